From an optimization exercise on the open Yosys and OpenROAD flow, aimed at small area, a short achievable clock period and few clock cycles per item; shortcuts taken in it are not production practice.
Where RTL was checked, it was by simulation tests only, not by an equivalence proof against the original.
Runs are listed by start time; runs that overlapped did not see each other's results, and the first one shown may already differ from the original design.
Not every run is shown, and edits may drop behaviour that the tests do not exercise.
For run 1, only the layout was checked, not whether the RTL still works.

===== design/flow/run.sh =====
#!/bin/bash
# synth_recipe.tcl (not shown) runs the flow's synth.tcl, then flattens the netlist and writes it again
# the make line also repeats each setting of config.mk as NAME=value (left out here)
make -C /OpenROAD-flow-scripts/flow DESIGN_CONFIG=/design/flow/config.mk WORK_HOME=/design/flow/orfs CLKGATE_MAP_FILE= SYNTH_SCRIPT=/design/flow/synth_recipe.tcl finish

===== design/flow/config.mk =====
export PLATFORM = sky130hd
export DESIGN_NAME = rgb_to_xy_chromaticity
export DESIGN_NICKNAME = rgb_to_xy_chromaticity
export VERILOG_FILES = /design/flow/design.v
export SDC_FILE = /design/flow/constraint.sdc
export NUM_CORES = 4
export LEC_CHECK = 0
export CAP_MARGIN = 20
export CORE_MARGIN = 2
export CORE_UTILIZATION = 40
export SLEW_MARGIN = 20

===== design/flow/constraint.sdc =====
create_clock -name core_clock -period 8.0 [get_ports {i_clk}]
set_input_delay 1.6000 -clock core_clock [delete_from_list [all_inputs] [get_ports {i_clk}]]
set_output_delay 1.6000 -clock core_clock [all_outputs]
set_load 0.01 [all_outputs]

===== design/flow/design.v =====
package rgbxy_pkg;
    localparam int CHAN_W     = 8;
    localparam int LIN_W      = 16;
    localparam int COEF_W     = 16;
    localparam int PRD_W      = LIN_W + COEF_W;
    localparam int XYZ_W      = PRD_W + 2;
    localparam int SUM_W      = XYZ_W + 2;
    localparam int OUT_W      = 16;
    localparam int FRAC_BITS  = 16;
    localparam int FRONT_STG  = 4;
    localparam int N_STG      = FRONT_STG + FRAC_BITS;
    localparam int LIN_SIZE   = 1 << CHAN_W;
    localparam logic [63:0] ONE30    = 64'd1 << 30;
    localparam logic [63:0] LIN_DIV  = 64'd269025;
    localparam logic [63:0] LOW_DIV  = 64'd32946;
    localparam logic [63:0] LOW_HALF = 64'd16473;
    typedef logic [LIN_SIZE-1:0][LIN_W-1:0]        t_lin_tab;
    typedef logic [2:0][2:0][COEF_W-1:0]           t_coef;
    typedef logic [3*LIN_W-1:0]                    t_lin3;    
    localparam t_coef COEF = {
        {16'd64621, 16'd4739,  16'd6},
        {16'd3125,  16'd43806, 16'd18604},
        {16'd10619, 16'd10114, 16'd43549}
    };
    function automatic logic [63:0] mul30(input logic [63:0] a, input logic [63:0] b);
        logic [63:0] p;
        p = a * b;
        mul30 = p >> 30;
    endfunction
    function automatic logic [63:0] pow5_30(input logic [63:0] r);
        logic [63:0] p;
        p = mul30(r, r);
        p = mul30(p, r);
        p = mul30(p, r);
        pow5_30 = mul30(p, r);
    endfunction
    function automatic logic [LIN_W-1:0] lin_entry(input logic [63:0] c);
        logic [63:0] q;
        logic [63:0] w;
        logic [63:0] lo;
        logic [63:0] hi;
        logic [63:0] mid;
        logic [63:0] l;
        logic [63:0] e;
        if (c * 64'd100000 <= 64'd1031475) begin
            e = (c * 64'd5 * 64'd65536 * 64'd2 + LOW_HALF) / LOW_DIV;
        end else begin
            q  = ((c * 64'd1000 + 64'd14025) << 30) / LIN_DIV;
            w  = mul30(q, q);
            lo = 64'd0;
            hi = ONE30;
            for (int k = 0; k < 40; k++) begin
                if (lo < hi) begin
                    mid = lo + ((hi - lo + 64'd1) >> 1);
                    if (pow5_30(mid) <= w) begin
                        lo = mid;
                    end else begin
                        hi = mid - 64'd1;
                    end
                end
            end
            l = mul30(w, lo);
            e = (l + (64'd1 << 13)) >> 14;
            if (e > 64'd65535) begin
                e = 64'd65535;
            end
        end
        lin_entry = e[LIN_W-1:0];
    endfunction
    function automatic t_lin_tab build_lin_tab();
        t_lin_tab t;
        for (int c = 0; c < LIN_SIZE; c++) begin
            t[c] = lin_entry(64'(c));
        end
        build_lin_tab = t;
    endfunction
    localparam t_lin_tab LIN_TAB = {
        16'hffff, 16'hfdb9, 16'hfb75, 16'hf934, 16'hf6f6, 16'hf4bb, 16'hf283, 16'hf04e,   
        16'hee1c, 16'hebed, 16'he9c1, 16'he798, 16'he572, 16'he34f, 16'he12f, 16'hdf12,   
        16'hdcf8, 16'hdae1, 16'hd8cd, 16'hd6bc, 16'hd4ad, 16'hd2a2, 16'hd09a, 16'hce94,   
        16'hcc92, 16'hca93, 16'hc896, 16'hc69c, 16'hc4a6, 16'hc2b2, 16'hc0c1, 16'hbed3,   
        16'hbce8, 16'hbaff, 16'hb91a, 16'hb738, 16'hb558, 16'hb37b, 16'hb1a2, 16'hafcb,   
        16'hadf6, 16'hac25, 16'haa57, 16'ha88b, 16'ha6c3, 16'ha4fd, 16'ha33a, 16'ha179,   
        16'h9fbc, 16'h9e01, 16'h9c49, 16'h9a94, 16'h98e2, 16'h9733, 16'h9586, 16'h93dc,   
        16'h9235, 16'h9091, 16'h8eef, 16'h8d51, 16'h8bb5, 16'h8a1b, 16'h8885, 16'h86f1,   
        16'h8560, 16'h83d2, 16'h8246, 16'h80bd, 16'h7f37, 16'h7db4, 16'h7c33, 16'h7ab5,   
        16'h7939, 16'h77c1, 16'h764b, 16'h74d7, 16'h7367, 16'h71f9, 16'h708d, 16'h6f25,   
        16'h6dbf, 16'h6c5b, 16'h6afb, 16'h699c, 16'h6841, 16'h66e8, 16'h6592, 16'h643e,   
        16'h62ed, 16'h619f, 16'h6053, 16'h5f09, 16'h5dc3, 16'h5c7f, 16'h5b3d, 16'h59fe,   
        16'h58c2, 16'h5788, 16'h5650, 16'h551c, 16'h53e9, 16'h52ba, 16'h518c, 16'h5062,   
        16'h4f39, 16'h4e14, 16'h4cf0, 16'h4bd0, 16'h4ab1, 16'h4996, 16'h487c, 16'h4766,   
        16'h4651, 16'h453f, 16'h4430, 16'h4323, 16'h4218, 16'h4110, 16'h400a, 16'h3f07,   
        16'h3e06, 16'h3d08, 16'h3c0c, 16'h3b12, 16'h3a1a, 16'h3925, 16'h3833, 16'h3743,   
        16'h3655, 16'h3569, 16'h3480, 16'h3399, 16'h32b5, 16'h31d2, 16'h30f3, 16'h3015,   
        16'h2f3a, 16'h2e61, 16'h2d8a, 16'h2cb6, 16'h2be4, 16'h2b14, 16'h2a46, 16'h297b,   
        16'h28b2, 16'h27eb, 16'h2726, 16'h2664, 16'h25a4, 16'h24e6, 16'h242a, 16'h2370,   
        16'h22b9, 16'h2204, 16'h2151, 16'h20a0, 16'h1ff1, 16'h1f44, 16'h1e9a, 16'h1df2,   
        16'h1d4c, 16'h1ca8, 16'h1c06, 16'h1b66, 16'h1ac8, 16'h1a2d, 16'h1993, 16'h18fb,   
        16'h1866, 16'h17d3, 16'h1741, 16'h16b2, 16'h1625, 16'h159a, 16'h1510, 16'h1489,   
        16'h1404, 16'h1381, 16'h1300, 16'h1280, 16'h1203, 16'h1188, 16'h110e, 16'h1097,   
        16'h1021, 16'h0fae, 16'h0f3c, 16'h0ecc, 16'h0e5e, 16'h0df2, 16'h0d88, 16'h0d20,   
        16'h0cba, 16'h0c55, 16'h0bf2, 16'h0b91, 16'h0b32, 16'h0ad5, 16'h0a79, 16'h0a20,   
        16'h09c8, 16'h0972, 16'h091d, 16'h08ca, 16'h087a, 16'h082a, 16'h07dd, 16'h0791,   
        16'h0747, 16'h06ff, 16'h06b8, 16'h0673, 16'h062f, 16'h05ed, 16'h05ad, 16'h056f,   
        16'h0532, 16'h04f6, 16'h04bc, 16'h0484, 16'h044d, 16'h0418, 16'h03e5, 16'h03b3,   
        16'h0382, 16'h0353, 16'h0325, 16'h02f9, 16'h02ce, 16'h02a5, 16'h027d, 16'h0257,   
        16'h0232, 16'h020e, 16'h01eb, 16'h01ca, 16'h01ab, 16'h018c, 16'h016f, 16'h0154,   
        16'h0139, 16'h0120, 16'h0108, 16'h00f1, 16'h00db, 16'h00c7, 16'h00b3, 16'h009f,   
        16'h008b, 16'h0077, 16'h0063, 16'h0050, 16'h003c, 16'h0028, 16'h0014, 16'h0000    
    };
endpackage
module rgbxy_lin (
    input  logic                           i_clk,
    input  logic                           i_en,
    input  logic [rgbxy_pkg::CHAN_W-1:0]   i_red,
    input  logic [rgbxy_pkg::CHAN_W-1:0]   i_green,
    input  logic [rgbxy_pkg::CHAN_W-1:0]   i_blue,
    output rgbxy_pkg::t_lin3               o_lin
);
    rgbxy_pkg::t_lin3 r_lin;
    rgbxy_pkg::t_lin3 n_lin;
    localparam logic [rgbxy_pkg::LIN_SIZE*rgbxy_pkg::LIN_W-1:0] TAB = rgbxy_pkg::LIN_TAB;
    always_comb begin
        n_lin[0*rgbxy_pkg::LIN_W +: rgbxy_pkg::LIN_W] = TAB[32'(i_red) * rgbxy_pkg::LIN_W +: rgbxy_pkg::LIN_W];
        n_lin[1*rgbxy_pkg::LIN_W +: rgbxy_pkg::LIN_W] = TAB[32'(i_green) * rgbxy_pkg::LIN_W +: rgbxy_pkg::LIN_W];
        n_lin[2*rgbxy_pkg::LIN_W +: rgbxy_pkg::LIN_W] = TAB[32'(i_blue) * rgbxy_pkg::LIN_W +: rgbxy_pkg::LIN_W];
    end
    always_ff @(posedge i_clk) begin
        if (i_en) begin
            r_lin <= n_lin;
        end
    end
    assign o_lin = r_lin;
endmodule
module rgbxy_mat (
    input  logic                          i_clk,
    input  logic [2:0]                    i_en,
    input  rgbxy_pkg::t_lin3              i_lin,
    output logic [rgbxy_pkg::XYZ_W-1:0]   o_num_x,
    output logic [rgbxy_pkg::XYZ_W-1:0]   o_num_y,
    output logic [rgbxy_pkg::SUM_W-1:0]   o_den
);
    logic [rgbxy_pkg::PRD_W-1:0] r_prd [3][3];
    logic [rgbxy_pkg::XYZ_W-1:0] r_xyz [3];
    logic [rgbxy_pkg::XYZ_W-1:0] r_num_x;
    logic [rgbxy_pkg::XYZ_W-1:0] r_num_y;
    logic [rgbxy_pkg::SUM_W-1:0] r_den;
    for (genvar i = 0; i < 3; i++) begin : g_row
        for (genvar j = 0; j < 3; j++) begin : g_col
            localparam logic [9*rgbxy_pkg::COEF_W-1:0] CF = rgbxy_pkg::COEF;
            localparam logic [rgbxy_pkg::COEF_W-1:0] C = CF[(i*3+j)*rgbxy_pkg::COEF_W +: rgbxy_pkg::COEF_W];
            always_ff @(posedge i_clk) begin
                if (i_en[0]) begin
                    r_prd[i][j] <= rgbxy_pkg::PRD_W'(i_lin[j*rgbxy_pkg::LIN_W +: rgbxy_pkg::LIN_W])
                                 * rgbxy_pkg::PRD_W'(C);
                end
            end
        end
    end
    always_ff @(posedge i_clk) begin
        if (i_en[1]) begin
            for (int i = 0; i < 3; i++) begin
                r_xyz[i] <= rgbxy_pkg::XYZ_W'(r_prd[i][0])
                          + rgbxy_pkg::XYZ_W'(r_prd[i][1])
                          + rgbxy_pkg::XYZ_W'(r_prd[i][2]);
            end
        end
        if (i_en[2]) begin
            r_num_x <= r_xyz[0];
            r_num_y <= r_xyz[1];
            r_den   <= rgbxy_pkg::SUM_W'(r_xyz[0]) + rgbxy_pkg::SUM_W'(r_xyz[1])
                     + rgbxy_pkg::SUM_W'(r_xyz[2]);
        end
    end
    assign o_num_x = r_num_x;
    assign o_num_y = r_num_y;
    assign o_den   = r_den;
endmodule
module rgbxy_div (
    input  logic                             i_clk,
    input  logic [rgbxy_pkg::FRAC_BITS-1:0]  i_en,
    input  logic [rgbxy_pkg::XYZ_W-1:0]      i_num_x,
    input  logic [rgbxy_pkg::XYZ_W-1:0]      i_num_y,
    input  logic [rgbxy_pkg::SUM_W-1:0]      i_den,
    output logic                             o_valid_res,
    output logic [rgbxy_pkg::OUT_W-1:0]      o_x_chroma,
    output logic [rgbxy_pkg::OUT_W-1:0]      o_y_chroma
);
    localparam int NS = rgbxy_pkg::FRAC_BITS;
    localparam int RW = rgbxy_pkg::SUM_W;
    localparam int QW = rgbxy_pkg::FRAC_BITS;
    logic [RW-1:0] r_rem_x [NS];
    logic [RW-1:0] r_rem_y [NS];
    logic [QW-1:0] r_q_x   [NS];
    logic [QW-1:0] r_q_y   [NS];
    logic [RW-1:0] r_den   [NS];
    logic          r_sat_x [NS];
    logic          r_sat_y [NS];
    logic [RW-1:0] w_rem_x [NS];
    logic [RW-1:0] w_rem_y [NS];
    logic [QW-1:0] w_q_x   [NS];
    logic [QW-1:0] w_q_y   [NS];
    logic [RW-1:0] w_den   [NS];
    logic          w_sat_x [NS];
    logic          w_sat_y [NS];
    always_comb begin
        w_rem_x[0] = RW'(i_num_x);
        w_rem_y[0] = RW'(i_num_y);
        w_q_x[0]   = '0;
        w_q_y[0]   = '0;
        w_den[0]   = i_den;
        w_sat_x[0] = RW'(i_num_x) >= i_den;
        w_sat_y[0] = RW'(i_num_y) >= i_den;
        for (int s = 1; s < NS; s++) begin
            w_rem_x[s] = r_rem_x[s-1];
            w_rem_y[s] = r_rem_y[s-1];
            w_q_x[s]   = r_q_x[s-1];
            w_q_y[s]   = r_q_y[s-1];
            w_den[s]   = r_den[s-1];
            w_sat_x[s] = r_sat_x[s-1];
            w_sat_y[s] = r_sat_y[s-1];
        end
    end
    for (genvar s = 0; s < NS; s++) begin : g_step
        logic [RW:0] w_r2_x;
        logic [RW:0] w_r2_y;
        logic        w_ge_x;
        logic        w_ge_y;
        always_comb begin
            w_r2_x = {w_rem_x[s], 1'b0};
            w_r2_y = {w_rem_y[s], 1'b0};
            w_ge_x = w_r2_x >= {1'b0, w_den[s]};
            w_ge_y = w_r2_y >= {1'b0, w_den[s]};
        end
        always_ff @(posedge i_clk) begin
            if (i_en[s]) begin
                r_rem_x[s] <= w_ge_x ? RW'(w_r2_x - {1'b0, w_den[s]}) : RW'(w_r2_x);
                r_rem_y[s] <= w_ge_y ? RW'(w_r2_y - {1'b0, w_den[s]}) : RW'(w_r2_y);
                r_q_x[s]   <= {w_q_x[s][QW-2:0], w_ge_x};
                r_q_y[s]   <= {w_q_y[s][QW-2:0], w_ge_y};
                r_den[s]   <= w_den[s];
                r_sat_x[s] <= w_sat_x[s];
                r_sat_y[s] <= w_sat_y[s];
            end
        end
    end
    always_comb begin
        o_valid_res = r_den[NS-1] != '0;
        o_x_chroma  = '0;
        o_y_chroma  = '0;
        if (o_valid_res) begin
            o_x_chroma = r_sat_x[NS-1] ? '1 : rgbxy_pkg::OUT_W'(r_q_x[NS-1]);
            o_y_chroma = r_sat_y[NS-1] ? '1 : rgbxy_pkg::OUT_W'(r_q_y[NS-1]);
        end
    end
endmodule
module rgb_to_xy_chromaticity (
    input  logic        i_clk,
    input  logic        i_rst_n,
    input  logic        i_s_tvalid,
    output logic        o_s_tready,
    input  logic [23:0] i_s_tdata,    
    output logic        o_m_tvalid,
    input  logic        i_m_tready,
    output logic [31:0] o_m_tdata,    
    output logic [0:0]  o_m_tuser     
);
    localparam int NS = rgbxy_pkg::N_STG;
    localparam int FS = rgbxy_pkg::FRONT_STG;
    logic [NS-1:0] r_vld;
    logic [NS:0]   w_en;
    rgbxy_pkg::t_lin3                w_lin;
    logic [rgbxy_pkg::XYZ_W-1:0]     w_num_x;
    logic [rgbxy_pkg::XYZ_W-1:0]     w_num_y;
    logic [rgbxy_pkg::SUM_W-1:0]     w_den;
    logic                            w_valid_res;
    logic [rgbxy_pkg::OUT_W-1:0]     w_x_chroma;
    logic [rgbxy_pkg::OUT_W-1:0]     w_y_chroma;
    assign w_en[NS] = i_m_tready;
    for (genvar k = 0; k < NS; k++) begin : g_en
        assign w_en[k] = ~r_vld[k] | w_en[k+1];
    end
    always_ff @(posedge i_clk) begin
        if (!i_rst_n) begin
            r_vld <= '0;
        end else begin
            if (w_en[0]) begin
                r_vld[0] <= i_s_tvalid;
            end
            for (int k = 1; k < NS; k++) begin
                if (w_en[k]) begin
                    r_vld[k] <= r_vld[k-1];
                end
            end
        end
    end
    rgbxy_lin u_lin (
        .i_clk   (i_clk),
        .i_en    (w_en[0]),
        .i_red   (i_s_tdata[7:0]),
        .i_green (i_s_tdata[15:8]),
        .i_blue  (i_s_tdata[23:16]),
        .o_lin   (w_lin)
    );
    rgbxy_mat u_mat (
        .i_clk   (i_clk),
        .i_en    (w_en[FS-1:1]),
        .i_lin   (w_lin),
        .o_num_x (w_num_x),
        .o_num_y (w_num_y),
        .o_den   (w_den)
    );
    rgbxy_div u_div (
        .i_clk       (i_clk),
        .i_en        (w_en[NS-1:FS]),
        .i_num_x     (w_num_x),
        .i_num_y     (w_num_y),
        .i_den       (w_den),
        .o_valid_res (w_valid_res),
        .o_x_chroma  (w_x_chroma),
        .o_y_chroma  (w_y_chroma)
    );
    assign o_s_tready = w_en[0];
    assign o_m_tvalid = r_vld[NS-1];
    assign o_m_tdata  = {w_y_chroma, w_x_chroma};
    assign o_m_tuser  = w_valid_res;
endmodule

==> flow_results.xml, run 1 <==
<?xml version="1.0" encoding="UTF-8"?>
<metrics>
  <group name="logic_synthesis">
    <metric name="netlist_instances" unit="">19800</metric>
    <metric name="synth_comb_area_leader" unit="">adder cells</metric>
    <metric name="synth.avg_cell_area" unit="um2">9.94</metric>
    <metric name="synth_xor_area_share" unit="%">5.62</metric>
    <metric name="synth-compound-area-share" unit="%">18.4</metric>
    <metric name="synth_enable_flop_cells" unit="">2460</metric>
    <metric name="synthFlopType" unit="">edfxtp_1</metric>
    <metric name="ys_seq_area_share" unit="%">37.7</metric>
    <metric name="async_reset_ff_share" unit="%">0</metric>
    <metric name="synthesized_area_fraction_occupied_by_and_or_nand_nor_cells" unit="%">11.0</metric>
    <metric name="post_synthesis_cell_area" unit="mm2">0.197</metric>
    <metric name="synth_cell_type_count" unit="">106</metric>
    <metric name="ys.warnings.count" unit="">20</metric>
    <metric name="ys_ff_latch" unit="">2480</metric>
    <metric name="synth_mux_area_share" unit="%">2.59</metric>
    <metric name="post_synth_fa_ha_maj_area_fraction" unit="%">20.0</metric>
  </group>
  <group name="route">
    <metric name="detail_route.first_pass.iterations" unit="">9</metric>
    <metric name="vias_per_cell" unit="">5.68</metric>
    <metric name="routed-via-count" unit="">151000</metric>
    <metric name="route.detailed.drc" unit="">0</metric>
    <metric name="finalWirelength" unit="mm">637</metric>
    <metric name="wl_per_cell" unit="um">24.0</metric>
    <metric name="ant_nets" unit="">0</metric>
    <metric name="drt_first_iter_violations" unit="">11300</metric>
  </group>
  <group name="grt">
    <metric name="antenna_found_initial" unit="">24</metric>
    <metric name="globalRouteOverflowTotal" unit="">0</metric>
    <metric name="maximum_number_of_pins_on_one_net_before_global_route_repair" unit="">158</metric>
    <metric name="grt_use_total" unit="%">24.9</metric>
    <metric name="global_route_wire_length_before_repair" unit="mm">942</metric>
    <metric name="vias_in_the_first_global_route" unit="">149000</metric>
  </group>
  <group name="cells_and_area">
    <metric name="area_growth_syn_to_layout" unit="%">9.41</metric>
    <metric name="num-fill-cells" unit="">46800</metric>
    <metric name="final_layout_size_suffix_gt1_share" unit="%">6.37</metric>
    <metric name="layout.nets" unit="">22700</metric>
    <metric name="layout_commonest_cell" unit="">edfxtp_1</metric>
    <metric name="top_library_cells_by_usage_in_the_layout_fill_and_taps_aside" unit="">edfxtp_1 (2,460), ha_1 (2,298), inv_1 (1,847)</metric>
    <metric name="utilization" unit="%">44.0</metric>
  </group>
  <group name="worst_setup_path">
    <metric name="worst-path-max-fanout" unit="">14</metric>
    <metric name="worstPathArrival" unit="ns">5.26</metric>
    <metric name="critical_path.startpoint_type" unit="">input pin</metric>
    <metric name="worstPathRequired" unit="ns">6.40</metric>
    <metric name="critPathKind" unit="">input pin to output port</metric>
    <metric name="setup.reg_to_reg.worst_slack" unit="ns">1.14</metric>
    <metric name="worst_setup_path_end_kind" unit="">output port</metric>
  </group>
  <group name="die">
    <metric name="initial_utilization" unit="%">40.2</metric>
    <metric name="die_area" unit="mm2">0.498</metric>
    <metric name="die_width" unit="um">706</metric>
    <metric name="floorplan.die.height" unit="um">706</metric>
    <metric name="num_rows" unit="">257</metric>
    <metric name="number_of_top_level_design_ports" unit="">63</metric>
    <metric name="core" unit="mm2">0.490</metric>
  </group>
  <group name="clock_tree">
    <metric name="cts-buffers-inserted" unit="">297</metric>
    <metric name="clkSlewWorstSetupHoldPaths" unit="ns">0.06</metric>
    <metric name="cts_hold_repair.buffers" unit="">0</metric>
    <metric name="ctsRootBufferMaster" unit="">clkbuf_16</metric>
    <metric name="postcts_setup_bufs" unit="">0</metric>
    <metric name="clkLatencyLatePin" unit="ns">1.01</metric>
    <metric name="ctsLongestPathBuffers" unit="">4</metric>
    <metric name="tritoncts_clock_tree" unit="">done</metric>
    <metric name="cts_htree_levels" unit="">5</metric>
    <metric name="cts_resized" unit="">0</metric>
    <metric name="clock_sink_count" unit="">2480</metric>
  </group>
  <group name="sta">
    <metric name="slew_viol_final" unit="">0</metric>
    <metric name="finClkSkew" unit="ns">0.0650</metric>
    <metric name="report.final.hold_viol_count" unit="">0</metric>
    <metric name="max_slew.worst_pin.slew" unit="ns">1.19</metric>
    <metric name="tmin_final" unit="ns">6.86</metric>
    <metric name="fmax" unit="MHz">146</metric>
    <metric name="slew-limit-headroom" unit="%">19.8</metric>
    <metric name="setup_violations" unit="">0</metric>
    <metric name="unrepaired_setup_endpoints_after_global_routing" unit="">no</metric>
    <metric name="part_of_the_cycle_the_worst_path_needs" unit="%">85.8</metric>
  </group>
  <group name="placed_design">
    <metric name="buffer_ports.inserted" unit="">62</metric>
    <metric name="gp_routability_congestion" unit="">0.989</metric>
    <metric name="detail_placement_hpwl" unit="mm">518</metric>
  </group>
  <group name="outcome">
    <metric name="status" unit="">no timing/DRC/antenna violations</metric>
  </group>
  <group name="flow_run">
    <metric name="cap_violations" unit="">0</metric>
  </group>
  <group name="worst_hold_path">
    <metric name="min_path_type" unit="">flop to flop</metric>
  </group>
</metrics>
==> stage by stage <==
stage	cell area [um2]	cells	worst slack [ns]	hold WS, ns	setup TNS, ns
2_1_floorplan	197000	19800	-2.42	0.400	-759.16
3_3_place_gp	205000	26000	1.11	0.401	0
3_5_place_dp	205000	26000	1.08	0.405	0
4_1_cts	215000	26500	1.05	0.404	0
5_1_grt	215000	26500	0.797	0.410	0
6_report	215000	26500	1.14	0.405	0
==> cell type report <==
class / count / area (um2) / share of cell area, %
multi-input combinational: 14900 / 114000 / 52.8
sequential: 2480 / 74300 / 34.5
tap: 6475 / 8100 / 3.76
clock buffer: 337 / 7730 / 3.59
inverter: 1867 / 7040 / 3.27
clock inverter: 201 / 2370 / 1.10
timing repair buffer: 266 / 2220 / 1.03
antenna: 11 / 27.5 / 0.0128
==> kinds of logic after synthesis <==
family / count (synthesis)
AO/OA/AOI/OAI: 5754
XOR/XNOR: 1263
adder cells (fa/ha/maj): 2825
buffers and inverters: 2439
flip-flops: 2480
multiplexers: 430
other: 1
AND/OR/NAND/NOR: 4614
==> routing by layer <==
metal  vias to the layer above  routed length (um)  part of all wire (%)  global-route usage (%)
met1                     72100              235000                    37                    27.2
met4                        14               57200                   9.0                    18.4
met2                      4488              317000                    50                    44.6
met3                      1571               27400                   4.3                    2.61
met5                         -                  91                 0.014                       0
li1                      72400                   -                     -                       -
==> flip-flops by register name (all words and copies together), names as in the netlist <==
signal         flops
u_div.r_q_x      136
u_div.r_sat_x     16
u_mat.r_xyz      101
u_div.r_rem_x    540
u_lin.r_lin       48
r_vld             20
u_mat.r_den       36
u_div.r_sat_y     16
u_mat.r_num_y     34
u_div.r_rem_y    540
u_mat.r_num_x     34
u_mat.r_prd      247
u_div.r_q_y      136
u_div.r_den      576
==> final timing paths <==
path,start,endpoint,cells past startpoint
setup / recovery,i_m_tready,o_s_tready,13
hold / removal,u_div.r_q_x[10][2],u_div.r_q_x[11][3],0
setup reg to reg,u_lin.r_lin[34],u_mat.r_prd[8][31],23
hold reg to reg,u_div.r_q_x[10][2],u_div.r_q_x[11][3],0
==> worst max-delay path: stages <==
cell and delay [ns]:
clkdlybuf4s50_1 0.44, nor2b_4 0.22, clkinvlp_4 0.15, nor2_2 0.22, and2_4 0.24, clkinvlp_4 0.09, nor3_1 0.20, buf_4 0.22
and3_1 0.38, and3_4 0.33, and3_4 0.26, nand2_4 0.23, clkdlybuf4s50_1 0.60
==> synthesized netlist by cell type, drive strengths merged (122+ instances only) <==
master     n  area (um2)
fa       527       10600
nor3     336        1680
xor2     462        4050
clkbuf   452        1700
ha      2298       28800
nand4    180        1130
o211ai   122         916
mux2     353        3980
a21oi   1619        8130
a211oi   173        1300
and3     154         965
o21a     222        1670
inv     1862        6990
nand2   1521        5710
nor2b    254        1590
nand2b   231        1450
nor2    1176        4410
xnor2    801        7020
a21o     753        5650
o31ai    156        1180
a31oi    207        1300
nand3    317        1590
o21ai   1502        7520
edfxtp  2460       73900
o21bai   182        1370
Power of run 1 is left out: the tool's default activity adds up to more than one toggle a clock period on the data nets, which glitch-free logic cannot reach.
--- run 2: outline of the changes from run 1 ---
design/flow/design.v: 327 -> 2041 lines; modules unchanged: 0
  rgbxy_lin: edited, 23 -> 13 lines
  rgbxy_mat: edited, 44 -> 1667 lines, shown in part
  rgbxy_div: edited, 78 -> 129 lines
  rgb_to_xy_chromaticity: edited, 71 -> 115 lines
  code outside the modules changed too, not shown
==> module rgbxy_lin as of run 2 <==
module rgbxy_lin (
    input  logic [rgbxy_pkg::CHAN_W-1:0]   i_red,
    input  logic [rgbxy_pkg::CHAN_W-1:0]   i_green,
    input  logic [rgbxy_pkg::CHAN_W-1:0]   i_blue,
    output rgbxy_pkg::t_lin3               o_lin
);
    localparam logic [rgbxy_pkg::LIN_SIZE*rgbxy_pkg::LIN_W-1:0] TAB = rgbxy_pkg::LIN_TAB;
    always_comb begin
        o_lin[0*rgbxy_pkg::LIN_W +: rgbxy_pkg::LIN_W] = TAB[32'(i_red) * rgbxy_pkg::LIN_W +: rgbxy_pkg::LIN_W];
        o_lin[1*rgbxy_pkg::LIN_W +: rgbxy_pkg::LIN_W] = TAB[32'(i_green) * rgbxy_pkg::LIN_W +: rgbxy_pkg::LIN_W];
        o_lin[2*rgbxy_pkg::LIN_W +: rgbxy_pkg::LIN_W] = TAB[32'(i_blue) * rgbxy_pkg::LIN_W +: rgbxy_pkg::LIN_W];
    end
endmodule
==> module rgbxy_mat, changes in run 2, first 43 of 1709 lines <==
@@ -1,44 +1,1667 @@
 module rgbxy_mat (
-    input  logic                          i_clk,
-    input  logic [2:0]                    i_en,
-    input  rgbxy_pkg::t_lin3              i_lin,
-    output logic [rgbxy_pkg::XYZ_W-1:0]   o_num_x,
-    output logic [rgbxy_pkg::XYZ_W-1:0]   o_num_y,
-    output logic [rgbxy_pkg::SUM_W-1:0]   o_den
+    input  logic [47:0] i_lin,    
+    output logic [31:0] o_xs,
+    output logic [31:0] o_xc,
+    output logic [31:0] o_ys,
+    output logic [31:0] o_yc,
+    output logic [33:0] o_ss,
+    output logic [33:0] o_sc
 );
-    logic [rgbxy_pkg::PRD_W-1:0] r_prd [3][3];
-    logic [rgbxy_pkg::XYZ_W-1:0] r_xyz [3];
-    logic [rgbxy_pkg::XYZ_W-1:0] r_num_x;
-    logic [rgbxy_pkg::XYZ_W-1:0] r_num_y;
-    logic [rgbxy_pkg::SUM_W-1:0] r_den;
-    for (genvar i = 0; i < 3; i++) begin : g_row
-        for (genvar j = 0; j < 3; j++) begin : g_col
-            localparam logic [9*rgbxy_pkg::COEF_W-1:0] CF = rgbxy_pkg::COEF;
-            localparam logic [rgbxy_pkg::COEF_W-1:0] C = CF[(i*3+j)*rgbxy_pkg::COEF_W +: rgbxy_pkg::COEF_W];
-            always_ff @(posedge i_clk) begin
-                if (i_en[0]) begin
-                    r_prd[i][j] <= rgbxy_pkg::PRD_W'(i_lin[j*rgbxy_pkg::LIN_W +: rgbxy_pkg::LIN_W])
-                                 * rgbxy_pkg::PRD_W'(C);
-                end
-            end
-        end
-    end
-    always_ff @(posedge i_clk) begin
-        if (i_en[1]) begin
-            for (int i = 0; i < 3; i++) begin
-                r_xyz[i] <= rgbxy_pkg::XYZ_W'(r_prd[i][0])
-                          + rgbxy_pkg::XYZ_W'(r_prd[i][1])
-                          + rgbxy_pkg::XYZ_W'(r_prd[i][2]);
-            end
-        end
-        if (i_en[2]) begin
-            r_num_x <= r_xyz[0];
==> module rgbxy_div as of run 2 <==
module rgbxy_div (
    input  logic                           i_clk,
    input  logic [rgbxy_pkg::X_W-1:0]      i_num_x,
    input  logic [rgbxy_pkg::X_W-1:0]      i_num_y,
    input  logic [rgbxy_pkg::S_W-1:0]      i_den,
    output logic [rgbxy_pkg::OUT_W-1:0]    o_x_chroma,
    output logic [rgbxy_pkg::OUT_W-1:0]    o_y_chroma
);
    localparam int SW  = rgbxy_pkg::S_W;
    localparam int RW  = rgbxy_pkg::R_W;
    localparam int NQ  = rgbxy_pkg::FRAC_BITS;
    localparam int SPS = rgbxy_pkg::SPS;
    localparam int NST = rgbxy_pkg::DIV_STG;
    logic [SW-1:0] n_d [5];
    logic [SW-1:0] n_x [5];
    logic [SW-1:0] n_y [5];
    assign n_d[0] = i_den;
    assign n_x[0] = SW'(i_num_x);
    assign n_y[0] = SW'(i_num_y);
    for (genvar l = 0; l < 4; l++) begin : g_norm
        localparam int A = 8 >> l;
        wire sh = n_d[l][SW-1 -: A] == '0;
        assign n_d[l+1] = sh ? n_d[l] << A : n_d[l];
        assign n_x[l+1] = sh ? n_x[l] << A : n_x[l];
        assign n_y[l+1] = sh ? n_y[l] << A : n_y[l];
    end
    logic [SW-1:0] r_d  [NST+1];
    logic [RW-1:0] r_xs [NST+1];
    logic [RW-1:0] r_xc [NST+1];
    logic [RW-1:0] r_ys [NST+1];
    logic [RW-1:0] r_yc [NST+1];
    logic [NQ-1:0] r_xp [NST+1];
    logic [NQ-1:0] r_xn [NST+1];
    logic [NQ-1:0] r_yp [NST+1];
    logic [NQ-1:0] r_yn [NST+1];
    always_ff @(posedge i_clk) begin
        r_d[0]  <= n_d[4];
        r_xs[0] <= RW'(n_x[4]);
        r_xc[0] <= '0;
        r_ys[0] <= RW'(n_y[4]);
        r_yc[0] <= '0;
        r_xp[0] <= '0;
        r_xn[0] <= '0;
        r_yp[0] <= '0;
        r_yn[0] <= '0;
    end
    function automatic logic [2*RW+1:0] srt_step(input logic [RW-1:0] ws, input logic [RW-1:0] wc,
                                                 input logic [SW-1:0] d);
        logic [3:0]    est;
        logic          qp, qn;
        logic [RW-1:0] a, b, c, s, cy;
        est = ws[RW-1 -: 4] + wc[RW-1 -: 4];
        qp  = ~est[3];
        qn  = est[3] & (est != 4'hf);
        a   = {ws[RW-2:0], 1'b0};
        b   = {wc[RW-2:0], 1'b0};
        c   = qp ? ~{2'b00, d} : (qn ? {2'b00, d} : '0);
        s   = a ^ b ^ c;
        cy  = (a & b) | (a & c) | (b & c);
        srt_step = {qp, qn, s, cy[RW-2:0], qp};
    endfunction
    for (genvar st = 0; st < NST; st++) begin : g_stg
        logic [RW-1:0] ws [SPS+1];
        logic [RW-1:0] wc [SPS+1];
        logic [RW-1:0] vs [SPS+1];
        logic [RW-1:0] vc [SPS+1];
        logic [NQ-1:0] xp [SPS+1];
        logic [NQ-1:0] xn [SPS+1];
        logic [NQ-1:0] yp [SPS+1];
        logic [NQ-1:0] yn [SPS+1];
        always_comb begin
            ws[0] = r_xs[st];
            wc[0] = r_xc[st];
            vs[0] = r_ys[st];
            vc[0] = r_yc[st];
            xp[0] = r_xp[st];
            xn[0] = r_xn[st];
            yp[0] = r_yp[st];
            yn[0] = r_yn[st];
            for (int k = 0; k < SPS; k++) begin
                logic [2*RW+1:0] rx, ry;
                if (st * SPS + k < NQ) begin
                    rx = srt_step(ws[k], wc[k], r_d[st]);
                    ry = srt_step(vs[k], vc[k], r_d[st]);
                    ws[k+1] = rx[2*RW-1:RW];
                    wc[k+1] = rx[RW-1:0];
                    vs[k+1] = ry[2*RW-1:RW];
                    vc[k+1] = ry[RW-1:0];
                    xp[k+1] = {xp[k][NQ-2:0], rx[2*RW+1]};
                    xn[k+1] = {xn[k][NQ-2:0], rx[2*RW]};
                    yp[k+1] = {yp[k][NQ-2:0], ry[2*RW+1]};
                    yn[k+1] = {yn[k][NQ-2:0], ry[2*RW]};
                end else begin
                    ws[k+1] = ws[k];
                    wc[k+1] = wc[k];
                    vs[k+1] = vs[k];
                    vc[k+1] = vc[k];
                    xp[k+1] = xp[k];
                    xn[k+1] = xn[k];
                    yp[k+1] = yp[k];
                    yn[k+1] = yn[k];
                end
            end
        end
        always_ff @(posedge i_clk) begin
            r_d[st+1]  <= r_d[st];
            r_xs[st+1] <= ws[SPS];
            r_xc[st+1] <= wc[SPS];
            r_ys[st+1] <= vs[SPS];
            r_yc[st+1] <= vc[SPS];
            r_xp[st+1] <= xp[SPS];
            r_xn[st+1] <= xn[SPS];
            r_yp[st+1] <= yp[SPS];
            r_yn[st+1] <= yn[SPS];
        end
    end
    logic [RW-1:0] w_xr, w_yr;
    logic          w_xpos, w_ypos;
    always_comb begin
        w_xr   = r_xs[NST] + r_xc[NST];
        w_yr   = r_ys[NST] + r_yc[NST];
        w_xpos = ~w_xr[RW-1];
        w_ypos = ~w_yr[RW-1];
    end
    always_ff @(posedge i_clk) begin
        o_x_chroma <= r_xp[NST] + ~r_xn[NST] + NQ'(w_xpos);
        o_y_chroma <= r_yp[NST] + ~r_yn[NST] + NQ'(w_ypos);
    end
endmodule
==> module rgb_to_xy_chromaticity as of run 2 <==
module rgb_to_xy_chromaticity (
    input  logic        i_clk,
    input  logic        i_rst_n,
    input  logic        i_s_tvalid,
    output logic        o_s_tready,
    input  logic [23:0] i_s_tdata,    
    output logic        o_m_tvalid,
    input  logic        i_m_tready,
    output logic [31:0] o_m_tdata,    
    output logic [0:0]  o_m_tuser     
);
    localparam int LAT = rgbxy_pkg::LAT;
    localparam int XW  = rgbxy_pkg::X_W;
    localparam int SW  = rgbxy_pkg::S_W;
    localparam int FD  = 16;           
    localparam int FA  = 4;            
    localparam int CAP = FD + 1;       
    localparam int CW  = 5;            
    logic [LAT-1:0] r_vld;             
    logic [LAT-1:0] r_blk;             
    logic [CW-1:0]  r_cnt;             
    logic           r_rdy;
    logic           w_acc, w_pop;
    assign w_acc = i_s_tvalid & r_rdy;
    assign w_pop = o_m_tvalid & i_m_tready;
    always_ff @(posedge i_clk) begin
        if (!i_rst_n) begin
            r_vld <= '0;
            r_cnt <= '0;
            r_rdy <= 1'b0;
        end else begin
            r_vld <= {r_vld[LAT-2:0], w_acc};
            case ({w_acc, w_pop})
                2'b10:   begin r_cnt <= r_cnt + 1'b1; r_rdy <= r_cnt + 2 <= CW'(CAP); end
                2'b01:   begin r_cnt <= r_cnt - 1'b1; r_rdy <= 1'b1; end
                default: begin r_rdy <= r_cnt + 1 <= CW'(CAP); end
            endcase
        end
    end
    assign o_s_tready = r_rdy;
    logic [23:0]              r_in;
    rgbxy_pkg::t_lin3         w_lin;
    rgbxy_pkg::t_lin3         r_lin;
    logic [XW-1:0]            w_xs, w_xc, w_ys, w_yc;
    logic [SW-1:0]            w_ss, w_sc;
    logic [XW-1:0]            r_xs, r_xc, r_ys, r_yc;
    logic [SW-1:0]            r_ss, r_sc;
    logic [XW-1:0]            r_x, r_y;
    logic [SW-1:0]            r_s;
    logic [15:0]              w_xq, w_yq;
    always_ff @(posedge i_clk) begin
        r_in  <= i_s_tdata;
        r_blk <= {r_blk[LAT-2:0], i_s_tdata == '0};
    end
    rgbxy_lin u_lin (
        .i_red   (r_in[7:0]),
        .i_green (r_in[15:8]),
        .i_blue  (r_in[23:16]),
        .o_lin   (w_lin)
    );
    always_ff @(posedge i_clk) r_lin <= w_lin;
    rgbxy_mat u_mat (
        .i_lin (r_lin),
        .o_xs  (w_xs), .o_xc (w_xc),
        .o_ys  (w_ys), .o_yc (w_yc),
        .o_ss  (w_ss), .o_sc (w_sc)
    );
    always_ff @(posedge i_clk) begin
        r_xs <= w_xs; r_xc <= w_xc;
        r_ys <= w_ys; r_yc <= w_yc;
        r_ss <= w_ss; r_sc <= w_sc;
        r_x  <= r_xs + r_xc;
        r_y  <= r_ys + r_yc;
        r_s  <= r_ss + r_sc;
    end
    rgbxy_div u_div (
        .i_clk      (i_clk),
        .i_num_x    (r_x),
        .i_num_y    (r_y),
        .i_den      (r_s),
        .o_x_chroma (w_xq),
        .o_y_chroma (w_yq)
    );
    logic [32:0]   r_mem [FD];
    logic [FA:0]   r_wp, r_rp;
    logic          r_ov;
    logic [32:0]   r_od;
    logic          w_empty, w_ld;
    assign w_empty = r_wp == r_rp;
    assign w_ld    = ~r_ov | i_m_tready;
    always_ff @(posedge i_clk) begin
        if (r_vld[LAT-1]) begin
            r_mem[r_wp[FA-1:0]] <= r_blk[LAT-1] ? 33'd0 : {1'b1, w_yq, w_xq};
        end
        if (w_ld) begin
            r_od <= r_mem[r_rp[FA-1:0]];
        end
    end
    always_ff @(posedge i_clk) begin
        if (!i_rst_n) begin
            r_wp <= '0;
            r_rp <= '0;
            r_ov <= 1'b0;
        end else begin
            if (r_vld[LAT-1]) r_wp <= r_wp + 1'b1;
            if (w_ld) begin
                r_ov <= ~w_empty;
                if (~w_empty) r_rp <= r_rp + 1'b1;
            end
        end
    end
    assign o_m_tvalid = r_ov;
    assign o_m_tdata  = r_od[31:0];
    assign o_m_tuser  = r_od[32];
endmodule
--- a/design/flow/config.mk
+++ b/design/flow/config.mk
@@ -8,4 +8,5 @@
 export CAP_MARGIN = 20
 export CORE_MARGIN = 2
 export CORE_UTILIZATION = 40
+export SETUP_SLACK_MARGIN = 3.0
 export SLEW_MARGIN = 20
==> run 2 against run 1 <==
  * Core utilization up 1.3 points
  * Global-route usage down 2.3 points
  * Critical path depth down 3
  * Die area down 27%
  * Clock skew up 0.035 ns
  * Non-clock buffer count up 129
  * Cell area down 25%
  * Register-to-register slack better by 2.0 ns
==> flow_results.xml, run 2 <==
<?xml version="1.0" encoding="UTF-8"?>
<metrics>
  <group name="logic_synthesis">
    <metric name="netlist.area_leader.share" unit="%">30.0</metric>
    <metric name="synth_mux_area_share" unit="%">3.85</metric>
    <metric name="netlist.top_cell.by_area" unit="">dfxtp_1</metric>
    <metric name="synth.avg_cell_area" unit="um2">11.1</metric>
    <metric name="synth-compound-area-share" unit="%">10.9</metric>
    <metric name="ys_ff_latch" unit="">2714</metric>
    <metric name="ys.warnings.count" unit="">79</metric>
    <metric name="synth_xor_area_share" unit="%">1.57</metric>
    <metric name="synth_comb_area_leader" unit="">adder cells</metric>
    <metric name="netlist_instances" unit="">13000</metric>
    <metric name="post_synthesis_cell_area" unit="mm2">0.144</metric>
    <metric name="post_synth_fa_ha_maj_area_fraction" unit="%">28.7</metric>
    <metric name="async_reset_ff_share" unit="%">0</metric>
    <metric name="synth.area.top_cells" unit="">dfxtp_1 (30%), fa_1 (24%), edfxtp_1 (12%)</metric>
    <metric name="synthFlopType" unit="">dfxtp_1</metric>
    <metric name="synth_most_common_cell" unit="">dfxtp_1</metric>
    <metric name="synth_common_cells" unit="">dfxtp_1 (2,153), fa_1 (1,719), nand2_1 (1,192)</metric>
    <metric name="synth_cell_type_count" unit="">82</metric>
    <metric name="synth_enable_flop_cells" unit="">561</metric>
    <metric name="ys_seq_area_share" unit="%">41.7</metric>
    <metric name="synthesized_area_fraction_occupied_by_and_or_nand_nor_cells" unit="%">8.05</metric>
  </group>
  <group name="placed_design">
    <metric name="detail_placement_hpwl" unit="mm">294</metric>
    <metric name="dp_slack" unit="ns">1.39</metric>
    <metric name="buffer_ports.inserted" unit="">62</metric>
    <metric name="gp_routability_congestion" unit="">0.958</metric>
  </group>
  <group name="cells_and_area">
    <metric name="area_growth_syn_to_layout" unit="%">12.8</metric>
    <metric name="layout_commonest_cell" unit="">dfxtp_1</metric>
    <metric name="top_library_cells_by_usage_in_the_layout_fill_and_taps_aside" unit="">dfxtp_1 (2,122), fa_1 (1,706), nand2_1 (1,176)</metric>
    <metric name="layout.nets" unit="">15100</metric>
    <metric name="final_layout_size_suffix_gt1_share" unit="%">9.76</metric>
    <metric name="largest_register_ffs" unit="">528</metric>
    <metric name="utilization" unit="%">45.2</metric>
  </group>
  <group name="clock_tree">
    <metric name="clkSlewWorstSetupHoldPaths" unit="ns">0.06</metric>
    <metric name="clock_sink_count" unit="">2714</metric>
    <metric name="tritoncts_clock_tree" unit="">done</metric>
    <metric name="ctsLongestPathBuffers" unit="">4</metric>
    <metric name="ctsRootBufferMaster" unit="">clkbuf_16</metric>
    <metric name="cts-buffers-inserted" unit="">295</metric>
    <metric name="cts_htree_levels" unit="">5</metric>
    <metric name="cts_hold_repair.buffers" unit="">0</metric>
    <metric name="clkLatencyLatePin" unit="ns">0.95</metric>
  </group>
  <group name="route">
    <metric name="detail_route.first_pass.iterations" unit="">6</metric>
    <metric name="drt_first_iter_violations" unit="">9758</metric>
    <metric name="route.detailed.drc" unit="">0</metric>
    <metric name="wl_per_cell" unit="um">23.6</metric>
    <metric name="m1WireLength" unit="mm">177</metric>
    <metric name="routed-via-count" unit="">95000</metric>
    <metric name="ant_nets" unit="">0</metric>
    <metric name="top_signal_layer_used" unit="">met5</metric>
    <metric name="dr_wl_met3" unit="mm">26.1</metric>
    <metric name="vias_per_cell" unit="">5.33</metric>
    <metric name="wl_met2" unit="mm">195</metric>
    <metric name="finalWirelength" unit="mm">420</metric>
  </group>
  <group name="die">
    <metric name="initial_utilization" unit="%">40.1</metric>
    <metric name="core" unit="mm2">0.358</metric>
    <metric name="floorplan.die.height" unit="um">603</metric>
    <metric name="die_width" unit="um">603</metric>
    <metric name="number_of_top_level_design_ports" unit="">63</metric>
    <metric name="die_area" unit="mm2">0.364</metric>
    <metric name="num_rows" unit="">220</metric>
  </group>
  <group name="outcome">
    <metric name="status" unit="">no timing/DRC/antenna violations</metric>
  </group>
  <group name="worst_hold_path">
    <metric name="min_path_type" unit="">flop to flop</metric>
    <metric name="worstHoldPathCells" unit="">0</metric>
  </group>
  <group name="sta">
    <metric name="tmin_final" unit="ns">4.90</metric>
    <metric name="part_of_the_cycle_the_worst_path_needs" unit="%">61.3</metric>
    <metric name="fmax" unit="MHz">204</metric>
    <metric name="slew-limit-headroom" unit="%">23.4</metric>
    <metric name="fin_setup_tns" unit="ns">0</metric>
    <metric name="holdWs" unit="ns">0.247</metric>
    <metric name="unrepaired_setup_endpoints_after_global_routing" unit="">yes</metric>
    <metric name="slew_viol_final" unit="">0</metric>
    <metric name="timing.final.ws_setup" unit="ns">3.10</metric>
    <metric name="finClkSkew" unit="ns">0.100</metric>
    <metric name="max_slew.worst_pin.slew" unit="ns">1.14</metric>
    <metric name="setup_violations" unit="">0</metric>
    <metric name="report.final.hold_viol_count" unit="">0</metric>
  </group>
  <group name="worst_setup_path">
    <metric name="critical_path.startpoint_type" unit="">flop</metric>
    <metric name="worstPathArrival" unit="ns">5.64</metric>
    <metric name="worstPathRequired" unit="ns">8.74</metric>
    <metric name="critPathKind" unit="">flop to flop</metric>
    <metric name="reg2regPathDepth" unit="">10</metric>
    <metric name="worst_setup_path_end_kind" unit="">flop</metric>
    <metric name="worst-path-max-fanout" unit="">10</metric>
  </group>
  <group name="flow_run">
    <metric name="cap_violations" unit="">0</metric>
  </group>
  <group name="grt">
    <metric name="global_route_wire_length_before_repair" unit="mm">627</metric>
    <metric name="maximum_number_of_pins_on_one_net_before_global_route_repair" unit="">86</metric>
    <metric name="grt_use_total" unit="%">22.6</metric>
    <metric name="antenna_found_initial" unit="">9</metric>
    <metric name="globalRouteOverflowTotal" unit="">0</metric>
    <metric name="vias_in_the_first_global_route" unit="">96700</metric>
  </group>
</metrics>
run 2: area by class of cell:
class,instances,area [um2]
repair buffers,395,4460
fillers,32800,196000
inverters,1127,4250
flip-flops and latches,2714,60000
diodes,7,17.5
well taps,4773,5970
clock buffers,392,8320
multi-input cells,8282,77600
clock inverters,129,1530
run 2: through the flow:
stage	cell area, um2	instances
after floorplan	144000	13000
after global placement	149000	17200
after detailed placement	149000	17200
after CTS	161000	17700
after global routing	162000	17800
final	162000	17800
run 2: kinds of logic after synthesis:
| kind of cell | count (synthesis) |
|---|---|
| simple gates | 2757 |
| flops | 2714 |
| compound gates | 2695 |
| fa+ha+maj | 2268 |
| buf+inv | 1973 |
| mux | 298 |
| xor+xnor | 257 |
run 2: final timing paths:
path / slack, ns / from / to
max: 3.10 / r_lin[22] / r_yc[17]
max reg2reg: 3.10 / r_lin[22] / r_yc[17]
min reg2reg: 0.25 / u_div.r_xn[2][0] / u_div.r_xn[3][2]
min: 0.25 / u_div.r_xn[2][0] / u_div.r_xn[3][2]
run 2: metal layers:
layer | up-vias | global-route usage [%]
li1 | 42800 | -
met1 | 47400 | 30.6
met2 | 3707 | 36.1
met3 | 1015 | 2.92
met4 | 2 | 10.4
met5 | - | 0
run 2: worst max-delay path, stage by stage (launching register included):
cell	delay (ns)
dfxtp_1	0.32
buf_4	0.35
inv_1	0.61
fa_1	0.71
inv_1	0.06
fa_1	0.52
fa_1	0.47
fa_1	0.52
fa_1	0.57
inv_1	0.06
fa_1	0.55
run 2: timing repair:
item	CTS	global route
setup endpoints to repair	984	886
gates cloned	25	17
resized for setup	188	141
pin swaps	46	44
setup buffers	32	50
Testbench counts for the RTL of run 2, summed over its fixed seeds: cycles 16,128, items 16,000.
Power of run 2 is left out for the same reason.
==> run 3: too many edits to list; what changed since run 2 <==
design/flow/design.v: 2041 -> 2779 lines; modules unchanged: 1
  rgbxy_mat: edited, 1667 -> 2382 lines, shown in part
  rgbxy_div: edited, 129 -> 135 lines
  rgb_to_xy_chromaticity: edited, 115 -> 133 lines
  code outside the modules changed too, not shown
==> module rgbxy_mat, changes in run 3, first 98 of 3294 lines <==
@@ -1,4 +1,5 @@
 module rgbxy_mat (
+    input  logic        i_clk,
     input  logic [47:0] i_lin,    
     output logic [31:0] o_xs,
     output logic [31:0] o_xc,
@@ -10,6 +11,363 @@
     wire [15:0] lr = i_lin[15:0];
     wire [15:0] lg = i_lin[31:16];
     wire [15:0] lb = i_lin[47:32];
+    logic r372;
+    logic r373;
+    logic r374;
+    logic r375;
+    logic r376;
+    logic r377;
+    logic r378;
+    logic r379;
+    logic r380;
+    logic r381;
+    logic r382;
+    logic r383;
+    logic r384;
+    logic r385;
+    logic r386;
+    logic r387;
+    logic r388;
+    logic r389;
+    logic r390;
+    logic r391;
+    logic r392;
+    logic r393;
+    logic r394;
+    logic r395;
+    logic r396;
+    logic r397;
+    logic r398;
+    logic r399;
+    logic r400;
+    logic r401;
+    logic r402;
+    logic r403;
+    logic r404;
+    logic r405;
+    logic r406;
+    logic r407;
+    logic r408;
+    logic r409;
+    logic r410;
+    logic r411;
+    logic r412;
+    logic r413;
+    logic r414;
+    logic r415;
+    logic r416;
+    logic r417;
+    logic r418;
+    logic r419;
+    logic r420;
+    logic r421;
+    logic r422;
+    logic r423;
+    logic r424;
+    logic r425;
+    logic r426;
+    logic r427;
+    logic r428;
+    logic r429;
+    logic r430;
+    logic r431;
+    logic r432;
+    logic r433;
+    logic r434;
+    logic r435;
+    logic r436;
+    logic r437;
+    logic r438;
+    logic r439;
+    logic r440;
+    logic r441;
+    logic r442;
+    logic r443;
+    logic r444;
+    logic r445;
+    logic r446;
+    logic r447;
+    logic r448;
+    logic r449;
+    logic r450;
+    logic r451;
+    logic r452;
+    logic r453;
+    logic r454;
+    logic r455;
+    logic r456;
+    logic r457;
+    logic r458;
+    logic r459;
==> module rgbxy_div as of run 3 <==
module rgbxy_div (
    input  logic                           i_clk,
    input  logic [rgbxy_pkg::X_W-1:0]      i_num_x,
    input  logic [rgbxy_pkg::X_W-1:0]      i_num_y,
    input  logic [rgbxy_pkg::S_W-1:0]      i_den,
    output logic [rgbxy_pkg::OUT_W-2:0]    o_x_a,      
    output logic [rgbxy_pkg::OUT_W-2:0]    o_x_am1,    
    output logic [1:0]                     o_x_q,      
    output logic [rgbxy_pkg::R_W-1:0]      o_x_ws,     
    output logic [rgbxy_pkg::R_W-1:0]      o_x_wc,
    output logic [rgbxy_pkg::OUT_W-2:0]    o_y_a,
    output logic [rgbxy_pkg::OUT_W-2:0]    o_y_am1,
    output logic [1:0]                     o_y_q,
    output logic [rgbxy_pkg::R_W-1:0]      o_y_ws,
    output logic [rgbxy_pkg::R_W-1:0]      o_y_wc
);
    localparam int SW  = rgbxy_pkg::S_W;
    localparam int RW  = rgbxy_pkg::R_W;
    localparam int NQ  = rgbxy_pkg::FRAC_BITS;
    localparam int NP  = rgbxy_pkg::DIV_PAIRS;
    logic [SW-1:0] n_d [5];
    logic [SW-1:0] n_x [5];
    logic [SW-1:0] n_y [5];
    assign n_d[0] = i_den;
    assign n_x[0] = SW'(i_num_x);
    assign n_y[0] = SW'(i_num_y);
    for (genvar l = 0; l < 4; l++) begin : g_norm
        localparam int A = 8 >> l;
        wire sh = n_d[l][SW-1 -: A] == '0;
        assign n_d[l+1] = sh ? n_d[l] << A : n_d[l];
        assign n_x[l+1] = sh ? n_x[l] << A : n_x[l];
        assign n_y[l+1] = sh ? n_y[l] << A : n_y[l];
    end
    logic [SW-2:0] r_d  [NP+2];
    logic [RW-1:0] r_xs [NP+2];
    logic [RW-1:0] r_xc [NP+2];
    logic [RW-1:0] r_ys [NP+2];
    logic [RW-1:0] r_yc [NP+2];
    logic [NQ-1:0] r_xp [NP+2];
    logic [NQ-1:0] r_xn [NP+2];
    logic [NQ-1:0] r_yp [NP+2];
    logic [NQ-1:0] r_yn [NP+2];
    always_ff @(posedge i_clk) begin
        r_d[0]  <= n_d[4][SW-2:0];
        r_xs[0] <= {1'b0, n_x[4], 1'b1};
        r_xc[0] <= {3'b110, ~n_d[4][SW-2:0]};
        r_ys[0] <= {1'b0, n_y[4], 1'b1};
        r_yc[0] <= {3'b110, ~n_d[4][SW-2:0]};
        r_xp[0] <= NQ'(1);
        r_xn[0] <= '0;
        r_yp[0] <= NQ'(1);
        r_yn[0] <= '0;
    end
    function automatic logic [1:0] sel(input logic [3:0] est);
        sel = {~est[3], est[3] & (est != 4'hf)};    
    endfunction
    function automatic logic [RW-1:0] mult(input logic [1:0] q, input logic [SW-2:0] d);
        mult = q[1] ? {3'b110, ~d} : (q[0] ? {3'b001, d} : '0);
    endfunction
    function automatic logic [2*RW-1:0] csa(input logic [RW-1:0] ws, input logic [RW-1:0] wc,
                                            input logic [RW-1:0] m, input logic cin);
        logic [RW-1:0] a, b, s, cy;
        a   = {ws[RW-2:0], 1'b0};
        b   = {wc[RW-2:0], 1'b0};
        s   = a ^ b ^ m;
        cy  = (a & b) | (a & m) | (b & m);
        csa = {s, cy[RW-2:0], cin};
    endfunction
    function automatic logic [3:0] next_est(input logic [4:0] a, input logic [4:0] b,
                                            input logic [4:0] m);
        logic [4:0] s, cy;
        s  = a ^ b ^ m;
        cy = (a & b) | (a & m) | (b & m);
        next_est = s[4:1] + cy[3:0];
    endfunction
    function automatic logic [2*RW+3:0] two_steps(input logic [RW-1:0] ws, input logic [RW-1:0] wc,
                                                 input logic [SW-2:0] d);
        logic [1:0]    q1, q2;
        logic [3:0]    e_p, e_z, e_n, e2;
        logic [4:0]    ta, tb;
        logic [RW-1:0] mp, mn;
        logic [2*RW-1:0] w1, w2;
        q1  = sel(ws[RW-1 -: 4] + wc[RW-1 -: 4]);
        ta  = ws[RW-2 -: 5];
        tb  = wc[RW-2 -: 5];
        mp  = mult(2'b10, d);
        mn  = mult(2'b01, d);
        e_p = next_est(ta, tb, mp[RW-1 -: 5]);
        e_z = next_est(ta, tb, 5'b0);
        e_n = next_est(ta, tb, mn[RW-1 -: 5]);
        e2  = q1[1] ? e_p : (q1[0] ? e_n : e_z);
        q2  = sel(e2);
        w1  = csa(ws, wc, mult(q1, d), q1[1]);
        w2  = csa(w1[2*RW-1:RW], w1[RW-1:0], mult(q2, d), q2[1]);
        two_steps = {q1, q2, w2};
    endfunction
    for (genvar st = 0; st < NP; st++) begin : g_stg
        logic [2*RW+3:0] rx, ry;
        always_comb begin
            rx = two_steps(r_xs[st], r_xc[st], r_d[st]);
            ry = two_steps(r_ys[st], r_yc[st], r_d[st]);
        end
        always_ff @(posedge i_clk) begin
            r_d[st+1]  <= r_d[st];
            r_xs[st+1] <= rx[2*RW-1:RW];
            r_xc[st+1] <= rx[RW-1:0];
            r_ys[st+1] <= ry[2*RW-1:RW];
            r_yc[st+1] <= ry[RW-1:0];
            r_xp[st+1] <= {r_xp[st][NQ-3:0], rx[2*RW+3], rx[2*RW+1]};
            r_xn[st+1] <= {r_xn[st][NQ-3:0], rx[2*RW+2], rx[2*RW]};
            r_yp[st+1] <= {r_yp[st][NQ-3:0], ry[2*RW+3], ry[2*RW+1]};
            r_yn[st+1] <= {r_yn[st][NQ-3:0], ry[2*RW+2], ry[2*RW]};
        end
    end
    logic [1:0]      w_xq, w_yq;
    logic [2*RW-1:0] w_xw, w_yw;
    always_comb begin
        w_xq = sel(r_xs[NP][RW-1 -: 4] + r_xc[NP][RW-1 -: 4]);
        w_yq = sel(r_ys[NP][RW-1 -: 4] + r_yc[NP][RW-1 -: 4]);
        w_xw = csa(r_xs[NP], r_xc[NP], mult(w_xq, r_d[NP]), w_xq[1]);
        w_yw = csa(r_ys[NP], r_yc[NP], mult(w_yq, r_d[NP]), w_yq[1]);
    end
    always_ff @(posedge i_clk) begin
        o_x_a   <= r_xp[NP][NQ-2:0] - r_xn[NP][NQ-2:0];
        o_x_am1 <= r_xp[NP][NQ-2:0] + ~r_xn[NP][NQ-2:0];
        o_x_q   <= w_xq;
        o_x_ws  <= w_xw[2*RW-1:RW];
        o_x_wc  <= w_xw[RW-1:0];
        o_y_a   <= r_yp[NP][NQ-2:0] - r_yn[NP][NQ-2:0];
        o_y_am1 <= r_yp[NP][NQ-2:0] + ~r_yn[NP][NQ-2:0];
        o_y_q   <= w_yq;
        o_y_ws  <= w_yw[2*RW-1:RW];
        o_y_wc  <= w_yw[RW-1:0];
    end
endmodule
==> module rgb_to_xy_chromaticity, changes in run 3 <==
@@ -43,10 +43,11 @@
     rgbxy_pkg::t_lin3         r_lin;
     logic [XW-1:0]            w_xs, w_xc, w_ys, w_yc;
     logic [SW-1:0]            w_ss, w_sc;
-    logic [XW-1:0]            r_xs, r_xc, r_ys, r_yc;
-    logic [SW-1:0]            r_ss, r_sc;
     logic [XW-1:0]            r_x, r_y;
     logic [SW-1:0]            r_s;
+    logic [14:0]              w_xa, w_xam1, w_ya, w_yam1;
+    logic [1:0]               w_xd, w_yd;
+    logic [rgbxy_pkg::R_W-1:0] w_xws, w_xwc, w_yws, w_ywc;
     logic [15:0]              w_xq, w_yq;
     always_ff @(posedge i_clk) begin
         r_in  <= i_s_tdata;
@@ -60,27 +61,44 @@
     );
     always_ff @(posedge i_clk) r_lin <= w_lin;
     rgbxy_mat u_mat (
+        .i_clk (i_clk),
         .i_lin (r_lin),
         .o_xs  (w_xs), .o_xc (w_xc),
         .o_ys  (w_ys), .o_yc (w_yc),
         .o_ss  (w_ss), .o_sc (w_sc)
     );
     always_ff @(posedge i_clk) begin
-        r_xs <= w_xs; r_xc <= w_xc;
-        r_ys <= w_ys; r_yc <= w_yc;
-        r_ss <= w_ss; r_sc <= w_sc;
-        r_x  <= r_xs + r_xc;
-        r_y  <= r_ys + r_yc;
-        r_s  <= r_ss + r_sc;
+        r_x  <= w_xs + w_xc;
+        r_y  <= w_ys + w_yc;
+        r_s  <= w_ss + w_sc;
     end
     rgbxy_div u_div (
         .i_clk      (i_clk),
         .i_num_x    (r_x),
         .i_num_y    (r_y),
         .i_den      (r_s),
-        .o_x_chroma (w_xq),
-        .o_y_chroma (w_yq)
+        .o_x_a      (w_xa),
+        .o_x_am1    (w_xam1),
+        .o_x_q      (w_xd),
+        .o_x_ws     (w_xws),
+        .o_x_wc     (w_xwc),
+        .o_y_a      (w_ya),
+        .o_y_am1    (w_yam1),
+        .o_y_q      (w_yd),
+        .o_y_ws     (w_yws),
+        .o_y_wc     (w_ywc)
     );
+    function automatic logic [15:0] quot(input logic [14:0] a, input logic [14:0] am1,
+                                         input logic [1:0] q, input logic neg);
+        quot = {(q[1] | (~q[0] & ~neg)) ? a : am1, q[1] ^ q[0] ^ neg};
+    endfunction
+    logic [rgbxy_pkg::R_W-1:0] w_xr, w_yr;
+    always_comb begin
+        w_xr = w_xws + w_xwc;
+        w_yr = w_yws + w_ywc;
+        w_xq = quot(w_xa, w_xam1, w_xd, w_xr[rgbxy_pkg::R_W-1]);
+        w_yq = quot(w_ya, w_yam1, w_yd, w_yr[rgbxy_pkg::R_W-1]);
+    end
     logic [32:0]   r_mem [FD];
     logic [FA:0]   r_wp, r_rp;
     logic          r_ov;
--- a/design/flow/config.mk
+++ b/design/flow/config.mk
@@ -8,5 +8,5 @@
 export CAP_MARGIN = 20
 export CORE_MARGIN = 2
 export CORE_UTILIZATION = 40
-export SETUP_SLACK_MARGIN = 3.0
+export SETUP_SLACK_MARGIN = 4.3
 export SLEW_MARGIN = 20
==> run 3 against run 2 <==
  * Critical path depth increased by 3
  * Core utilization increased by 1.5 points
  * Flip-flop and latch count increased by 177
  * Worst setup slack improved by 1.1 ns
  * First-iteration DRC count increased by 1.4%
  * Synthesized cell count increased by 6.2%
  * Fmax increased by 29%
  * Sequential share of layout area decreased by 1.3 points
  * Critical endpoint is now r_y[25]
  * Highest routed layer unchanged
==> flow_results.xml, run 3 <==
<?xml version="1.0" encoding="UTF-8"?>
<metrics>
  <group name="logic_synthesis">
    <metric name="synthFlopType" unit="">dfxtp_1</metric>
    <metric name="ys_seq_area_share" unit="%">41.4</metric>
    <metric name="ys.warnings.count" unit="">16</metric>
    <metric name="synth_common_cells" unit="">dfxtp_1 (2,330), fa_1 (1,773), inv_1 (1,743)</metric>
    <metric name="post_synthesis_cell_area" unit="mm2">0.153</metric>
    <metric name="netlist_instances" unit="">13800</metric>
    <metric name="synth.avg_cell_area" unit="um2">11.1</metric>
    <metric name="synth.area.top_cells" unit="">dfxtp_1 (30%), fa_1 (23%), edfxtp_1 (11%)</metric>
    <metric name="synth_cell_type_count" unit="">93</metric>
    <metric name="synth_most_common_cell" unit="">dfxtp_1</metric>
    <metric name="netlist.top_cell.by_area" unit="">dfxtp_1</metric>
    <metric name="ys_ff_latch" unit="">2891</metric>
    <metric name="async_reset_ff_share" unit="%">0</metric>
    <metric name="synth_enable_flop_cells" unit="">561</metric>
    <metric name="netlist.area_leader.share" unit="%">30.4</metric>
  </group>
  <group name="cells_and_area">
    <metric name="fin_cells" unit="">19300</metric>
    <metric name="area_growth_syn_to_layout" unit="%">16.4</metric>
    <metric name="final_layout_size_suffix_gt1_share" unit="%">13.6</metric>
    <metric name="layout_commonest_cell" unit="">dfxtp_1</metric>
    <metric name="largest_register_ffs" unit="">528</metric>
    <metric name="top_library_cells_by_usage_in_the_layout_fill_and_taps_aside" unit="">dfxtp_1 (2,249), fa_1 (1,744), inv_1 (1,695)</metric>
    <metric name="layout.nets" unit="">16400</metric>
  </group>
  <group name="sta">
    <metric name="slew-limit-headroom" unit="%">22.7</metric>
    <metric name="report.final.hold_viol_count" unit="">0</metric>
    <metric name="max_slew.worst_pin.slew" unit="ns">1.15</metric>
    <metric name="unrepaired_setup_endpoints_after_global_routing" unit="">yes</metric>
    <metric name="slew_viol_final" unit="">0</metric>
    <metric name="finClkSkew" unit="ns">0.112</metric>
    <metric name="fmax" unit="MHz">264</metric>
    <metric name="part_of_the_cycle_the_worst_path_needs" unit="%">47.3</metric>
    <metric name="setup_violations" unit="">0</metric>
    <metric name="fin_setup_tns" unit="ns">0</metric>
    <metric name="tmin_final" unit="ns">3.79</metric>
  </group>
  <group name="worst_setup_path">
    <metric name="worst_setup_path_end_kind" unit="">flop</metric>
    <metric name="worstPathRequired" unit="ns">8.78</metric>
    <metric name="crit_path_max_incr_delay" unit="ns">0.55</metric>
    <metric name="worstPathArrival" unit="ns">4.57</metric>
    <metric name="crit_path_cell_trace" unit="">fa_1 &gt; inv_1 &gt; fa_1 &gt; inv_2 &gt; ha_4 &gt; a211oi_4 &gt; o21ai_4 &gt; a311o_1 &gt; and4_4 &gt; o21ai_4 &gt; a21boi_2 &gt; or4b_4 &gt; o311ai_4</metric>
    <metric name="setup.reg_to_reg.worst_slack" unit="ns">4.21</metric>
    <metric name="critPathKind" unit="">flop to flop</metric>
    <metric name="critical_path.startpoint_type" unit="">flop</metric>
    <metric name="worst-path-max-fanout" unit="">5</metric>
    <metric name="reg2regPathDepth" unit="">13</metric>
    <metric name="crit_path_slowest_cell" unit="">fa_1</metric>
  </group>
  <group name="die">
    <metric name="initial_utilization" unit="%">40.1</metric>
    <metric name="die_area" unit="mm2">0.388</metric>
    <metric name="floorplan.die.height" unit="um">623</metric>
    <metric name="number_of_top_level_design_ports" unit="">63</metric>
    <metric name="core" unit="mm2">0.382</metric>
    <metric name="num_rows" unit="">227</metric>
    <metric name="die_width" unit="um">623</metric>
  </group>
  <group name="placed_design">
    <metric name="detail_placement_hpwl" unit="mm">313</metric>
    <metric name="placed_cells_incl_taps" unit="">18400</metric>
    <metric name="gp_routability_congestion" unit="">0.956</metric>
    <metric name="buffer_ports.inserted" unit="">62</metric>
  </group>
  <group name="clock_tree">
    <metric name="tritoncts_clock_tree" unit="">done</metric>
    <metric name="cts_hold_repair.buffers" unit="">0</metric>
    <metric name="cts_htree_levels" unit="">5</metric>
    <metric name="cts-buffers-inserted" unit="">315</metric>
    <metric name="clkSlewWorstSetupHoldPaths" unit="ns">0.06</metric>
    <metric name="clkLatencyLatePin" unit="ns">0.98</metric>
    <metric name="clock_sink_count" unit="">2891</metric>
    <metric name="ctsRootBufferMaster" unit="">clkbuf_16</metric>
    <metric name="ctsLongestPathBuffers" unit="">4</metric>
  </group>
  <group name="worst_hold_path">
    <metric name="worstHoldPathCells" unit="">0</metric>
    <metric name="min_path_type" unit="">flop to flop</metric>
  </group>
  <group name="route">
    <metric name="routed-via-count" unit="">103000</metric>
    <metric name="route.detailed.drc" unit="">0</metric>
    <metric name="detail_route.first_pass.iterations" unit="">7</metric>
    <metric name="vias_per_cell" unit="">5.34</metric>
    <metric name="drt_first_iter_violations" unit="">9898</metric>
    <metric name="wl_per_cell" unit="um">24.3</metric>
    <metric name="finalWirelength" unit="mm">469</metric>
    <metric name="ant_nets" unit="">0</metric>
  </group>
  <group name="flow_run">
    <metric name="cap_violations" unit="">0</metric>
  </group>
  <group name="grt">
    <metric name="grt_use_total" unit="%">23.2</metric>
    <metric name="vias_in_the_first_global_route" unit="">105000</metric>
    <metric name="global_route_wire_length_before_repair" unit="mm">684</metric>
    <metric name="antenna_found_initial" unit="">8</metric>
    <metric name="globalRouteOverflowTotal" unit="">0</metric>
    <metric name="maximum_number_of_pins_on_one_net_before_global_route_repair" unit="">137</metric>
  </group>
  <group name="outcome">
    <metric name="status" unit="">no timing/DRC/antenna violations</metric>
  </group>
</metrics>
==> run 3: cell types whose count changed in the layout (fill, tap and decap cells not counted), moves of 45 or more <==
| cell | previous run | this run |
|---|---|---|
| xnor2_1 | 119 | 193 |
| buf_4 | 245 | 390 |
| o21ai_2 | 3 | 78 |
| o21ai_1 | 10 | 55 |
| a21oi_1 | 940 | 637 |
| nor2_1 | 1003 | 642 |
| mux2i_1 | 92 | 203 |
| nand2_1 | 1176 | 1287 |
| inv_1 | 1114 | 1695 |
| dfxtp_1 | 2122 | 2249 |
| ha_4 | 0 | 47 |
| a21oi_2 | 69 | 17 |
==> run 3: per-stage QoR <==
step | utilization, % | cell area [um2] | worst slack [ns] | hold WS, ns
2_1_floorplan | - | 153000 | 4.31 | 0.310
3_3_place_gp | 41.7 | 159000 | 3.00 | 0.310
3_5_place_dp | 41.7 | 159000 | 2.92 | 0.312
4_1_cts | 45.8 | 175000 | 4.19 | 0.235
5_1_grt | 46.7 | 178000 | 4.10 | 0.238
6_report | 46.7 | 178000 | 4.21 | 0.256
==> run 3: cell families (layout without fill, tap and decap cells) <==
kind of cell / count (synthesis) / count (layout) / synth area share, %
AOI/OAI and AO/OA: 2621 / 2626 / 10.3
xor gates and xnor gates: 302 / 302 / 1.76
adders and majority gates: 2398 / 2398 / 28.2
buffers and inverters: 2449 / 2946 / 6.09
DFF: 2891 / 2891 / 41.4
muxes: 490 / 490 / 4.90
other: 0 / 6 / 0
and+or+nand+nor: 2611 / 2613 / 7.34
==> run 3: timing repair <==
item                        CTS  global route
setup buffers               142           126
pin swaps                   131           223
resized for setup           548           519
gates cloned                 40            37
setup endpoints to repair  1651          1116
==> run 3: path summary, 6_finish.rpt <==
path	start	to
setup / recovery	u_mat.r1043	r_y[25]
hold / removal	u_div.r_xn[4][7]	u_div.r_xn[5][9]
setup reg to reg	u_mat.r1043	r_y[25]
hold reg to reg	u_div.r_xn[4][7]	u_div.r_xn[5][9]
==> run 3: layout make-up <==
cell class	count	area, um2
timing repair inverter	8	68.8
clock inverter	149	2040
antenna	6	15.0
clock buffer	422	9110
fill	34300	204000
tap	5038	6300
sequential	2891	63700
inverter	1766	6870
multi-input combinational	8429	83800
timing repair buffer	601	6620
==> run 3: critical path: cells and delay by family (launching register included) <==
family / cells / cell delay (ns)
AND/OR/NAND/NOR: 2 / 0.72
flip-flops: 1 / 0.32
AO/OA/AOI/OAI: 6 / 1.20
adder cells (fa/ha/maj): 3 / 1.30
buffers and inverters: 2 / 0.11
==> run 3: per-layer routing <==
layer / wire, um / share of wire (%) / track usage [%] / vias to the layer above
met5: 42 / 0.0089 / 0 / -
met1: 189000 / 40 / 30.0 / 51800
met4: 27800 / 5.9 / 11.4 / 6
met3: 29100 / 6.2 / 3.16 / 1198
met2: 223000 / 48 / 38.5 / 4030
li1: - / - / - / 46000
Testbench counts for the RTL of run 3, summed over its fixed seeds: cycles 16,120, items 16,000.
Power of run 3 is left out for the same reason.
==> run 4: changes to the inputs <==
--- a/design/flow/config.mk
+++ b/design/flow/config.mk
@@ -5,8 +5,9 @@
 export SDC_FILE = /design/flow/constraint.sdc
 export NUM_CORES = 4
 export LEC_CHECK = 0
+export ABC_AREA = 1
 export CAP_MARGIN = 20
 export CORE_MARGIN = 2
 export CORE_UTILIZATION = 40
-export SETUP_SLACK_MARGIN = 4.3
+export SETUP_SLACK_MARGIN = 4.5
 export SLEW_MARGIN = 20
==> run 4 against run 3 <==
  * Worst setup slack better by 0.10 ns
  * Wire length up 5.9%
  * Sequential share of layout area decreased by 0.44 points
  * Via count is 9.2% higher
  * Non-clock buffer count fell by 51
  * Synthesized cell count increased by 17%
  * Worst hold slack lost 0.0039 ns
  * Cell count increased by 12%
  * Cell area increased by 1.2%
  * Fmax increased by 2.8%
  * Count of clock-buffer cells in the layout is 1 lower
==> flow_results.xml, run 4 <==
<?xml version="1.0" encoding="UTF-8"?>
<metrics>
  <group name="worst_setup_path">
    <metric name="critical_path.startpoint_type" unit="">flop</metric>
    <metric name="worst-path-max-fanout" unit="">8</metric>
    <metric name="worst_setup_path_end_kind" unit="">flop</metric>
    <metric name="worstPathRequired" unit="ns">8.77</metric>
    <metric name="cp_top_family" unit="">adder cells</metric>
    <metric name="worstPathArrival" unit="ns">4.45</metric>
    <metric name="crit_buf_inv" unit="">6</metric>
    <metric name="reg_to_reg_startpoint" unit="">u_div.r_d[6][32]</metric>
    <metric name="crit_path_max_incr_delay" unit="ns">0.54</metric>
    <metric name="critPathKind" unit="">flop to flop</metric>
    <metric name="crit_path_slowest_cell" unit="">fa_1</metric>
    <metric name="crit_path_cell_trace" unit="">clkinvlp_4 &gt; buf_6 &gt; fa_1 &gt; inv_1 &gt; ha_2 &gt; fa_2 &gt; o21a_1 &gt; nand3_2 &gt; nand2_1 &gt; o21ai_1 &gt; nand2_1 &gt; a21oi_4 &gt; buf_12 &gt; buf_8 &gt; buf_16 &gt; nand2_2 &gt; o21ai_2 &gt; fa_2</metric>
    <metric name="setup.reg_to_reg.worst_slack" unit="ns">4.32</metric>
    <metric name="reg2regPathDepth" unit="">18</metric>
    <metric name="timing.rr.end" unit="">u_div.r_xs[7][16]</metric>
  </group>
  <group name="grt">
    <metric name="vias_in_the_first_global_route" unit="">113000</metric>
    <metric name="maximum_number_of_pins_on_one_net_before_global_route_repair" unit="">127</metric>
    <metric name="antenna_found_initial" unit="">12</metric>
    <metric name="globalRouteOverflowTotal" unit="">0</metric>
    <metric name="grt_use_total" unit="%">24.6</metric>
    <metric name="global_route_wire_length_before_repair" unit="mm">729</metric>
  </group>
  <group name="logic_synthesis">
    <metric name="synth_cell_type_count" unit="">60</metric>
    <metric name="synth.avg_cell_area" unit="um2">9.61</metric>
    <metric name="ys_seq_area_share" unit="%">40.9</metric>
    <metric name="async_reset_ff_share" unit="%">0</metric>
    <metric name="synth_common_cells" unit="">nand2_1 (2,511), inv_1 (2,363), dfxtp_1 (2,330)</metric>
    <metric name="ys.warnings.count" unit="">16</metric>
    <metric name="netlist.top_cell.by_area" unit="">dfxtp_1</metric>
    <metric name="synth.area.top_cells" unit="">dfxtp_1 (30%), fa_1 (23%), edfxtp_1 (11%)</metric>
    <metric name="ys_ff_latch" unit="">2891</metric>
    <metric name="synthFlopType" unit="">dfxtp_1</metric>
    <metric name="netlist_instances" unit="">16100</metric>
    <metric name="netlist.area_leader.share" unit="%">30.1</metric>
    <metric name="synth_most_common_cell" unit="">nand2_1</metric>
    <metric name="post_synthesis_cell_area" unit="mm2">0.155</metric>
    <metric name="synth_enable_flop_cells" unit="">561</metric>
  </group>
  <group name="worst_hold_path">
    <metric name="min_path_type" unit="">flop to flop</metric>
    <metric name="hp-start" unit="">u_div.r_yp[6][8]</metric>
    <metric name="worst_hold_endpoint" unit="">u_div.r_yp[7][10]</metric>
    <metric name="worstHoldPathCells" unit="">0</metric>
  </group>
  <group name="clock_tree">
    <metric name="tritoncts_clock_tree" unit="">done</metric>
    <metric name="cts-buffers-inserted" unit="">315</metric>
    <metric name="ctsLongestPathBuffers" unit="">4</metric>
    <metric name="cts_hold_repair.buffers" unit="">0</metric>
    <metric name="ctsRootBufferMaster" unit="">clkbuf_16</metric>
    <metric name="clkSlewWorstSetupHoldPaths" unit="ns">0.07</metric>
    <metric name="clock_sink_count" unit="">2891</metric>
    <metric name="clkLatencyLatePin" unit="ns">0.95</metric>
    <metric name="cts_htree_levels" unit="">5</metric>
  </group>
  <group name="sta">
    <metric name="fin_setup_tns" unit="ns">0</metric>
    <metric name="fmax" unit="MHz">271</metric>
    <metric name="finClkSkew" unit="ns">0.101</metric>
    <metric name="slew_viol_final" unit="">0</metric>
    <metric name="part_of_the_cycle_the_worst_path_needs" unit="%">46.0</metric>
    <metric name="max_slew.worst_pin.slew" unit="ns">1.10</metric>
    <metric name="report.final.hold_viol_count" unit="">0</metric>
    <metric name="slew-limit-headroom" unit="%">26.1</metric>
    <metric name="tmin_final" unit="ns">3.68</metric>
    <metric name="unrepaired_setup_endpoints_after_global_routing" unit="">yes</metric>
    <metric name="setup_violations" unit="">0</metric>
  </group>
  <group name="die">
    <metric name="die_width" unit="um">627</metric>
    <metric name="num_rows" unit="">228</metric>
    <metric name="core" unit="mm2">0.386</metric>
    <metric name="die_area" unit="mm2">0.393</metric>
    <metric name="initial_utilization" unit="%">40.2</metric>
    <metric name="floorplan.die.height" unit="um">627</metric>
    <metric name="number_of_top_level_design_ports" unit="">63</metric>
  </group>
  <group name="route">
    <metric name="finalWirelength" unit="mm">497</metric>
    <metric name="wl_per_cell" unit="um">22.9</metric>
    <metric name="ant_nets" unit="">0</metric>
    <metric name="routed-via-count" unit="">113000</metric>
    <metric name="detail_route.first_pass.iterations" unit="">8</metric>
    <metric name="drt_first_iter_violations" unit="">9763</metric>
    <metric name="route.detailed.drc" unit="">0</metric>
    <metric name="vias_per_cell" unit="">5.18</metric>
  </group>
  <group name="placed_design">
    <metric name="gp_routability_congestion" unit="">0.967</metric>
    <metric name="detail_placement_hpwl" unit="mm">345</metric>
    <metric name="buffer_ports.inserted" unit="">62</metric>
  </group>
  <group name="cells_and_area">
    <metric name="top_library_cells_by_usage_in_the_layout_fill_and_taps_aside" unit="">nand2_1 (2,313), inv_1 (2,309), dfxtp_1 (2,277)</metric>
    <metric name="largest_register_ffs" unit="">528</metric>
    <metric name="layout.nets" unit="">18700</metric>
    <metric name="final_layout_size_suffix_gt1_share" unit="%">12.3</metric>
    <metric name="layout_commonest_cell" unit="">nand2_1</metric>
    <metric name="area_growth_syn_to_layout" unit="%">16.4</metric>
  </group>
  <group name="outcome">
    <metric name="status" unit="">no timing/DRC/antenna violations</metric>
  </group>
  <group name="flow_run">
    <metric name="cap_violations" unit="">0</metric>
  </group>
</metrics>
## run 4: worst max path at each step
stage / startpoint / endpoint / slack (ns) / depth (start not counted)
global placement: r_s[27] / u_div.r_xs[0][21] / 3.35 / 15
detailed placement: r_s[27] / u_div.r_yc[0][1] / 3.23 / 14
global route: u_div.r_d[6][32] / u_div.r_xs[7][16] / 4.17 / 18
finish: u_div.r_d[6][32] / u_div.r_xs[7][16] / 4.32 / 18
CTS: u_div.r_d[1][32] / u_div.r_xs[2][10] / 4.35 / 17
floorplan: r_lin[10] / u_mat.r1098 / 4.54 / 7
## run 4: kinds of logic (layout without fill, tap and decap cells)
family | count (synthesis) | count (layout) | synth area share (%)
simple gates | 4571 | 4591 | 11.8
compound gates | 2847 | 2847 | 10.1
other cells | 0 | 10 | 0
xor+xnor | 260 | 260 | 1.47
flops | 2891 | 2891 | 40.9
fa+ha+maj | 2398 | 2398 | 27.9
buf+inv | 3177 | 3550 | 7.83
## run 4: stage by stage
step | setup slack, ns | util (%) | instance area, um2 | hold slack (ns) | instances
after global placement | 3.35 | 41.7 | 161000 | 0.310 | 20800
after detailed placement | 3.23 | 41.7 | 161000 | 0.312 | 20800
after floorplan | 4.54 | - | 155000 | 0.310 | 16100
final | 4.32 | 46.8 | 181000 | 0.252 | 21700
after CTS | 4.35 | 45.5 | 176000 | 0.247 | 21600
after global routing | 4.17 | 46.8 | 181000 | 0.264 | 21700
## run 4: timing repair
action	in CTS	in global routing
endpoints found under the setup margin	1645	1184
gates resized for setup	582	1073
pin swaps	114	357
gates cloned	43	30
setup buffers	105	114
## run 4: metal layers
metal | global-route usage, % | vias to the layer above | wire, um
met3 | 3.91 | 1288 | 34200
met1 | 32.0 | 55400 | 203000
met4 | 11.4 | 2 | 28200
met2 | 40.2 | 4434 | 232000
li1 | - | 51500 | -
met5 | 0 | - | 12
## run 4: layout make-up
class                   instances  area, um2
diodes                         10       25.0
clock buffers                 421       8900
clock inverters               155       1830
fillers                     35800     205000
inverters                    2424       9260
multi-input cells           10100      84000
flip-flops and latches       2891      63600
well taps                    5175       6470
repair buffers                550       6430
## run 4: worst register-to-register path, delay by kind of cell (launching register included)
kind | cells | cell delay (ns)
fa+ha+maj | 4 | 1.55
buf+inv | 6 | 0.69
compound gates | 4 | 0.60
flops | 1 | 0.37
simple gates | 4 | 0.32
Power of run 4 is left out for the same reason.
==> run 5: changes to the inputs <==
--- a/design/flow/design.v
+++ b/design/flow/design.v
@@ -2658,32 +2658,55 @@
     localparam int LAT = rgbxy_pkg::LAT;
     localparam int XW  = rgbxy_pkg::X_W;
     localparam int SW  = rgbxy_pkg::S_W;
-    localparam int FD  = 16;           
-    localparam int FA  = 4;            
-    localparam int CAP = FD + 1;       
-    localparam int CW  = 5;            
+    localparam int BD  = 16;           
+    localparam int BA  = 4;            
     logic [LAT-1:0] r_vld;             
     logic [LAT-1:0] r_blk;             
-    logic [CW-1:0]  r_cnt;             
-    logic           r_rdy;
-    logic           w_acc, w_pop;
-    assign w_acc = i_s_tvalid & r_rdy;
-    assign w_pop = o_m_tvalid & i_m_tready;
+    logic [BA:0]    r_sin;             
+    logic [BA:0]    r_siss;            
+    logic [BA:0]    r_sout;            
+    logic [BD-1:0]  r_cnt;             
+    logic           r_ov;              
+    logic           w_acc, w_iss, w_end, w_ld, w_take, w_drop;
+    assign w_acc  = i_s_tvalid & ~r_cnt[BD-1];
+    assign w_iss  = r_siss != r_sin;
+    assign w_end  = r_vld[LAT-1];
+    assign w_ld   = ~r_ov | i_m_tready;
+    assign w_take = w_end & w_ld;
+    assign w_drop = w_end & ~w_ld;
     always_ff @(posedge i_clk) begin
         if (!i_rst_n) begin
-            r_vld <= '0;
-            r_cnt <= '0;
-            r_rdy <= 1'b0;
+            r_vld  <= '0;
+            r_sin  <= '0;
+            r_siss <= '0;
+            r_sout <= '0;
+            r_cnt  <= '0;
+            r_ov   <= 1'b0;
         end else begin
-            r_vld <= {r_vld[LAT-2:0], w_acc};
-            case ({w_acc, w_pop})
-                2'b10:   begin r_cnt <= r_cnt + 1'b1; r_rdy <= r_cnt + 2 <= CW'(CAP); end
-                2'b01:   begin r_cnt <= r_cnt - 1'b1; r_rdy <= 1'b1; end
-                default: begin r_rdy <= r_cnt + 1 <= CW'(CAP); end
+            r_sin  <= r_sin + (BA+1)'(w_acc);
+            r_sout <= r_sout + (BA+1)'(w_take);
+            case ({w_acc, w_take})
+                2'b10:   r_cnt <= {r_cnt[BD-2:0], 1'b1};
+                2'b01:   r_cnt <= {1'b0, r_cnt[BD-1:1]};
+                default: r_cnt <= r_cnt;
             endcase
+            if (w_ld) r_ov <= w_end;
+            if (w_drop) begin
+                r_vld  <= '0;
+                r_siss <= r_sout;
+            end else begin
+                r_vld  <= {r_vld[LAT-2:0], w_iss};
+                r_siss <= r_siss + (BA+1)'(w_iss);
+            end
         end
     end
-    assign o_s_tready = r_rdy;
+    assign o_s_tready = ~r_cnt[BD-1];
+    logic [23:0] r_ib [BD];
+    logic [23:0] w_ib;
+    always_ff @(posedge i_clk) begin
+        if (w_acc) r_ib[r_sin[BA-1:0]] <= i_s_tdata;
+    end
+    assign w_ib = r_ib[r_siss[BA-1:0]];
     logic [23:0]              r_in;
     rgbxy_pkg::t_lin3         w_lin;
     rgbxy_pkg::t_lin3         r_lin;
@@ -2696,8 +2719,8 @@
     logic [rgbxy_pkg::R_W-1:0] w_xws, w_xwc, w_yws, w_ywc;
     logic [15:0]              w_xq, w_yq;
     always_ff @(posedge i_clk) begin
-        r_in  <= i_s_tdata;
-        r_blk <= {r_blk[LAT-2:0], i_s_tdata == '0};
+        r_in  <= w_ib;
+        r_blk <= {r_blk[LAT-2:0], w_ib == '0};
     end
     rgbxy_lin u_lin (
         .i_red   (r_in[7:0]),
@@ -2745,32 +2768,10 @@
         w_xq = quot(w_xa, w_xam1, w_xd, w_xr[rgbxy_pkg::R_W-1]);
         w_yq = quot(w_ya, w_yam1, w_yd, w_yr[rgbxy_pkg::R_W-1]);
     end
-    logic [32:0]   r_mem [FD];
-    logic [FA:0]   r_wp, r_rp;
-    logic          r_ov;
-    logic [32:0]   r_od;
-    logic          w_empty, w_ld;
-    assign w_empty = r_wp == r_rp;
-    assign w_ld    = ~r_ov | i_m_tready;
+    logic [32:0] r_od;
     always_ff @(posedge i_clk) begin
-        if (r_vld[LAT-1]) begin
-            r_mem[r_wp[FA-1:0]] <= r_blk[LAT-1] ? 33'd0 : {1'b1, w_yq, w_xq};
-        end
         if (w_ld) begin
-            r_od <= r_mem[r_rp[FA-1:0]];
-        end
-    end
-    always_ff @(posedge i_clk) begin
-        if (!i_rst_n) begin
-            r_wp <= '0;
-            r_rp <= '0;
-            r_ov <= 1'b0;
-        end else begin
-            if (r_vld[LAT-1]) r_wp <= r_wp + 1'b1;
-            if (w_ld) begin
-                r_ov <= ~w_empty;
-                if (~w_empty) r_rp <= r_rp + 1'b1;
-            end
+            r_od <= r_blk[LAT-1] ? 33'd0 : {1'b1, w_yq, w_xq};
         end
     end
     assign o_m_tvalid = r_ov;
--- a/design/flow/config.mk
+++ b/design/flow/config.mk
@@ -9,5 +9,6 @@
 export CAP_MARGIN = 20
 export CORE_MARGIN = 2
 export CORE_UTILIZATION = 40
-export SETUP_SLACK_MARGIN = 4.5
+export CTS_BUF_LIST = sky130_fd_sc_hd__clkbuf_8
+export SETUP_SLACK_MARGIN = 4.3
 export SLEW_MARGIN = 20
==> run 5 against run 4 <==
  * First-iteration DRC count decreased by 4.1%
  * Area after synthesis decreased by 3.3%
  * Count of clock-buffer cells in the layout increased by 148
  * Wire length decreased by 4.5%
  * Fmax increased by 0.32%
  * Via count decreased by 3.9%
  * Critical path type unchanged
  * Highest routed layer unchanged
==> flow_results.xml, run 5 <==
<?xml version="1.0" encoding="UTF-8"?>
<metrics>
  <group name="logic_synthesis">
    <metric name="synth_cell_type_count" unit="">61</metric>
    <metric name="ys.warnings.count" unit="">16</metric>
    <metric name="synthFlopType" unit="">dfxtp_1</metric>
    <metric name="synth.avg_cell_area" unit="um2">9.53</metric>
    <metric name="synth_common_cells" unit="">inv_1 (2,381), dfxtp_1 (2,345), nand2_1 (2,254)</metric>
    <metric name="post_synthesis_cell_area" unit="mm2">0.150</metric>
    <metric name="synth.area.top_cells" unit="">dfxtp_1 (31%), fa_1 (24%), edfxtp_1 (8.3%)</metric>
    <metric name="netlist.area_leader.share" unit="%">31.3</metric>
    <metric name="async_reset_ff_share" unit="%">0</metric>
    <metric name="ys_seq_area_share" unit="%">39.6</metric>
    <metric name="synth_enable_flop_cells" unit="">417</metric>
    <metric name="synth_most_common_cell" unit="">inv_1</metric>
    <metric name="ys_ff_latch" unit="">2762</metric>
    <metric name="netlist.top_cell.by_area" unit="">dfxtp_1</metric>
    <metric name="netlist_instances" unit="">15800</metric>
  </group>
  <group name="placed_design">
    <metric name="detail_placement_hpwl" unit="mm">340</metric>
    <metric name="gp_routability_congestion" unit="">1.00</metric>
    <metric name="buffer_ports.inserted" unit="">62</metric>
    <metric name="dp_slack" unit="ns">3.28</metric>
  </group>
  <group name="worst_setup_path">
    <metric name="crit_path_max_incr_delay" unit="ns">0.65</metric>
    <metric name="critical-path-top-cell-by-count" unit="">fa_1</metric>
    <metric name="critical_path.startpoint_type" unit="">flop</metric>
    <metric name="critPathKind" unit="">flop to flop</metric>
    <metric name="worstPathRequired" unit="ns">8.93</metric>
    <metric name="crit_buf_inv" unit="">4</metric>
    <metric name="cp_top_family" unit="">adder cells</metric>
    <metric name="worstPathArrival" unit="ns">4.61</metric>
    <metric name="crit_path_cell_trace" unit="">buf_4 &gt; inv_1 &gt; fa_1 &gt; inv_1 &gt; fa_1 &gt; inv_1 &gt; fa_1 &gt; fa_1</metric>
    <metric name="worst_setup_path_end_kind" unit="">flop</metric>
    <metric name="crit_path_slowest_cell" unit="">fa_1</metric>
    <metric name="worst-path-max-fanout" unit="">13</metric>
  </group>
  <group name="die">
    <metric name="die_area" unit="mm2">0.380</metric>
    <metric name="die_width" unit="um">617</metric>
    <metric name="num_rows" unit="">224</metric>
    <metric name="number_of_top_level_design_ports" unit="">63</metric>
    <metric name="floorplan.die.height" unit="um">617</metric>
    <metric name="core" unit="mm2">0.373</metric>
    <metric name="initial_utilization" unit="%">40.2</metric>
  </group>
  <group name="clock_tree">
    <metric name="tritoncts_clock_tree" unit="">done</metric>
    <metric name="clkSlewWorstSetupHoldPaths" unit="ns">0.06</metric>
    <metric name="cts-buffers-inserted" unit="">457</metric>
    <metric name="clkLatencyLatePin" unit="ns">1.12</metric>
    <metric name="cts_htree_levels" unit="">5</metric>
    <metric name="clock_sink_count" unit="">2762</metric>
    <metric name="ctsRootBufferMaster" unit="">clkbuf_8</metric>
    <metric name="ctsLongestPathBuffers" unit="">4</metric>
  </group>
  <group name="grt">
    <metric name="global_route_wire_length_before_repair" unit="mm">697</metric>
    <metric name="globalRouteOverflowTotal" unit="">0</metric>
    <metric name="antenna_found_initial" unit="">18</metric>
    <metric name="maximum_number_of_pins_on_one_net_before_global_route_repair" unit="">102</metric>
    <metric name="vias_in_the_first_global_route" unit="">110000</metric>
    <metric name="grt_use_total" unit="%">24.0</metric>
  </group>
  <group name="sta">
    <metric name="tmin_final" unit="ns">3.67</metric>
    <metric name="finClkSkew" unit="ns">0.116</metric>
    <metric name="slew_viol_final" unit="">0</metric>
    <metric name="fmax" unit="MHz">272</metric>
    <metric name="slew-limit-headroom" unit="%">12.8</metric>
    <metric name="fin_setup_tns" unit="ns">0</metric>
    <metric name="max_slew.worst_pin.slew" unit="ns">1.29</metric>
    <metric name="setup_violations" unit="">0</metric>
    <metric name="part_of_the_cycle_the_worst_path_needs" unit="%">45.9</metric>
    <metric name="unrepaired_setup_endpoints_after_global_routing" unit="">yes</metric>
    <metric name="timing.final.ws_setup" unit="ns">4.33</metric>
    <metric name="report.final.hold_viol_count" unit="">0</metric>
  </group>
  <group name="cells_and_area">
    <metric name="largest_register_ffs" unit="">384</metric>
    <metric name="layout.nets" unit="">18300</metric>
    <metric name="sequential_cell_area" unit="mm2">0.0595</metric>
    <metric name="area_growth_syn_to_layout" unit="%">12.1</metric>
    <metric name="top_library_cells_by_usage_in_the_layout_fill_and_taps_aside" unit="">inv_1 (2,510), dfxtp_1 (2,305), nand2_1 (2,218)</metric>
    <metric name="multi_input_area" unit="mm2">0.0798</metric>
    <metric name="num-fill-cells" unit="">35700</metric>
    <metric name="layout_commonest_cell" unit="">inv_1</metric>
    <metric name="final_layout_size_suffix_gt1_share" unit="%">8.29</metric>
  </group>
  <group name="worst_hold_path">
    <metric name="min_path_type" unit="">flop to flop</metric>
  </group>
  <group name="route">
    <metric name="ant_nets" unit="">0</metric>
    <metric name="drt_first_iter_violations" unit="">9366</metric>
    <metric name="route.detailed.drc" unit="">0</metric>
    <metric name="detail_route.first_pass.iterations" unit="">6</metric>
    <metric name="finalWirelength" unit="mm">475</metric>
    <metric name="wl_per_cell" unit="um">22.3</metric>
    <metric name="vias_per_cell" unit="">5.09</metric>
    <metric name="routed-via-count" unit="">108000</metric>
  </group>
  <group name="flow_run">
    <metric name="cap_violations" unit="">0</metric>
  </group>
  <group name="outcome">
    <metric name="status" unit="">no timing/DRC/antenna violations</metric>
  </group>
</metrics>
run 5: cell count changes after synthesis, moves of 18 or more:
cell and change:
a21oi_1 +153, buf_1 +36, buf_2 +19, clkbuf_1 -196
clkbuf_2 +81, edfxtp_1 -144, inv_1 +18, nand2_1 -257
nor2_1 +140, o21ai_0 -147, o22ai_1 -56
run 5: cells by family (layout without fill, tap and decap cells):
kind of cell             after synthesis  in the layout  share of synthesized area, %
multiplexers                           4              4                        0.0267
AO/OA/AOI/OAI                       2772           2772                          10.1
buffers and inverters               3136           3628                          8.13
XOR/XNOR                             271            271                          1.58
AND/OR/NAND/NOR                     4422           4448                          11.7
adder cells (fa/ha/maj)             2393           2393                          28.8
other                                  0              7                             0
flip-flops                          2762           2762                          39.6
run 5: worst paths after layout:
path | start | cells after the start | slack, ns | end
worst min-delay path | r_blk[8] | 0 | 0.30 | r_blk[9]
worst min register to register | r_blk[8] | 0 | 0.30 | r_blk[9]
worst max-delay path | r_lin[29] | 8 | 4.33 | u_mat.r1090
worst max register to register | r_lin[29] | 8 | 4.33 | u_mat.r1090
run 5: cell type report:
cell class / instances / share of cell area, %
Antenna cell: 7 / 0.0104
Clock buffer: 569 / 4.65
Clock inverter: 261 / 1.06
Inverter: 2431 / 5.49
Multi-Input combinational cell: 9888 / 47.4
Sequential cell: 2762 / 35.4
Tap cell: 4972 / 3.70
Timing Repair Buffer: 366 / 2.30
Timing Repair inverter: 1 / 0.00520
run 5: metrics by stage:
stage / cell area [um2] / util, % / hold slack [ns] / instances
finish: 168000 / 45.1 / 0.299 / 21300
global route: 168000 / 45.1 / 0.292 / 21300
CTS: 166000 / 44.6 / 0.296 / 21200
detailed placement: 156000 / 41.7 / 0.312 / 20300
global placement: 156000 / 41.7 / 0.311 / 20300
floorplan: 150000 / - / 0.310 / 15800
run 5: routing by layer:
layer / vias to the layer above / GRT usage, % / part of all wire (%) / routed length, um
met5: - / 0 / 0.0097 / 46
met4: 8 / 9.24 / 4.4 / 20800
met3: 1132 / 4.32 / 7.3 / 34500
met2: 4142 / 38.2 / 46 / 216000
met1: 52900 / 32.7 / 43 / 203000
li1: 50000 / - / - / -
run 5: what timing repair did:
| action | in CTS | in global routing |
|---|---|---|
| hold buffers | 0 | 0 |
| hold endpoints to repair | 0 | 0 |
| setup endpoints to repair | 1108 | 935 |
| gates resized for setup | 188 | 331 |
| setup buffers | 32 | 47 |
| cloned | 14 | 32 |
| pin swaps | 14 | 33 |
Testbench counts for the RTL of run 5, summed over its fixed seeds: cycles 16,120, items 16,000.
Power of run 5 is left out for the same reason.
==> run 6: changes to the inputs <==
--- a/design/flow/config.mk
+++ b/design/flow/config.mk
@@ -6,9 +6,9 @@
 export NUM_CORES = 4
 export LEC_CHECK = 0
 export ABC_AREA = 1
-export CAP_MARGIN = 20
+export CAP_MARGIN = 10
 export CORE_MARGIN = 2
-export CORE_UTILIZATION = 40
+export CORE_UTILIZATION = 55
 export CTS_BUF_LIST = sky130_fd_sc_hd__clkbuf_8
 export SETUP_SLACK_MARGIN = 4.3
-export SLEW_MARGIN = 20
+export SLEW_MARGIN = 10
==> run 6 against run 5 <==
  * Still clean on timing, DRC and antenna
  * Cell count down 6.6%
  * Worst hold slack better by 0.010 ns
  * First-iteration DRC count up 12%
  * Register-to-register slack worse by 0.07 ns
  * Critical path type unchanged
  * Critical endpoint is now r_x[31]
==> flow_results.xml, run 6 <==
<?xml version="1.0" encoding="UTF-8"?>
<metrics>
  <group name="sta">
    <metric name="max_slew.worst_pin.slew" unit="ns">1.25</metric>
    <metric name="slew_viol_final" unit="">0</metric>
    <metric name="unrepaired_setup_endpoints_after_global_routing" unit="">yes</metric>
    <metric name="tmin_final" unit="ns">3.74</metric>
    <metric name="finClkSkew" unit="ns">0.185</metric>
    <metric name="part_of_the_cycle_the_worst_path_needs" unit="%">46.8</metric>
    <metric name="slew-limit-headroom" unit="%">15.4</metric>
    <metric name="fin_setup_tns" unit="ns">0</metric>
    <metric name="fmax" unit="MHz">267</metric>
    <metric name="setup_violations" unit="">0</metric>
    <metric name="report.final.hold_viol_count" unit="">0</metric>
  </group>
  <group name="cells_and_area">
    <metric name="final_layout_size_suffix_gt1_share" unit="%">8.35</metric>
    <metric name="area_growth_syn_to_layout" unit="%">11.0</metric>
    <metric name="largest_register_ffs" unit="">384</metric>
    <metric name="layout.nets" unit="">18300</metric>
    <metric name="layout_commonest_cell" unit="">inv_1</metric>
    <metric name="top_library_cells_by_usage_in_the_layout_fill_and_taps_aside" unit="">inv_1 (2,481), dfxtp_1 (2,305), nand2_1 (2,222)</metric>
    <metric name="final_design_area_no_fill" unit="mm2">0.167</metric>
  </group>
  <group name="die">
    <metric name="number_of_top_level_design_ports" unit="">63</metric>
    <metric name="core" unit="mm2">0.271</metric>
    <metric name="initial_utilization" unit="%">55.3</metric>
    <metric name="die_area" unit="mm2">0.277</metric>
    <metric name="die_width" unit="um">526</metric>
    <metric name="floorplan.die.height" unit="um">526</metric>
    <metric name="num_rows" unit="">191</metric>
  </group>
  <group name="route">
    <metric name="detail_route.first_pass.iterations" unit="">8</metric>
    <metric name="wl_per_cell" unit="um">25.3</metric>
    <metric name="ant_nets" unit="">0</metric>
    <metric name="routed-via-count" unit="">112000</metric>
    <metric name="vias_per_cell" unit="">5.67</metric>
    <metric name="drt_first_iter_violations" unit="">10400</metric>
    <metric name="finalWirelength" unit="mm">502</metric>
    <metric name="route.detailed.drc" unit="">0</metric>
  </group>
  <group name="logic_synthesis">
    <metric name="synth.avg_cell_area" unit="um2">9.53</metric>
    <metric name="netlist.area_leader.share" unit="%">31.3</metric>
    <metric name="netlist_instances" unit="">15800</metric>
    <metric name="synth.area.top_cells" unit="">dfxtp_1 (31%), fa_1 (24%), edfxtp_1 (8.3%)</metric>
    <metric name="post_synthesis_cell_area" unit="mm2">0.150</metric>
    <metric name="ys_seq_area_share" unit="%">39.6</metric>
    <metric name="ys_ff_latch" unit="">2762</metric>
    <metric name="synth_cell_type_count" unit="">61</metric>
    <metric name="synth_common_cells" unit="">inv_1 (2,381), dfxtp_1 (2,345), nand2_1 (2,254)</metric>
    <metric name="synthFlopType" unit="">dfxtp_1</metric>
    <metric name="async_reset_ff_share" unit="%">0</metric>
    <metric name="ys.warnings.count" unit="">16</metric>
    <metric name="netlist.top_cell.by_area" unit="">dfxtp_1</metric>
    <metric name="synth_enable_flop_cells" unit="">417</metric>
    <metric name="synth_most_common_cell" unit="">inv_1</metric>
  </group>
  <group name="worst_setup_path">
    <metric name="launching_instance_or_port_of_the_critical_path" unit="">u_mat.r457</metric>
    <metric name="worstPathArrival" unit="ns">4.68</metric>
    <metric name="critPathKind" unit="">flop to flop</metric>
    <metric name="worst-path-max-fanout" unit="">5</metric>
    <metric name="setup.reg_to_reg.worst_slack" unit="ns">4.26</metric>
    <metric name="critical_path.startpoint_type" unit="">flop</metric>
    <metric name="setup.worst_path.end" unit="">r_x[31]</metric>
    <metric name="worst_setup_path_end_kind" unit="">flop</metric>
    <metric name="reg2regPathDepth" unit="">11</metric>
    <metric name="reg_to_reg_startpoint" unit="">u_mat.r457</metric>
    <metric name="worstPathRequired" unit="ns">8.94</metric>
    <metric name="timing.rr.end" unit="">r_x[31]</metric>
  </group>
  <group name="clock_tree">
    <metric name="clkLatencyLatePin" unit="ns">1.16</metric>
    <metric name="cts_hold_repair.buffers" unit="">0</metric>
    <metric name="cts-buffers-inserted" unit="">438</metric>
    <metric name="ctsRootBufferMaster" unit="">clkbuf_8</metric>
    <metric name="clkSlewWorstSetupHoldPaths" unit="ns">0.06</metric>
    <metric name="cts_htree_levels" unit="">5</metric>
    <metric name="clock_sink_count" unit="">2762</metric>
    <metric name="tritoncts_clock_tree" unit="">done</metric>
    <metric name="ctsLongestPathBuffers" unit="">4</metric>
  </group>
  <group name="worst_hold_path">
    <metric name="min_path_type" unit="">flop to flop</metric>
  </group>
  <group name="placed_design">
    <metric name="place_area" unit="mm2">0.154</metric>
    <metric name="buffer_ports.inserted" unit="">62</metric>
    <metric name="detail_placement_hpwl" unit="mm">362</metric>
    <metric name="gp_routability_congestion" unit="">1.06</metric>
  </group>
  <group name="flow_run">
    <metric name="cap_violations" unit="">0</metric>
  </group>
  <group name="grt">
    <metric name="grt_use_total" unit="%">35.2</metric>
    <metric name="antenna_found_initial" unit="">23</metric>
    <metric name="globalRouteOverflowTotal" unit="">0</metric>
    <metric name="global_route_wire_length_before_repair" unit="mm">730</metric>
    <metric name="maximum_number_of_pins_on_one_net_before_global_route_repair" unit="">106</metric>
    <metric name="vias_in_the_first_global_route" unit="">116000</metric>
  </group>
  <group name="outcome">
    <metric name="status" unit="">no timing/DRC/antenna violations</metric>
  </group>
</metrics>
-- run 6: routing by layer --
layer / share of wire, % / up-vias / GRT usage [%]
li1: - / 50000 / -
met5: 0.016 / - / 0
met1: 38 / 55700 / 42.7
met4: 7.4 / 12 / 21.7
met3: 7.4 / 1563 / 6.29
met2: 48 / 5213 / 58.4
-- run 6: worst min-delay path by stage --
stage	start	to	slack, ns	cells after the start
4_1_cts	u_div.r_xn[3][2]	u_div.r_xn[4][4]	0.31	0
3_3_place_gp	u_div.r_xn[5][8]	u_div.r_xn[6][10]	0.31	0
2_1_floorplan	r_blk[9]	r_blk[10]	0.31	0
5_1_grt	u_div.r_yn[3][2]	u_div.r_yn[4][4]	0.32	0
3_5_place_dp	u_div.r_xn[3][2]	u_div.r_xn[4][4]	0.31	0
6_report	u_div.r_xp[5][4]	u_div.r_xp[6][6]	0.31	0
-- run 6: layout make-up --
cell class	instances	area, um2
clock inverters	260	2080
clock buffers	541	7450
well taps	3570	4470
multi-input cells	9876	79700
diodes	16	40.0
fillers	22300	105000
flip-flops and latches	2762	59500
repair inverters	2	16.3
inverters	2431	9250
repair buffers	394	4080
-- run 6: kinds of logic after synthesis --
| kind of cell | synth area share, % |
|---|---|
| flops | 39.6 |
| fa+ha+maj | 28.8 |
| mux | 0.0267 |
| simple gates | 11.7 |
| xor+xnor | 1.58 |
| compound gates | 10.1 |
| buf+inv | 8.13 |
-- run 6: worst max-delay path, cell delays in order (launching register included) --
cell	delay [ns]
dfxtp_1	0.34
inv_1	0.06
fa_1	0.49
fa_1	0.60
inv_1	0.07
ha_1	0.52
nand2_1	0.24
o21ai_0	0.38
a21oi_1	0.09
nand3_1	0.23
a31oi_1	0.14
xnor2_1	0.39
-- run 6: repair_timing --
item	in CTS	in global routing
setup endpoints to repair	1106	917
cloned	15	26
pin swaps	16	51
setup buffers	38	58
gates resized for setup	224	285
-- run 6: metrics by stage --
| stage | setup WS (ns) | hold slack, ns | cells | util, % |
|---|---|---|---|---|
| final | 4.26 | 0.309 | 19900 | 61.4 |
| after global routing | 4.22 | 0.321 | 19800 | 61.4 |
| after CTS | 4.27 | 0.308 | 19800 | 60.7 |
| after detailed placement | 2.95 | 0.312 | 18900 | 56.7 |
| after global placement | 2.96 | 0.310 | 18900 | 56.7 |
| after floorplan | 4.54 | 0.310 | 15800 | - |
Power of run 6 is left out for the same reason.
==> run 7: changes to the inputs <==
--- a/design/flow/config.mk
+++ b/design/flow/config.mk
@@ -6,9 +6,9 @@
 export NUM_CORES = 4
 export LEC_CHECK = 0
 export ABC_AREA = 1
-export CAP_MARGIN = 10
+export CAP_MARGIN = 20
 export CORE_MARGIN = 2
-export CORE_UTILIZATION = 55
+export CORE_UTILIZATION = 40
 export CTS_BUF_LIST = sky130_fd_sc_hd__clkbuf_8
-export SETUP_SLACK_MARGIN = 4.3
-export SLEW_MARGIN = 10
+export SETUP_SLACK_MARGIN = 4.7
+export SLEW_MARGIN = 20
==> run 7 against run 6 <==
  * First-iteration DRC count fell by 8.2%
  * Register-to-register slack improved by 0.18 ns
  * Critical path depth rose by 4
  * Clock skew fell by 0.062 ns
  * Core utilization fell by 13 points
  * Wire length fell by 0.72%
  * Critical path type unchanged
  * Critical endpoint is now u_div.r_xs[4][13]
  * Highest routed layer unchanged
==> flow_results.xml, run 7 <==
<?xml version="1.0" encoding="UTF-8"?>
<metrics>
  <group name="sta">
    <metric name="report.final.hold_viol_count" unit="">0</metric>
    <metric name="tmin_final" unit="ns">3.57</metric>
    <metric name="holdWs" unit="ns">0.308</metric>
    <metric name="unrepaired_setup_endpoints_after_global_routing" unit="">yes</metric>
    <metric name="setup_violations" unit="">0</metric>
    <metric name="finClkSkew" unit="ns">0.123</metric>
    <metric name="slew_viol_final" unit="">0</metric>
    <metric name="fmax" unit="MHz">280</metric>
    <metric name="fin_setup_tns" unit="ns">0</metric>
    <metric name="slew-limit-headroom" unit="%">16.4</metric>
    <metric name="part_of_the_cycle_the_worst_path_needs" unit="%">44.6</metric>
    <metric name="max_slew.worst_pin.slew" unit="ns">1.25</metric>
  </group>
  <group name="worst_setup_path">
    <metric name="crit_buf_inv" unit="">3</metric>
    <metric name="critPathKind" unit="">flop to flop</metric>
    <metric name="path_depth" unit="">15</metric>
    <metric name="timing.rr.end" unit="">u_div.r_xs[4][13]</metric>
    <metric name="worst-path-max-fanout" unit="">8</metric>
    <metric name="setup.worst_path.end" unit="">u_div.r_xs[4][13]</metric>
    <metric name="worstPathArrival" unit="ns">4.53</metric>
    <metric name="worstPathRequired" unit="ns">8.96</metric>
    <metric name="reg_to_reg_startpoint" unit="">u_div.r_d[3][31]</metric>
    <metric name="critical-path-top-cell-by-count" unit="">nand2_1</metric>
    <metric name="reg2regPathDepth" unit="">15</metric>
    <metric name="worst_setup_path_end_kind" unit="">flop</metric>
    <metric name="launching_instance_or_port_of_the_critical_path" unit="">u_div.r_d[3][31]</metric>
    <metric name="crit_path_cell_trace" unit="">inv_1 &gt; o21ai_0 &gt; ha_4 &gt; fa_1 &gt; nand2_1 &gt; a21oi_2 &gt; o21ai_1 &gt; nand2_1 &gt; nand3_2 &gt; and2_4 &gt; buf_12 &gt; buf_16 &gt; nand2_1 &gt; o21ai_2 &gt; fa_2</metric>
    <metric name="critical_path.startpoint_type" unit="">flop</metric>
    <metric name="crit_path_slowest_cell" unit="">o21ai_0</metric>
    <metric name="crit_path_max_incr_delay" unit="ns">0.50</metric>
    <metric name="setup.reg_to_reg.worst_slack" unit="ns">4.43</metric>
    <metric name="cp_top_family" unit="">adder cells</metric>
  </group>
  <group name="clock_tree">
    <metric name="clock_sink_count" unit="">2762</metric>
    <metric name="cts_hold_repair.buffers" unit="">0</metric>
    <metric name="tritoncts_clock_tree" unit="">done</metric>
    <metric name="clkLatencyLatePin" unit="ns">1.16</metric>
    <metric name="ctsLongestPathBuffers" unit="">4</metric>
    <metric name="cts-buffers-inserted" unit="">462</metric>
    <metric name="cts_htree_levels" unit="">5</metric>
    <metric name="clkSlewWorstSetupHoldPaths" unit="ns">0.07</metric>
    <metric name="ctsRootBufferMaster" unit="">clkbuf_8</metric>
  </group>
  <group name="logic_synthesis">
    <metric name="async_reset_ff_share" unit="%">0</metric>
    <metric name="ys.warnings.count" unit="">16</metric>
    <metric name="post_synthesis_cell_area" unit="mm2">0.150</metric>
    <metric name="netlist.top_cell.by_area" unit="">dfxtp_1</metric>
    <metric name="netlist_instances" unit="">15800</metric>
    <metric name="synth_common_cells" unit="">inv_1 (2,381), dfxtp_1 (2,345), nand2_1 (2,254)</metric>
    <metric name="ys_seq_area_share" unit="%">39.6</metric>
    <metric name="synth.area.top_cells" unit="">dfxtp_1 (31%), fa_1 (24%), edfxtp_1 (8.3%)</metric>
    <metric name="synth.avg_cell_area" unit="um2">9.53</metric>
    <metric name="synthFlopType" unit="">dfxtp_1</metric>
    <metric name="ys_ff_latch" unit="">2762</metric>
    <metric name="synth_most_common_cell" unit="">inv_1</metric>
    <metric name="synth_cell_type_count" unit="">61</metric>
    <metric name="synth_enable_flop_cells" unit="">417</metric>
    <metric name="netlist.area_leader.share" unit="%">31.3</metric>
  </group>
  <group name="grt">
    <metric name="vias_in_the_first_global_route" unit="">113000</metric>
    <metric name="maximum_number_of_pins_on_one_net_before_global_route_repair" unit="">112</metric>
    <metric name="antenna_found_initial" unit="">20</metric>
    <metric name="globalRouteOverflowTotal" unit="">0</metric>
    <metric name="grt_use_total" unit="%">25.5</metric>
    <metric name="global_route_wire_length_before_repair" unit="mm">731</metric>
  </group>
  <group name="route">
    <metric name="vias_per_cell" unit="">5.13</metric>
    <metric name="drt_first_iter_violations" unit="">9593</metric>
    <metric name="detail_route.first_pass.iterations" unit="">6</metric>
    <metric name="wl_met2" unit="mm">230</metric>
    <metric name="top_signal_layer_used" unit="">met5</metric>
    <metric name="ant_nets" unit="">0</metric>
    <metric name="wl_per_cell" unit="um">23.1</metric>
    <metric name="routed-via-count" unit="">111000</metric>
    <metric name="route.detailed.drc" unit="">0</metric>
    <metric name="finalWirelength" unit="mm">499</metric>
    <metric name="m1WireLength" unit="mm">206</metric>
    <metric name="dr_wl_met3" unit="mm">36.0</metric>
  </group>
  <group name="die">
    <metric name="floorplan.die.height" unit="um">617</metric>
    <metric name="initial_utilization" unit="%">40.2</metric>
    <metric name="num_rows" unit="">224</metric>
    <metric name="number_of_top_level_design_ports" unit="">63</metric>
    <metric name="die_width" unit="um">617</metric>
    <metric name="core" unit="mm2">0.373</metric>
    <metric name="die_area" unit="mm2">0.380</metric>
  </group>
  <group name="flow_run">
    <metric name="cap_violations" unit="">0</metric>
  </group>
  <group name="cells_and_area">
    <metric name="num-fill-cells" unit="">34400</metric>
    <metric name="top_library_cells_by_usage_in_the_layout_fill_and_taps_aside" unit="">inv_1 (2,402), dfxtp_1 (2,270), nand2_1 (2,089)</metric>
    <metric name="fin_cells" unit="">21600</metric>
    <metric name="final_layout_size_suffix_gt1_share" unit="%">17.1</metric>
    <metric name="layout_commonest_cell" unit="">inv_1</metric>
    <metric name="area_growth_syn_to_layout" unit="%">19.2</metric>
    <metric name="largest_register_ffs" unit="">384</metric>
    <metric name="layout.nets" unit="">18700</metric>
    <metric name="final_design_area_no_fill" unit="mm2">0.179</metric>
  </group>
  <group name="placed_design">
    <metric name="buffer_ports.inserted" unit="">62</metric>
    <metric name="detail_placement_hpwl" unit="mm">345</metric>
    <metric name="place_area" unit="mm2">0.156</metric>
    <metric name="placed_cells_incl_taps" unit="">20300</metric>
    <metric name="gp_routability_congestion" unit="">0.982</metric>
  </group>
  <group name="outcome">
    <metric name="status" unit="">no timing/DRC/antenna violations</metric>
  </group>
  <group name="worst_hold_path">
    <metric name="min_path_type" unit="">flop to flop</metric>
  </group>
</metrics>
[run 7: cell count changes in the layout (fill, tap and decap cells not counted), moves of 68 or more]
cell / before / now
inv_1: 2481 / 2402
a21oi_1: 1087 / 851
buf_4: 256 / 363
o21ai_2: 35 / 124
buf_6: 10 / 81
nand2_1: 2222 / 2089
o21ai_0: 1028 / 915
fa_1: 1762 / 1429
ha_1: 607 / 539
a21oi_4: 5 / 202
fa_2: 10 / 343
buf_12: 38 / 110
[run 7: how the worst min path moves through the flow]
stage,from,to,depth (start not counted)
6_report,u_div.r_xp[6][10],u_div.r_xp[7][12],0
4_1_cts,r_blk[1],r_blk[2],0
3_5_place_dp,u_div.r_xn[6][4],u_div.r_xn[7][6],0
2_1_floorplan,r_blk[9],r_blk[10],0
5_1_grt,r_blk[1],r_blk[2],0
3_3_place_gp,u_div.r_yp[2][1],u_div.r_yp[3][3],0
[run 7: kinds of logic (layout without fill, tap and decap cells)]
group / Yosys count / count (layout) / synth area share [%]
AND/OR/NAND/NOR: 4422 / 4446 / 11.7
XOR/XNOR: 271 / 271 / 1.58
flip-flops: 2762 / 2762 / 39.6
adder cells (fa/ha/maj): 2393 / 2393 / 28.8
other: 0 / 4 / 0
buffers and inverters: 3136 / 3969 / 8.13
AO/OA/AOI/OAI: 2772 / 2772 / 10.1
multiplexers: 4 / 4 / 0.0267
[run 7: metal layers]
metal | GRT usage, % | vias up
li1 | - | 50800
met1 | 33.3 | 54400
met2 | 41.3 | 4357
met3 | 4.57 | 1231
met4 | 11.3 | 8
met5 | 0.189 | -
[run 7: through the flow]
stage	setup WS, ns	util [%]
floorplan	4.65	-
global placement	3.44	41.7
detailed placement	3.37	41.7
CTS	4.50	46.3
global route	4.36	48.0
finish	4.43	48.0
[run 7: cell type report]
cell class	instances	area (um2)	area share, %
timing repair buffer	686	8230	4.60
inverter	2431	9450	5.28
timing repair inverter	5	36.3	0.0203
multi-input combinational	9886	85400	47.7
clock buffer	573	7890	4.41
sequential	2762	59700	33.3
antenna	4	10.0	0.00559
clock inverter	274	2120	1.19
tap	4972	6220	3.48
[run 7: repair_timing]
item,CTS,global route
resized for setup,1191,1210
gates cloned,76,18
pin swaps,284,349
setup buffers,197,156
endpoints found under the setup margin,1337,1118
Power of run 7 is left out for the same reason.
==> run 8: changes to the inputs <==
--- a/design/flow/design.v
+++ b/design/flow/design.v
@@ -2515,12 +2515,10 @@
     input  logic [rgbxy_pkg::X_W-1:0]      i_num_y,
     input  logic [rgbxy_pkg::S_W-1:0]      i_den,
     output logic [rgbxy_pkg::OUT_W-2:0]    o_x_a,      
-    output logic [rgbxy_pkg::OUT_W-2:0]    o_x_am1,    
     output logic [1:0]                     o_x_q,      
     output logic [rgbxy_pkg::R_W-1:0]      o_x_ws,     
     output logic [rgbxy_pkg::R_W-1:0]      o_x_wc,
     output logic [rgbxy_pkg::OUT_W-2:0]    o_y_a,
-    output logic [rgbxy_pkg::OUT_W-2:0]    o_y_am1,
     output logic [1:0]                     o_y_q,
     output logic [rgbxy_pkg::R_W-1:0]      o_y_ws,
     output logic [rgbxy_pkg::R_W-1:0]      o_y_wc
@@ -2551,12 +2549,12 @@
     logic [NQ-1:0] r_xn [NP+2];
     logic [NQ-1:0] r_yp [NP+2];
     logic [NQ-1:0] r_yn [NP+2];
+    logic [RW-1:0] w_c0;
+    assign w_c0 = {3'b110, ~r_d[0]};
     always_ff @(posedge i_clk) begin
         r_d[0]  <= n_d[4][SW-2:0];
         r_xs[0] <= {1'b0, n_x[4], 1'b1};
-        r_xc[0] <= {3'b110, ~n_d[4][SW-2:0]};
         r_ys[0] <= {1'b0, n_y[4], 1'b1};
-        r_yc[0] <= {3'b110, ~n_d[4][SW-2:0]};
         r_xp[0] <= NQ'(1);
         r_xn[0] <= '0;
         r_yp[0] <= NQ'(1);
@@ -2608,8 +2606,8 @@
     for (genvar st = 0; st < NP; st++) begin : g_stg
         logic [2*RW+3:0] rx, ry;
         always_comb begin
-            rx = two_steps(r_xs[st], r_xc[st], r_d[st]);
-            ry = two_steps(r_ys[st], r_yc[st], r_d[st]);
+            rx = two_steps(r_xs[st], (st == 0) ? w_c0 : r_xc[st], r_d[st]);
+            ry = two_steps(r_ys[st], (st == 0) ? w_c0 : r_yc[st], r_d[st]);
         end
         always_ff @(posedge i_clk) begin
             r_d[st+1]  <= r_d[st];
@@ -2633,12 +2631,10 @@
     end
     always_ff @(posedge i_clk) begin
         o_x_a   <= r_xp[NP][NQ-2:0] - r_xn[NP][NQ-2:0];
-        o_x_am1 <= r_xp[NP][NQ-2:0] + ~r_xn[NP][NQ-2:0];
         o_x_q   <= w_xq;
         o_x_ws  <= w_xw[2*RW-1:RW];
         o_x_wc  <= w_xw[RW-1:0];
         o_y_a   <= r_yp[NP][NQ-2:0] - r_yn[NP][NQ-2:0];
-        o_y_am1 <= r_yp[NP][NQ-2:0] + ~r_yn[NP][NQ-2:0];
         o_y_q   <= w_yq;
         o_y_ws  <= w_yw[2*RW-1:RW];
         o_y_wc  <= w_yw[RW-1:0];
@@ -2747,12 +2743,10 @@
         .i_num_y    (r_y),
         .i_den      (r_s),
         .o_x_a      (w_xa),
-        .o_x_am1    (w_xam1),
         .o_x_q      (w_xd),
         .o_x_ws     (w_xws),
         .o_x_wc     (w_xwc),
         .o_y_a      (w_ya),
-        .o_y_am1    (w_yam1),
         .o_y_q      (w_yd),
         .o_y_ws     (w_yws),
         .o_y_wc     (w_ywc)
@@ -2762,6 +2756,8 @@
         quot = {(q[1] | (~q[0] & ~neg)) ? a : am1, q[1] ^ q[0] ^ neg};
     endfunction
     logic [rgbxy_pkg::R_W-1:0] w_xr, w_yr;
+    assign w_xam1 = w_xa - 1'b1;
+    assign w_yam1 = w_ya - 1'b1;
     always_comb begin
         w_xr = w_xws + w_xwc;
         w_yr = w_yws + w_ywc;
--- a/design/flow/config.mk
+++ b/design/flow/config.mk
@@ -10,5 +10,5 @@
 export CORE_MARGIN = 2
 export CORE_UTILIZATION = 40
 export CTS_BUF_LIST = sky130_fd_sc_hd__clkbuf_8
-export SETUP_SLACK_MARGIN = 4.7
+export SETUP_SLACK_MARGIN = 4.3
 export SLEW_MARGIN = 20
==> run 8 against run 7 <==
  * Sequential share of layout area grew 1.8 points
  * Wire length decreased by 5.3%
  * Global-route usage is 0.97 points lower
  * Register-to-register slack got worse by 0.15 ns
  * Highest routed layer unchanged
  * Synthesized cell count down 1.5%
  * Area after synthesis shrank 1.4%
  * First-iteration DRC count is 1.4% lower
  * Via count is 3.8% lower
  * Count of clock-buffer cells in the layout down 31
  * Die area down 1.3%
==> flow_results.xml, run 8 <==
<?xml version="1.0" encoding="UTF-8"?>
<metrics>
  <group name="logic_synthesis">
    <metric name="synth_cell_type_count" unit="">61</metric>
    <metric name="async_reset_ff_share" unit="%">0</metric>
    <metric name="synth.avg_cell_area" unit="um2">9.54</metric>
    <metric name="synthFlopType" unit="">dfxtp_1</metric>
    <metric name="ys_ff_latch" unit="">2699</metric>
    <metric name="synth_enable_flop_cells" unit="">417</metric>
    <metric name="netlist.area_leader.share" unit="%">30.9</metric>
    <metric name="synth.area.top_cells" unit="">dfxtp_1 (31%), fa_1 (24%), edfxtp_1 (8.5%)</metric>
    <metric name="netlist.top_cell.by_area" unit="">dfxtp_1</metric>
    <metric name="post_synthesis_cell_area" unit="mm2">0.148</metric>
    <metric name="netlist_instances" unit="">15500</metric>
    <metric name="ys.warnings.count" unit="">16</metric>
    <metric name="synth_common_cells" unit="">inv_1 (2,463), dfxtp_1 (2,282), nand2_1 (2,192)</metric>
    <metric name="ys_seq_area_share" unit="%">39.3</metric>
    <metric name="synth_most_common_cell" unit="">inv_1</metric>
  </group>
  <group name="route">
    <metric name="drt_first_iter_violations" unit="">9454</metric>
    <metric name="route.detailed.drc" unit="">0</metric>
    <metric name="wl_per_cell" unit="um">22.5</metric>
    <metric name="vias_per_cell" unit="">5.07</metric>
    <metric name="finalWirelength" unit="mm">472</metric>
    <metric name="ant_nets" unit="">0</metric>
    <metric name="routed-via-count" unit="">107000</metric>
    <metric name="detail_route.first_pass.iterations" unit="">6</metric>
  </group>
  <group name="clock_tree">
    <metric name="ctsLongestPathBuffers" unit="">4</metric>
    <metric name="ctsRootBufferMaster" unit="">clkbuf_8</metric>
    <metric name="clkSlewWorstSetupHoldPaths" unit="ns">0.06</metric>
    <metric name="cts_htree_levels" unit="">5</metric>
    <metric name="cts-buffers-inserted" unit="">448</metric>
    <metric name="clock_sink_count" unit="">2699</metric>
    <metric name="tritoncts_clock_tree" unit="">done</metric>
    <metric name="clkLatencyLatePin" unit="ns">1.12</metric>
    <metric name="cts_hold_repair.buffers" unit="">0</metric>
  </group>
  <group name="worst_setup_path">
    <metric name="crit_path_slowest_cell" unit="">ha_2</metric>
    <metric name="worst-path-max-fanout" unit="">18</metric>
    <metric name="crit_path_max_incr_delay" unit="ns">0.59</metric>
    <metric name="worstPathRequired" unit="ns">8.89</metric>
    <metric name="worstPathArrival" unit="ns">4.60</metric>
    <metric name="critical-path-top-cell-by-count" unit="">inv_1</metric>
    <metric name="critPathKind" unit="">flop to flop</metric>
    <metric name="critical_path.startpoint_type" unit="">flop</metric>
    <metric name="reg_to_reg_startpoint" unit="">r_in[9]</metric>
    <metric name="reg2regPathDepth" unit="">12</metric>
    <metric name="crit_path_cell_trace" unit="">buf_4 &gt; inv_1 &gt; ha_2 &gt; inv_1 &gt; nand2_2 &gt; inv_1 &gt; o21ai_0 &gt; a21oi_1 &gt; o21ai_0 &gt; nand3_1 &gt; a21oi_1 &gt; a31oi_1</metric>
    <metric name="worst_setup_path_end_kind" unit="">flop</metric>
    <metric name="setup.reg_to_reg.worst_slack" unit="ns">4.29</metric>
    <metric name="timing.rr.end" unit="">r_lin[23]</metric>
  </group>
  <group name="die">
    <metric name="floorplan.die.height" unit="um">612</metric>
    <metric name="num_rows" unit="">223</metric>
    <metric name="number_of_top_level_design_ports" unit="">63</metric>
    <metric name="initial_utilization" unit="%">40.1</metric>
    <metric name="die_width" unit="um">612</metric>
    <metric name="die_area" unit="mm2">0.375</metric>
    <metric name="core" unit="mm2">0.369</metric>
  </group>
  <group name="sta">
    <metric name="fin_setup_tns" unit="ns">0</metric>
    <metric name="slew_viol_final" unit="">0</metric>
    <metric name="setup_violations" unit="">0</metric>
    <metric name="fmax" unit="MHz">270</metric>
    <metric name="max_slew.worst_pin.slew" unit="ns">1.15</metric>
    <metric name="tmin_final" unit="ns">3.71</metric>
    <metric name="part_of_the_cycle_the_worst_path_needs" unit="%">46.4</metric>
    <metric name="finClkSkew" unit="ns">0.104</metric>
    <metric name="unrepaired_setup_endpoints_after_global_routing" unit="">yes</metric>
    <metric name="slew-limit-headroom" unit="%">22.9</metric>
    <metric name="report.final.hold_viol_count" unit="">0</metric>
  </group>
  <group name="placed_design">
    <metric name="gp_routability_congestion" unit="">1.00</metric>
    <metric name="buffer_ports.inserted" unit="">62</metric>
    <metric name="detail_placement_hpwl" unit="mm">346</metric>
  </group>
  <group name="worst_hold_path">
    <metric name="min_path_type" unit="">flop to flop</metric>
    <metric name="worst_hold_endpoint" unit="">u_div.r_yp[7][12]</metric>
    <metric name="worstHoldPathCells" unit="">0</metric>
    <metric name="hp-start" unit="">u_div.r_yp[6][10]</metric>
  </group>
  <group name="grt">
    <metric name="globalRouteOverflowTotal" unit="">0</metric>
    <metric name="maximum_number_of_pins_on_one_net_before_global_route_repair" unit="">172</metric>
    <metric name="antenna_found_initial" unit="">17</metric>
    <metric name="vias_in_the_first_global_route" unit="">107000</metric>
    <metric name="global_route_wire_length_before_repair" unit="mm">695</metric>
    <metric name="grt_use_total" unit="%">24.5</metric>
  </group>
  <group name="cells_and_area">
    <metric name="layout_commonest_cell" unit="">inv_1</metric>
    <metric name="largest_register_ffs" unit="">384</metric>
    <metric name="final_layout_size_suffix_gt1_share" unit="%">8.16</metric>
    <metric name="layout.nets" unit="">18100</metric>
    <metric name="top_library_cells_by_usage_in_the_layout_fill_and_taps_aside" unit="">inv_1 (2,567), dfxtp_1 (2,241), nand2_1 (2,161)</metric>
    <metric name="area_growth_syn_to_layout" unit="%">12.1</metric>
    <metric name="num-fill-cells" unit="">35400</metric>
  </group>
  <group name="outcome">
    <metric name="status" unit="">no timing/DRC/antenna violations</metric>
  </group>
  <group name="flow_run">
    <metric name="cap_violations" unit="">0</metric>
  </group>
</metrics>
-- run 8: cell count changes after synthesis, moves of 16 or more --
cell and delta:
clkbuf_2 -55, dfxtp_1 -63, nor2_1 -151, nand2_1 -62, buf_2 -26, a31oi_1 -16, nand3_1 +68, a21oi_1 -124
o221ai_1 +22, or2_2 +24, o21ai_1 -24, clkbuf_1 +50, o22ai_1 +23, inv_1 +82
-- run 8: per-stage QoR --
step	util (%)	cells	instance area (um2)	hold slack [ns]	worst slack (ns)
after global routing	45.0	21000	166000	0.261	4.20
after detailed placement	41.7	20100	154000	0.312	3.07
after CTS	44.5	20900	164000	0.244	4.30
after floorplan	-	15500	148000	0.310	4.53
final	45.0	21000	166000	0.268	4.29
after global placement	41.7	20100	154000	0.311	3.09
-- run 8: critical path: cells and delay by family (launching register included) --
kind / cells / cell delay [ns]
simple gates: 2 / 0.41
fa+ha+maj: 1 / 0.59
compound gates: 5 / 1.14
buf+inv: 4 / 1.06
flops: 1 / 0.32
-- run 8: kinds of logic after synthesis --
logic type                 after synthesis  share of synthesized area (%)
AOI/OAI and AO/OA                     2677                           9.99
xor gates and xnor gates               266                           1.57
adders and majority gates             2391                           29.2
buffers and inverters                 3182                           8.23
DFF                                   2699                           39.3
muxes                                    2                         0.0135
and+or+nand+nor                       4302                           11.7
-- run 8: metal layers --
metal / up-vias / wire [um] / global-route usage (%) / part of all wire, %
li1: 49300 / - / - / -
met1: 52200 / 205000 / 33.8 / 43
met3: 1052 / 35800 / 4.98 / 7.6
met2: 4058 / 211000 / 38.2 / 45
met5: - / 8 / 0 / 0.0017
met4: 2 / 20100 / 8.97 / 4.3
-- run 8: timing repair --
item,CTS,global route
setup endpoints to repair,1150,941
hold endpoints to repair,0,0
setup buffers,41,42
pin swaps,9,36
cloned,5,27
resized for setup,172,332
-- run 8: cell type report --
class                   count  area, um2  share of cell area [%]
flip-flops and latches   2699      58300                    35.1
well taps                4950       6190                    3.73
inverters                2513       9570                    5.77
repair inverters            1       8.76                 0.00528
multi-input cells        9649      78600                    47.4
repair buffers            359       3630                    2.19
clock inverters           275       2140                    1.29
diodes                     16       40.0                  0.0241
clock buffers             542       7460                    4.50
-- run 8: how the worst max path moves through the flow --
stage	startpoint	cells after the start	end
CTS	r_in[9]	12	r_lin[23]
detailed placement	u_div.r_d[0][31]	12	u_div.r_ys[1][8]
finish	r_in[9]	12	r_lin[23]
global placement	u_div.r_d[0][31]	12	u_div.r_ys[1][8]
floorplan	u_div.r_d[0][32]	14	u_div.r_xs[1][31]
global route	u_div.r_ys[3][33]	20	u_div.r_ys[4][16]
Testbench counts for the RTL of run 8, summed over its fixed seeds: cycles 16,120, items 16,000.
Power of run 8 is left out for the same reason.
==> run 9: changes to the inputs <==
--- a/design/flow/config.mk
+++ b/design/flow/config.mk
@@ -9,6 +9,8 @@
 export CAP_MARGIN = 20
 export CORE_MARGIN = 2
 export CORE_UTILIZATION = 40
-export CTS_BUF_LIST = sky130_fd_sc_hd__clkbuf_8
+export CTS_BUF_LIST = sky130_fd_sc_hd__clkbuf_16
+export CTS_CLUSTER_DIAMETER = 100
+export CTS_CLUSTER_SIZE = 20
 export SETUP_SLACK_MARGIN = 4.3
 export SLEW_MARGIN = 20
==> run 9 against run 8 <==
  * Area after synthesis unchanged
  * Worst hold slack better by 0.011 ns
  * Die area unchanged
  * Non-clock buffer count increased by 3
  * Via count decreased by 2.3%
  * Core utilization is 1.3 points lower
  * Register-to-register slack worse by 0.03 ns
  * Cell area is 3.0% lower
  * Largest cell class unchanged
  * Critical path depth is 2 higher
==> flow_results.xml, run 9 <==
<?xml version="1.0" encoding="UTF-8"?>
<metrics>
  <group name="outcome">
    <metric name="status" unit="">no timing/DRC/antenna violations</metric>
  </group>
  <group name="worst_setup_path">
    <metric name="worst_setup_path_end_kind" unit="">flop</metric>
    <metric name="crit_path_slowest_cell" unit="">fa_1</metric>
    <metric name="critical_path.startpoint_type" unit="">flop</metric>
    <metric name="crit_path_max_incr_delay" unit="ns">0.50</metric>
    <metric name="worstPathArrival" unit="ns">4.48</metric>
    <metric name="worst-path-max-fanout" unit="">8</metric>
    <metric name="worstPathRequired" unit="ns">8.74</metric>
    <metric name="crit_path_cell_trace" unit="">ha_1 &gt; inv_1 &gt; o21ai_0 &gt; ha_1 &gt; inv_1 &gt; fa_1 &gt; nand3b_1 &gt; o21ai_2 &gt; a31oi_4 &gt; buf_12 &gt; clkbuf_16 &gt; nand2_1 &gt; o21ai_0 &gt; fa_1</metric>
    <metric name="critPathKind" unit="">flop to flop</metric>
  </group>
  <group name="logic_synthesis">
    <metric name="synthFlopType" unit="">dfxtp_1</metric>
    <metric name="synth_common_cells" unit="">inv_1 (2,463), dfxtp_1 (2,282), nand2_1 (2,192)</metric>
    <metric name="ys_seq_area_share" unit="%">39.3</metric>
    <metric name="netlist.area_leader.share" unit="%">30.9</metric>
    <metric name="synth_most_common_cell" unit="">inv_1</metric>
    <metric name="ys_ff_latch" unit="">2699</metric>
    <metric name="synth.avg_cell_area" unit="um2">9.54</metric>
    <metric name="synth_enable_flop_cells" unit="">417</metric>
    <metric name="ys.warnings.count" unit="">16</metric>
    <metric name="netlist.top_cell.by_area" unit="">dfxtp_1</metric>
    <metric name="synth.area.top_cells" unit="">dfxtp_1 (31%), fa_1 (24%), edfxtp_1 (8.5%)</metric>
    <metric name="netlist_instances" unit="">15500</metric>
    <metric name="async_reset_ff_share" unit="%">0</metric>
    <metric name="post_synthesis_cell_area" unit="mm2">0.148</metric>
    <metric name="synth_cell_type_count" unit="">61</metric>
  </group>
  <group name="sta">
    <metric name="fin_setup_tns" unit="ns">0</metric>
    <metric name="setup_violations" unit="">0</metric>
    <metric name="slew_viol_final" unit="">0</metric>
    <metric name="tmin_final" unit="ns">3.74</metric>
    <metric name="fmax" unit="MHz">267</metric>
    <metric name="report.final.hold_viol_count" unit="">0</metric>
    <metric name="finClkSkew" unit="ns">0.0936</metric>
    <metric name="slew-limit-headroom" unit="%">25.1</metric>
    <metric name="part_of_the_cycle_the_worst_path_needs" unit="%">46.7</metric>
    <metric name="max_slew.worst_pin.slew" unit="ns">1.12</metric>
    <metric name="unrepaired_setup_endpoints_after_global_routing" unit="">yes</metric>
  </group>
  <group name="route">
    <metric name="routed-via-count" unit="">104000</metric>
    <metric name="route.detailed.drc" unit="">0</metric>
    <metric name="drt_first_iter_violations" unit="">9165</metric>
    <metric name="wl_per_cell" unit="um">22.8</metric>
    <metric name="detail_route.first_pass.iterations" unit="">8</metric>
    <metric name="finalWirelength" unit="mm">466</metric>
    <metric name="vias_per_cell" unit="">5.10</metric>
    <metric name="ant_nets" unit="">0</metric>
  </group>
  <group name="clock_tree">
    <metric name="clock_sink_count" unit="">2699</metric>
    <metric name="cts-buffers-inserted" unit="">165</metric>
    <metric name="cts_hold_repair.buffers" unit="">0</metric>
    <metric name="tritoncts_clock_tree" unit="">done</metric>
    <metric name="ctsRootBufferMaster" unit="">clkbuf_16</metric>
    <metric name="cts_htree_levels" unit="">4</metric>
    <metric name="clkSlewWorstSetupHoldPaths" unit="ns">0.08</metric>
    <metric name="ctsLongestPathBuffers" unit="">4</metric>
    <metric name="clkLatencyLatePin" unit="ns">0.92</metric>
  </group>
  <group name="cells_and_area">
    <metric name="area_growth_syn_to_layout" unit="%">8.74</metric>
    <metric name="top_library_cells_by_usage_in_the_layout_fill_and_taps_aside" unit="">inv_1 (2,466), dfxtp_1 (2,238), nand2_1 (2,168)</metric>
    <metric name="largest_register_ffs" unit="">384</metric>
    <metric name="num-fill-cells" unit="">35700</metric>
    <metric name="layout.nets" unit="">17800</metric>
    <metric name="layout_commonest_cell" unit="">inv_1</metric>
    <metric name="sequential_cell_area" unit="mm2">0.0583</metric>
    <metric name="final_layout_size_suffix_gt1_share" unit="%">5.28</metric>
    <metric name="multi_input_area" unit="mm2">0.0785</metric>
  </group>
  <group name="die">
    <metric name="number_of_top_level_design_ports" unit="">63</metric>
    <metric name="die_width" unit="um">612</metric>
    <metric name="initial_utilization" unit="%">40.1</metric>
    <metric name="num_rows" unit="">223</metric>
    <metric name="floorplan.die.height" unit="um">612</metric>
    <metric name="core" unit="mm2">0.369</metric>
    <metric name="die_area" unit="mm2">0.375</metric>
  </group>
  <group name="placed_design">
    <metric name="detail_placement_hpwl" unit="mm">346</metric>
    <metric name="buffer_ports.inserted" unit="">62</metric>
    <metric name="gp_routability_congestion" unit="">1.00</metric>
  </group>
  <group name="grt">
    <metric name="grt_use_total" unit="%">24.2</metric>
    <metric name="antenna_found_initial" unit="">14</metric>
    <metric name="vias_in_the_first_global_route" unit="">104000</metric>
    <metric name="maximum_number_of_pins_on_one_net_before_global_route_repair" unit="">172</metric>
    <metric name="global_route_wire_length_before_repair" unit="mm">686</metric>
    <metric name="globalRouteOverflowTotal" unit="">0</metric>
  </group>
  <group name="flow_run">
    <metric name="cap_violations" unit="">0</metric>
  </group>
  <group name="worst_hold_path">
    <metric name="min_path_type" unit="">flop to flop</metric>
  </group>
</metrics>
==> run 9: layout make-up <==
cell class / instances / share of cell area, %
Clock inverter: 65 / 0.333
Inverter: 2513 / 5.95
Sequential cell: 2699 / 36.2
Multi-Input combinational cell: 9648 / 48.7
Antenna cell: 13 / 0.0202
Tap cell: 4950 / 3.85
Timing Repair Buffer: 362 / 2.28
Clock buffer: 169 / 2.63
==> run 9: final timing paths <==
path,startpoint,endpoint,slack (ns),depth (start not counted)
max,u_div.r_xs[6][30],u_div.r_xs[7][25],4.26,14
min,u_div.r_yp[4][6],u_div.r_yp[5][8],0.28,0
max reg2reg,u_div.r_xs[6][30],u_div.r_xs[7][25],4.26,14
min reg2reg,u_div.r_yp[4][6],u_div.r_yp[5][8],0.28,0
==> run 9: logic make-up (layout without fill, tap and decap cells) <==
group | count (synthesis) | in the layout | share of synthesized area [%]
buffers and inverters | 3182 | 3109 | 8.23
other | 0 | 13 | 0
AO/OA/AOI/OAI | 2677 | 2677 | 9.99
XOR/XNOR | 266 | 266 | 1.57
multiplexers | 2 | 2 | 0.0135
flip-flops | 2699 | 2699 | 39.3
AND/OR/NAND/NOR | 4302 | 4312 | 11.7
adder cells (fa/ha/maj) | 2391 | 2391 | 29.2
==> run 9: through the flow <==
step                      hold slack (ns)  cells  utilization, %  setup WS, ns  instance area (um2)
after CTS                           0.262  20300            43.2          4.30               159000
after floorplan                     0.310  15500               -          4.53               148000
after detailed placement            0.312  20100            41.7          3.07               154000
after global placement              0.311  20100            41.7          3.09               154000
after global routing                0.276  20400            43.6          4.23               161000
final                               0.279  20400            43.7          4.26               161000
==> run 9: critical path: cells and delay by family (launching register included) <==
| family | cells | cell delay, ns |
|---|---|---|
| fa+ha+maj | 4 | 1.59 |
| flops | 1 | 0.47 |
| buf+inv | 4 | 0.52 |
| simple gates | 2 | 0.25 |
| compound gates | 4 | 0.75 |
==> run 9: repair_timing <==
item	4_1_cts	5_1_grt
gates resized for setup	138	295
setup buffers	37	50
hold endpoints to repair	0	0
pin swaps	9	40
cloned	5	24
endpoints found under the setup margin	1102	893
==> run 9: per-layer routing <==
metal / track usage (%) / vias to the layer above / wire length (um)
met1: 33.8 / 51300 / 205000
li1: - / 48400 / -
met5: 0 / - / 8
met4: 7.84 / 2 / 18500
met2: 38.2 / 3624 / 210000
met3: 4.28 / 832 / 32000
Power of run 9 is left out for the same reason.
==> run 10: changes to the inputs <==
--- a/design/flow/config.mk
+++ b/design/flow/config.mk
@@ -12,5 +12,5 @@
 export CTS_BUF_LIST = sky130_fd_sc_hd__clkbuf_16
 export CTS_CLUSTER_DIAMETER = 100
 export CTS_CLUSTER_SIZE = 20
-export SETUP_SLACK_MARGIN = 4.3
+export SETUP_SLACK_MARGIN = 4.0
 export SLEW_MARGIN = 20
==> run 10 against run 9 <==
  * First-iteration DRC count about the same
  * Highest routed layer is now met4
  * Critical endpoint is now u_mat.r1816
  * Worst hold slack better by 0.00057 ns
  * Count of clock-buffer cells in the layout unchanged
  * Fmax down 7.3%
  * Core utilization down 0.48 points
==> flow_results.xml, run 10 <==
<?xml version="1.0" encoding="UTF-8"?>
<metrics>
  <group name="logic_synthesis">
    <metric name="synth_common_cells" unit="">inv_1 (2,463), dfxtp_1 (2,282), nand2_1 (2,192)</metric>
    <metric name="synth_enable_flop_cells" unit="">417</metric>
    <metric name="ys.warnings.count" unit="">16</metric>
    <metric name="async_reset_ff_share" unit="%">0</metric>
    <metric name="synth_cell_type_count" unit="">61</metric>
    <metric name="post_synthesis_cell_area" unit="mm2">0.148</metric>
    <metric name="synthFlopType" unit="">dfxtp_1</metric>
    <metric name="netlist_instances" unit="">15500</metric>
    <metric name="netlist.area_leader.share" unit="%">30.9</metric>
    <metric name="synth.area.top_cells" unit="">dfxtp_1 (31%), fa_1 (24%), edfxtp_1 (8.5%)</metric>
    <metric name="netlist.top_cell.by_area" unit="">dfxtp_1</metric>
    <metric name="synth_most_common_cell" unit="">inv_1</metric>
    <metric name="ys_ff_latch" unit="">2699</metric>
    <metric name="synth.avg_cell_area" unit="um2">9.54</metric>
    <metric name="ys_seq_area_share" unit="%">39.3</metric>
  </group>
  <group name="worst_setup_path">
    <metric name="reg2regPathDepth" unit="">7</metric>
    <metric name="launching_instance_or_port_of_the_critical_path" unit="">r_lin[45]</metric>
    <metric name="crit_path_slowest_cell" unit="">dfxtp_1</metric>
    <metric name="reg_to_reg_startpoint" unit="">r_lin[45]</metric>
    <metric name="crit_path_max_incr_delay" unit="ns">0.91</metric>
    <metric name="crit_path_cell_trace" unit="">inv_1 &gt; fa_1 &gt; inv_1 &gt; fa_1 &gt; fa_1 &gt; inv_1 &gt; fa_1</metric>
    <metric name="critPathKind" unit="">flop to flop</metric>
    <metric name="critical-path-top-cell-by-count" unit="">fa_1</metric>
    <metric name="worst-path-max-fanout" unit="">10</metric>
    <metric name="worstPathArrival" unit="ns">4.76</metric>
    <metric name="timing.rr.end" unit="">u_mat.r1816</metric>
    <metric name="critical_path.startpoint_type" unit="">flop</metric>
    <metric name="worstPathRequired" unit="ns">8.72</metric>
    <metric name="worst_setup_path_end_kind" unit="">flop</metric>
    <metric name="setup.reg_to_reg.worst_slack" unit="ns">3.96</metric>
  </group>
  <group name="die">
    <metric name="number_of_top_level_design_ports" unit="">63</metric>
    <metric name="floorplan.die.height" unit="um">612</metric>
    <metric name="die_area" unit="mm2">0.375</metric>
    <metric name="core" unit="mm2">0.369</metric>
    <metric name="initial_utilization" unit="%">40.1</metric>
    <metric name="die_width" unit="um">612</metric>
    <metric name="num_rows" unit="">223</metric>
  </group>
  <group name="sta">
    <metric name="fin_setup_tns" unit="ns">0</metric>
    <metric name="tmin_final" unit="ns">4.04</metric>
    <metric name="finClkSkew" unit="ns">0.0881</metric>
    <metric name="slew-limit-headroom" unit="%">22.4</metric>
    <metric name="fmax" unit="MHz">248</metric>
    <metric name="slew_viol_final" unit="">0</metric>
    <metric name="unrepaired_setup_endpoints_after_global_routing" unit="">no</metric>
    <metric name="report.final.hold_viol_count" unit="">0</metric>
    <metric name="setup_violations" unit="">0</metric>
    <metric name="part_of_the_cycle_the_worst_path_needs" unit="%">50.4</metric>
    <metric name="max_slew.worst_pin.slew" unit="ns">1.16</metric>
  </group>
  <group name="outcome">
    <metric name="status" unit="">no timing/DRC/antenna violations</metric>
  </group>
  <group name="route">
    <metric name="finalWirelength" unit="mm">456</metric>
    <metric name="detail_route.first_pass.iterations" unit="">8</metric>
    <metric name="drt_first_iter_violations" unit="">9170</metric>
    <metric name="ant_nets" unit="">0</metric>
    <metric name="routed-via-count" unit="">103000</metric>
    <metric name="route.detailed.drc" unit="">0</metric>
    <metric name="wl_per_cell" unit="um">22.4</metric>
    <metric name="vias_per_cell" unit="">5.09</metric>
  </group>
  <group name="cells_and_area">
    <metric name="layout.nets" unit="">17700</metric>
    <metric name="area_growth_syn_to_layout" unit="%">7.53</metric>
    <metric name="final_layout_size_suffix_gt1_share" unit="%">3.89</metric>
    <metric name="top_library_cells_by_usage_in_the_layout_fill_and_taps_aside" unit="">inv_1 (2,484), dfxtp_1 (2,265), nand2_1 (2,189)</metric>
    <metric name="largest_register_ffs" unit="">384</metric>
    <metric name="layout_commonest_cell" unit="">inv_1</metric>
  </group>
  <group name="clock_tree">
    <metric name="cts_hold_repair.buffers" unit="">0</metric>
    <metric name="cts-buffers-inserted" unit="">165</metric>
    <metric name="clkLatencyLatePin" unit="ns">0.94</metric>
    <metric name="ctsRootBufferMaster" unit="">clkbuf_16</metric>
    <metric name="clock_sink_count" unit="">2699</metric>
    <metric name="cts_htree_levels" unit="">4</metric>
    <metric name="clkSlewWorstSetupHoldPaths" unit="ns">0.08</metric>
    <metric name="ctsLongestPathBuffers" unit="">4</metric>
    <metric name="tritoncts_clock_tree" unit="">done</metric>
  </group>
  <group name="grt">
    <metric name="globalRouteOverflowTotal" unit="">0</metric>
    <metric name="grt_use_total" unit="%">24.1</metric>
    <metric name="global_route_wire_length_before_repair" unit="mm">683</metric>
    <metric name="antenna_found_initial" unit="">13</metric>
    <metric name="maximum_number_of_pins_on_one_net_before_global_route_repair" unit="">172</metric>
    <metric name="vias_in_the_first_global_route" unit="">104000</metric>
  </group>
  <group name="placed_design">
    <metric name="buffer_ports.inserted" unit="">62</metric>
    <metric name="gp_routability_congestion" unit="">1.00</metric>
    <metric name="detail_placement_hpwl" unit="mm">346</metric>
  </group>
  <group name="worst_hold_path">
    <metric name="min_path_type" unit="">flop to flop</metric>
    <metric name="worstHoldPathCells" unit="">0</metric>
    <metric name="worst_hold_endpoint" unit="">u_div.r_yp[5][8]</metric>
    <metric name="hp-start" unit="">u_div.r_yp[4][6]</metric>
  </group>
  <group name="flow_run">
    <metric name="cap_violations" unit="">0</metric>
  </group>
</metrics>
run 10: cell counts after synthesis:
No cell type changed its count.
run 10: worst max path at each step:
stage                        endpoint  slack, ns  cells past startpoint
floorplan           u_div.r_xs[1][31]       4.53                     14
global placement     u_div.r_ys[1][8]       3.09                     12
detailed placement   u_div.r_ys[1][8]       3.07                     12
CTS                 u_div.r_ys[2][25]       4.00                     19
global route        u_div.r_ys[6][21]       4.00                     13
finish                    u_mat.r1816       3.96                      7
run 10: logic make-up after synthesis:
family          Yosys count  share of synthesized area [%]
flops                  2699                           39.3
xor+xnor                266                           1.57
buf+inv                3182                           8.23
simple gates           4302                           11.7
mux                       2                         0.0135
compound gates         2677                           9.99
fa+ha+maj              2391                           29.2
run 10: layout make-up:
cell class | count | area [um2]
fillers | 35800 | 210000
diodes | 4 | 10.0
clock inverters | 65 | 537
repair buffers | 278 | 2470
flip-flops and latches | 2699 | 58200
well taps | 4950 | 6190
multi-input cells | 9642 | 78100
clock buffers | 169 | 4230
inverters | 2513 | 9480
run 10: routing by layer:
metal	track usage [%]	up-vias	part of all wire (%)
li1	-	48200	-
met1	33.8	50800	45
met2	37.9	3584	44
met3	4.23	808	7.0
met4	7.76	0	3.8
met5	0	-	0
run 10: critical path, delay by kind of cell (launching register included):
kind,cells,cell delay [ns]
buf+inv,3,0.91
flops,1,0.91
fa+ha+maj,4,2.08
run 10: metrics by stage:
stage	hold slack, ns	instances	area, um2	util (%)	setup WS [ns]
floorplan	0.310	15500	148000	-	4.53
global placement	0.311	20100	154000	41.7	3.09
detailed placement	0.312	20100	154000	41.7	3.07
CTS	0.262	20300	159000	43.1	4.00
global route	0.276	20300	159000	43.2	4.00
finish	0.280	20300	159000	43.2	3.96
run 10: timing repair:
item                                    4_1_cts  5_1_grt
pin swaps                                     2        3
cloned                                        1        3
gates resized for setup                      47       78
setup buffers                                 9       13
endpoints found under the setup margin      857      834
Power of run 10 is left out for the same reason.
==> run 11: changes to the inputs <==
--- a/design/flow/config.mk
+++ b/design/flow/config.mk
@@ -11,6 +11,6 @@
 export CORE_UTILIZATION = 40
 export CTS_BUF_LIST = sky130_fd_sc_hd__clkbuf_16
 export CTS_CLUSTER_DIAMETER = 100
-export CTS_CLUSTER_SIZE = 20
-export SETUP_SLACK_MARGIN = 4.0
+export CTS_CLUSTER_SIZE = 24
+export SETUP_SLACK_MARGIN = 4.3
 export SLEW_MARGIN = 20
==> run 11 against run 10 <==
  * Still clean
  * Fmax up 8.7%
  * Core utilization up 0.30 points
  * Area after synthesis unchanged
  * Non-clock buffer count is 77 higher
  * Sequential share of layout area down 0.23 points
  * Count of clock-buffer cells in the layout is 20 lower
  * Die area unchanged
  * Wire length up 1.6%
==> flow_results.xml, run 11 <==
<?xml version="1.0" encoding="UTF-8"?>
<metrics>
  <group name="outcome">
    <metric name="status" unit="">no timing/DRC/antenna violations</metric>
  </group>
  <group name="worst_setup_path">
    <metric name="critical-path-top-cell-by-count" unit="">inv_1</metric>
    <metric name="worstPathRequired" unit="ns">8.66</metric>
    <metric name="worstPathArrival" unit="ns">4.38</metric>
    <metric name="critPathKind" unit="">flop to flop</metric>
    <metric name="crit_path_cell_trace" unit="">inv_1 &gt; ha_1 &gt; inv_1 &gt; nand2_1 &gt; nand2_1 &gt; inv_1 &gt; nand3_1 &gt; o311ai_0 &gt; a21oi_1 &gt; a21oi_1 &gt; o21bai_1</metric>
    <metric name="worst_setup_path_end_kind" unit="">flop</metric>
    <metric name="reg2regPathDepth" unit="">11</metric>
    <metric name="crit_path_slowest_cell" unit="">dfxtp_1</metric>
    <metric name="crit_buf_inv" unit="">3</metric>
    <metric name="cp_top_family" unit="">compound AO/OA/AOI/OAI gates</metric>
    <metric name="worst-path-max-fanout" unit="">11</metric>
    <metric name="critical_path.startpoint_type" unit="">flop</metric>
    <metric name="crit_path_max_incr_delay" unit="ns">0.69</metric>
    <metric name="path_depth" unit="">11</metric>
  </group>
  <group name="route">
    <metric name="vias_per_cell" unit="">5.11</metric>
    <metric name="ant_nets" unit="">0</metric>
    <metric name="finalWirelength" unit="mm">463</metric>
    <metric name="detail_route.first_pass.iterations" unit="">6</metric>
    <metric name="drt_first_iter_violations" unit="">9293</metric>
    <metric name="wl_per_cell" unit="um">22.7</metric>
    <metric name="route.detailed.drc" unit="">0</metric>
    <metric name="routed-via-count" unit="">104000</metric>
  </group>
  <group name="sta">
    <metric name="fmax" unit="MHz">269</metric>
    <metric name="report.final.hold_viol_count" unit="">0</metric>
    <metric name="unrepaired_setup_endpoints_after_global_routing" unit="">yes</metric>
    <metric name="timing.final.ws_setup" unit="ns">4.29</metric>
    <metric name="part_of_the_cycle_the_worst_path_needs" unit="%">46.4</metric>
    <metric name="slew_viol_final" unit="">0</metric>
    <metric name="setup_violations" unit="">0</metric>
    <metric name="finClkSkew" unit="ns">0.0722</metric>
    <metric name="fin_setup_tns" unit="ns">0</metric>
    <metric name="tmin_final" unit="ns">3.71</metric>
    <metric name="max_slew.worst_pin.slew" unit="ns">1.17</metric>
    <metric name="slew-limit-headroom" unit="%">21.9</metric>
  </group>
  <group name="logic_synthesis">
    <metric name="synth_mux_area_share" unit="%">0.0135</metric>
    <metric name="synthesized_area_fraction_occupied_by_and_or_nand_nor_cells" unit="%">11.7</metric>
    <metric name="ys.warnings.count" unit="">16</metric>
    <metric name="synth_common_cells" unit="">inv_1 (2,463), dfxtp_1 (2,282), nand2_1 (2,192)</metric>
    <metric name="ys_seq_area_share" unit="%">39.3</metric>
    <metric name="synth_most_common_cell" unit="">inv_1</metric>
    <metric name="synth.area.top_cells" unit="">dfxtp_1 (31%), fa_1 (24%), edfxtp_1 (8.5%)</metric>
    <metric name="ys_ff_latch" unit="">2699</metric>
    <metric name="post_synth_fa_ha_maj_area_fraction" unit="%">29.2</metric>
    <metric name="post_synthesis_cell_area" unit="mm2">0.148</metric>
    <metric name="netlist.top_cell.by_area" unit="">dfxtp_1</metric>
    <metric name="netlist.area_leader.share" unit="%">30.9</metric>
    <metric name="netlist_instances" unit="">15500</metric>
    <metric name="synthFlopType" unit="">dfxtp_1</metric>
    <metric name="synth_cell_type_count" unit="">61</metric>
    <metric name="synth_enable_flop_cells" unit="">417</metric>
    <metric name="synth.avg_cell_area" unit="um2">9.54</metric>
    <metric name="synth_comb_area_leader" unit="">adder cells</metric>
    <metric name="synth_xor_area_share" unit="%">1.57</metric>
    <metric name="synth-compound-area-share" unit="%">9.99</metric>
    <metric name="async_reset_ff_share" unit="%">0</metric>
  </group>
  <group name="grt">
    <metric name="global_route_wire_length_before_repair" unit="mm">684</metric>
    <metric name="grt_use_total" unit="%">24.2</metric>
    <metric name="antenna_found_initial" unit="">13</metric>
    <metric name="vias_in_the_first_global_route" unit="">104000</metric>
    <metric name="globalRouteOverflowTotal" unit="">0</metric>
    <metric name="maximum_number_of_pins_on_one_net_before_global_route_repair" unit="">172</metric>
  </group>
  <group name="clock_tree">
    <metric name="cts_htree_levels" unit="">4</metric>
    <metric name="clock_sink_count" unit="">2699</metric>
    <metric name="ctsRootBufferMaster" unit="">clkbuf_16</metric>
    <metric name="clkLatencyLatePin" unit="ns">0.90</metric>
    <metric name="clkSlewWorstSetupHoldPaths" unit="ns">0.09</metric>
    <metric name="ctsLongestPathBuffers" unit="">4</metric>
    <metric name="cts_hold_repair.buffers" unit="">0</metric>
    <metric name="tritoncts_clock_tree" unit="">done</metric>
    <metric name="cts-buffers-inserted" unit="">145</metric>
  </group>
  <group name="placed_design">
    <metric name="gp_routability_congestion" unit="">1.00</metric>
    <metric name="dp_slack" unit="ns">3.07</metric>
    <metric name="buffer_ports.inserted" unit="">62</metric>
    <metric name="place_area" unit="mm2">0.154</metric>
    <metric name="detail_placement_hpwl" unit="mm">346</metric>
  </group>
  <group name="cells_and_area">
    <metric name="layout.nets" unit="">17800</metric>
    <metric name="area_growth_syn_to_layout" unit="%">8.29</metric>
    <metric name="final_layout_size_suffix_gt1_share" unit="%">5.02</metric>
    <metric name="largest_register_ffs" unit="">384</metric>
    <metric name="num-fill-cells" unit="">35700</metric>
    <metric name="final_design_area_no_fill" unit="mm2">0.160</metric>
    <metric name="top_library_cells_by_usage_in_the_layout_fill_and_taps_aside" unit="">inv_1 (2,458), dfxtp_1 (2,242), nand2_1 (2,173)</metric>
    <metric name="utilization" unit="%">43.5</metric>
    <metric name="layout_commonest_cell" unit="">inv_1</metric>
  </group>
  <group name="die">
    <metric name="num_rows" unit="">223</metric>
    <metric name="die_width" unit="um">612</metric>
    <metric name="initial_utilization" unit="%">40.1</metric>
    <metric name="core" unit="mm2">0.369</metric>
    <metric name="die_area" unit="mm2">0.375</metric>
    <metric name="number_of_top_level_design_ports" unit="">63</metric>
    <metric name="floorplan.die.height" unit="um">612</metric>
  </group>
  <group name="worst_hold_path">
    <metric name="min_path_type" unit="">flop to flop</metric>
    <metric name="worstHoldPathCells" unit="">0</metric>
  </group>
  <group name="flow_run">
    <metric name="cap_violations" unit="">0</metric>
  </group>
</metrics>
[run 11: worst reg2reg max path, cell delays in order, from the launching register on]
cell,delay [ns]
dfxtp_1,0.69
inv_1,0.33
ha_1,0.52
inv_1,0.20
nand2_1,0.31
nand2_1,0.26
inv_1,0.14
nand3_1,0.08
o311ai_0,0.13
a21oi_1,0.42
a21oi_1,0.13
o21bai_1,0.30
[run 11: per-stage QoR]
stage                     instances  hold WS (ns)
after floorplan               15500         0.310
after global placement        20100         0.311
after detailed placement      20100         0.312
after CTS                     20300         0.300
after global routing          20400         0.310
final                         20400         0.314
[run 11: what timing repair did]
item                                     CTS  global route
gates cloned                               5            21
endpoints found under the setup margin  1108           937
setup buffers                             39            44
gates resized for setup                  129           269
pin swaps                                  9            34
[run 11: kinds of logic after synthesis]
| group | count (synthesis) |
|---|---|
| buffers and inverters | 3182 |
| adders and majority gates | 2391 |
| AOI/OAI and AO/OA | 2677 |
| xor gates and xnor gates | 266 |
| DFF | 2699 |
| and+or+nand+nor | 4302 |
| muxes | 2 |
[run 11: cell type report]
| type | instances | area [um2] | area share (%) |
|---|---|---|---|
| Multi-Input combinational cell | 9648 | 78400 | 48.9 |
| Clock buffer | 149 | 3730 | 2.33 |
| Clock inverter | 60 | 582 | 0.363 |
| Timing Repair Buffer | 355 | 3560 | 2.22 |
| Tap cell | 4950 | 6190 | 3.86 |
| Inverter | 2513 | 9570 | 5.97 |
| Sequential cell | 2699 | 58300 | 36.3 |
| Antenna cell | 8 | 20.0 | 0.0125 |
[run 11: final timing paths]
kind,slack [ns],startpoint,to
worst min register to register,0.31,u_div.r_yp[4][6],u_div.r_yp[5][8]
worst max-delay path,4.29,r_in[16],r_lin[32]
worst max register to register,4.29,r_in[16],r_lin[32]
worst min-delay path,0.31,u_div.r_yp[4][6],u_div.r_yp[5][8]
[run 11: routing by layer]
layer  routed length (um)  part of all wire [%]  up-vias  global-route usage [%]
li1                     -                     -    48400                       -
met1               204000                    44    51200                    33.9
met2               208000                    45     3729                    38.0
met3                32100                   6.9      831                    4.09
met4                18600                   4.0        0                    7.90
met5                    0                     0        -                       0
Power of run 11 is left out for the same reason.

static timing again, ports no longer ideal:
Ports are ideal in the flow. The routed layouts listed here were re-timed in OpenROAD. Step 1 assumes that a clkbuf_16 drives the clock port and a buf_2 every other input. Step 2 times the ports against the registers' clock, not the clock port: input delays grow and output delays shrink by t, the midpoint of the rising clock arrivals with the driver on. Three values: no drivers, after step 1, after step 2; two values: the first two.
run	t, ns	slack for setup (ns)	worst setup path after step 2	slew at the worst register clock pin (ns)
run 1	1.083	1.137 / 1.086 / 1.086	input to output	0.07 / 0.07
run 2	1.011	3.098 / 3.098 / 3.098	register to register	0.08 / 0.08
run 3	1.032	4.213 / 4.213 / 3.926	input to register	0.07 / 0.07
run 4	1.022	4.317 / 4.317 / 4.030	input to register	0.07 / 0.07
run 5	1.176	4.329 / 4.329 / 4.093	input to register	0.07 / 0.07
run 6	1.170	4.259 / 4.259 / 3.961	input to register	0.07 / 0.07
run 7	1.200	4.435 / 4.435 / 3.858	input to register	0.08 / 0.08
run 8	1.193	4.290 / 4.290 / 3.995	input to register	0.07 / 0.07
run 9	0.987	4.261 / 4.261 / 3.994	input to register	0.09 / 0.09
run 10	0.990	3.964 / 3.964 / 3.964	register to register	0.09 / 0.09
run 11	0.978	4.286 / 4.286 / 3.987	input to register	0.10 / 0.10
After both steps every run listed still meets setup and hold. The setup slack of run 7, which loses most, moves by 0.000 ns with the drivers and by -0.577 ns with both steps.
